Source: an optimization exercise on an open RTL-to-GDS flow (aim: small area). Production flows keep margins and buffers that such runs may drop. At most, simulation tests tie the RTL to the original design; equivalence was not proved. The runs stand in the order in which they began. Some may have run side by side, so a run need not build on the results above it, and the first need not be the original design. Some runs may be left out. An edit can pass the tests and still lose a function that they never use. For runs 3 to 5, 7 and 8, only the layout was checked, not whether the RTL still works. Power is estimated from default activity; no workload was simulated.

<file path="flow/design.v">
`timescale 1ns/10ps
`default_nettype none
module baud_timer #(
    parameter int CLKS_PER_BIT = 868
) (
    input  logic clk,
    input  logic TxD_reset,
    input  logic bit_start,
    input  logic bit_enable,
    output logic sample_tick
);
    localparam int CW = $clog2(CLKS_PER_BIT);
    logic [CW-1:0] count;
    assign sample_tick = bit_enable && (count == '0);
    always_ff @(posedge clk) begin
        if (TxD_reset) begin
            count <= '0;
        end else if (bit_start) begin
            count <= CW'(CLKS_PER_BIT / 2 - 1);
        end else if (bit_enable) begin
            if (count == '0) begin
                count <= CW'(CLKS_PER_BIT - 1);
            end else begin
                count <= count - 1'b1;
            end
        end
    end
endmodule
`default_nettype wire
`timescale 1ns/10ps
`default_nettype none
module uart_rx #(
    parameter int CLKS_PER_BIT = 868
) (
    input  logic       clk,
    input  logic       TxD_reset,
    input  logic       serial_in,
    output logic [7:0] byte_data,
    output logic       byte_valid
);
    localparam logic [1:0] RX_IDLE  = 2'd0;
    localparam logic [1:0] RX_START = 2'd1;
    localparam logic [1:0] RX_DATA  = 2'd2;
    localparam logic [1:0] RX_STOP  = 2'd3;
    logic [1:0] phase;
    logic       rx_meta;
    logic       rx_sync;
    logic [2:0] bit_cnt;
    logic       bit_start;
    logic       bit_enable;
    logic       sample_tick;
    assign bit_start  = (phase == RX_IDLE) && !rx_sync;
    assign bit_enable = (phase != RX_IDLE);
    baud_timer #(
        .CLKS_PER_BIT(CLKS_PER_BIT)
    ) u_baud_timer (
        .clk        (clk),
        .TxD_reset  (TxD_reset),
        .bit_start  (bit_start),
        .bit_enable (bit_enable),
        .sample_tick(sample_tick)
    );
    always_ff @(posedge clk) begin
        if (TxD_reset) begin
            rx_meta <= 1'b1;
            rx_sync <= 1'b1;
        end else begin
            rx_meta <= serial_in;
            rx_sync <= rx_meta;
        end
    end
    always_ff @(posedge clk) begin
        if (TxD_reset) begin
            phase      <= RX_IDLE;
            bit_cnt    <= '0;
            byte_valid <= 1'b0;
        end else begin
            byte_valid <= 1'b0;
            case (phase)
                RX_IDLE: begin
                    if (bit_start) begin
                        phase <= RX_START;
                    end
                end
                RX_START: begin
                    if (sample_tick) begin
                        phase   <= rx_sync ? RX_IDLE : RX_DATA;
                        bit_cnt <= '0;
                    end
                end
                RX_DATA: begin
                    if (sample_tick) begin
                        byte_data <= {rx_sync, byte_data[7:1]};
                        bit_cnt   <= bit_cnt + 1'b1;
                        if (bit_cnt == 3'd7) begin
                            phase <= RX_STOP;
                        end
                    end
                end
                RX_STOP: begin
                    if (sample_tick) begin
                        byte_valid <= rx_sync;
                        phase      <= RX_IDLE;
                    end
                end
                default: phase <= RX_IDLE;
            endcase
        end
    end
endmodule
`default_nettype wire
`timescale 1ns/10ps
`default_nettype none
module packet_fsm (
    input  logic        clk,
    input  logic        TxD_reset,
    input  logic [7:0]  byte_data,
    input  logic        byte_valid,
    input  logic [7:0]  min_index,
    input  logic [7:0]  max_index,
    output logic        scan_clear,
    output logic        sample_valid,
    output logic [15:0] sample,
    output logic [7:0]  sample_index,
    output logic        div_start,
    output logic [31:0] div_numerator,
    output logic [7:0]  div_denominator,
    input  logic        div_busy,
    input  logic        div_done,
    input  logic [15:0] div_quotient,
    output logic        result_valid,
    output logic [15:0] min_angle,
    output logic [15:0] max_angle
);
    localparam logic [3:0] HUNT_A     = 4'd0;
    localparam logic [3:0] HUNT_B     = 4'd1;
    localparam logic [3:0] GET_CT     = 4'd2;
    localparam logic [3:0] GET_FSA_LO = 4'd3;
    localparam logic [3:0] GET_FSA_HI = 4'd4;
    localparam logic [3:0] GET_LSA_LO = 4'd5;
    localparam logic [3:0] GET_LSA_HI = 4'd6;
    localparam logic [3:0] GET_LO     = 4'd7;
    localparam logic [3:0] GET_HI     = 4'd8;
    localparam logic [3:0] DIV_MIN    = 4'd9;
    localparam logic [3:0] DIV_MAX    = 4'd10;
    localparam logic [3:0] REPORT     = 4'd11;
    logic [3:0]  state;
    logic [7:0]  ct;
    logic [15:0] fsa;
    logic [15:0] lsa;
    logic [7:0]  lo_byte;
    logic [7:0]  idx;
    logic        div_launched;
    logic [15:0] span;
    logic [15:0] result_angle;
    logic [7:0]  pick_index;
    assign span         = lsa - fsa;
    assign result_angle = fsa + div_quotient;
    assign pick_index   = (state == DIV_MIN) ? min_index : max_index;
    assign result_valid = (state == REPORT);
    always_ff @(posedge clk) begin
        if (TxD_reset) begin
            state        <= HUNT_A;
            idx          <= '0;
            div_launched <= 1'b0;
            scan_clear   <= 1'b0;
            sample_valid <= 1'b0;
            div_start    <= 1'b0;
        end else begin
            scan_clear   <= 1'b0;
            sample_valid <= 1'b0;
            div_start    <= 1'b0;
            case (state)
                DIV_MIN, DIV_MAX: begin
                    if (!div_launched && !sample_valid && !div_busy) begin
                        div_start       <= 1'b1;
                        div_numerator   <= 32'(pick_index) * 32'(span);
                        div_denominator <= ct - 8'd1;
                        div_launched    <= 1'b1;
                    end
                    if (div_done) begin
                        div_launched <= 1'b0;
                        if (state == DIV_MIN) begin
                            min_angle <= result_angle;
                            state     <= DIV_MAX;
                        end else begin
                            max_angle <= result_angle;
                            state     <= REPORT;
                        end
                    end
                end
                REPORT: state <= HUNT_A;
                default: begin
                    if (byte_valid) begin
                        case (state)
                            HUNT_A: begin
                                if (byte_data == 8'h55) begin
                                    state <= HUNT_B;
                                end
                            end
                            HUNT_B: begin
                                if (byte_data == 8'hAA) begin
                                    state      <= GET_CT;
                                    scan_clear <= 1'b1;
                                end else begin
                                    state <= HUNT_A;
                                end
                            end
                            GET_CT: begin
                                if (byte_data < 8'd2) begin
                                    state <= HUNT_A;
                                end else begin
                                    ct    <= byte_data;
                                    state <= GET_FSA_LO;
                                end
                            end
                            GET_FSA_LO: begin
                                lo_byte <= byte_data;
                                state   <= GET_FSA_HI;
                            end
                            GET_FSA_HI: begin
                                fsa   <= {byte_data, lo_byte};
                                state <= GET_LSA_LO;
                            end
                            GET_LSA_LO: begin
                                lo_byte <= byte_data;
                                state   <= GET_LSA_HI;
                            end
                            GET_LSA_HI: begin
                                lsa   <= {byte_data, lo_byte};
                                idx   <= '0;
                                state <= GET_LO;
                            end
                            GET_LO: begin
                                lo_byte <= byte_data;
                                state   <= GET_HI;
                            end
                            GET_HI: begin
                                sample       <= {byte_data, lo_byte};
                                sample_index <= idx;
                                sample_valid <= 1'b1;
                                idx          <= idx + 1'b1;
                                state        <= (idx == ct - 8'd1) ? DIV_MIN : GET_LO;
                            end
                            default: state <= HUNT_A;
                        endcase
                    end
                end
            endcase
        end
    end
endmodule
`default_nettype wire
`timescale 1ns/10ps
`default_nettype none
module scan_stats (
    input  logic        clk,
    input  logic        TxD_reset,
    input  logic        scan_clear,
    input  logic        sample_valid,
    input  logic [15:0] sample,
    input  logic [7:0]  sample_index,
    output logic [7:0]  min_index,
    output logic [7:0]  max_index,
    output logic [15:0] alert_bits
);
    logic [15:0] min_dist;
    logic [15:0] max_dist;
    logic        use_sample;
    logic        near;
    assign use_sample = sample_valid && (sample != '0);
    assign near       = sample < 16'(16'h0400);
    always_ff @(posedge clk) begin
        if (TxD_reset || scan_clear) begin
            min_dist   <= '1;
            max_dist   <= '0;
            min_index  <= '0;
            max_index  <= '0;
            alert_bits <= '0;
        end else if (use_sample) begin
            if (sample < min_dist) begin
                min_dist  <= sample;
                min_index <= sample_index;
            end
            if (sample > max_dist) begin
                max_dist  <= sample;
                max_index <= sample_index;
            end
            if (sample_index < 8'(16)) begin
                alert_bits <= {near, alert_bits[15:1]};
            end
        end
    end
endmodule
`default_nettype wire
`timescale 1ns/10ps
`default_nettype none
module angle_divider (
    input  logic        clk,
    input  logic        TxD_reset,
    input  logic        start,
    input  logic [31:0] numerator,
    input  logic [7:0]  denominator,
    output logic        busy,
    output logic        done,
    output logic [15:0] quotient
);
    localparam int CW = $clog2(32 + 1);
    logic [CW-1:0] steps_left;
    logic [31:0]   num_q;
    logic [7:0]    den_q;
    logic [7:0]    rem_q;
    logic [15:0]   quo_q;
    logic [8:0]    shifted;
    logic          fits;
    assign shifted  = {rem_q, num_q[31]};
    assign fits     = shifted >= {1'b0, den_q};
    assign busy     = (steps_left != '0);
    assign quotient = quo_q;
    always_ff @(posedge clk) begin
        if (TxD_reset) begin
            steps_left <= '0;
            done       <= 1'b0;
        end else begin
            done <= (steps_left == CW'(1));
            if (start) begin
                steps_left <= CW'(32);
                num_q      <= numerator;
                den_q      <= denominator;
                rem_q      <= '0;
                quo_q      <= '0;
            end else if (busy) begin
                steps_left <= steps_left - 1'b1;
                num_q      <= num_q << 1;
                rem_q      <= fits ? 8'(shifted - {1'b0, den_q}) : shifted[7:0];
                quo_q      <= {quo_q[14:0], fits};
            end
        end
    end
endmodule
`default_nettype wire
`timescale 1ns/10ps
`default_nettype none
module lidar_scan_top #(
    parameter int CLKS_PER_BIT = 868
) (
    input  logic        clk,
    input  logic        TxD_reset,
    input  logic        serial_in,
    output logic        result_valid,
    output logic [15:0] min_angle,
    output logic [15:0] max_angle,
    output logic [15:0] obs_alert
);
    logic [7:0]  byte_data;
    logic        byte_valid;
    logic [7:0]  min_index;
    logic [7:0]  max_index;
    logic        scan_clear;
    logic        sample_valid;
    logic [15:0] sample;
    logic [7:0]  sample_index;
    logic        div_start;
    logic [31:0] div_numerator;
    logic [7:0]  div_denominator;
    logic        div_busy;
    logic        div_done;
    logic [15:0] div_quotient;
    uart_rx #(
        .CLKS_PER_BIT(CLKS_PER_BIT)
    ) u_uart_rx (
        .clk       (clk),
        .TxD_reset (TxD_reset),
        .serial_in (serial_in),
        .byte_data (byte_data),
        .byte_valid(byte_valid)
    );
    packet_fsm u_packet_fsm (
        .clk            (clk),
        .TxD_reset      (TxD_reset),
        .byte_data      (byte_data),
        .byte_valid     (byte_valid),
        .min_index      (min_index),
        .max_index      (max_index),
        .scan_clear     (scan_clear),
        .sample_valid   (sample_valid),
        .sample         (sample),
        .sample_index   (sample_index),
        .div_start      (div_start),
        .div_numerator  (div_numerator),
        .div_denominator(div_denominator),
        .div_busy       (div_busy),
        .div_done       (div_done),
        .div_quotient   (div_quotient),
        .result_valid   (result_valid),
        .min_angle      (min_angle),
        .max_angle      (max_angle)
    );
    scan_stats u_scan_stats (
        .clk         (clk),
        .TxD_reset   (TxD_reset),
        .scan_clear  (scan_clear),
        .sample_valid(sample_valid),
        .sample      (sample),
        .sample_index(sample_index),
        .min_index   (min_index),
        .max_index   (max_index),
        .alert_bits  (obs_alert)
    );
    angle_divider u_angle_divider (
        .clk        (clk),
        .TxD_reset  (TxD_reset),
        .start      (div_start),
        .numerator  (div_numerator),
        .denominator(div_denominator),
        .busy       (div_busy),
        .done       (div_done),
        .quotient   (div_quotient)
    );
endmodule
`default_nettype wire
</file>
<file path="flow/run.sh">
#!/bin/bash
# synth_recipe.tcl (not shown) runs the flow's synth.tcl, then flattens the netlist and writes it again
# the make line also repeats each setting of config.mk as NAME=value (left out here)
make -C /OpenROAD-flow-scripts/flow DESIGN_CONFIG=/design/flow/config.mk WORK_HOME=/design/flow/orfs CLKGATE_MAP_FILE= SYNTH_SCRIPT=/design/flow/synth_recipe.tcl finish
</file>
<file path="flow/config.mk">
export PLATFORM = sky130hd
export DESIGN_NAME = lidar_scan_top
export DESIGN_NICKNAME = lidar_scan_top
export VERILOG_FILES = /design/flow/design.v
export SDC_FILE = /design/flow/constraint.sdc
export NUM_CORES = 4
export LEC_CHECK = 0
export CAP_MARGIN = 20
export CORE_MARGIN = 2
export CORE_UTILIZATION = 40
export SLEW_MARGIN = 20
</file>
<file path="flow/constraint.sdc">
create_clock -name core_clock -period 10.0 [get_ports {clk}]
set_input_delay 2.0000 -clock core_clock [delete_from_list [all_inputs] [get_ports {clk}]]
set_output_delay 2.0000 -clock core_clock [all_outputs]
set_load 0.01 [all_outputs]
</file>
==> run notes, run 1 <==
- For this run, the top clock speed supported by timing is 143 MHz.
- The slew at the pin closest to its max-slew limit is 1.08 ns.
- The die is around 220 um wide.
- Counting flops with a built-in enable in the synthesized netlist gives 208.
- In the layout the commonest cells are sky130_fd_sc_hd__nor2_1, sky130_fd_sc_hd__edfxtp_1, sky130_fd_sc_hd__inv_1, sky130_fd_sc_hd__ha_1, sky130_fd_sc_hd__dfxtp_1.
- The detailed-placement wirelength estimate is 25,300 um.
- The H-tree generated during clock tree synthesis spans 2 levels.
- The number of antenna violations at the first check in global routing is 0.
- The flow ran to the end and the layout has no timing, DRC or antenna violations.
- Tracing the worst setup path back leads to its startpoint at u_packet_fsm.fsa[0]$_DFFE_PP_.
- The number of clock buffers added by TritonCTS is 38.
- The count of maximum capacitance violations is 0.
- The cell count after synthesis is 1,648.
- In this run the power density over the cells is 176 nW/um2.
- The TritonCTS clock tree is done.
- The die covers approximately 46,000 um2.
- The minimum setup slack after placement is between 2 and 3 ns.
- For this run, the slowest stage of the critical path takes between 0.5 and 0.6 ns.
- 0 antenna diodes ended up in the layout.
- The first global-routing pass estimated 60,400 um of wire.
- The count of nets left with antenna violations once routing finished came out at 0.
- The register clock-pin slew on the reported worst setup and hold paths is 0.06 ns.
- Compared with the post-synthesis result, the final layout area differs by 14.6%.
- Dividing the final minimum period by the clock period gives 70.1%.
- The most frequent cell on the critical path is sky130_fd_sc_hd__fa_1.
- The average cell area after synthesis is 10.8 um2.
- Counting buffers and inverters, the worst setup path is 25 cells deep.
- Global routing finished with a remaining overflow of 0.
- The via count normalized by instance count is 5.04.
- In the final design database the tool counted 1,921 nets.
- The number of primary I/O pins is 52.
- The critical path's top delay family is adder cells.
- The count of pins over their slew limit came to 0.
- The critical path capture point is u_packet_fsm.div_numerator[23]$_DFFE_PP_.
- Internal power comes to 2.68 mW.
- The worst-case clock buffer depth is 3.
- STA classifies the critical path startpoint as a flop.
- The number of distinct library cells after synthesis is 65.
- The worst ir drop on vdd is 0.112 mV.
- The violation count after the first detailed-route iteration is 568.
- Adding up every negative setup slack in the final design gives 0 ns.
- Of all nets on the critical path, the largest fanout is 8.
- The register-to-register setup slack is 2.99 ns.
- The placer's final routability congestion estimate is 0.860.
- The least setup slack across all paths after layout is 2.99 ns.
- The synthesized design contains about 310 register bits.
- The wire length reported by the detailed router is 35,800 um.
- Yosys printed 5 warnings.
- The most frequently used flop master after synthesis is sky130_fd_sc_hd__edfxtp_1.
- The vertical die dimension is 215 um.
- Setup violations remaining at the end of the flow were counted as 0.
- The via count of the first global-routing pass was ~12,000.
- After detailed routing, the average wire length per cell comes to ~15 um.
- The endpoint arrival time on the critical path is ~7.3 ns.
- The capture instance of the worst register-to-register path is u_packet_fsm.div_numerator[23]$_DFFE_PP_.
- The remaining max-slew budget at the tightest pin is 27.2%.
- The global routing usage summed across all routing layers is between 15 and 20%.
- The clock root buffer is sky130_fd_sc_hd__clkbuf_16.
- Across the routed clock network, the largest skew measured is 0.0217 ns.
- The count of vias placed by the detailed router is 11,700.
- Hold repair after CTS inserted 0 buffers.
- The core outline area is 44,100 um2.
- After detailed routing, the number of remaining DRC violations is 0.
- The critical path contains buffers and inverters numbering 2 combined.
- The clock network latency to the later pin of the worst-skew pair is 0.57 ns.
- Of all flip-flops after synthesis, the portion carrying an async set or reset was 0%.
- The sequential fraction of design power is 44.8%.
- The sequential cell area fraction in the yosys report is between 40% and 50%.
- When the netlist entered floorplanning its net count stood at ~1,900.
- The final critical delay including setup and external delays is 7.01 ns.
- The switching power as a share of total power is 25.6%.
- STA classifies the critical path endpoint as a flop.
- The part of the power in the clock network is 40.6%.
- The relative contribution of combinational cells to total power is about 15%.
- The switching power is 923 uW.
- Entering global routing, the biggest net connects 66 pins.
- The effective utilization at floorplan is 40.5%.
- The path type of the worst min-delay path is flop to flop.
- The number of cells on the worst reg-to-reg path is 25.
- The final hold violation count is 0.
- The count of clock tree sinks is 313.
- The worst register-to-register path begins at u_packet_fsm.fsa[0]$_DFFE_PP_.
- The first TritonRoute pass finished after 5 iterations.
- Summing every instance area after synthesis gives 17,900 um2.
- Leaving out fill and tap cells, the most frequent cell in the layout is sky130_fd_sc_hd__nor2_1.
- The leakage power summed over all cells is between 8 and 9 nW.
- Gates resized during post-CTS repair numbered 0.
- The count of buffers inserted at the top-level ports is 51.
- Setup repair after global routing left no endpoint under its margin.
- The post-CTS repair timing setup buffer count is 0.
- The slowest stage of the critical path belongs to the cell sky130_fd_sc_hd__a311oi_2.
- The site row count is 77.
- The post-route netlist has a little under 9% of its cells at a drive strength greater than 1.
- The critical setup path kind is flop to flop.
- The data required time of the critical path is 10.30 ns.
power by group through the flow:
stage	clock, mW	combinational, mW	sequential, mW
final	1.47	0.527	1.61
after detailed placement	0	0.534	1.64
after floorplan	0	0.424	1.63
after CTS	1.51	0.536	1.62
after global routing	1.56	0.603	1.63
after global placement	0	0.517	1.64
layer usage:
| layer | track usage, % | vias to the layer above | share of wire, % |
|---|---|---|---|
| met2 | 26.5 | 177 | 47 |
| met4 | 5.54 | 0 | 2.2 |
| li1 | - | 5801 | - |
| met3 | 2.69 | 47 | 3.7 |
| met1 | 21.0 | 5713 | 47 |
| met5 | 0 | - | 0 |
per-stage QoR:
step / cell area, um2 / util (%) / power, mW / std cells / hold WS, ns
after floorplan: 17900 / - / 2.05 / 1648 / 0.389
after global placement: 19100 / 43.3 / 2.16 / 2259 / 0.394
after detailed placement: 19100 / 43.3 / 2.17 / 2259 / 0.399
after CTS: 20500 / 46.4 / 3.66 / 2329 / 0.411
after global routing: 20500 / 46.4 / 3.79 / 2329 / 0.430
final: 20500 / 46.4 / 3.61 / 2329 / 0.407
Yosys cell counts, types with 8 or more instances:
master,count,share of area (%)
sky130_fd_sc_hd__mux2i_1,28,1.6
sky130_fd_sc_hd__xnor2_1,50,2.5
sky130_fd_sc_hd__buf_1,8,0.17
sky130_fd_sc_hd__o31ai_1,19,0.80
sky130_fd_sc_hd__o211ai_1,19,0.80
sky130_fd_sc_hd__a21oi_1,63,1.8
sky130_fd_sc_hd__o21ai_0,52,1.5
sky130_fd_sc_hd__nor3_1,20,0.56
sky130_fd_sc_hd__o21a_1,18,0.76
sky130_fd_sc_hd__o21bai_1,11,0.46
sky130_fd_sc_hd__a21o_1,24,1.0
sky130_fd_sc_hd__ha_1,124,8.7
sky130_fd_sc_hd__a211oi_1,14,0.59
sky130_fd_sc_hd__clkbuf_1,39,0.82
sky130_fd_sc_hd__xor2_1,23,1.1
sky130_fd_sc_hd__nor4_1,17,0.60
sky130_fd_sc_hd__nand4_1,12,0.42
sky130_fd_sc_hd__mux2_2,25,1.6
sky130_fd_sc_hd__fa_1,87,9.7
sky130_fd_sc_hd__nand3_1,46,1.3
sky130_fd_sc_hd__nand2_1,80,1.7
sky130_fd_sc_hd__dfxtp_1,105,12
sky130_fd_sc_hd__nor2b_1,36,1.3
sky130_fd_sc_hd__nor2_1,211,4.4
sky130_fd_sc_hd__nand2b_1,19,0.67
sky130_fd_sc_hd__inv_1,186,3.9
sky130_fd_sc_hd__edfxtp_1,208,35
sky130_fd_sc_hd__or2_2,30,1.1
cell type report:
| cell class | instances | area, um2 |
|---|---|---|
| clock buffer | 46 | 1030 |
| inverter | 186 | 698 |
| fill | 4159 | 23700 |
| sequential | 313 | 8350 |
| multi-input combinational | 1098 | 8680 |
| timing repair buffer | 70 | 653 |
| clock inverter | 24 | 323 |
| tap | 592 | 741 |
flip-flops by register name (all words and copies together) (netlist names), 16 cells and up, named ones only:
signal,cells
u_scan_stats.min_dist,16
u_scan_stats.alert_bits,16
u_packet_fsm.max_angle,16
u_packet_fsm.fsa,16
u_angle_divider.quo_q,16
u_packet_fsm.lsa,16
u_packet_fsm.min_angle,16
u_scan_stats.max_dist,16
u_packet_fsm.div_numerator,24
u_packet_fsm.sample,16
u_angle_divider.num_q,32
logic make-up after synthesis:
| family | synth area share [%] |
|---|---|
| simple gates | 13.4 |
| xor+xnor | 3.76 |
| compound gates | 9.48 |
| fa+ha+maj | 18.4 |
| mux | 3.22 |
| buf+inv | 5.01 |
| flops | 46.7 |
worst min path at each step:
stage / from / end / slack (ns) / cells after the start
after detailed placement: u_uart_rx.rx_meta$_SDFF_PP1_ / u_uart_rx.rx_sync$_SDFF_PP1_ / 0.40 / 1
after global routing: u_uart_rx.rx_meta$_SDFF_PP1_ / u_uart_rx.rx_sync$_SDFF_PP1_ / 0.43 / 1
after CTS: u_uart_rx.rx_meta$_SDFF_PP1_ / u_uart_rx.rx_sync$_SDFF_PP1_ / 0.41 / 1
after floorplan: u_uart_rx.rx_meta$_SDFF_PP1_ / u_uart_rx.rx_sync$_SDFF_PP1_ / 0.39 / 1
after global placement: u_uart_rx.rx_meta$_SDFF_PP1_ / u_uart_rx.rx_sync$_SDFF_PP1_ / 0.39 / 1
final: u_uart_rx.rx_meta$_SDFF_PP1_ / u_uart_rx.rx_sync$_SDFF_PP1_ / 0.41 / 1
==> run 2, diff against run 1 <==
==> flow/design.v (replaced) <==
`timescale 1ns/10ps
`default_nettype none
module lidar_scan_top (
    input  logic        clk,
    input  logic        TxD_reset,
    input  logic        serial_in,
    output logic        result_valid,
    output logic [15:0] min_angle,
    output logic [15:0] max_angle,
    output logic [15:0] obs_alert
);
    localparam logic [9:0] BT_T    = 10'h3FF;
    localparam logic [9:0] BT_HALF = 10'h021;
    localparam logic [9:0] BT_FULL = 10'h00C;
    localparam logic [3:0] U_IDLE  = 4'd0;
    localparam logic [3:0] U_START = 4'd1;
    localparam logic [3:0] U_STOP  = 4'd10;
    logic       rx_meta;
    logic       rx_sync;
    logic [3:0] ust;
    logic [9:0] bt;
    logic       tick;
    logic       u_data;
    logic [7:0] bb;
    logic       pend;
    assign tick   = (ust != U_IDLE) && (bt == BT_T);
    assign u_data = (ust != U_IDLE) && (ust != U_START) && (ust != U_STOP);
    always_ff @(posedge clk) begin
        if (TxD_reset) begin
            rx_meta <= 1'b1;
            rx_sync <= 1'b1;
        end else begin
            rx_meta <= serial_in;
            rx_sync <= rx_meta;
        end
    end
    always_ff @(posedge clk) begin
        if ((ust == U_IDLE) && !rx_sync) begin
            bt <= BT_HALF;
        end else if (tick) begin
            bt <= BT_FULL;
        end else begin
            bt <= {bt[8:0], bt[9] ^ bt[6]};
        end
    end
    always_ff @(posedge clk) begin
        if (TxD_reset) begin
            ust <= U_IDLE;
        end else if (ust == U_IDLE) begin
            if (!rx_sync) ust <= U_START;
        end else if (tick) begin
            if (ust == U_STOP || (ust == U_START && rx_sync)) ust <= U_IDLE;
            else ust <= ust + 4'd1;
        end
    end
    localparam logic [3:0] P_HUNT_A = 4'd0;
    localparam logic [3:0] P_HUNT_B = 4'd1;
    localparam logic [3:0] P_CT     = 4'd2;
    localparam logic [3:0] P_FL     = 4'd3;
    localparam logic [3:0] P_FH     = 4'd4;
    localparam logic [3:0] P_LL     = 4'd5;
    localparam logic [3:0] P_LH     = 4'd6;
    localparam logic [3:0] P_SL     = 4'd7;
    localparam logic [3:0] P_SH     = 4'd8;
    localparam logic [3:0] P_CALC   = 4'd9;
    localparam logic [3:0] P_REPORT = 4'd10;
    localparam logic [1:0] C_INIT = 2'd0;
    localparam logic [1:0] C_F1   = 2'd1;
    localparam logic [1:0] C_F2   = 2'd2;
    localparam logic [1:0] C_ADD  = 2'd3;
    logic [3:0] ph;
    logic [3:0] pst;
    logic       run;
    logic       sub;
    logic       which;
    logic [1:0] cs;
    logic [3:0] cnt;
    logic ph0;
    logic ph15;
    logic lo_half;
    logic take;
    logic calc;
    assign ph0     = (ph == 4'd0);
    assign ph15    = (ph == 4'd15);
    assign lo_half = !ph[3];
    assign take    = pend && ph15 && !run;
    assign calc    = (pst == P_CALC);
    logic [15:0] fsa_r;
    logic [15:0] span_r;
    logic [15:0] min_r;
    logic [15:0] max_r;
    logic [15:0] alrt_r;
    logic [7:0]  d_r;
    logic [7:0]  idx_r;
    logic [7:0]  mnx_r;
    logic [7:0]  mxx_r;
    logic [7:0]  lo_r;
    logic ta, tb, tc, td, te, tf;
    logic s, sn;
    logic op_clr, op_ldd, op_fl, op_fh, op_ll, op_lh, op_sub, op_sl, op_p1, op_p2;
    logic op_init, op_f1, op_f2, op_add;
    assign op_clr  = run && (pst == P_HUNT_B);
    assign op_ldd  = run && (pst == P_CT);
    assign op_fl   = run && (pst == P_FL);
    assign op_fh   = run && (pst == P_FH);
    assign op_ll   = run && (pst == P_LL);
    assign op_lh   = run && (pst == P_LH) && !sub;
    assign op_sub  = run && (pst == P_LH) && sub;
    assign op_sl   = run && (pst == P_SL);
    assign op_p1   = run && (pst == P_SH) && !sub;
    assign op_p2   = run && (pst == P_SH) && sub;
    assign op_init = calc && (cs == C_INIT);
    assign op_f1   = calc && (cs == C_F1);
    assign op_f2   = calc && (cs == C_F2);
    assign op_add  = calc && (cs == C_ADD);
    logic bb_rot;
    assign bb_rot = run && !calc;
    always_ff @(posedge clk) begin
        if (bb_rot || (tick && u_data)) begin
            bb <= {bb_rot ? bb[0] : rx_sync, bb[7:1]};
        end
    end
    always_ff @(posedge clk) begin
        if (TxD_reset) begin
            ph <= 4'd0;
        end else begin
            ph <= ph + 4'd1;
        end
    end
    always_ff @(posedge clk) begin
        if (TxD_reset) begin
            pend <= 1'b0;
        end else if (tick && (ust == U_STOP) && rx_sync) begin
            pend <= 1'b1;
        end else if (take) begin
            pend <= 1'b0;
        end
    end
    logic eq_end;
    assign eq_end = te;
    always_ff @(posedge clk) begin
        if (TxD_reset) begin
            pst <= P_HUNT_A;
            run <= 1'b0;
            sub <= 1'b0;
        end else if (pst == P_REPORT) begin
            pst <= P_HUNT_A;
        end else if (take) begin
            case (pst)
                P_HUNT_A: if (bb == 8'h55) pst <= P_HUNT_B;
                P_HUNT_B: if (bb == 8'hAA) run <= 1'b1; else pst <= P_HUNT_A;
                P_CT:     if (bb[7:1] == 7'd0) pst <= P_HUNT_A; else run <= 1'b1;
                default:  run <= 1'b1;
            endcase
        end else if (run && ph15) begin
            case (pst)
                P_HUNT_B: begin pst <= P_CT; run <= 1'b0; end
                P_CT:     begin pst <= P_FL; run <= 1'b0; end
                P_FL:     begin pst <= P_FH; run <= 1'b0; end
                P_FH:     begin pst <= P_LL; run <= 1'b0; end
                P_LL:     begin pst <= P_LH; run <= 1'b0; end
                P_LH: begin
                    if (!sub) begin
                        sub <= 1'b1;
                    end else begin
                        sub <= 1'b0;
                        run <= 1'b0;
                        pst <= P_SL;
                    end
                end
                P_SL:     begin pst <= P_SH; run <= 1'b0; end
                P_SH: begin
                    if (!sub) begin
                        sub <= 1'b1;
                    end else begin
                        sub <= 1'b0;
                        if (eq_end) begin
                            pst <= P_CALC;
                        end else begin
                            pst <= P_SL;
                            run <= 1'b0;
                        end
                    end
                end
                P_CALC: begin
                    if (cs == C_ADD && which) begin
                        pst <= P_REPORT;
                        run <= 1'b0;
                    end
                end
                default: begin pst <= P_HUNT_A; run <= 1'b0; end
            endcase
        end
    end
    always_ff @(posedge clk) begin
        if (!calc) begin
            cs    <= C_INIT;
            which <= 1'b0;
            cnt   <= 4'd0;
        end else if (ph15) begin
            case (cs)
                C_INIT: begin cs <= C_F1; cnt <= cnt - 4'd1; end
                C_F1:   cs <= C_F2;
                C_F2: begin
                    if (cnt == 4'd0) begin
                        cs <= C_ADD;
                    end else begin
                        cs  <= C_F1;
                        cnt <= cnt - 4'd1;
                    end
                end
                default: begin cs <= C_INIT; which <= 1'b1; end
            endcase
        end
    end
    assign result_valid = (pst == P_REPORT);
    assign min_angle    = min_r;
    assign max_angle    = max_r;
    assign obs_alert    = alrt_r;
    logic smp;
    assign smp = ph[3] ? bb[0] : lo_r[0];
    logic q0, i0;
    logic m_lo, m_sh;
    logic r_prev, si, xk, cx, d1k, d2k, b1i, b2i;
    logic dg0, dg1, selk, bwi, dk, cqi;
    logic ci;
    assign q0     = which ? max_r[0] : min_r[0];
    assign i0     = which ? mxx_r[0] : mnx_r[0];
    assign m_lo   = !ph[3];
    assign m_sh   = (ph != 4'd0) && (!ph[3] || ph == 4'd8);
    assign r_prev = (op_f1 ? lo_r[7] : td) && m_sh;
    assign si     = s && i0 && m_lo;
    assign cx     = ph0 ? 1'b0 : ta;
    assign xk     = r_prev ^ si ^ cx;
    assign d1k    = d_r[0] && m_lo;
    assign d2k    = d_r[7] && m_sh;
    assign b1i    = ph0 ? 1'b0 : tb;
    assign b2i    = ph0 ? 1'b0 : tc;
    assign dg1    = !tc;
    assign dg0    = tc && !tb;
    assign selk   = dg1 ? d2k : (dg0 && d1k);
    assign bwi    = ph0 ? 1'b0 : te;
    assign dk     = ph0 ? dg0 : ((ph == 4'd1) && dg1);
    assign cqi    = ph0 ? 1'b0 : tf;
    assign ci     = ph0 ? (op_ldd || op_sl) : ta;
    function automatic logic bor(input logic a, input logic b, input logic c);
        bor = (!a && b) || (!(a ^ b) && c);
    endfunction
    function automatic logic maj(input logic a, input logic b, input logic c);
        maj = (a && b) || (a && c) || (b && c);
    endfunction
    logic q_in;
    always_comb begin
        q_in = q0;
        if (op_init) q_in = 1'b0;
        else if (op_f1) q_in = ph0 ? 1'b0 : td;
        else if (op_f2) q_in = q0 ^ dk ^ cqi;
        else if (op_add) q_in = q0 ^ fsa_r[0] ^ ci;
    end
    logic fsa_in, span_in, min_in, max_in, alrt_in, d_in, idx_in, mnx_in, mxx_in, lo_in;
    logic upd_min;
    assign upd_min = tc && ta;
    always_comb begin
        fsa_in = fsa_r[0];
        if ((op_fl && lo_half) || (op_fh && !lo_half)) fsa_in = bb[0];
        span_in = span_r[0];
        if ((op_ll && lo_half) || (op_lh && !lo_half)) span_in = bb[0];
        else if (op_sub) span_in = span_r[0] ^ fsa_r[0] ^ ci;
        min_in = min_r[0];
        if (op_clr) min_in = 1'b1;
        else if (op_p2 && upd_min) min_in = smp;
        else if (calc && !which) min_in = q_in;
        max_in = max_r[0];
        if (op_clr) max_in = 1'b0;
        else if (op_p2 && tb) max_in = smp;
        else if (calc && which) max_in = q_in;
        mnx_in = mnx_r[0];
        if (op_clr) mnx_in = 1'b0;
        else if (op_p2 && upd_min) mnx_in = idx_r[0];
        mxx_in = mxx_r[0];
        if (op_clr) mxx_in = 1'b0;
        else if (op_p2 && tb) mxx_in = idx_r[0];
        alrt_in = alrt_r[0];
        if (op_clr) alrt_in = 1'b0;
        else if (op_p2 && tc && !tf) alrt_in = ph15 ? !td : alrt_r[1];
        idx_in = idx_r[0];
        if (op_clr) idx_in = 1'b1;
        else if (op_sl && lo_half) idx_in = idx_r[0] ^ ci;
        d_in = d_r[0];
        if (op_ldd && lo_half) d_in = bb[0] ^ ci;
        lo_in = lo_r[0];
        if (op_sl) lo_in = bb[0];
        else if (op_init) lo_in = 1'b0;
        else if (op_f2 && m_lo) lo_in = xk ^ selk ^ bwi;
    end
    always_ff @(posedge clk) begin
        fsa_r  <= {fsa_in,  fsa_r[15:1]};
        span_r <= {span_in, span_r[15:1]};
        min_r  <= {min_in,  min_r[15:1]};
        max_r  <= {max_in,  max_r[15:1]};
        alrt_r <= {alrt_in, alrt_r[15:1]};
        d_r    <= {d_in,    d_r[7:1]};
        idx_r  <= {idx_in,  idx_r[7:1]};
        mnx_r  <= {mnx_in,  mnx_r[7:1]};
        mxx_r  <= {mxx_in,  mxx_r[7:1]};
        lo_r   <= {lo_in,   lo_r[7:1]};
    end
    always_ff @(posedge clk) begin
        if (op_ldd) begin
            ta <= ci && !bb[0];
        end else if (op_sl) begin
            ta <= ci && idx_r[0];
        end else if (op_sub) begin
            ta <= bor(span_r[0], fsa_r[0], ci);
        end else if (op_add) begin
            ta <= maj(q0, fsa_r[0], ci);
        end else if (op_f1 || op_f2) begin
            ta <= maj(r_prev, si, cx);
        end else if (op_p1) begin
            ta <= (smp != min_r[0]) ? min_r[0] : (!ph0 && ta);
        end
        if (op_f1) begin
            tb <= bor(xk, d1k, b1i);
            tc <= bor(xk, d2k, b2i);
        end else if (op_p1) begin
            tb <= (smp != max_r[0]) ? smp : (!ph0 && tb);
            tc <= (!ph0 && tc) || smp;
        end
        if (op_f1) begin
            td <= q0;
        end else if (op_f2) begin
            td <= lo_r[0];
        end else if (op_p1) begin
            td <= (!ph0 && td) || (smp && ph >= 4'd10);
        end
        if (op_f2) begin
            te <= bor(xk, selk, bwi);
            tf <= maj(q0, dk, cqi);
        end else if (op_p1) begin
            te <= (ph0 || te) && (ph[3] || (idx_r[0] == d_r[0]));
            tf <= (!ph0 && tf) || (idx_r[0] && ph[3:2] == 2'b01);
        end
        if ((op_init || op_f2) && ph == cnt) sn <= span_r[15];
        if ((op_init || op_f2) && ph15) s <= (ph == cnt) ? span_r[15] : sn;
    end
endmodule
`default_nettype wire
==> run notes, run 2 <==
- The die is 124 um tall.
- The critical register-to-register path startpoint is pst[3]$_SDFFE_PP0P_.
- The via count of the first global-routing pass came to around 3,500.
- Clock-pin slew was measured on the worst setup and hold paths at 0.06 ns.
- The remaining max-slew budget at the tightest pin is 43.8%.
- The final design instance area without fill is 7010 um2.
- STA puts the critical path data required time at around 8.0 ns.
- The residual antenna-violating net count after detailed routing is 0.
- The number of buffers inserted for hold repair after clock tree synthesis is 0.
- Dividing the detail-routed wire length by the instance count gives ~15 um.
- The kind of end point of the critical path is an output pin.
- The pre-antenna-repair detailed-routing pass consisted of 5 iterations.
- The count of flip-flops with a built-in enable after synthesis is 16.
- For this run, design rule violations remaining after detail routing come to 0.
- The count of pins over their slew limit was 0.
- The endpoint arrival time on the critical path is approximately 2.4 ns.
- Setup repair after global routing left no endpoint under its margin.
- The worst-case IR drop observed on VDD is 0.147 mV.
- Global routing used 15.8% of the available tracks across all layers.
- The first global-routing pass estimated 18,100 um of wire.
- The final critical delay including setup and external delays is 4.39 ns.
- Ranked by instance count, the synthesized netlist is headed by sky130_fd_sc_hd__dfxtp_1, sky130_fd_sc_hd__nor2_1, sky130_fd_sc_hd__nand2_1.
- The most frequently used flop master after synthesis is sky130_fd_sc_hd__dfxtp_1.
- The power density relative to cell area is 200 nW/um2.
- The slew at the pin closest to its max-slew limit is 0.832 ns.
- Wires add up to ~11,000 um.
- In the post-route analysis, the smallest setup slack over all paths is 5.61 ns.
- The number of antenna violations at the first check in global routing is 0.
- The core outline area is approximately 14,000 um2.
- TritonCTS built the clock tree.
- The synthesized-area fraction occupied by adder cells is 4.93%.
- After synthesis, flip-flops and latches occupy 62.1% of the total area.
- At the placement stage, the worst setup path has a slack of 6.07 ns.
- The overall power after layout is 1.40 mW.
- Across the run, the number of max-cap violations was 0.
- After floorplanning, the core was divided into between 40 and 50 placement rows.
- Of the total synthesized cell area, the portion taken by AND, OR, NAND and NOR gates is around 15%.
- The area growth from synthesis to layout is 22.1%.
- The path type of the worst min-delay path is flop to flop.
- The synthesized netlist devotes 9.64% of its cell area to compound gates.
- After synthesis the netlist holds a flip-flop and latch count of 170.
- The global route total overflow is 0.
- Measured against the total synthesized area, the mux share comes to under 10%.
- Post-CTS timing repair inserted 0 buffers for setup.
- The flow ran to the end and the layout has no timing, DRC or antenna violations.
- The number of clock buffers added by TritonCTS is 17.
- The number of distinct library cells after synthesis is 59.
- Setup violations remaining at the end of the flow were counted as 0.
- For this block, the initial DRC count from the detailed router was 221.
- In this run the cell area of the synthesized design comes to 5740 um2.
- The number of primary I/O pins is between 50 and 60.
- Final hold analysis gives a worst-case slack of 0.325 ns.
- Leaving out fill and tap cells, the most frequent cells in the layout are sky130_fd_sc_hd__dfxtp_1, sky130_fd_sc_hd__clkdlybuf4s50_1, sky130_fd_sc_hd__nor2_1, sky130_fd_sc_hd__nand2_1, sky130_fd_sc_hd__inv_1.
- Summed over its instances, the top area cell type makes up a little over half of the synthesized netlist area.
- In this run the worst path has a maximum fanout of 16.
- The H-tree level count is 4.
- The post-place instance area is 6390 um2.
- The number of nets in the layout is 589.
- CTS saw 170 sinks.
- The tree is rooted in a sky130_fd_sc_hd__clkbuf_16.
- The clock network latency to the later pin of the worst-skew pair is 0.42 ns.
- The count of vias placed by the detailed router is 3,843.
- The number of nets in the synthesized netlist is 539.
- The floorplan step defined a die boundary enclosing 15,300 um2.
- For this run, the number of Yosys warnings is 1.
- In this run, post-CTS repair resized a total of 0 instances.
- The critical path launch point is pst[1]$_SDFFE_PP0P_.
- For this configuration, the core starts out at a cell density of between 40% and 50%.
- The launch point of the worst hold path is fsa_r[1]$_DFF_P_.
- The cell count after synthesis came out at around 520.
- Summed over all instances, the cell type with the most area after synthesis is sky130_fd_sc_hd__dfxtp_1.
- The repair_antennas step left the layout with diodes totalling 0.
- Measured along the x axis, the die boundary spans between 100 and 150 um.
- In this run the tool buffered the top-level ports with roughly 50 buffer cells.
- The average cell area after synthesis is 11.1 um2.
- The worst path uses 43.9% of the clock period.
- The congestion estimate from routability-driven global placement came to 0.932.
- The proportion of layout cells with a drive suffix above 1 is between 7 and 8%.
- The maximum clock frequency is around 230 MHz.
- Entering global routing, the biggest net connects 23 pins.
- Sorting the synthesized cells by area gives the leading types as sky130_fd_sc_hd__dfxtp_1, sky130_fd_sc_hd__edfxtp_1, sky130_fd_sc_hd__ha_1.
- After routing, the total negative slack on setup checks comes to 0 ns.
- The depth of the worst register-to-register path is 10.
- The clock skew is 0.00921 ns.
- The leakage power summed over all cells is about 2.7 nW.
- The via count normalized by instance count is 5.05.
- Along the worst hold path, the cell count comes to 0.
- The dominant cell by count in the synthesized netlist is sky130_fd_sc_hd__dfxtp_1.
- STA classifies the critical path startpoint as a flop.
- After synthesis, the largest family of logic cells by area is simple AND/OR/NAND/NOR gates.
- The library cell used most frequently in the layout, excluding fill and tap cells, is sky130_fd_sc_hd__dfxtp_1.
- The share of flip-flops with an asynchronous set or reset after synthesis is 0%.
- The setup path with the least slack is of type flop to output pin.
- After Yosys synthesis, XOR and XNOR cells account for 2.29% of the synthesized area.
- The final hold violation count came to 0.
- Counting along the longest clock path gives a buffer depth of 2.
- The detailed-placement wirelength estimate is 7760 um.
run 2: changes by cell type after synthesis, sizes merged, moves of 36 or more:
cell    delta
edfxtp   -192
nor2     -177
inv      -161
ha       -111
fa        -82
dfxtp     +49
nand2     -48
a21oi     -40
xnor2     -38
nand3     -36
run 2: stage by stage:
step	utilization [%]	instances
final	50.3	761
after global routing	50.3	761
after floorplan	-	518
after CTS	50.2	760
after global placement	45.9	728
after detailed placement	45.9	728
run 2: path summary, 6_finish.rpt:
check | to | slack, ns
worst min-delay path | fsa_r[0]$_DFF_P_ | 0.33
worst max-delay path | result_valid | 5.61
worst max register to register | lo_r[7]$_DFF_P_ | 6.50
worst min register to register | fsa_r[0]$_DFF_P_ | 0.33
run 2: layer usage:
layer  wire length, um  track usage, %  vias to the layer above
li1                  -               -                     1899
met1              5150            20.9                     1825
met2              5140            23.8                      106
met3               678            5.49                       13
met4               167            5.68                        0
met5                 0               0                        -
run 2: area by class of cell:
cell class / count / area, um2
fill: 1236 / 6930
sequential: 170 / 3560
multi-input combinational: 301 / 1990
timing repair buffer: 52 / 522
clock buffer: 21 / 482
tap: 180 / 225
clock inverter: 11 / 121
inverter: 26 / 97.6
run 2: kinds of logic (layout without fill, tap and decap cells):
logic type / count (synthesis) / in the layout
simple gates: 164 / 164
mux: 15 / 15
fa+ha+maj: 20 / 20
buf+inv: 47 / 110
compound gates: 87 / 87
xor+xnor: 15 / 15
flops: 170 / 170
run 2: report_power, final:
group          total (mW)  switching, mW  internal [mW]
clock network       0.649          0.270          0.379
registers           0.715         0.0112          0.704
logic              0.0405         0.0200         0.0205
total                1.40          0.301           1.10
run 2: critical path: stages, from the launching register on:
cell and delay [ns]:
sky130_fd_sc_hd__dfxtp_1 0.63, sky130_fd_sc_hd__nor3b_1 0.49, sky130_fd_sc_hd__and2_1 0.28, sky130_fd_sc_hd__clkdlybuf4s50_1 0.56
==> run 3, diff against run 2 <==
--- a/flow/design.v
+++ b/flow/design.v
@@ -98,3 +98,3 @@
     logic ta, tb, tc, td, te, tf;
-    logic s, sn;
+    logic s;
     logic op_clr, op_ldd, op_fl, op_fh, op_ll, op_lh, op_sub, op_sl, op_p1, op_p2;
@@ -268,2 +268,3 @@
         else if (op_sub) span_in = span_r[0] ^ fsa_r[0] ^ ci;
+        else if (op_f1) span_in = ph0 ? span_r[15] : te;
         min_in = min_r[0];
@@ -335,2 +336,5 @@
         end
+        if (op_f1) begin
+            te <= span_r[0];
+        end
         if (op_f2) begin
@@ -342,4 +346,3 @@
         end
-        if ((op_init || op_f2) && ph == cnt) sn <= span_r[15];
-        if ((op_init || op_f2) && ph15) s <= (ph == cnt) ? span_r[15] : sn;
+        if ((op_init || op_f2) && ph15) s <= span_r[0];
     end
--- a/flow/config.mk
+++ b/flow/config.mk
@@ -9,3 +9,5 @@
 export CORE_MARGIN = 2
-export CORE_UTILIZATION = 40
+export CORE_UTILIZATION = 70
+export CTS_BUF_LIST = sky130_fd_sc_hd__clkbuf_8
+export PLACE_DENSITY = 0.78
 export SLEW_MARGIN = 20
==> run notes, run 3 <==
- Counting flops with a built-in enable in the synthesized netlist gives 16.
- The global routing usage summed across all routing layers is 30.8%.
- From bottom edge to top edge, the die measures ~94 um.
- The count of buffers inserted at the top-level ports is 51.
- The worst path uses 42.6% of the clock period.
- The path type of the worst min-delay path is flop to flop.
- The floorplan step defined a die boundary enclosing 8800 um2.
- The critical path launch point is pst[1]$_SDFFE_PP0P_.
- The area share of the leading cell type in the synthesized netlist is a little over half.
- The maximum clock frequency is 234 MHz.
- The internal power summed over all cells is 953 uW.
- The via count normalized by instance count is just over 6.
- Of the total power, combinational logic draws 3.3%.
- In the synthesized netlist the dominant register cell turns out to be sky130_fd_sc_hd__dfxtp_1.
- The count of pins over their slew limit is 0.
- The proportion of layout cells with a drive suffix above 1 is 8.27%.
- STA classifies the critical path startpoint as a flop.
- For this run, global-route usage on met3 was measured as 7.38%.
- On the critical path the largest part of the delay comes from flip-flops.
- Synthesis instantiated 64 different standard cells from the library.
- A synthesized cell averages 11.2 um2.
- The filler cells instantiated in the layout total between 400 and 500.
- The synthesis-to-finish area growth is 17.0%.
- On the worst path, the slowest cell contributes a delay of about 0.73 ns.
- In this run the power density over the cells is 188 nW/um2.
- For flop-to-flop paths, the worst setup slack is 6.42 ns.
- The wire length reported by the detailed router is about 13,000 um.
- For this configuration, the core starts out at a cell density of 72.7%.
- The clock network latency to the later pin of the worst-skew pair is ~0.46 ns.
- The count of clock tree sinks is 169.
- The kind of end point of the critical path is an output pin.
- The clock arrives with roughly 0.014 ns of skew.
- The largest net degree at the start of global routing is 23.
- Along the worst path, the maximum fanout reaches 22.
- Summed over all cells, the static leakage comes to 2.53 nW.
- The final hold violation count is 0.
- The flow ran to the end and the layout has no timing, DRC or antenna violations.
- The post-place instance area is a little over 6000 um2.
- The wire length of the first global-routing pass is 20,000 um.
- Setup repair after global routing left no endpoint under its margin.
- For this run, design rule violations remaining after detail routing come to 0.
- Gates resized during post-CTS repair numbered 0.
- Sequential cells account for 57.1% of the total power.
- The library cells used most frequently in the layout, excluding fill and tap cells, are sky130_fd_sc_hd__dfxtp_1, sky130_fd_sc_hd__clkdlybuf4s50_1, sky130_fd_sc_hd__nand2_1, sky130_fd_sc_hd__nor2_1, sky130_fd_sc_hd__o21ai_0.
- The number of antenna violations at the first check in global routing is 0.
- The number of primary I/O pins is 52.
- sky130_fd_sc_hd__dfxtp_1 is the most common cell in the netlist.
- The routing usage on met1 is approximately a third.
- By area the synthesized netlist is led by sky130_fd_sc_hd__dfxtp_1, sky130_fd_sc_hd__edfxtp_1, sky130_fd_sc_hd__ha_1.
- The largest individual stage delay along the critical path comes from the cell sky130_fd_sc_hd__dfxtp_1.
- The most crowded layer after global routing is met2.
- The tree is rooted in a sky130_fd_sc_hd__clkbuf_8.
- The antenna diode count is 0.
- Across the run, the number of max-cap violations was 0.
- At the pin with the least slew margin, the transition time is 0.872 ns.
- For this run, the number of Yosys warnings is 1.
- The number of buffers inserted for hold repair after clock tree synthesis is 0.
- TritonCTS built the clock tree.
- The via count of the first global-routing pass is 4,035.
- In this run, the number of DRC markers left after iteration 0 of detailed routing was 308.
- The synthesized netlist net count is between 500 and 600.
- In this run the post-CTS setup repair buffer count came out at 0.
- In this run the number of H-tree levels came out at 4.
- The worst pin sits at a relative slew slack of 41.5%.
- For the worst setup path, the data arrival time is about 2.3 ns.
- After routing, the total negative slack on setup checks comes to 0 ns.
- The congestion estimate from routability-driven global placement came to 0.890.
- The cell count after synthesis came out at 506.
- Global routing used 52.1% of the available met2 tracks.
- The overall power after layout is 1.25 mW.
- The post-detailed-route wirelength per cell is 19.4 um.
- The final design instance area without fill is 6610 um2.
- In the synthesized netlist, the cells that appear most often are sky130_fd_sc_hd__dfxtp_1, sky130_fd_sc_hd__nand2_1, sky130_fd_sc_hd__nor2_1.
- The worst path in the final design needs a cycle of 4.26 ns, including I/O delays and setup.
- Traced cell by cell, the critical path runs through nand2b_1 > nor2_1 > clkdlybuf4s50_1.
- The register clock-pin slew on the reported worst setup and hold paths is around 0.09 ns.
- Detailed placement finished with a half-perimeter wire length of 8460 um.
- After floorplanning, the core was divided into 32 placement rows.
- The flop and latch count out of synthesis is between 150 and 200.
- The leading area contributor after synthesis is sky130_fd_sc_hd__dfxtp_1.
- After synthesis, the share of flip-flops with an asynchronous set or reset is 0%.
- The critical path is of the flop to output pin type.
- Measured along the x axis, the die boundary spans ~94 um.
- The part of the power in the clock network is about two fifths.
- The startpoint identified for the worst register-to-register timing path is pst[0]$_SDFFE_PP0P_.
- Of the total power, the share spent switching nets is between 20% and 30%.
- The switching power is 292 uW.
- The number of nets in the layout is 576.
- The total buffers and inverters traversed by the critical path is 1.
- The core outline area is 7770 um2.
- For the worst setup path, the data required time is around 8 ns.
- The worst ir drop on vdd is 0.176 mV.
- The worst hold path begins at span_r[14]$_DFF_P_.
- The number of buffers inserted during clock tree synthesis is 17.
- The count of nets left with antenna violations once routing finished came out at 0.
- The global route total overflow is 0.
- The sequential cell area fraction in the yosys report is 62.7%.
- The post-synthesis instance area is 5650 um2.
- The first detailed-routing pass ran for 6 iterations.
- The longest clock path from root to sink contains 2 buffers.
- The library cell used most frequently in the layout, excluding fill and tap cells, is sky130_fd_sc_hd__dfxtp_1.
- The final setup violation count is 0.
- The routed layout has ~4,000 vias.
## run 3: cell type report
| cell class | instances | area (um2) | area share (%) |
|---|---|---|---|
| Timing Repair Buffer | 52 | 518 | 7.84 |
| Tap cell | 102 | 128 | 1.93 |
| Multi-Input combinational cell | 293 | 1930 | 29.2 |
| Inverter | 22 | 82.6 | 1.25 |
| Clock inverter | 14 | 160 | 2.42 |
| Sequential cell | 169 | 3540 | 53.6 |
| Clock buffer | 18 | 248 | 3.75 |
## run 3: cells by family after synthesis
kind of cell               count (synthesis)  synth area share [%]
adders and majority gates                 19                  4.83
AOI/OAI and AO/OA                         89                  10.1
muxes                                     16                  2.95
and+or+nand+nor                          159                  14.7
buffers and inverters                     44                  3.08
DFF                                      169                  62.7
xor gates and xnor gates                  10                  1.55
## run 3: routing by layer
layer / vias to the layer above / share of wire [%]
met2: 216 / 50
met5: - / 0
li1: 1854 / -
met1: 1941 / 38
met4: 0 / 4.6
met3: 61 / 7.8
## run 3: worst paths after layout
check | depth (start not counted) | end
worst max-delay path | 3 | result_valid
worst min-delay path | 0 | span_r[13]$_DFF_P_
worst max register to register | 11 | lo_r[7]$_DFF_P_
worst min register to register | 0 | span_r[13]$_DFF_P_
## run 3: power groups by stage
stage	Sequential (mW)	Clock [mW]	Combinational (mW)
after global routing	0.714	0.524	0.0455
after global placement	0.725	0	0.0359
after detailed placement	0.726	0	0.0399
final	0.711	0.493	0.0415
after floorplan	0.722	0	0.0318
after CTS	0.711	0.496	0.0409
## run 3: metrics by stage
| step | setup WS, ns | std cells | utilization (%) | hold WS [ns] |
|---|---|---|---|---|
| after CTS | 5.75 | 670 | 85.1 | 0.323 |
| after floorplan | 6.93 | 506 | - | 0.310 |
| after detailed placement | 6.26 | 638 | 79.8 | 0.312 |
| after global routing | 5.65 | 670 | 85.1 | 0.323 |
| final | 5.74 | 670 | 85.1 | 0.323 |
| after global placement | 6.31 | 638 | 79.8 | 0.311 |
==> run 4, diff against run 3 <==
--- a/flow/config.mk
+++ b/flow/config.mk
@@ -11,2 +11,4 @@
 export CTS_BUF_LIST = sky130_fd_sc_hd__clkbuf_8
+export CTS_CLUSTER_DIAMETER = 60
+export CTS_CLUSTER_SIZE = 16
 export PLACE_DENSITY = 0.78
==> run notes, run 4 <==
- The remaining max-slew budget at the tightest pin is 41.5%.
- The vertical die dimension is 93.8 um.
- Combinational cells account for 3.3% of the total power.
- The endpoint arrival time on the critical path is 2.26 ns.
- Of the total power, the share spent switching nets is 23.5%.
- For this design the ratio of total power to cell area is 188 nW/um2.
- The clock network latency to the later pin of the worst-skew pair is about 0.46 ns.
- The delay of the slowest cell on the worst path is between 0.7 and 0.8 ns.
- After legalization and detailed placement, the total HPWL measured 8460 um.
- The library cells used most frequently in the layout, excluding fill and tap cells, are sky130_fd_sc_hd__dfxtp_1, sky130_fd_sc_hd__clkdlybuf4s50_1, sky130_fd_sc_hd__nand2_1, sky130_fd_sc_hd__nor2_1, sky130_fd_sc_hd__o21ai_0.
- The count of buffers inserted at the top-level ports is 51.
- The share of total power dissipated in sequential elements is 57.1%.
- Timing would allow up to ~230 MHz.
- After synthesis, the most frequently instantiated cells are sky130_fd_sc_hd__dfxtp_1, sky130_fd_sc_hd__nand2_1, sky130_fd_sc_hd__nor2_1.
- Compared with the post-synthesis result, the final layout area differs by 17.0%.
- 0 antenna diodes ended up in the layout.
- Setup repair after global routing left no endpoint under its margin.
- The total buffers and inverters traversed by the critical path is 1.
- For this run, the number of Yosys warnings is 1.
- The site row count is 32.
- The wire length of the first global-routing pass is 20,000 um.
- Counting cells, the worst reg-to-reg path comes to 11.
- The full die area is roughly 9000 um2.
- For this run, the post-layout net count is 576.
- The congestion estimate from routability-driven global placement came to 0.890.
- Summing the areas of all xor and xnor instances in the mapped netlist gives approximately 1.6% of the synthesized area.
- Summing all flip-flop and latch instances after layout gives 3540 um2.
- In this run the remaining antenna-violating nets after routing total 0.
- The post-synthesis instance area is 5650 um2.
- Cells fill 85.1% of the core in the end.
- The number of primary I/O pins is 52.
- The number of gates resized after CTS was 0.
- The commonest non-fill, non-tap cell in the layout is sky130_fd_sc_hd__dfxtp_1.
- The register clock-pin slew on the reported worst setup and hold paths is 0.09 ns.
- After detailed routing, the average wire length per cell comes to between 15 and 20 um.
- The critical path in this run is classified as flop to output pin.
- The via count of the first global-routing pass is 4,035.
- The global route total overflow is 0.
- The worst setup path is launched from a flop.
- The minimum setup slack after placement is 6.26 ns.
- The filler cell count is between 400 and 500.
- The first TritonRoute pass finished after 6 iterations.
- The worst hold path belongs to the class flop to flop.
- For this run, the register share of the synthesized area comes to 62.7%.
- Summed over all nets, the switching power comes to approximately 290 uW.
- The maximum fanout encountered on the critical timing path is 22.
- The average cell area after synthesis is 11.2 um2.
- Wires add up to 13,000 um.
- By area the synthesized netlist is led by sky130_fd_sc_hd__dfxtp_1, sky130_fd_sc_hd__edfxtp_1, sky130_fd_sc_hd__ha_1.
- After Yosys synthesis, and, or, nand and nor cells account for 14.7% of the synthesized area.
- The number of distinct library cells after synthesis is 64.
- Setup violations remaining at the end of the flow were counted as 0.
- The via count normalized by instance count is 6.08.
- The leading area contributor after synthesis is sky130_fd_sc_hd__dfxtp_1.
- The synthesized design contains 16 enable-type register cells.
- TritonCTS built the clock tree.
- The longest clock path from root to sink contains 2 buffers.
- The floorplan step set the die width to 93.8 um.
- The residual DRC count is 0.
- The worst-case IR drop observed on VDD is 0.176 mV.
- The synthesized netlist net count is about 530.
- The data required time of the critical path is 8.00 ns.
- The final hold violation count came to 0.
- Entering global routing, the biggest net connects 23 pins.
- For this block, the initial DRC count from the detailed router was slightly above 300.
- The share of total power dissipated in the clock network is 39.6%.
- The depth of the critical timing path with buffers and inverters included is 3.
- The dominant cell by count in the synthesized netlist is sky130_fd_sc_hd__dfxtp_1.
- Traced cell by cell, the critical path runs through nand2b_1 > nor2_1 > clkdlybuf4s50_1.
- The kind of end point of the critical path is an output pin.
- The clock skew is 0.0143 ns.
- By area, the combinational part of the netlist is dominated by simple AND/OR/NAND/NOR gates.
- The run finished with no timing, DRC or antenna violations.
- For this run, the total global-route usage over all layers was measured as 30.8%.
- The effective utilization at floorplan is 72.7%.
- The cell depth of the worst min-delay path is 0.
- The count of vias placed by the detailed router is between 4,000 and 5,000.
- Buffers added to address setup during post-CTS repair amount to 0.
- The slew at the pin closest to its max-slew limit is ~0.87 ns.
- In the synthesized netlist, mux cells make up 2.95% of the area.
- In the final layout, the share of cells above drive strength 1 is 8.27%.
- The final setup TNS is 0 ns.
- Buffers inserted to repair hold after CTS numbered 0.
- The cell with the largest stage delay on the worst path is sky130_fd_sc_hd__dfxtp_1.
- Counting the buffers created by CTS gives 17.
- The overall power after layout is 1.25 mW.
- The synthesized netlist devotes 10.1% of its cell area to compound gates.
- The count of maximum capacitance violations is 0.
- The H-tree generated during clock tree synthesis spans 4 levels.
- Summed over all cells, the static leakage comes to 2.53 nW.
- The number of antenna violations at the first check in global routing is 0.
- The count of clock tree sinks is roughly 170.
- The final critical delay including setup and external delays is 4.26 ns.
- The cell sitting at the root of the clock tree is a sky130_fd_sc_hd__clkbuf_8.
- Synthesis inferred roughly 170 register bits.
- Counting flops with an async set or reset pin after synthesis yields a share of 0%.
- In the synthesized netlist, the number of instances is 506.
- In the synthesized netlist the dominant register cell turns out to be sky130_fd_sc_hd__dfxtp_1.
- Summed over its instances, the top area cell type makes up 54.2% of the synthesized netlist area.
- On the critical path the largest part of the delay comes from flip-flops.
- The final period utilization is 42.6%.
- The synthesized netlist devotes 4.83% of its cell area to adder and majority cells.
- The internal power summed over all cells is 953 uW.
- The core outline area is 7770 um2.
- The count of pins over their slew limit is 0.
- In the final layout, the multi-input gates occupy 1930 um2.
- Setup slack closes at approximately 5.7 ns.
==> run 4: layer usage <==
metal,share of wire [%],GRT usage (%),up-vias
met2,50,52.1,216
met4,4.6,18.7,0
met5,0,0,-
li1,-,-,1854
met3,7.8,7.38,61
met1,38,35.2,1941
==> run 4: power by group through the flow <==
stage	Sequential (mW)	Combinational (mW)	Clock, mW
2_1_floorplan	0.722	0.0318	0
3_3_place_gp	0.725	0.0359	0
3_5_place_dp	0.726	0.0399	0
4_1_cts	0.711	0.0409	0.496
5_1_grt	0.714	0.0455	0.524
6_report	0.711	0.0415	0.493
==> run 4: path summary, 6_finish.rpt <==
kind                             end  slack (ns)                start
setup / recovery        result_valid        5.74  pst[1]$_SDFFE_PP0P_
hold / removal    span_r[13]$_DFF_P_        0.32   span_r[14]$_DFF_P_
setup reg to reg     lo_r[7]$_DFF_P_        6.42  pst[0]$_SDFFE_PP0P_
hold reg to reg   span_r[13]$_DFF_P_        0.32   span_r[14]$_DFF_P_
==> run 4: cell type report <==
type	count	area share (%)
Tap cell	102	1.93
Sequential cell	169	53.6
Timing Repair Buffer	52	7.84
Multi-Input combinational cell	293	29.2
Clock buffer	18	3.75
Clock inverter	14	2.42
Inverter	22	1.25
==> run 4: per-stage QoR <==
step / std cells / hold slack (ns) / instance area [um2]
2_1_floorplan: 506 / 0.310 / 5650
3_3_place_gp: 638 / 0.311 / 6200
3_5_place_dp: 638 / 0.312 / 6200
4_1_cts: 670 / 0.323 / 6610
5_1_grt: 670 / 0.323 / 6610
6_report: 670 / 0.323 / 6610
==> run 4: worst register-to-register path, delay by kind of cell (launching register included) <==
family / cells / cell delay [ns]
adders and majority gates: 2 / 1.12
and+or+nand+nor: 5 / 0.89
DFF: 1 / 0.71
AOI/OAI and AO/OA: 3 / 0.53
buffers and inverters: 1 / 0.22
==> run 4: cell families after synthesis <==
| group | Yosys count |
|---|---|
| multiplexers | 16 |
| adder cells (fa/ha/maj) | 19 |
| flip-flops | 169 |
| AO/OA/AOI/OAI | 89 |
| buffers and inverters | 44 |
| XOR/XNOR | 10 |
| AND/OR/NAND/NOR | 159 |
==> run 5, diff against run 4 <==
==> flow/flow/run.sh (new file) <==
#!/bin/bash
# Standard ORFS layout (standard.sh), with the port buffers that
# buffer_ports inserts taken from the smallest buffer cell.
set -euo pipefail
export BUFFER_PORTS_ARGS="-buffer_cell sky130_fd_sc_hd__buf_1"
bash standard.sh > standard_flow.log 2>&1
==> flow/standard.sh (new file) <==
#!/bin/bash
# synth_recipe.tcl (not shown) runs the flow's synth.tcl, then flattens the netlist and writes it again
# the make line also repeats each setting of config.mk as NAME=value (left out here)
make -C /OpenROAD-flow-scripts/flow DESIGN_CONFIG=/design/flow/config.mk WORK_HOME=/design/flow/orfs CLKGATE_MAP_FILE= SYNTH_SCRIPT=/design/flow/synth_recipe.tcl "${@:-finish}"
--- a/flow/config.mk
+++ b/flow/config.mk
@@ -11,4 +11,2 @@
 export CTS_BUF_LIST = sky130_fd_sc_hd__clkbuf_8
-export CTS_CLUSTER_DIAMETER = 60
-export CTS_CLUSTER_SIZE = 16
 export PLACE_DENSITY = 0.78
removed: flow/run.sh
==> run notes, run 5 <==
- In this run the worst path has a maximum fanout of 22.
- Of all cell types, the one taking the most synthesized area is sky130_fd_sc_hd__dfxtp_1.
- The tool flagged a number of max-cap violations equal to 0.
- For this design the static power due to leakage is 2.43 nW.
- The final period utilization is 38.6%.
- The data required time of the critical path is about 8 ns.
- The share of flip-flops with an asynchronous set or reset after synthesis is 0%.
- The final setup violation count is 0.
- The wire length reported by the detailed router is approximately 13,000 um.
- The count of flip-flops with a built-in enable after synthesis is 16.
- The cell area that synthesis handed to floorplanning was 5650 um2.
- The number of nets in the layout is 577.
- Leaving out fill and tap cells, the most frequent cells in the layout are sky130_fd_sc_hd__dfxtp_1, sky130_fd_sc_hd__buf_1, sky130_fd_sc_hd__nand2_1, sky130_fd_sc_hd__nor2_1, sky130_fd_sc_hd__o21ai_0.
- STA classifies the critical path startpoint as a flop.
- In the synthesized netlist the dominant register cell turns out to be sky130_fd_sc_hd__dfxtp_1.
- The site row count is 32.
- The region available for standard cell placement spans 7770 um2.
- The routed design could run at a clock period as short as slightly below 4 ns.
- Timing would allow up to about 260 MHz.
- The synthesized-area fraction occupied by adder cells is 4.83%.
- The number of buffers inserted for hold repair after clock tree synthesis is 0.
- Measured against its own limit, the worst slew margin works out to 49.0%.
- By startpoint and endpoint, the worst setup path is classified as flop to output pin.
- The fraction of the core area covered by cells at the end of the flow is 81.3%.
- Counting the buffers created by CTS gives 17.
- The worst ir drop on vdd is 0.207 mV.
- Clock-pin slew was measured on the worst setup and hold paths at 0.11 ns.
- Data arrives at the worst endpoint at 1.86 ns.
- The die covers 8800 um2.
- The area share of the leading cell type in the synthesized netlist is 54.2%.
- The count of synthesis-stage warnings from yosys is 1.
- After layout, the design draws a total of 1.25 mW.
- The worst-case clock buffer depth is 2.
- The vertical die dimension is approximately 94 um.
- The sequential cell area fraction in the yosys report is 62.7%.
- 52 I/O pins were placed.
- Relative to the synthesized area, the layout overhead comes to 11.7%.
- Setup repair after global routing left no endpoint under its margin.
- Averaged over all synthesized cells, the footprint is 11.2 um2.
- The path type of the worst min-delay path is flop to flop.
- By count the netlist is led by sky130_fd_sc_hd__dfxtp_1, sky130_fd_sc_hd__nand2_1, sky130_fd_sc_hd__nor2_1.
- The number of nets handed over by synthesis was about 530.
- The placed cell count is around 640.
- The congestion estimate from routability-driven global placement came to 0.950.
- The detailed-routing iteration count for the pre-antenna-repair pass is 5.
- The flow ran to the end and the layout has no timing, DRC or antenna violations.
- TritonCTS built the clock tree.
- In this run the power density over the cells is 198 nW/um2.
- Leaving out fill and tap cells, the most frequent cell in the layout is sky130_fd_sc_hd__dfxtp_1.
- Yosys attributes the largest share of cell area to sky130_fd_sc_hd__dfxtp_1, sky130_fd_sc_hd__edfxtp_1, sky130_fd_sc_hd__ha_1.
- At the pin with the least slew margin, the transition time is 0.765 ns.
- For the worst-skew pair, the clock arrives at the later sink with an insertion delay of 0.46 ns.
- The final hold violation count is 0.
- The synthesized netlist contains 64 unique library cells.
- The count of vias placed by the detailed router is 3,979.
- The number of resized instances in the post-cts repair step is 0.
- The clock root buffer is sky130_fd_sc_hd__clkbuf_8.
- The main combinational cell family by area after synthesis is simple AND/OR/NAND/NOR gates.
- In the routed layout, each cell is associated on average with a via count of 5.93.
- Counting every instance in the synthesized netlist gives 506.
- The wire length of the first global-routing pass is between 15,000 and 20,000 um.
- Of the post-synthesis cell area, the part taken by muxes is 2.95%.
- After detailed routing, the average wire length per cell comes to approximately 19 um.
- In the global route stage, overall resource usage came out at 30.5%.
- The clock skew is 0.0103 ns.
- The detailed-placement wirelength estimate is 8390 um.
- Once detail routing completed, the nets flagged for antenna violations numbered 0.
- Synthesis inferred around 170 register bits.
- Counting the fill cells in the layout gives 476.
- The count of buffers inserted at the top-level ports is slightly above 50.
- The via count of the first global-routing pass is just under 4,000.
- The repair_antennas step left the layout with diodes totalling 0.
- The global route total overflow is 0.
- STA classifies the critical path endpoint as an output pin.
- The largest net degree at the start of global routing is 23.
- After the first detailed-routing iteration, the DRC count stood at 354.
- Once the floorplan was initialized, standard cells occupied 72.7% of the core.
- Of the cells placed in the final design, the portion with a size suffix greater than 1 is around 8.6%.
- The count of pins over their slew limit was 0.
- The number of antenna violations at the first check in global routing is 0.
- Setup total negative slack on the finished layout was measured at 0 ns.
- Excluding fillers, the count of instances in the completed layout stands at 671.
- The die boundary width is approximately 94 um.
- The post-CTS repair timing setup buffer count is 0.
- The dominant cell by count in the synthesized netlist is sky130_fd_sc_hd__dfxtp_1.
- The synthesized-area fraction occupied by and/or/nand/nor cells is 14.7%.
- The xor and xnor area share after synthesis is 1.55%.
- The clock drives 169 sinks.
- The residual DRC count is 0.
- The synthesized-area fraction occupied by ao, oa, aoi and oai cells is about a tenth.
- The H-tree level count is 4.
-- run 5: routing by layer --
metal / vias to the layer above / share of wire (%) / track usage (%)
li1: 1857 / - / -
met1: 1915 / 41 / 37.2
met2: 164 / 50 / 50.1
met3: 43 / 6.4 / 8.43
met4: 0 / 3.2 / 14.6
met5: - / 0 / 0
-- run 5: path summary, 6_finish.rpt --
path,start,endpoint,slack (ns),cells after the start
worst max-delay path,pst[1]$_SDFFE_PP0P_,result_valid,6.14,3
worst max register to register,pst[0]$_SDFFE_PP0P_,lo_r[7]$_DFF_P_,6.37,11
worst min register to register,span_r[14]$_DFF_P_,span_r[13]$_DFF_P_,0.32,0
worst min-delay path,span_r[14]$_DFF_P_,span_r[13]$_DFF_P_,0.32,0
-- run 5: logic make-up (layout without fill, tap and decap cells) --
kind of cell	after synthesis	in the layout
flops	169	169
simple gates	159	159
compound gates	89	89
buf+inv	44	107
fa+ha+maj	19	19
mux	16	16
xor+xnor	10	10
-- run 5: metrics by stage --
step	area (um2)	hold WS (ns)	setup slack (ns)
after detailed placement	5890	0.312	6.49
after floorplan	5650	0.310	6.93
after CTS	6310	0.324	6.16
after global placement	5880	0.310	6.71
after global routing	6310	0.330	6.02
final	6310	0.323	6.14
-- run 5: layout make-up --
class	instances	area, um2	area share (%)
clock buffer	17	234	3.71
timing repair buffer	53	204	3.23
clock inverter	15	189	2.99
sequential	169	3540	56.1
inverter	22	82.6	1.31
multi-input combinational	293	1930	30.6
tap	102	128	2.02
-- run 5: where the power goes --
part | internal [mW] | switching [mW]
sequential | 0.700 | 0.0127
combinational | 0.0193 | 0.0213
clock | 0.197 | 0.297
-- run 5: worst max-delay path, stage by stage, from the launching register on --
cell and delay (ns):
sky130_fd_sc_hd__dfxtp_1 0.76, sky130_fd_sc_hd__nand2b_1 0.21, sky130_fd_sc_hd__nor2_1 0.26, sky130_fd_sc_hd__buf_1 0.18
==> run 6, diff against run 5 <==
--- a/flow/design.v
+++ b/flow/design.v
@@ -11,5 +11,5 @@
 );
-    localparam logic [9:0] BT_T    = 10'h3FF;
-    localparam logic [9:0] BT_HALF = 10'h021;
-    localparam logic [9:0] BT_FULL = 10'h00C;
+    localparam logic [9:0] BT_T    = 10'h12D;
+    localparam logic [9:0] BT_HALF = 10'h238;
+    localparam logic [9:0] BT_FULL = 10'h239;
     localparam logic [3:0] U_IDLE  = 4'd0;
@@ -37,8 +37,6 @@
     always_ff @(posedge clk) begin
-        if ((ust == U_IDLE) && !rx_sync) begin
-            bt <= BT_HALF;
-        end else if (tick) begin
-            bt <= BT_FULL;
+        if (((ust == U_IDLE) && !rx_sync) || tick) begin
+            bt <= {BT_HALF[9:1], tick};
         end else begin
-            bt <= {bt[8:0], bt[9] ^ bt[6]};
+            bt <= {bt[8:0], bt[9] ^ bt[2]};
         end
@@ -55,13 +53,16 @@
     end
-    localparam logic [3:0] P_HUNT_A = 4'd0;
-    localparam logic [3:0] P_HUNT_B = 4'd1;
-    localparam logic [3:0] P_CT     = 4'd2;
-    localparam logic [3:0] P_FL     = 4'd3;
-    localparam logic [3:0] P_FH     = 4'd4;
-    localparam logic [3:0] P_LL     = 4'd5;
-    localparam logic [3:0] P_LH     = 4'd6;
-    localparam logic [3:0] P_SL     = 4'd7;
-    localparam logic [3:0] P_SH     = 4'd8;
-    localparam logic [3:0] P_CALC   = 4'd9;
-    localparam logic [3:0] P_REPORT = 4'd10;
+    localparam logic [4:0] S_CT     = 5'b00_000;
+    localparam logic [4:0] S_SL     = 5'b00_101;
+    localparam logic [4:0] S_HUNT_A = 5'b01_000;
+    localparam logic [4:0] S_HUNT_B = 5'b01_001;
+    localparam logic [4:0] S_REPORT = 5'b01_010;
+    localparam logic [4:0] S_INIT0  = 5'b11_000;
+    localparam logic [2:0] F_LDD = 3'd0;    
+    localparam logic [2:0] F_FL  = 3'd1;
+    localparam logic [2:0] F_FH  = 3'd2;
+    localparam logic [2:0] F_LL  = 3'd3;
+    localparam logic [2:0] F_LH  = 3'd4;
+    localparam logic [2:0] F_SL  = 3'd5;
+    localparam logic [2:0] F_P1  = 3'd6;
+    localparam logic [2:0] F_P2  = 3'd7;
     localparam logic [1:0] C_INIT = 2'd0;
@@ -71,7 +72,3 @@
     logic [3:0] ph;
-    logic [3:0] pst;
-    logic       run;
-    logic       sub;
-    logic       which;
-    logic [1:0] cs;
+    logic [4:0] st;
     logic [3:0] cnt;
@@ -81,3 +78,6 @@
     logic take;
+    logic frame;
     logic calc;
+    logic which;
+    logic [1:0] cs;
     assign ph0     = (ph == 4'd0);
@@ -85,4 +85,7 @@
     assign lo_half = !ph[3];
-    assign take    = pend && ph15 && !run;
-    assign calc    = (pst == P_CALC);
+    assign take    = pend && ph15 && !st[4];
+    assign frame   = (st[4:3] == 2'b10);
+    assign calc    = (st[4:3] == 2'b11);
+    assign which   = st[2];
+    assign cs      = st[1:0];
     logic [15:0] fsa_r;
@@ -99,14 +102,12 @@
     logic s;
-    logic op_clr, op_ldd, op_fl, op_fh, op_ll, op_lh, op_sub, op_sl, op_p1, op_p2;
+    logic op_ldd, op_fl, op_fh, op_ll, op_lh, op_sl, op_p1, op_p2;
     logic op_init, op_f1, op_f2, op_add;
-    assign op_clr  = run && (pst == P_HUNT_B);
-    assign op_ldd  = run && (pst == P_CT);
-    assign op_fl   = run && (pst == P_FL);
-    assign op_fh   = run && (pst == P_FH);
-    assign op_ll   = run && (pst == P_LL);
-    assign op_lh   = run && (pst == P_LH) && !sub;
-    assign op_sub  = run && (pst == P_LH) && sub;
-    assign op_sl   = run && (pst == P_SL);
-    assign op_p1   = run && (pst == P_SH) && !sub;
-    assign op_p2   = run && (pst == P_SH) && sub;
+    assign op_ldd  = frame && (st[2:0] == F_LDD);
+    assign op_fl   = frame && (st[2:0] == F_FL);
+    assign op_fh   = frame && (st[2:0] == F_FH);
+    assign op_ll   = frame && (st[2:0] == F_LL);
+    assign op_lh   = frame && (st[2:0] == F_LH);
+    assign op_sl   = frame && (st[2:0] == F_SL);
+    assign op_p1   = frame && (st[2:0] == F_P1);
+    assign op_p2   = frame && (st[2:0] == F_P2);
     assign op_init = calc && (cs == C_INIT);
@@ -115,7 +116,5 @@
     assign op_add  = calc && (cs == C_ADD);
-    logic bb_rot;
-    assign bb_rot = run && !calc;
     always_ff @(posedge clk) begin
-        if (bb_rot || (tick && u_data)) begin
-            bb <= {bb_rot ? bb[0] : rx_sync, bb[7:1]};
+        if (frame || (tick && u_data)) begin
+            bb <= {frame ? bb[0] : rx_sync, bb[7:1]};
         end
@@ -138,56 +137,32 @@
     end
-    logic eq_end;
-    assign eq_end = te;
     always_ff @(posedge clk) begin
         if (TxD_reset) begin
-            pst <= P_HUNT_A;
-            run <= 1'b0;
-            sub <= 1'b0;
-        end else if (pst == P_REPORT) begin
-            pst <= P_HUNT_A;
+            st <= S_HUNT_A;
+        end else if (st == S_REPORT) begin
+            st <= S_HUNT_A;
         end else if (take) begin
-            case (pst)
-                P_HUNT_A: if (bb == 8'h55) pst <= P_HUNT_B;
-                P_HUNT_B: if (bb == 8'hAA) run <= 1'b1; else pst <= P_HUNT_A;
-                P_CT:     if (bb[7:1] == 7'd0) pst <= P_HUNT_A; else run <= 1'b1;
-                default:  run <= 1'b1;
-            endcase
-        end else if (run && ph15) begin
-            case (pst)
-                P_HUNT_B: begin pst <= P_CT; run <= 1'b0; end
-                P_CT:     begin pst <= P_FL; run <= 1'b0; end
-                P_FL:     begin pst <= P_FH; run <= 1'b0; end
-                P_FH:     begin pst <= P_LL; run <= 1'b0; end
-                P_LL:     begin pst <= P_LH; run <= 1'b0; end
-                P_LH: begin
-                    if (!sub) begin
-                        sub <= 1'b1;
-                    end else begin
-                        sub <= 1'b0;
-                        run <= 1'b0;
-                        pst <= P_SL;
-                    end
+            if (st == S_HUNT_A) begin
+                if (bb == 8'h55) st <= S_HUNT_B;
+            end else if (st == S_HUNT_B) begin
+                st <= (bb == 8'hAA) ? S_CT : S_HUNT_A;
+            end else if (st == S_CT && bb[7:1] == 7'd0) begin
+                st <= S_HUNT_A;
+            end else begin
+                st[4] <= 1'b1;
+            end
+        end else if (ph15 && st[4]) begin
+            if (frame) begin
+                if (st[2:0] == F_P2) begin
+                    st <= te ? S_INIT0 : S_SL;
+                end else begin
+                    st[4]   <= (st[2:0] == F_P1);
+                    st[2:0] <= st[2:0] + 3'd1;
                 end
-                P_SL:     begin pst <= P_SH; run <= 1'b0; end
-                P_SH: begin
-                    if (!sub) begin
-                        sub <= 1'b1;
-                    end else begin
-                        sub <= 1'b0;
-                        if (eq_end) begin
-                            pst <= P_CALC;
-                        end else begin
-                            pst <= P_SL;
-                            run <= 1'b0;
-                        end
-                    end
-                end
-                P_CALC: begin
-                    if (cs == C_ADD && which) begin
-                        pst <= P_REPORT;
-                        run <= 1'b0;
-                    end
-                end
-                default: begin pst <= P_HUNT_A; run <= 1'b0; end
-            endcase
+            end else if (cs == C_F2 && cnt != 4'd0) begin
+                st[1:0] <= C_F1;
+            end else if (st[2:0] == 3'b111) begin
+                st <= S_REPORT;
+            end else begin
+                st[2:0] <= st[2:0] + 3'd1;
+            end
         end
@@ -196,22 +171,8 @@
         if (!calc) begin
-            cs    <= C_INIT;
-            which <= 1'b0;
-            cnt   <= 4'd0;
-        end else if (ph15) begin
-            case (cs)
-                C_INIT: begin cs <= C_F1; cnt <= cnt - 4'd1; end
-                C_F1:   cs <= C_F2;
-                C_F2: begin
-                    if (cnt == 4'd0) begin
-                        cs <= C_ADD;
-                    end else begin
-                        cs  <= C_F1;
-                        cnt <= cnt - 4'd1;
-                    end
-                end
-                default: begin cs <= C_INIT; which <= 1'b1; end
-            endcase
+            cnt <= 4'd0;
+        end else if (ph15 && (cs == C_INIT || (cs == C_F2 && cnt != 4'd0))) begin
+            cnt <= cnt - 4'd1;
         end
     end
-    assign result_valid = (pst == P_REPORT);
+    assign result_valid = (st == S_REPORT);
     assign min_angle    = min_r;
@@ -266,7 +227,6 @@
         span_in = span_r[0];
-        if ((op_ll && lo_half) || (op_lh && !lo_half)) span_in = bb[0];
-        else if (op_sub) span_in = span_r[0] ^ fsa_r[0] ^ ci;
+        if ((op_ll && lo_half) || (op_lh && !lo_half)) span_in = bb[0] ^ fsa_r[0] ^ ci;
         else if (op_f1) span_in = ph0 ? span_r[15] : te;
         min_in = min_r[0];
-        if (op_clr) min_in = 1'b1;
+        if (op_ldd) min_in = 1'b1;
         else if (op_p2 && upd_min) min_in = smp;
@@ -274,3 +234,3 @@
         max_in = max_r[0];
-        if (op_clr) max_in = 1'b0;
+        if (op_ldd) max_in = 1'b0;
         else if (op_p2 && tb) max_in = smp;
@@ -278,12 +238,12 @@
         mnx_in = mnx_r[0];
-        if (op_clr) mnx_in = 1'b0;
+        if (op_ldd) mnx_in = 1'b0;
         else if (op_p2 && upd_min) mnx_in = idx_r[0];
         mxx_in = mxx_r[0];
-        if (op_clr) mxx_in = 1'b0;
+        if (op_ldd) mxx_in = 1'b0;
         else if (op_p2 && tb) mxx_in = idx_r[0];
         alrt_in = alrt_r[0];
-        if (op_clr) alrt_in = 1'b0;
+        if (op_ldd) alrt_in = 1'b0;
         else if (op_p2 && tc && !tf) alrt_in = ph15 ? !td : alrt_r[1];
         idx_in = idx_r[0];
-        if (op_clr) idx_in = 1'b1;
+        if (op_ldd) idx_in = 1'b1;
         else if (op_sl && lo_half) idx_in = idx_r[0] ^ ci;
@@ -313,4 +273,4 @@
             ta <= ci && idx_r[0];
-        end else if (op_sub) begin
-            ta <= bor(span_r[0], fsa_r[0], ci);
+        end else if ((op_ll && lo_half) || (op_lh && !lo_half)) begin
+            ta <= bor(bb[0], fsa_r[0], ci);
         end else if (op_add) begin
==> run notes, run 6 <==
- Counting tap cells, the placed design contains a total of 603 instances.
- Once the clock tree was built, the setup fixing pass inserted 0 buffers.
- The die is 91.9 um wide.
- The count of synthesis-stage warnings from yosys is 1.
- The final setup violation count is 0.
- By count the netlist is led by sky130_fd_sc_hd__dfxtp_1, sky130_fd_sc_hd__nand2_1, sky130_fd_sc_hd__nor2_1.
- The count of clock tree sinks is 165.
- The placer's final routability congestion estimate is 0.891.
- In this run, synthesis produced a sequential element count of 165.
- The maximum clock frequency is ~270 MHz.
- The worst setup path is captured at an output pin.
- The clock reaches the later pin of the worst-skew pair after between 0.4 and 0.5 ns.
- The share of flip-flops with an asynchronous set or reset after synthesis is 0%.
- At the pin with the least slew margin, the transition time is 0.705 ns.
- At the end of the flow the core is filled with cells to 80.4%.
- The share of the Yosys chip area taken by registers is 64.0%.
- After clock tree synthesis, the clock-pin slew on the worst setup and hold paths is around 0.090 ns.
- The maximum fanout encountered on the critical timing path is 11.
- Dividing the detail-routed via count by the number of cells gives 5.84.
- The core outline area is 7610 um2.
- Across all register-to-register paths, the minimum setup slack is about 6.7 ns.
- The average cell area after synthesis is 11.6 um2.
- The number of buffers inserted for hold repair after clock tree synthesis is 0.
- The area of all sequential standard cells is 3460 um2.
- For this design the static power due to leakage is 2.40 nW.
- The synthesis-to-finish area growth is 13.0%.
- The post-route netlist has 8.83% of its cells at a drive strength greater than 1.
- The clock skew is 0.0121 ns.
- Hold is met by 0.325 ns.
- The final design instance area without fill is 6110 um2.
- Gates resized during post-CTS repair numbered 0.
- The overall power after layout is about 1.3 mW.
- The count of buffers inserted at the top-level ports is 51.
- The floorplan step set the die height to 91.9 um.
- Per report_power, the sequential group accounts for 54.9% of the total.
- The analysis attributes to net switching a power of 286 uW.
- Synthesis produced a netlist with a net count of 492.
- Once detail routing completed, the nets flagged for antenna violations numbered 0.
- 52 I/O pins were placed.
- The detailed-placement wirelength estimate is 7570 um.
- The cell area that synthesis handed to floorplanning was 5410 um2.
- The initialized floorplan defines 32 standard-cell rows.
- The number of antenna violations at the first check in global routing is 0.
- The run finished with no timing, DRC or antenna violations.
- The library cell used most frequently in the layout, excluding fill and tap cells, is sky130_fd_sc_hd__dfxtp_1.
- After detailed routing, the total wire length is 11,400 um.
- The startpoint class of the critical path is a flop.
- The final hold violation count was 0.
- After detailed routing, the average wire length per cell comes to 18.0 um.
- Setup repair after global routing left no endpoint under its margin.
- The top cell types in the final layout, fill and taps aside, are sky130_fd_sc_hd__dfxtp_1, sky130_fd_sc_hd__buf_1, sky130_fd_sc_hd__nand2_1, sky130_fd_sc_hd__nor2_1, sky130_fd_sc_hd__a21oi_1.
- Dividing the final minimum period by the clock period gives 36.9%.
- The antenna diode count is 0.
- In the post-synthesis netlist, the cell with the most instances is sky130_fd_sc_hd__dfxtp_1.
- For the final routed database, the setup TNS stands at 0 ns.
- The finished layout holds between 600 and 700 standard cells, fillers aside.
- The final critical delay including setup and external delays is 3.69 ns.
- Counting the buffers created by CTS gives 17.
- By area the synthesized netlist is led by sky130_fd_sc_hd__dfxtp_1, sky130_fd_sc_hd__edfxtp_1, sky130_fd_sc_hd__ha_1.
- The count of vias placed by the detailed router is between 3,000 and 4,000.
- The TritonCTS clock tree is done.
- For this configuration, the core starts out at a cell density of between 70 and 80%.
- The cell count after synthesis is 465.
- The path type of the worst min-delay path is flop to flop.
- The relative contribution of combinational cells to total power is 3.6%.
- The largest net degree at the start of global routing is 17.
- The first detailed-routing pass took 6 iterations.
- Prior to clock tree synthesis, the placed netlist has a worst setup slack of 6.76 ns.
- Of all cell types, the one taking the most synthesized area is sky130_fd_sc_hd__dfxtp_1.
- The filler cells instantiated in the layout total 432.
- The remaining max-slew budget at the tightest pin is 51.7%.
- The count of pins over their slew limit was 0.
- Summing all multi-input logic gate instances after layout gives 1820 um2.
- The area share of the leading cell type in the synthesized netlist is 55.1%.
- The full die area is 8450 um2.
- Of the total power, the share spent switching nets is 22.4%.
- The internal power of the cells totals 987 uW.
- The wire length of the first global-routing pass is 18,200 um.
- The global routing usage summed across all routing layers is 28.6%.
- The endpoint arrival time on the critical path is 1.69 ns.
- The netlist uses 66 different library cells.
- After detailed routing, the number of remaining DRC violations is 0.
- The number of nets in the layout is 547.
- The global route total overflow is 0.
- Across the run, the number of max-cap violations was 0.
- In this run the number of H-tree levels came out at 4.
- After layout, the worst setup slack is ~6.3 ns.
- After detailed placement, the total cell area comes to 5670 um2.
- The worst ir drop on vdd is 0.163 mV.
- In this run the power density over the cells is between 200 and 250 nW/um2.
- The clock root buffer is sky130_fd_sc_hd__clkbuf_8.
- The critical setup path kind is flop to output pin.
- The violation count after the first detailed-route iteration is 354.
- The via count of the first global-routing pass came to around 3,600.
- The worst-case clock buffer depth is 2.
- The count of flip-flops with a built-in enable after synthesis is 16.
- The data required time of the critical path is 8.00 ns.
- For this run, the leading register cell type out of synthesis is sky130_fd_sc_hd__dfxtp_1.
- The part of the power in the clock network is 41.6%.
==> run 6: cell families after synthesis <==
family / after synthesis / share of synthesized area [%]
compound gates: 80 / 9.57
fa+ha+maj: 26 / 6.64
buf+inv: 32 / 2.38
flops: 165 / 64.0
xor+xnor: 8 / 1.29
mux: 7 / 1.32
simple gates: 147 / 14.8
==> run 6: routing by layer <==
metal | share of wire, % | track usage, %
met1 | 40 | 35.5
met2 | 49 | 46.4
met3 | 8.2 | 9.78
met4 | 2.3 | 11.1
met5 | 0 | 0
==> run 6: critical path: stages (launching register included) <==
cell and delay [ns]:
sky130_fd_sc_hd__dfxtp_1 0.51, sky130_fd_sc_hd__nor3b_1 0.40, sky130_fd_sc_hd__and2_1 0.19, sky130_fd_sc_hd__buf_1 0.15
==> run 6: worst paths after layout <==
kind                 startpoint                to  depth (start not counted)
min            mnx_r[4]$_DFF_P_  mnx_r[3]$_DFF_P_                          0
min reg2reg    mnx_r[4]$_DFF_P_  mnx_r[3]$_DFF_P_                          0
max          st[3]$_SDFFE_PP1P_      result_valid                          3
max reg2reg  st[1]$_SDFFE_PP0P_      tb$_DFFE_PP_                         10
==> run 6: area by class of cell <==
class                   instances  area share [%]
clock buffers                  17            3.83
clock inverters                14            3.52
well taps                     102            2.09
flip-flops and latches        165            56.6
repair buffers                 51            3.13
inverters                      17            1.04
multi-input cells             268            29.8
==> run 6: power groups by stage <==
stage | logic (mW) | clock network (mW) | registers (mW)
2_1_floorplan | 0.0351 | 0 | 0.709
3_3_place_gp | 0.0403 | 0 | 0.712
3_5_place_dp | 0.0420 | 0 | 0.713
4_1_cts | 0.0451 | 0.539 | 0.698
5_1_grt | 0.0504 | 0.563 | 0.700
6_report | 0.0453 | 0.529 | 0.698
==> run 7, diff against run 6 <==
--- a/flow/design.v
+++ b/flow/design.v
@@ -58,3 +58,3 @@
     localparam logic [4:0] S_REPORT = 5'b01_010;
-    localparam logic [4:0] S_INIT0  = 5'b11_000;
+    localparam logic [4:0] S_F1_0   = 5'b11_000;
     localparam logic [2:0] F_LDD = 3'd0;    
@@ -67,5 +67,4 @@
     localparam logic [2:0] F_P2  = 3'd7;
-    localparam logic [1:0] C_INIT = 2'd0;
-    localparam logic [1:0] C_F1   = 2'd1;
-    localparam logic [1:0] C_F2   = 2'd2;
+    localparam logic [1:0] C_F1   = 2'd0;
+    localparam logic [1:0] C_F2   = 2'd1;
     localparam logic [1:0] C_ADD  = 2'd3;
@@ -73,3 +72,2 @@
     logic [4:0] st;
-    logic [3:0] cnt;
     logic ph0;
@@ -103,3 +101,3 @@
     logic op_ldd, op_fl, op_fh, op_ll, op_lh, op_sl, op_p1, op_p2;
-    logic op_init, op_f1, op_f2, op_add;
+    logic op_f1, op_f2, op_add;
     assign op_ldd  = frame && (st[2:0] == F_LDD);
@@ -112,3 +110,2 @@
     assign op_p2   = frame && (st[2:0] == F_P2);
-    assign op_init = calc && (cs == C_INIT);
     assign op_f1   = calc && (cs == C_F1);
@@ -155,3 +152,3 @@
                 if (st[2:0] == F_P2) begin
-                    st <= te ? S_INIT0 : S_SL;
+                    st <= te ? S_F1_0 : S_SL;
                 end else begin
@@ -160,8 +157,10 @@
                 end
-            end else if (cs == C_F2 && cnt != 4'd0) begin
-                st[1:0] <= C_F1;
-            end else if (st[2:0] == 3'b111) begin
-                st <= S_REPORT;
+            end else if (cs == C_F1) begin
+                st[1:0] <= C_F2;
+            end else if (cs == C_F2) begin
+                st[1:0] <= last ? C_ADD : C_F1;
+            end else if (!which) begin
+                st[2:0] <= {1'b1, C_F1};
             end else begin
-                st[2:0] <= st[2:0] + 3'd1;
+                st <= S_REPORT;
             end
@@ -169,9 +168,2 @@
     end
-    always_ff @(posedge clk) begin
-        if (!calc) begin
-            cnt <= 4'd0;
-        end else if (ph15 && (cs == C_INIT || (cs == C_F2 && cnt != 4'd0))) begin
-            cnt <= cnt - 4'd1;
-        end
-    end
     assign result_valid = (st == S_REPORT);
@@ -206,2 +198,5 @@
     assign ci     = ph0 ? (op_ldd || op_sl) : ta;
+    logic dbin, last;
+    assign dbin   = (ph == 4'd8) || ta;
+    assign last   = dbin && !idx_r[0];
     function automatic logic bor(input logic a, input logic b, input logic c);
@@ -215,4 +210,3 @@
         q_in = q0;
-        if (op_init) q_in = 1'b0;
-        else if (op_f1) q_in = ph0 ? 1'b0 : td;
+        if (op_f1) q_in = ph0 ? 1'b0 : td;
         else if (op_f2) q_in = q0 ^ dk ^ cqi;
@@ -249,2 +243,4 @@
         else if (op_sl && lo_half) idx_in = idx_r[0] ^ ci;
+        else if ((op_p2 && te && !lo_half) || op_add) idx_in = !ph[2];
+        else if (op_f2 && !lo_half) idx_in = idx_r[0] ^ dbin;
         d_in = d_r[0];
@@ -253,3 +249,3 @@
         if (op_sl) lo_in = bb[0];
-        else if (op_init) lo_in = 1'b0;
+        else if (op_p2 || op_add) lo_in = 1'b0;
         else if (op_f2 && m_lo) lo_in = xk ^ selk ^ bwi;
@@ -277,2 +273,4 @@
             ta <= maj(q0, fsa_r[0], ci);
+        end else if (op_f2 && !lo_half) begin
+            ta <= last;
         end else if (op_f1 || op_f2) begin
@@ -306,3 +304,3 @@
         end
-        if ((op_init || op_f2) && ph15) s <= span_r[0];
+        if ((op_p2 || op_f2 || op_add) && ph15) s <= span_r[0];
     end
==> flow/flow/run.sh (replaced) <==
#!/bin/bash
# Standard ORFS layout (standard.sh) with two changes: the port
# buffers come from the smallest buffer cell, and clock tree synthesis adds
# no dummy loads.
set -euo pipefail
export BUFFER_PORTS_ARGS="-buffer_cell sky130_fd_sc_hd__buf_1"
export CTS_ARGS="-sink_clustering_enable -repair_clock_nets -buf_list sky130_fd_sc_hd__clkbuf_8 -dont_use_dummy_load"
bash standard.sh > standard_flow.log 2>&1
--- a/flow/config.mk
+++ b/flow/config.mk
@@ -9,5 +9,4 @@
 export CORE_MARGIN = 2
-export CORE_UTILIZATION = 70
-export CTS_BUF_LIST = sky130_fd_sc_hd__clkbuf_8
-export PLACE_DENSITY = 0.78
+export CORE_UTILIZATION = 80
+export PLACE_DENSITY = 0.86
 export SLEW_MARGIN = 20
==> run notes, run 7 <==
- The tree is rooted in a sky130_fd_sc_hd__clkbuf_8.
- The launch point of the worst hold path is mnx_r[2]$_DFF_P_.
- The post-route worst hold slack is 0.310 ns.
- The register clock-pin slew on the reported worst setup and hold paths is 0.07 ns.
- The critical setup path kind is flop to output pin.
- The count of maximum capacitance violations is 0.
- The area growth from synthesis to layout is 8.42%.
- The slowest stage of the critical path is the sky130_fd_sc_hd__dfxtp_1 cell.
- Wire segments on met2 add up to 6560 um in the final route.
- The kind of end point of the critical path is an output pin.
- Cells with a size suffix above 1 make up 6.02% of the layout.
- The floorplan step defined a core boundary enclosing 6460 um2.
- The cell family contributing the most delay on the critical path is simple AND/OR/NAND/NOR gates.
- The startpoint class of the critical path is a flop.
- The leakage power summed over all cells is 2.27 nW.
- Of all nets on the critical path, the largest fanout is 22.
- The via count of the first global-routing pass is 4,206.
- The worst pin sits at a relative slew slack of between 40% and 50%.
- The final critical delay including setup and external delays is 4.12 ns.
- The final period utilization is approximately two fifths.
- For this run, the number of Yosys warnings is 1.
- The H-tree level count is 4.
- After filler insertion, the fill cell instance count of the layout stands at 247.
- Counting every net in the synthesized netlist gives 509.
- The total met3 wirelength after detailed routing is 1380 um.
- The die boundary width is between 80 and 90 um.
- Dividing the synthesized area by the synthesized cell count gives 11.2 um2.
- By instance count, the leading cell after synthesis is sky130_fd_sc_hd__dfxtp_1.
- The pre-antenna-repair detailed-routing pass consisted of 6 iterations.
- The total buffers and inverters traversed by the critical path is 1.
- The site row count is 29.
- The post-detailed-route wirelength per cell is approximately 22 um.
- The violation count after the first detailed-route iteration is 694.
- At the end of the flow the core is filled with cells to between 90% and 100%.
- TritonCTS built the clock tree.
- Walking the worst path, the cells encountered are nor3b_1 > and2_1 > buf_1.
- The HPWL after detailed placement is approximately 8600 um.
- The path type of the worst min-delay path is flop to flop.
- After synthesis, the cell types taking the most area are sky130_fd_sc_hd__dfxtp_1, sky130_fd_sc_hd__edfxtp_1, sky130_fd_sc_hd__ha_1.
- For this block, the routed nets add up to 13,500 um of wire.
- The effective utilization at floorplan is 83.8%.
- The register-to-register setup slack is 6.11 ns.
- For this run, design rule violations remaining after detail routing come to 0.
- The wire length of the first global-routing pass is 21,500 um.
- The post-synthesis instance area is 5410 um2.
- Global routing finished with a remaining overflow of 0.
- In this run the worst setup path begins at st[3]$_SDFFE_PP1P_.
- The die covers 7440 um2.
- The most frequently used flop master after synthesis is sky130_fd_sc_hd__dfxtp_1.
- The vertical die dimension is 86.2 um.
- The clock skew is 0.0354 ns.
- For the worst-skew pair, the clock arrives at the later sink with an insertion delay of 0.45 ns.
- In this run the power density over the cells is between 150 and 200 nW/um2.
- The number of clock buffers added by TritonCTS is 17.
- The count of pins over their slew limit came to 0.
- The longest clock path from root to sink contains 2 buffers.
- Summed over its instances, the top area cell type makes up between 50% and 60% of the synthesized netlist area.
- By count the netlist is led by sky130_fd_sc_hd__dfxtp_1, sky130_fd_sc_hd__nand2_1, sky130_fd_sc_hd__nor2_1.
- STA puts the critical path data required time at 8.00 ns.
- The largest net degree at the start of global routing is 26.
- In this run the critical register-to-register path is captured at max_r[15]$_SDFF_PN0_.
- Input and output buffers added on the ports amount to 51.
- Setup slack closes at 5.88 ns.
- The startpoint identified for the worst register-to-register timing path is st[1]$_SDFFE_PP0P_.
- The clock drives 161 sinks.
- Summed over all instances, the cell type with the most area after synthesis is sky130_fd_sc_hd__dfxtp_1.
- The share of flip-flops with an asynchronous set or reset after synthesis is 0%.
- The detail route stage leaves a number of antenna-violating nets equal to 0.
- The flow ran to the end and the layout has no timing, DRC or antenna violations.
- The placer's final routability congestion estimate is ~1.1.
- The worst hold path was traced through 0 stages.
- Setup violations remaining at the end of the flow were counted as 0.
- In this run, synthesis produced a sequential element count of between 150 and 200.
- The antenna diode count is 0.
- The global routing usage summed across all routing layers is 38.8%.
- The slew at the pin closest to its max-slew limit is 0.845 ns.
- Signal routing reaches up to met4.
- The number of distinct library cells after synthesis is 56.
- Gates resized during post-CTS repair numbered 0.
- The count of flip-flops with a built-in enable after synthesis is 16.
- For the worst flop-to-flop path, the logic depth is 13.
- The via count normalized by instance count is between 6 and 7.
- Setup repair after global routing left no endpoint under its margin.
- In this run the count of I/O pins placed on the die edge is 52.
- The sequential cell area fraction in the yosys report is a little over three fifths.
- The number of setup buffers added after CTS is 0.
- The library cell used most frequently in the layout, excluding fill and tap cells, is sky130_fd_sc_hd__dfxtp_1.
- Setup total negative slack on the finished layout was measured at 0 ns.
- The terminating pin of the worst hold path is mnx_r[1]$_DFF_P_.
- The number of buffers inserted for hold repair after clock tree synthesis is 0.
- The met1 routed wirelength after detailed routing is approximately 4700 um.
- OpenSTA, run right after detailed placement, puts the worst setup slack at 6.34 ns.
- In the synthesized netlist, the number of instances is between 400 and 500.
- The count of vias placed by the detailed router is 4,059.
- The final hold violation count is 0.
- The maximum clock frequency is 243 MHz.
- The endpoint arrival time on the critical path is 2.12 ns.
- The top cell types in the final layout, fill and taps aside, are sky130_fd_sc_hd__dfxtp_1, sky130_fd_sc_hd__buf_1, sky130_fd_sc_hd__nand2_1, sky130_fd_sc_hd__nor2_1, sky130_fd_sc_hd__a21oi_1.
- The worst ir drop on vdd is 0.195 mV.
- The delay of the slowest cell on the worst path is 0.74 ns.
- The net count of the finished layout is ~560.
- The number of antenna violations at the first check in global routing is 0.
-- run 7: cell count changes in the layout (fill, tap and decap cells not counted), moves of 4 or more --
cell and change:
sky130_fd_sc_hd__nor2_1 +7, sky130_fd_sc_hd__o31ai_1 +4, sky130_fd_sc_hd__inv_6 -5, sky130_fd_sc_hd__nand2_1 +7, sky130_fd_sc_hd__o21ai_0 +6, sky130_fd_sc_hd__xnor2_1 -4, sky130_fd_sc_hd__nand2b_1 +4, sky130_fd_sc_hd__a221oi_1 +4
sky130_fd_sc_hd__bufinv_16 -4, sky130_fd_sc_hd__dfxtp_1 -4, sky130_fd_sc_hd__nand3_1 +4
-- run 7: how the worst max path moves through the flow --
stage | slack, ns | depth (start not counted) | to
3_3_place_gp | 6.48 | 3 | result_valid
3_5_place_dp | 6.34 | 12 | max_r[15]$_SDFF_PN0_
2_1_floorplan | 6.91 | 14 | max_r[15]$_SDFF_PN0_
5_1_grt | 5.74 | 3 | result_valid
4_1_cts | 5.94 | 3 | result_valid
6_report | 5.88 | 3 | result_valid
-- run 7: cell type report --
| cell class | count | area, um2 | share of cell area, % |
|---|---|---|---|
| Sequential cell | 161 | 3380 | 57.7 |
| Multi-Input combinational cell | 284 | 1890 | 32.2 |
| Clock buffer | 17 | 234 | 3.99 |
| Timing Repair Buffer | 52 | 199 | 3.39 |
| Tap cell | 77 | 96.3 | 1.64 |
| Inverter | 18 | 67.6 | 1.15 |
-- run 7: through the flow --
stage	area [um2]	power (mW)	std cells
after floorplan	5410	0.730	482
after global placement	5630	0.739	592
after detailed placement	5630	0.746	592
after CTS	5870	1.08	609
after global routing	5870	1.11	609
final	5870	1.08	609
-- run 7: cells by family after synthesis --
family | Yosys count | synth area share [%]
flops | 161 | 62.5
simple gates | 159 | 15.1
compound gates | 84 | 10.4
buf+inv | 37 | 2.61
fa+ha+maj | 26 | 6.61
mux | 10 | 1.92
xor+xnor | 5 | 0.809
-- run 7: routing by layer --
metal | track usage, % | vias to the layer above
met5 | 0 | -
met3 | 11.9 | 100
met1 | 44.4 | 1888
li1 | - | 1758
met2 | 63.6 | 313
met4 | 24.1 | 0
-- run 7: where the power goes --
part           switching [mW]  internal [mW]
logic                  0.0264         0.0240
clock network           0.195          0.150
registers              0.0147          0.671
==> run 8, diff against run 7 <==
--- a/flow/config.mk
+++ b/flow/config.mk
@@ -9,4 +9,4 @@
 export CORE_MARGIN = 2
-export CORE_UTILIZATION = 80
-export PLACE_DENSITY = 0.86
+export CORE_UTILIZATION = 70
+export PLACE_DENSITY = 0.78
 export SLEW_MARGIN = 20
==> run notes, run 8 <==
- The post-route non-filler standard cell count is 633.
- The leading area contributor after synthesis is sky130_fd_sc_hd__dfxtp_1.
- The startpoint class of the critical path is a flop.
- Summing every instance area after synthesis gives roughly 5400 um2.
- Leaving out fill and tap cells, the most frequent cell in the layout is sky130_fd_sc_hd__dfxtp_1.
- The wire length of the first global-routing pass is about 18,000 um.
- The sequential cell area fraction in the yosys report is 62.5%.
- The worst ir drop on vdd is about 0.16 mV.
- The min-delay analysis places its worst path in the category flop to flop.
- Sorting the synthesized cells by how often they occur yields sky130_fd_sc_hd__dfxtp_1, sky130_fd_sc_hd__nand2_1, sky130_fd_sc_hd__nor2_1.
- The clock skew is 0.0232 ns.
- After detailed routing, the total wire length is ~12,000 um.
- Post-CTS timing repair inserted 0 buffers for setup.
- In the global route stage, overall resource usage came out at between 20% and 30%.
- The count of vias placed by the detailed router is 3,755.
- The share of flip-flops with an asynchronous set or reset after synthesis is 0%.
- Max-cap violations in this run came to 0.
- The remaining max-slew budget at the tightest pin is a little over two fifths.
- The floorplan step defined a die boundary enclosing 8450 um2.
- The effective utilization at floorplan is 71.1%.
- The core outline area is approximately 7600 um2.
- When the netlist entered floorplanning its net count stood at 509.
- The count of flip-flops with a built-in enable after synthesis is 16.
- The via count of the first global-routing pass was 3,642.
- The repair_antennas step left the layout with diodes totalling 0.
- After detailed routing, the average wire length per cell comes to between 15 and 20 um.
- The number of primary I/O pins is 52.
- In this run, distinct cell masters in the synthesized netlist total between 50 and 60.
- The final setup violation count is 0.
- Buffers placed on the I/O ports in this run total 51.
- The count of pins over their slew limit is 0.
- Before antenna repair, the detailed router went through 6 iterations.
- The placer's final routability congestion estimate is 0.936.
- The final critical delay including setup and external delays is a little over 4 ns.
- Buffers inserted to repair hold after CTS numbered 0.
- Setup repair after global routing left no endpoint under its margin.
- For this run, the post-layout net count is 560.
- For the worst setup path, the data required time is around 8.0 ns.
- The residual antenna-violating net count after detailed routing is 0.
- In this run, the number of DRC markers left after iteration 0 of detailed routing was approximately 410.
- The global route total overflow is 0.
- The number of antenna violations at the first check in global routing is 0.
- For the final routed database, the setup TNS stands at 0 ns.
- In this run, CTS created clock tree buffers numbering 17.
- Cells fill 77.5% of the core in the end.
- The wire-length estimate of the detail-placed layout is 7890 um.
- The placed cell count is 616.
- The number of resized instances in the post-cts repair step is 0.
- After clock tree synthesis, the clock-pin slew on the worst setup and hold paths is 0.08 ns.
- In the routed layout, each cell is associated on average with a via count of 5.93.
- The final hold violation count is 0.
- In the layout the commonest cells are sky130_fd_sc_hd__dfxtp_1, sky130_fd_sc_hd__buf_1, sky130_fd_sc_hd__nand2_1, sky130_fd_sc_hd__nor2_1, sky130_fd_sc_hd__a21oi_1.
- Entering global routing, the biggest net connects 26 pins.
- The layout has 501 filler cells.
- The cell sitting at the root of the clock tree is a sky130_fd_sc_hd__clkbuf_8.
- By startpoint and endpoint, the worst setup path is classified as flop to output pin.
- The worst-case clock buffer depth is 2.
- The final period utilization is 41.5%.
- The clock network latency to the later pin of the worst-skew pair is ~0.44 ns.
- The count of synthesis-stage warnings from yosys is 1.
- The maximum clock frequency is 241 MHz.
- Compared with the post-synthesis result, the final layout area differs by 8.95%.
- Along the worst path, the maximum fanout reaches 22.
- The vertical die dimension is between 90 and 100 um.
- The slew at the pin closest to its max-slew limit is 0.841 ns.
- TritonCTS built the clock tree.
- Dividing total power by cell area gives a power density of 182 nW/um2.
- The die boundary width is approximately 92 um.
- Counting flops and latches in the post-synthesis netlist gives around 160.
- The initialized floorplan defines 32 standard-cell rows.
- In the post-synthesis netlist, the biggest area contributors are sky130_fd_sc_hd__dfxtp_1, sky130_fd_sc_hd__edfxtp_1, sky130_fd_sc_hd__ha_1.
- sky130_fd_sc_hd__dfxtp_1 is the most common cell in the netlist.
- Dividing the synthesized area by the synthesized cell count gives 11.2 um2.
- The synthesized design devotes to its leading area cell type 53.6% of total area.
- The flow ran to the end and the layout has no timing, DRC or antenna violations.
- The kind of end point of the critical path is an output pin.
- The post-route netlist has 6.03% of its cells at a drive strength greater than 1.
- STA puts the critical path data arrival time at 2.15 ns.
- For this run, design rule violations remaining after detail routing come to 0.
- In the synthesized netlist, the number of instances is 482.
- The most frequently used flop master after synthesis is sky130_fd_sc_hd__dfxtp_1.
- Summed over all cells, the static leakage comes to 2.26 nW.
- The H-tree was split into 4 levels.
- The count of clock tree sinks is around 160.
[run 8: cell counts after synthesis]
No cell type changed its count.
[run 8: area by class of cell]
class	count	area (um2)	share of cell area [%]
clock buffers	17	234	3.97
inverters	18	67.6	1.15
multi-input cells	284	1890	32.1
flip-flops and latches	161	3380	57.4
well taps	102	128	2.16
repair buffers	51	191	3.25
[run 8: where the power goes]
group / total [mW] / switching, mW / leakage [nW] / internal [mW]
clock: 0.340 / 0.190 / 0.122 / 0.150
combinational: 0.0485 / 0.0247 / 0.818 / 0.0237
sequential: 0.684 / 0.0127 / 1.32 / 0.671
[run 8: cell families (layout without fill, tap and decap cells)]
kind of cell	after synthesis	in the layout	share of synthesized area, %
flip-flops	161	161	62.5
AND/OR/NAND/NOR	159	159	15.1
AO/OA/AOI/OAI	84	84	10.4
buffers and inverters	37	86	2.61
adder cells (fa/ha/maj)	26	26	6.61
multiplexers	10	10	1.92
XOR/XNOR	5	5	0.809
[run 8: path summary, 6_finish.rpt]
check	start	endpoint	slack (ns)	cells past startpoint
setup / recovery	st[3]$_SDFFE_PP1P_	result_valid	5.85	3
setup reg to reg	st[0]$_SDFFE_PP0P_	max_r[15]$_SDFF_PN0_	6.19	12
hold reg to reg	fsa_r[6]$_DFF_P_	fsa_r[5]$_DFF_P_	0.31	0
hold / removal	fsa_r[6]$_DFF_P_	fsa_r[5]$_DFF_P_	0.31	0
[run 8: worst max-delay path, stage by stage (launching register included)]
cell and delay, ns:
sky130_fd_sc_hd__dfxtp_1 0.75, sky130_fd_sc_hd__nor3b_1 0.61, sky130_fd_sc_hd__and2_1 0.22, sky130_fd_sc_hd__buf_1 0.15
[run 8: metrics by stage]
| step | total power, mW | worst slack, ns | area (um2) | hold WS, ns |
|---|---|---|---|---|
| 5_1_grt | 1.11 | 5.69 | 5900 | 0.314 |
| 2_1_floorplan | 0.730 | 6.91 | 5410 | 0.310 |
| 6_report | 1.07 | 5.85 | 5900 | 0.309 |
| 3_5_place_dp | 0.745 | 6.35 | 5660 | 0.313 |
| 3_3_place_gp | 0.741 | 6.38 | 5660 | 0.311 |
| 4_1_cts | 1.08 | 5.89 | 5890 | 0.309 |
[run 8: routing by layer]
metal  routed length (um)  track usage (%)  up-vias  share of wire [%]
li1                     -                -     1753                  -
met1                 4760             38.0     1783                 41
met2                 5620             44.8      189                 49
met3                  870             8.13       30                7.5
met4                  313             11.7        0                2.7
met5                    0                0        -                  0
==> run 9, diff against run 8 <==
--- a/flow/design.v
+++ b/flow/design.v
@@ -57,3 +57,2 @@
     localparam logic [4:0] S_HUNT_B = 5'b01_001;
-    localparam logic [4:0] S_REPORT = 5'b01_010;
     localparam logic [4:0] S_F1_0   = 5'b11_000;
@@ -70,2 +69,3 @@
     localparam logic [1:0] C_ADD  = 2'd3;
+    localparam logic [1:0] C_DONE = 2'd2;    
     logic [3:0] ph;
@@ -137,4 +137,2 @@
             st <= S_HUNT_A;
-        end else if (st == S_REPORT) begin
-            st <= S_HUNT_A;
         end else if (take) begin
@@ -161,6 +159,6 @@
                 st[1:0] <= last ? C_ADD : C_F1;
-            end else if (!which) begin
-                st[2:0] <= {1'b1, C_F1};
+            end else if (cs == C_DONE) begin
+                st <= S_HUNT_A;
             end else begin
-                st <= S_REPORT;
+                st[2:0] <= which ? {1'b1, C_DONE} : {1'b1, C_F1};
             end
@@ -168,3 +166,3 @@
     end
-    assign result_valid = (st == S_REPORT);
+    assign result_valid = (st == {2'b11, 1'b1, C_DONE}) && ph0;
     assign min_angle    = min_r;
==> run notes, run 9 <==
- The antenna diode count is 0.
- For this configuration, the core starts out at a cell density of 72.8%.
- The most frequently used flop master after synthesis is sky130_fd_sc_hd__dfxtp_1.
- The worst-case IR drop observed on VDD is ~0.21 mV.
- Dividing the detail-routed wire length by the instance count gives 17.4 um.
- The synthesized netlist contains 57 unique library cells.
- Summed over all failing endpoints, the final setup total negative slack is 0 ns.
- In this run the horizontal extent of the chip is slightly above 90 um.
- The switching power as a share of total power is 20.9%.
- The startpoint class of the critical path is a flop.
- The leakage power summed over all cells is 2.26 nW.
- The critical path launch point is ph[1]$_SDFF_PP0_.
- The total buffers and inverters traversed by the critical path is 2.
- Traced cell by cell, the critical path runs through inv_1 > ha_1 > or3b_1 > nor2_1 > buf_1.
- The post-CTS repair timing setup buffer count is 0.
- The H-tree level count is 4.
- By startpoint and endpoint, the worst setup path is classified as flop to output pin.
- The analysis attributes to net switching a power of approximately 220 uW.
- The cell sitting at the root of the clock tree is a sky130_fd_sc_hd__clkbuf_8.
- The clock passes through at most 2 buffers.
- The synthesis-to-finish area growth is 9.05%.
- The final critical delay including setup and external delays is roughly 4 ns.
- The placer's final routability congestion estimate is 0.977.
- The path type of the worst min-delay path is flop to flop.
- The wire length of the first global-routing pass is 17,400 um.
- For this design, the CTS-stage hold fixing added 0 buffers.
- At the pin with the least slew margin, the transition time is 0.764 ns.
- The flop and latch count out of synthesis is 161.
- The synthesized-area fraction occupied by and/or/nand/nor cells is 14.7%.
- The main combinational cell family by area after synthesis is simple AND/OR/NAND/NOR gates.
- The commonest cells after synthesis are sky130_fd_sc_hd__dfxtp_1, sky130_fd_sc_hd__nand2_1, sky130_fd_sc_hd__nor2_1.
- The commonest non-fill, non-tap cell in the layout is sky130_fd_sc_hd__dfxtp_1.
- Setup violations remaining at the end of the flow were counted as 0.
- Using the TritonRoute via totals, the vias-per-cell ratio works out to around 5.8.
- In this run the worst path has a maximum fanout of 11.
- In the global route stage, overall resource usage came out at a little over a quarter.
- After synthesis, the share of flip-flops with an asynchronous set or reset is 0%.
- The via count of the first global-routing pass is between 3,000 and 4,000.
- When the netlist entered floorplanning its net count stood at 499.
- Of the synthesized area, sequential elements account for 63.4%.
- The wire length reported by the detailed router is 10,900 um.
- Of the post-synthesis cell area, the part taken by muxes is 2.16%.
- The synthesized design contains 16 enable-type register cells.
- The dominant cell by count in the synthesized netlist is sky130_fd_sc_hd__dfxtp_1.
- The launch point of the worst hold path is mnx_r[3]$_DFF_P_.
- In the post-synthesis netlist, the biggest area contributors are sky130_fd_sc_hd__dfxtp_1, sky130_fd_sc_hd__edfxtp_1, sky130_fd_sc_hd__ha_1.
- STA puts the critical path data arrival time at between 2 and 2.5 ns.
- Prior to clock tree synthesis, the placed netlist has a worst setup slack of 6.43 ns.
- Among all stages on the critical path, the largest delay is contributed by sky130_fd_sc_hd__or3b_1.
- The synthesized-area fraction occupied by adder cells is 6.52%.
- After clock tree synthesis, the clock-pin slew on the worst setup and hold paths is 0.10 ns.
- The largest single stage delay on the critical path is 0.53 ns.
- The mapped netlist covers 5340 um2.
- Dividing the final minimum period by the clock period gives 40.1%.
- Internal power comes to about 840 uW.
- Setup repair after global routing left no endpoint under its margin.
- In this run, the combinational gates consume approximately 4.1% of the power.
- The net count of the finished layout is around 550.
- The xor and xnor area share after synthesis is less than 1%.
- The least setup slack across all paths after layout is 5.99 ns.
- Grouping stages by cell kind, the critical path spends the most delay in simple AND/OR/NAND/NOR gates.
- At the worst endpoint, the required time is 8.00 ns.
- Gates resized during post-CTS repair numbered 0.
- The full die area is 8340 um2.
- Buffers placed on the I/O ports in this run total 51.
- The part of the power in the clock network is 31.9%.
- The count of nets left with antenna violations once routing finished came out at 0.
- The largest net degree at the start of global routing is 26.
- In this run the power density over the cells is 183 nW/um2.
- The detailed-routing iteration count for the pre-antenna-repair pass is 6.
- The TritonCTS clock tree is done.
- In this run the core area contains 31 standard-cell rows.
- Detailed placement ended at an HPWL of 7450 um.
- The clock network latency to the later pin of the worst-skew pair is 0.44 ns.
- The final hold violation count came to 0.
- The tool flagged a number of max-cap violations equal to 0.
- The run finished with no timing, DRC or antenna violations.
- The count of pins over their slew limit is 0.
- The number of antenna violations at the first check in global routing was 0.
- The critical register-to-register path startpoint is st[0]$_SDFFE_PP0P_.
- The average cell area after synthesis is 11.3 um2.
- The cell count after synthesis is 472.
- For this run, the number of Yosys warnings is 1.
- For this run the aggregate overflow at the end of global routing stands at 0.
- 52 I/O pins were placed.
- The residual DRC count is 0.
- The first routing iteration left 346 violations.
- Static timing analysis puts the maximum clock frequency at 249 MHz.
- The proportion of layout cells with a drive suffix above 1 is 5.73%.
- The area share of the leading cell type in the synthesized netlist is 54.4%.
- The leading area contributor after synthesis is sky130_fd_sc_hd__dfxtp_1.
- The number of buffers inserted during clock tree synthesis is 17.
- The top cell types in the final layout, fill and taps aside, are sky130_fd_sc_hd__dfxtp_1, sky130_fd_sc_hd__buf_1, sky130_fd_sc_hd__nand2_1, sky130_fd_sc_hd__nor2_1, sky130_fd_sc_hd__a21oi_1.
- The count of vias placed by the detailed router is between 3,000 and 4,000.
- Counting every sink on the clock net gives 161.
- The clock skew is 0.0401 ns.
- The worst setup path is captured at an output pin.
- The synthesized-area fraction occupied by ao, oa, aoi and oai cells is 9.92%.
- The remaining max-slew budget at the tightest pin is 49.0%.
- The core outline area is 7330 um2.
- The sequential fraction of design power is 64.0%.
- The vertical die dimension is 91.3 um.
==> run 9: area by class of cell <==
cell class | count | area [um2]
well taps | 99 | 124
fillers | 443 | 1510
inverters | 20 | 75.1
flip-flops and latches | 161 | 3380
repair buffers | 51 | 191
clock buffers | 17 | 234
multi-input cells | 275 | 1810
==> run 9: kinds of logic after synthesis <==
group | Yosys count
xor+xnor | 4
compound gates | 86
fa+ha+maj | 25
mux | 11
buf+inv | 36
flops | 161
simple gates | 149
==> run 9: path summary, 6_finish.rpt <==
path	to	slack (ns)	depth (start not counted)
worst max-delay path	result_valid	5.99	5
worst min-delay path	mnx_r[2]$_DFF_P_	0.29	0
worst max register to register	min_r[15]$_SDFF_PN1_	6.52	12
worst min register to register	mnx_r[2]$_DFF_P_	0.29	0
==> run 9: power groups by stage <==
stage	registers (mW)	logic, mW	clock network (mW)
6_report	0.681	0.0438	0.340
5_1_grt	0.683	0.0497	0.369
4_1_cts	0.681	0.0436	0.348
3_5_place_dp	0.695	0.0426	0
3_3_place_gp	0.695	0.0418	0
2_1_floorplan	0.692	0.0353	0
==> run 9: worst reg2reg max path, stage by stage, from the launching register on <==
cell                       delay [ns]
sky130_fd_sc_hd__dfxtp_1         0.34
sky130_fd_sc_hd__inv_1           0.11
sky130_fd_sc_hd__ha_1            0.45
sky130_fd_sc_hd__nor3b_2         0.31
sky130_fd_sc_hd__and2_1          0.27
sky130_fd_sc_hd__nor2_1          0.10
sky130_fd_sc_hd__o21ai_0         0.33
sky130_fd_sc_hd__inv_1           0.14
sky130_fd_sc_hd__fa_1            0.48
sky130_fd_sc_hd__a221oi_1        0.28
sky130_fd_sc_hd__o21ai_0         0.18
sky130_fd_sc_hd__o211a_1         0.24
sky130_fd_sc_hd__o21ai_0         0.14
==> run 9: layer usage <==
layer  part of all wire (%)  vias to the layer above  track usage, %  routed length [um]
met1                     42                     1701            35.9                4580
met4                    1.8                        0            9.60                 200
met2                     48                      177            44.1                5210
met5                      0                        -               0                   0
li1                       -                     1727               -                   -
met3                    7.9                       23            7.22                 862
==> run 9: through the flow <==
step / instances / hold WS (ns) / utilization, % / total power, mW / instance area (um2)
after detailed placement: 606 / 0.312 / 76.2 / 0.738 / 5580
after floorplan: 472 / 0.310 / - / 0.727 / 5340
after CTS: 623 / 0.302 / 79.4 / 1.07 / 5820
final: 623 / 0.294 / 79.4 / 1.06 / 5820
after global routing: 623 / 0.297 / 79.4 / 1.10 / 5820
after global placement: 606 / 0.310 / 76.2 / 0.736 / 5580
==> run 10, diff against run 9 <==
--- a/flow/flow/run.sh
+++ b/flow/flow/run.sh
@@ -6,3 +6,3 @@
 export BUFFER_PORTS_ARGS="-buffer_cell sky130_fd_sc_hd__buf_1"
-export CTS_ARGS="-sink_clustering_enable -repair_clock_nets -buf_list sky130_fd_sc_hd__clkbuf_8 -dont_use_dummy_load"
+export CTS_ARGS="-sink_clustering_enable -repair_clock_nets -buf_list {sky130_fd_sc_hd__clkbuf_8 sky130_fd_sc_hd__clkbuf_16} -sink_clustering_size 23 -sink_clustering_max_diameter 100 -dont_use_dummy_load"
 bash standard.sh > standard_flow.log 2>&1
==> run notes, run 10 <==
- Of all cell types, the one taking the most synthesized area is sky130_fd_sc_hd__dfxtp_1.
- Setup repair after global routing left no endpoint under its margin.
- The wire length of the first global-routing pass is 18,600 um.
- Data on the critical path is required at its endpoint by 8.00 ns.
- The detailed router put a total of roughly 4700 um of wire on met1.
- The proportion of layout cells with a drive suffix above 1 is 5.73%.
- The H-tree level count is 4.
- Hold repair after CTS inserted 0 buffers.
- TritonCTS built the clock tree.
- The launch point of the worst hold path is mnx_r[3]$_DFF_P_.
- The count of pins over their slew limit is 0.
- The clock net in this run drives a total of 161 sinks.
- The initialized floorplan defines 31 standard-cell rows.
- The leakage power summed over all cells is 2.34 nW.
- The full die area is 8340 um2.
- For this configuration, the core starts out at a cell density of between 70 and 80%.
- The final hold violation count is 0.
- The number of buffers inserted during clock tree synthesis is 17.
- The detailed-routing iteration count for the pre-antenna-repair pass is 5.
- Summed over all nets, wire length on met3 after detailed routing comes to about 980 um.
- Overall power consumption after layout is estimated at 1.22 mW.
- Across all hold checks on the routed design, the worst slack comes to around 0.3 ns.
- Buffers added to address setup during post-CTS repair amount to 0.
- The run finished with no timing, DRC or antenna violations.
- IR analysis of the VDD net gives a maximum drop of ~0.16 mV.
- The library cell used most frequently in the layout, excluding fill and tap cells, is sky130_fd_sc_hd__dfxtp_1.
- In this run the cell area of the synthesized design comes to 5340 um2.
- The area share of the leading cell type in the synthesized netlist is 54.4%.
- The power density relative to cell area is 204 nW/um2.
- After detailed routing, the number of remaining DRC violations is 0.
- The slew at the pin closest to its max-slew limit is 0.774 ns.
- The amount of wire on met2 after detailed routing is 5820 um.
- The startpoint identified for the worst register-to-register timing path is ph[3]$_SDFF_PP0_.
- The core outline area is 7330 um2.
- The dominant cell by count in the synthesized netlist is sky130_fd_sc_hd__dfxtp_1.
- The final critical delay including setup and external delays is a little over 4 ns.
- In this run the mean area of a mapped cell was roughly 11 um2.
- Compared with the post-synthesis result, the final layout area differs by 12.4%.
- The number of antenna violations at the first check in global routing came to 1.
- The cell sitting at the root of the clock tree is a sky130_fd_sc_hd__clkbuf_8.
- The final setup violation count is 0.
- The count of vias placed by the detailed router is approximately 3,700.
- The synthesized netlist net count is 499.
- The count of buffers inserted at the top-level ports is between 50 and 60.
- The via count of the first global-routing pass is 3,642.
- Once layout is complete, the utilization of the core stands at about 82%.
- 52 I/O pins were placed.
- The endpoint arrival time on the critical path is 2.15 ns.
- The clock arrives with 0.0248 ns of skew.
- The violation count after the first detailed-route iteration is 419.
- The uppermost layer routed is met5.
- The path type of the worst min-delay path is flop to flop.
- The library cells used most frequently in the layout, excluding fill and tap cells, are sky130_fd_sc_hd__dfxtp_1, sky130_fd_sc_hd__buf_1, sky130_fd_sc_hd__nand2_1, sky130_fd_sc_hd__nor2_1, sky130_fd_sc_hd__a21oi_1.
- Gates resized during post-CTS repair numbered 0.
- The netlist uses 57 different library cells.
- The sequential cell area fraction in the yosys report is 63.4%.
- For this run, the number of Yosys warnings is 1.
- The kind of end point of the critical path is an output pin.
- Counting every instance in the synthesized netlist gives 472.
- STA classifies the critical path startpoint as a flop.
- The most frequently used flop master after synthesis is sky130_fd_sc_hd__dfxtp_1.
- After synthesis, the cell types taking the most area are sky130_fd_sc_hd__dfxtp_1, sky130_fd_sc_hd__edfxtp_1, sky130_fd_sc_hd__ha_1.
- The clock network latency to the later pin of the worst-skew pair is about 0.52 ns.
- The critical path launch point is ph[1]$_SDFF_PP0_.
- In the routed layout, each cell is associated on average with a via count of 5.98.
- The die boundary width is 91.3 um.
- The final setup TNS is 0 ns.
- The antenna diode count is 0.
- In this run the worst path has a maximum fanout of 11.
- The worst-case clock buffer depth is 2.
- Routability-driven placement finished with a final weighted congestion of 0.977.
- Yosys mapped a number of flops with a built-in enable equal to 16.
- Summed over all nets, the half-perimeter wirelength after detailed placement is 7450 um.
- In the final design database the tool counted 553 nets.
- The residual antenna-violating net count after detailed routing is 0.
- The floorplan step set the die height to 91.3 um.
- The largest net degree at the start of global routing is 26.
- The wire length reported by the detailed router is 11,700 um.
- The count of maximum capacitance violations is 0.
- In the synthesized netlist, the cells that appear most often are sky130_fd_sc_hd__dfxtp_1, sky130_fd_sc_hd__nand2_1, sky130_fd_sc_hd__nor2_1.
- In the synthesized netlist the async set-or-reset flop fraction comes to 0%.
- The remaining max-slew budget at the tightest pin is 48.4%.
- The post-detailed-route wirelength per cell is 18.9 um.
- Global routing used between 20 and 30% of the available tracks.
- Setup slack on the worst reg-to-reg path comes out at 6.44 ns.
- By startpoint and endpoint, the worst setup path is classified as flop to output pin.
- After global routing the overflow that remains totals 0.
- Clock-pin slew was measured on the worst setup and hold paths at 0.08 ns.
- Of the available clock period, the critical path in the final layout requires 41.5%.
- After synthesis the netlist holds a flip-flop and latch count of 161.
- Static timing analysis puts the maximum clock frequency at 241 MHz.
run 10: changes by cell type in the layout (fill, tap and decap cells not counted):
cell / delta
sky130_fd_sc_hd__clkbuf_16: +16
sky130_fd_sc_hd__clkbuf_8: -16
run 10: area by class of cell:
class	instances	area, um2
Sequential cell	161	3380
Multi-Input combinational cell	275	1810
Fill cell	409	1330
Clock buffer	17	414
Timing Repair Buffer	51	191
Tap cell	99	124
Inverter	20	75.1
run 10: cell families after synthesis:
| group | count (synthesis) | synth area share (%) |
|---|---|---|
| xor+xnor | 4 | 0.657 |
| flops | 161 | 63.4 |
| fa+ha+maj | 25 | 6.52 |
| compound gates | 86 | 9.92 |
| mux | 11 | 2.16 |
| buf+inv | 36 | 2.65 |
| simple gates | 149 | 14.7 |
run 10: metrics by stage:
step	setup slack (ns)	instances	instance area (um2)
2_1_floorplan	6.66	472	5340
3_3_place_gp	6.49	606	5580
3_5_place_dp	6.43	606	5580
4_1_cts	5.85	623	6000
5_1_grt	5.76	623	6000
6_report	5.85	623	6000
run 10: final timing paths:
path / endpoint / cells after the start
max: result_valid / 5
min: mnx_r[2]$_DFF_P_ / 0
min reg2reg: mnx_r[2]$_DFF_P_ / 0
max reg2reg: tc$_DFFE_PP_ / 8
run 10: critical path, stage by stage (launching register included):
cell and delay, ns:
sky130_fd_sc_hd__dfxtp_1 0.35, sky130_fd_sc_hd__inv_1 0.11, sky130_fd_sc_hd__ha_1 0.22, sky130_fd_sc_hd__or3b_1 0.55, sky130_fd_sc_hd__nor2_1 0.22, sky130_fd_sc_hd__buf_1 0.20
run 10: power breakdown:
group	total, mW	switching (mW)	internal, mW	leakage, nW
Sequential	0.682	0.0110	0.671	1.32
Clock	0.494	0.212	0.282	0.204
Combinational	0.0453	0.0228	0.0225	0.817
Total	1.22	0.245	0.976	2.34
run 10: metal layers:
layer  up-vias  track usage, %
met4         2            11.7
met5         -               0
met2       205            48.1
li1       1728               -
met1      1766            36.7
met3        26            8.96
==> run 11, diff against run 10 <==
==> flow/flow/run.sh (replaced) <==
#!/bin/bash
# Standard ORFS layout (standard.sh) with two changes: the port
# buffers come from the smallest buffer cell, and clock tree synthesis adds
# no dummy loads.
set -euo pipefail
export BUFFER_PORTS_ARGS="-buffer_cell sky130_fd_sc_hd__buf_1"
export CTS_ARGS="-sink_clustering_enable -repair_clock_nets -buf_list sky130_fd_sc_hd__clkbuf_8 -sink_clustering_size 23 -sink_clustering_max_diameter 100 -dont_use_dummy_load"
bash standard.sh > standard_flow.log 2>&1
==> run notes, run 11 <==
- The count of flip-flops with a built-in enable after synthesis is 16.
- The synthesized-area fraction occupied by ao, oa, aoi and oai cells is 9.92%.
- After Yosys synthesis, XOR and XNOR cells account for 0.657% of the synthesized area.
- Combinational logic is responsible for 4.1% of the overall power.
- Measured on the finished design, the core utilization comes to 79.4%.
- Summing internal, switching and leakage power gives between 1 and 1.5 mW.
- The layout has 443 filler cells.
- The slew at the pin closest to its max-slew limit is 0.764 ns.
- The synthesized-area fraction occupied by adder cells is 6.52%.
- The count of vias placed by the detailed router is 3,628.
- The remaining max-slew budget at the tightest pin is 49.0%.
- The number of antenna violations at the first check in global routing is 0.
- The endpoint arrival time on the critical path is about 2.0 ns.
- The worst path meets setup with 5.99 ns of slack.
- Of all flip-flops after synthesis, the portion carrying an async set or reset was 0%.
- In this run the count of I/O pins placed on the die edge is 52.
- In this run the biggest area consumer among cell types represents 54.4% of the synthesized area.
- The minimum setup slack after placement is 6.43 ns.
- Dividing the synthesized area by the synthesized cell count gives 11.3 um2.
- The proportion of layout cells with a drive suffix above 1 is 5.73%.
- The final hold violation count is 0.
- STA classifies the critical path startpoint as a flop.
- The number of nets in the layout is 553.
- For this block, the initial DRC count from the detailed router was 346.
- The H-tree level count is 4.
- The count of maximum capacitance violations is 0.
- The data required time of the critical path is 8.00 ns.
- The congestion estimate from routability-driven global placement came to 0.977.
- The worst register-to-register path has a depth of 12.
- In the layout the commonest cells are sky130_fd_sc_hd__dfxtp_1, sky130_fd_sc_hd__buf_1, sky130_fd_sc_hd__nand2_1, sky130_fd_sc_hd__nor2_1, sky130_fd_sc_hd__a21oi_1.
- The sequential fraction of design power is 64.0%.
- The switching power as a share of total power is 20.9%.
- The flop and latch count out of synthesis is roughly 160.
- The flow ran to the end and the layout has no timing, DRC or antenna violations.
- The global route total overflow is 0.
- The final setup violation count is 0.
- Clock tree synthesis found a total of 161 sinks.
- The commonest non-fill, non-tap cell in the layout is sky130_fd_sc_hd__dfxtp_1.
- The number of buffers inserted for hold repair after clock tree synthesis is 0.
- The cell depth of the worst min-delay path is 0.
- The clock root buffer is sky130_fd_sc_hd__clkbuf_8.
- Across the VDD grid, the largest voltage drop is around 0.21 mV.
- The register clock-pin slew on the reported worst setup and hold paths is 0.10 ns.
- The residual DRC count is 0.
- The multiplexer area fraction after synthesis is 2.16%.
- Global routing consumed, over all layers together, a little over a quarter of the routing resources.
- After routing the design area is 5820 um2.
- The number of resized instances in the post-cts repair step is 0.
- The post-route worst hold slack is between 0.2 and 0.3 ns.
- Summed over all nets, the switching power comes to 222 uW.
- After floorplanning, the core was sized to cover around 7300 um2.
- The antenna diode count is 0.
- The wire length reported by the detailed router is between 10,000 and 15,000 um.
- The clock skew is around 0.040 ns.
- Of the total power, the clock network draws 31.9%.
- The wire length of the first global-routing pass is 17,400 um.
- The via count of the first global-routing pass came to around 3,500.
- The vertical die dimension is 91.3 um.
- The cell count after synthesis is between 400 and 500.
- The sequential cell area fraction in the yosys report is 63.4%.
- Using the TritonRoute via totals, the vias-per-cell ratio works out to 5.82.
- After layout, the worst path uses around 40% of the clock period.
- Timing would allow up to 249 MHz.
- The pre-antenna-repair detailed-routing pass consisted of 6 iterations.
- The worst-case clock buffer depth is 2.
- The largest net degree at the start of global routing is 26.
- Setup repair after global routing left no endpoint under its margin.
- The final critical delay including setup and external delays is 4.01 ns.
- During placement, the flow inserted port buffers numbering 51.
- The post-route non-filler standard cell count is 623.
- The TritonCTS clock tree is done.
- Of all nets on the critical path, the largest fanout is 11.
- The die boundary width is 91.3 um.
- The residual antenna-violating net count after detailed routing is 0.
- The path type of the worst min-delay path is flop to flop.
- The detailed-placement wirelength estimate is 7450 um.
- The internal power summed over all cells is ~840 uW.
- At the later pin of the worst-skew pair, clock insertion delay measures 0.44 ns.
- Once the floorplan was initialized, standard cells occupied 72.8% of the core.
- In this run the static leakage power is between 2 and 2.5 nW.
- Power spread over the standard cell area amounts to 183 nW/um2.
- The site row count is 31.
- After synthesis, the most frequently instantiated cells are sky130_fd_sc_hd__dfxtp_1, sky130_fd_sc_hd__nand2_1, sky130_fd_sc_hd__nor2_1.
- By instance count, the leading cell after synthesis is sky130_fd_sc_hd__dfxtp_1.
- The final setup TNS is 0 ns.
- In the synthesized netlist the dominant register cell turns out to be sky130_fd_sc_hd__dfxtp_1.
- The post-place instance area is approximately 5600 um2.
- In this run, CTS created clock tree buffers numbering 17.
- The post-detailed-route wirelength per cell is 17.4 um.
- The synthesized netlist occupies a cell area of 5340 um2.
- The die covers between 8000 and 9000 um2.
- The post-CTS repair timing setup buffer count is 0.
- The worst setup path is captured at an output pin.
- When the netlist entered floorplanning its net count stood at around 500.
- The placed cell count is 606.
- The main combinational cell family by area after synthesis is simple AND/OR/NAND/NOR gates.
- The critical setup path kind is flop to output pin.
- The synthesis-to-finish area growth is 9.05%.
- Yosys mapped the design onto 57 distinct sky130hd cell types.
- The synthesized design spends more area on one cell type than any other, namely sky130_fd_sc_hd__dfxtp_1.
- By area the synthesized netlist is led by sky130_fd_sc_hd__dfxtp_1, sky130_fd_sc_hd__edfxtp_1, sky130_fd_sc_hd__ha_1.
- Of the total synthesized cell area, the portion taken by AND, OR, NAND and NOR gates is roughly 15%.
- The count of synthesis-stage warnings from yosys is 1.
- The count of pins over their slew limit is 0.
run 11: cell count changes in the layout (fill, tap and decap cells not counted):
cell,change
sky130_fd_sc_hd__clkbuf_8,+16
sky130_fd_sc_hd__clkbuf_16,-16
run 11: final cells by class:
type	instances	area (um2)	area share (%)
clock buffers	17	234	4.02
multi-input cells	275	1810	31.1
inverters	20	75.1	1.29
repair buffers	51	191	3.29
well taps	99	124	2.13
flip-flops and latches	161	3380	58.2
run 11: cell families after synthesis:
kind of cell | Yosys count
mux | 11
fa+ha+maj | 25
buf+inv | 36
flops | 161
compound gates | 86
simple gates | 149
xor+xnor | 4
run 11: worst paths after layout:
kind	start	endpoint	slack, ns
setup reg to reg	st[0]$_SDFFE_PP0P_	min_r[15]$_SDFF_PN1_	6.52
hold / removal	mnx_r[3]$_DFF_P_	mnx_r[2]$_DFF_P_	0.29
setup / recovery	ph[1]$_SDFF_PP0_	result_valid	5.99
hold reg to reg	mnx_r[3]$_DFF_P_	mnx_r[2]$_DFF_P_	0.29
run 11: routing by layer:
metal	up-vias	part of all wire, %	GRT usage, %	routed length, um
li1	1727	-	-	-
met1	1701	42	35.9	4580
met2	177	48	44.1	5210
met3	23	7.9	7.22	862
met4	0	1.8	9.60	200
met5	-	0	0	0
run 11: power groups by stage:
stage	Sequential [mW]	Clock [mW]	Combinational, mW
floorplan	0.692	0	0.0353
global route	0.683	0.369	0.0497
finish	0.681	0.340	0.0438
global placement	0.695	0	0.0418
detailed placement	0.695	0	0.0426
CTS	0.681	0.348	0.0436
run 11: worst max-delay path, cell delays in order, from the launching register on:
cell	delay [ns]
sky130_fd_sc_hd__dfxtp_1	0.35
sky130_fd_sc_hd__inv_1	0.09
sky130_fd_sc_hd__ha_1	0.21
sky130_fd_sc_hd__or3b_1	0.53
sky130_fd_sc_hd__nor2_1	0.20
sky130_fd_sc_hd__buf_1	0.20
==> run 12, diff against run 11 <==
==> flow/flow/run.sh (replaced) <==
#!/bin/bash
# Layout flow: standard.sh (ORFS) in three parts.
#  1. the standard synthesis, unchanged, up to the Yosys netlist;
#  2. flow/remap.sh maps that netlist's combinational logic again with an
#     area-oriented ABC script; every flip-flop keeps its instance name, its
#     cell and its connections;
#  3. the rest of the standard flow on that netlist, with two changes: the
#     port buffers come from the smallest buffer cell (buf_1), and clock tree
#     synthesis adds no dummy loads.
# Each tool's output goes to a log file of its own in this folder.
set -euo pipefail
export BUFFER_PORTS_ARGS="-buffer_cell sky130_fd_sc_hd__buf_1"
export CTS_ARGS="-sink_clustering_enable -repair_clock_nets -buf_list sky130_fd_sc_hd__clkbuf_8 -dont_use_dummy_load"
R="$PWD/orfs/results/${FLOW_PLATFORM:-sky130hd}/lidar_scan_top/base"
bash standard.sh "$R/1_2_yosys.v" > standard_synth.log 2>&1
cp "$R/1_2_yosys.v" "$R/1_2_yosys_standard.v"
bash flow/remap.sh "$R/1_2_yosys_standard.v" "$R/1_2_yosys.v" > remap.log 2>&1
touch "$R/1_2_yosys.v"
bash standard.sh > standard_flow.log 2>&1
==> flow/flow/abc_area.script (new file) <==
strash; &get -n; &st; &dc2; &dch -f; &nf -R 1000 -a; &put
==> flow/flow/comb_models.py (new file) <==
# usage: comb_models.py ALLCELLS.v OUT.v
# Keeps the combinational cell models (no always block, no reg) of a
# Verilog dump of the liberty file, for techmap.
import re, sys
t = open(sys.argv[1]).read()
mods = re.findall(r'(module\s+(\w+)\s*\((.*?)\);(.*?)endmodule)', t, re.S)
keep = [m[0] for m in mods if 'always' not in m[3] and not re.search(r'\breg\b', m[3])]
open(sys.argv[2], 'w').write('\n\n'.join(keep) + '\n')
==> flow/flow/remap.sh (new file) <==
#!/bin/bash
# usage: remap.sh IN.v OUT.v
# Maps the combinational cells of a mapped sky130hd netlist again with
# flow/abc_area.script.  Sequential cells are read as black boxes, so every
# flip-flop keeps its instance name, cell type and connections.
set -euo pipefail
IN=$1; OUT=$2
HERE=$(cd "$(dirname "$0")" && pwd)
PLAT=${FLOW_HOME:-/OpenROAD-flow-scripts/flow}/platforms/sky130hd
LIB=$PLAT/lib/sky130_fd_sc_hd__tt_025C_1v80.lib
W=$PWD/remap_work
mkdir -p "$W"
# functional models of the library's combinational cells
yosys -q -l "$W/models.log" -p "read_liberty -ignore_miss_func $LIB; write_verilog -noattr $W/allcells.v"
python3 "$HERE/comb_models.py" "$W/allcells.v" "$W/cells_comb.v"
# the platform's don't-use cells stay unused
DU=""
for c in $(sed -n '/^export DONT_USE_CELLS/,/^#/p' "$PLAT/config.mk" | grep -oE 'sky130_fd_sc_hd__[a-z0-9_]+'); do
  DU="$DU -dont_use $c"
done
TOP=${FLOW_TOP:-lidar_scan_top}
cat > "$W/remap.ys" <<EOS
read_liberty -lib $LIB
read_verilog $IN
hierarchy -top $TOP
techmap -map $W/cells_comb.v
techmap
opt -fast
opt_clean
abc -script $HERE/abc_area.script -liberty $LIB $DU
opt_clean -purge
hilomap -singleton -hicell sky130_fd_sc_hd__conb_1 HI -locell sky130_fd_sc_hd__conb_1 LO
insbuf -buf sky130_fd_sc_hd__buf_4 A X
opt_clean -purge
check -assert -mapped
tee -o $W/stat.txt stat -liberty $LIB
write_verilog -noattr -noexpr -nohex -nodec $OUT
EOS
yosys -l "$W/remap_yosys.log" -s "$W/remap.ys" > /dev/null
==> run notes, run 12 <==
- The final hold violation count is 0.
- In this run the worst path has a maximum fanout of 19.
- The library cells used most frequently in the layout, excluding fill and tap cells, are sky130_fd_sc_hd__dfxtp_1, sky130_fd_sc_hd__buf_1, sky130_fd_sc_hd__nor2_1, sky130_fd_sc_hd__nand2_1, sky130_fd_sc_hd__a21oi_1.
- The post-CTS repair timing setup buffer count is 0.
- The worst ir drop on vdd is 0.142 mV.
- The worst pin sits at a relative slew slack of 27.0%.
- The violation count after the first detailed-route iteration is roughly 370.
- In the routed layout, each cell is associated on average with a via count of 6.04.
- The global routing usage summed across all routing layers is 29.8%.
- The tool flagged a number of max-cap violations equal to 0.
- The clock passes through at most 2 buffers.
- The maximum clock frequency is 232 MHz.
- After routing, the total negative slack on setup checks comes to 0 ns.
- The post-place instance area is ~5200 um2.
- After routing the design area is 5450 um2.
- The final critical delay including setup and external delays is 4.32 ns.
- The detailed-routing iteration count for the pre-antenna-repair pass is 5.
- Setup violations remaining at the end of the flow were counted as 0.
- After floorplanning, the core was sized to cover 6790 um2.
- The H-tree level count is 4.
- After clock tree synthesis, the clock-pin slew on the worst setup and hold paths is ~0.080 ns.
- The TritonCTS clock tree is done.
- The number of primary I/O pins is between 50 and 60.
- The routed design uses 5220 um of met2 wire.
- The total met3 wirelength after detailed routing is about 900 um.
- The leakage power summed over all cells is between 2 and 2.5 nW.
- The antenna diode count is 0.
- TritonCTS created 17 clock buffers.
- For this design the ratio of total power to cell area is between 150 and 200 nW/um2.
- The residual antenna-violating net count after detailed routing is 0.
- In the final routing, the length of wire on met1 measures 4260 um.
- The fraction of the core area covered by cells at the end of the flow is 80.3%.
- The number of antenna violations at the first check in global routing is 0.
- For this run, the number of Yosys warnings is 1.
- The critical path in this run is classified as flop to output pin.
- The library cell used most frequently in the layout, excluding fill and tap cells, is sky130_fd_sc_hd__dfxtp_1.
- The count of vias placed by the detailed router is 3,669.
- The worst setup path is launched from a flop.
- In the final layout, the share of cells above drive strength 1 is about 3.5%.
- Setup repair after global routing left no endpoint under its margin.
- After layout, the worst setup slack is 5.68 ns.
- The overall power after layout is roughly 1.0 mW.
- The clock network latency to the later pin of the worst-skew pair is 0.44 ns.
- The post-synthesis instance area is 4900 um2.
- The cell count after synthesis is around 440.
- The global route total overflow is 0.
- The number of nets in the synthesized netlist is 445.
- The residual DRC count is 0.
- Once the clock tree was built, the resizer swapped 0 gates to a different size.
- The run finished with no timing, DRC or antenna violations.
- The count of pins over their slew limit is 0.
- The final period utilization is 43.2%.
- The via count of the first global-routing pass is approximately 3,500.
- The synthesis-to-finish area growth is 11.3%.
- Clock skew on the completed layout was measured at around 0.029 ns.
- The path type of the worst min-delay path is flop to flop.
- The count of buffers added on input and output ports is 51.
- Averaged over all synthesized cells, the footprint is 11.1 um2.
- Dividing the detail-routed wire length by the instance count gives ~18 um.
- The detailed-placement wirelength estimate is 7500 um.
- In the final design database the tool counted 516 nets.
- Entering global routing, the biggest net connects 21 pins.
- The effective utilization at floorplan is 72.1%.
- The site row count is 30.
- At the placement stage, the worst setup path has a slack of 6.19 ns.
- The slew at the pin closest to its max-slew limit is 1.07 ns.
- The data required time of the critical path is about 8.0 ns.
- Clock tree synthesis selected as its root buffer the cell sky130_fd_sc_hd__clkbuf_8.
- The endpoint arrival time on the critical path is 2.32 ns.
- The placer's final routability congestion estimate is 0.963.
- The first global-routing pass estimated 17,000 um of wire.
- The count of clock tree sinks is 161.
- The number of buffers inserted for hold repair after clock tree synthesis is 0.
- The full die area is just under 8000 um2.
- The uppermost layer routed is met4.
- The die boundary width is around 88 um.
- The vertical die dimension is 87.7 um.
- The worst setup path is captured at an output pin.
- After detailed routing, the total wire length is around 11,000 um.
## run 12: power by group
| group | total (mW) | internal, mW | switching [mW] |
|---|---|---|---|
| logic | 0.0317 | 0.0145 | 0.0171 |
| clock network | 0.336 | 0.150 | 0.186 |
| registers | 0.681 | 0.668 | 0.0122 |
| total | 1.05 | 0.833 | 0.216 |
## run 12: layout make-up
cell class / instances / area [um2]
clock buffer: 17 / 234
fill: 399 / 1340
inverter: 5 / 18.8
multi-input combinational: 276 / 1500
sequential: 161 / 3380
tap: 96 / 120
timing repair buffer: 52 / 199
## run 12: final timing paths
kind | startpoint | cells after the start | endpoint | slack (ns)
worst max-delay path | ph[3]$_SDFF_PP0_ | 4 | result_valid | 5.68
worst min-delay path | mxx_r[3]$_DFF_P_ | 0 | mxx_r[2]$_DFF_P_ | 0.31
worst max register to register | ph[3]$_SDFF_PP0_ | 9 | tb$_DFFE_PP_ | 6.74
worst min register to register | mxx_r[3]$_DFF_P_ | 0 | mxx_r[2]$_DFF_P_ | 0.31
## run 12: per-layer routing
metal | vias to the layer above | GRT usage [%]
li1 | 1703 | -
met1 | 1686 | 36.0
met2 | 228 | 47.9
met3 | 52 | 8.29
met4 | 0 | 17.5
met5 | - | 0
## run 12: through the flow
stage / cells / hold WS (ns)
5_1_grt: 607 / 0.316
3_5_place_dp: 590 / 0.312
6_report: 607 / 0.310
2_1_floorplan: 442 / 0.310
4_1_cts: 607 / 0.313
3_3_place_gp: 590 / 0.310
## run 12: critical path, cell delays in order (launching register included)
cell	delay, ns
sky130_fd_sc_hd__dfxtp_1	0.73
sky130_fd_sc_hd__clkinv_1	0.41
sky130_fd_sc_hd__nand2_1	0.46
sky130_fd_sc_hd__nor3_1	0.13
sky130_fd_sc_hd__buf_1	0.15
==> run 13, diff against run 12 <==
--- a/flow/design.v
+++ b/flow/design.v
@@ -14,5 +14,5 @@
     localparam logic [9:0] BT_FULL = 10'h239;
-    localparam logic [3:0] U_IDLE  = 4'd0;
-    localparam logic [3:0] U_START = 4'd1;
-    localparam logic [3:0] U_STOP  = 4'd10;
+    localparam logic [3:0] U_IDLE  = 4'b0000;
+    localparam logic [3:0] U_START = 4'b0001;
+    localparam logic [3:0] U_STOP  = 4'b0010;
     logic       rx_meta;
@@ -26,3 +26,3 @@
     assign tick   = (ust != U_IDLE) && (bt == BT_T);
-    assign u_data = (ust != U_IDLE) && (ust != U_START) && (ust != U_STOP);
+    assign u_data = ust[3];
     always_ff @(posedge clk) begin
@@ -49,4 +49,4 @@
         end else if (tick) begin
-            if (ust == U_STOP || (ust == U_START && rx_sync)) ust <= U_IDLE;
-            else ust <= ust + 4'd1;
+            if (ust[3]) ust <= (ust[2:0] == 3'd7) ? U_STOP : {1'b1, ust[2:0] + 3'd1};
+            else ust <= (ust[0] && !rx_sync) ? 4'b1000 : U_IDLE;
         end
@@ -134,2 +134,25 @@
     end
+    logic [4:0] st_nx;
+    always_comb begin
+        st_nx = st;
+        case (st[4:3])
+            2'b00: st_nx = (st[2:0] == 3'd0 && bb[7:1] == 7'd0) ? S_HUNT_A : {2'b10, st[2:0]};
+            2'b01: begin
+                if (st[0]) st_nx = (bb == 8'hAA) ? S_CT : S_HUNT_A;
+                else st_nx = (bb == 8'h55) ? S_HUNT_B : S_HUNT_A;
+            end
+            2'b10: begin
+                if (st[2:0] == F_P2) st_nx = te ? S_F1_0 : S_SL;    
+                else st_nx = {st[2:1] == 2'b11, 1'b0, st[2:0] + 3'd1};
+            end
+            default: begin
+                case (cs)
+                    C_F1:   st_nx = {st[4:2], C_F2};
+                    C_F2:   st_nx = {st[4:2], last ? C_ADD : C_F1};
+                    C_ADD:  st_nx = {st[4:3], 1'b1, which ? C_DONE : C_F1};
+                    default: st_nx = S_HUNT_A;
+                endcase
+            end
+        endcase
+    end
     always_ff @(posedge clk) begin
@@ -137,29 +160,4 @@
             st <= S_HUNT_A;
-        end else if (take) begin
-            if (st == S_HUNT_A) begin
-                if (bb == 8'h55) st <= S_HUNT_B;
-            end else if (st == S_HUNT_B) begin
-                st <= (bb == 8'hAA) ? S_CT : S_HUNT_A;
-            end else if (st == S_CT && bb[7:1] == 7'd0) begin
-                st <= S_HUNT_A;
-            end else begin
-                st[4] <= 1'b1;
-            end
-        end else if (ph15 && st[4]) begin
-            if (frame) begin
-                if (st[2:0] == F_P2) begin
-                    st <= te ? S_F1_0 : S_SL;
-                end else begin
-                    st[4]   <= (st[2:0] == F_P1);
-                    st[2:0] <= st[2:0] + 3'd1;
-                end
-            end else if (cs == C_F1) begin
-                st[1:0] <= C_F2;
-            end else if (cs == C_F2) begin
-                st[1:0] <= last ? C_ADD : C_F1;
-            end else if (cs == C_DONE) begin
-                st <= S_HUNT_A;
-            end else begin
-                st[2:0] <= which ? {1'b1, C_DONE} : {1'b1, C_F1};
-            end
+        end else if (ph15 && (st[4] || pend)) begin
+            st <= st_nx;
         end
==> run notes, run 13 <==
- The count of buffers inserted at the top-level ports is 51.
- The final critical path takes up between 40 and 50% of the cycle.
- The count of pins over their slew limit is 0.
- In this run the core area contains 30 standard-cell rows.
- The final hold violation count is 0.
- The die boundary width is just under 90 um.
- The signal on the critical path passes through clkinv_1 > nand2_1 > nor3_1 > buf_1.
- The slew at the pin closest to its max-slew limit is between 0.9 and 1 ns.
- The detailed-routing iteration count for the pre-antenna-repair pass is 6.
- The fraction of the core area covered by cells at the end of the flow is 79.6%.
- Dividing the detail-routed via count by the number of cells gives ~6.4.
- The first global-routing pass estimated 18,100 um of wire.
- The area growth from synthesis to layout is 10.9%.
- The region available for standard cell placement spans 6720 um2.
- The count of clock tree sinks is about 160.
- In the global route stage, met3 resource usage came out at 10.9%.
- The number of resized instances in the post-cts repair step is 0.
- The H-tree level count is 4.
- The kind of end point of the critical path is an output pin.
- In this run the deepest clock path goes through 2 buffers.
- The largest net degree at the start of global routing is 18.
- The maximum fanout encountered on the critical timing path is 16.
- STA classifies the critical path startpoint as a flop.
- The via count of the first global-routing pass is 3,558.
- The final critical delay including setup and external delays is 4.32 ns.
- The flow ran to the end and the layout has no timing, DRC or antenna violations.
- STA puts the critical path data required time at about 8.0 ns.
- At the worst endpoint, the arrival time is 2.32 ns.
- Setup violations remaining at the end of the flow were counted as 0.
- The vertical die dimension is 87.0 um.
- After clock tree synthesis, the clock-pin slew on the worst setup and hold paths is 0.08 ns.
- The count of maximum capacitance violations is 0.
- The critical path's top delay family is flip-flops.
- Summed over all cells, the static leakage comes to 1.97 nW.
- The count of vias placed by the detailed router is 3,639.
- The placer's final routability congestion estimate is 1.04.
- TritonCTS built the clock tree.
- The initial utilization of the core area, before any placement, comes to 71.8%.
- The global routing usage on met2 is 52.5%.
- The cell with the largest stage delay on the worst path is sky130_fd_sc_hd__dfxtp_1.
- The critical setup path kind is flop to output pin.
- In this design, the stage delay of the slowest critical-path cell is 0.70 ns.
- For this design the top-level I/O count stands at 52.
- The total buffers and inverters traversed by the critical path is 2.
- The routing usage on met1 is 39.0%.
- The clock network latency to the later pin of the worst-skew pair is 0.44 ns.
- The number of buffers inserted during clock tree synthesis is 17.
- The final setup TNS is 0 ns.
- The number of nets in the layout is 496.
- The violation count after the first detailed-route iteration is 366.
- Summing every instance area after synthesis gives slightly below 5000 um2.
- The global routing usage summed across all routing layers is 32.6%.
- The residual antenna-violating net count after detailed routing is 0.
- The maximum clock frequency is 231 MHz.
- The clock skew is 0.0293 ns.
- The synthesized netlist net count is about 430.
- The count of synthesis-stage warnings from yosys is 1.
- Dividing the synthesized area by the synthesized cell count gives 11.4 um2.
- In this run the clock root is driven by a sky130_fd_sc_hd__clkbuf_8.
- The number of antenna violations at the first check in global routing is 1.
- The wire length reported by the detailed router is between 10,000 and 15,000 um.
- In the layout the commonest cells are sky130_fd_sc_hd__dfxtp_1, sky130_fd_sc_hd__buf_1, sky130_fd_sc_hd__nand2_1, sky130_fd_sc_hd__nor2_1, sky130_fd_sc_hd__a21oi_1.
- The post-detailed-route wirelength per cell is 20.3 um.
- The residual DRC count is 0.
- The full die area is about 7600 um2.
- For this run the aggregate overflow at the end of global routing stands at 0.
- In this run the most used layer during global routing was met2.
- The antenna diode count is 0.
- The filler cell count is 383.
- In this run the post-CTS setup repair buffer count came out at 0.
- The cell count after synthesis came out at 423.
- Setup repair after global routing left no endpoint under its margin.
- The commonest non-fill, non-tap cell in the layout is sky130_fd_sc_hd__dfxtp_1.
- After legalization and detailed placement, the total HPWL measured 7690 um.
- The remaining max-slew budget at the tightest pin is 38.7%.
- Cells with a size suffix above 1 make up 3.46% of the layout.
- The number of buffers inserted for hold repair after clock tree synthesis is 0.
- The path type of the worst min-delay path is flop to flop.
- Final hold analysis gives a worst-case slack of just over 0.3 ns.
- The worst ir drop on vdd is 0.145 mV.
- Power spread over the standard cell area amounts to 207 nW/um2.
run 13: final timing paths:
path	start	endpoint	slack, ns	cells past startpoint
worst min register to register	span_r[13]$_DFF_P_	span_r[12]$_DFF_P_	0.31	0
worst min-delay path	span_r[13]$_DFF_P_	span_r[12]$_DFF_P_	0.31	0
worst max-delay path	ph[3]$_SDFF_PP0_	result_valid	5.68	4
worst max register to register	st[4]$_SDFFE_PP0P_	lo_r[7]$_DFF_P_	6.46	10
run 13: where the power goes:
group          internal, mW  switching (mW)  leakage (nW)
registers             0.691          0.0236          1.33
logic                0.0221          0.0314         0.523
clock network         0.150           0.190         0.122
total                 0.863           0.245          1.97
run 13: area by class of cell:
| cell class | instances | area (um2) | share of cell area, % |
|---|---|---|---|
| Clock buffer | 17 | 234 | 4.37 |
| Inverter | 5 | 18.8 | 0.351 |
| Multi-Input combinational cell | 257 | 1420 | 26.6 |
| Sequential cell | 161 | 3380 | 63.3 |
| Tap cell | 80 | 100 | 1.87 |
| Timing Repair Buffer | 51 | 191 | 3.58 |
run 13: per-layer routing:
metal / vias to the layer above / part of all wire (%)
met4: 0 / 4.4
met1: 1674 / 38
met2: 271 / 49
li1: 1641 / -
met3: 53 / 9.3
met5: - / 0
run 13: metrics by stage:
stage	setup WS [ns]	power (mW)	instances	area (um2)
2_1_floorplan	6.60	0.757	423	4820
3_3_place_gp	6.24	0.773	554	5110
3_5_place_dp	6.18	0.779	554	5110
4_1_cts	5.73	1.11	571	5350
5_1_grt	5.54	1.14	571	5350
6_report	5.68	1.11	571	5350
run 13: worst register-to-register path, stage by stage, from the launching register on:
cell and delay, ns:
sky130_fd_sc_hd__dfxtp_1 0.59, sky130_fd_sc_hd__nand2_1 0.33, sky130_fd_sc_hd__nor2_1 0.77, sky130_fd_sc_hd__mux2i_1 0.19, sky130_fd_sc_hd__or4_1 0.57, sky130_fd_sc_hd__nand2_1 0.10
sky130_fd_sc_hd__xor2_1 0.36, sky130_fd_sc_hd__o21ai_0 0.13, sky130_fd_sc_hd__a21oi_1 0.13, sky130_fd_sc_hd__nor3_1 0.07, sky130_fd_sc_hd__a22o_1 0.22
==> run 14, diff against run 13 <==
--- a/flow/config.mk
+++ b/flow/config.mk
@@ -9,4 +9,4 @@
 export CORE_MARGIN = 2
-export CORE_UTILIZATION = 70
-export PLACE_DENSITY = 0.78
+export CORE_UTILIZATION = 85
+export PLACE_DENSITY = 0.92
 export SLEW_MARGIN = 20
==> run notes, run 14 <==
- The clock tree synthesis step divided the H-tree into 4 levels.
- The number of buffers inserted during clock tree synthesis is 17.
- The number of primary I/O pins is 52.
- The post-CTS repair timing setup buffer count is 0.
- The placer's final routability congestion estimate is 1.11.
- During placement, the flow inserted port buffers numbering 51.
- The vertical die dimension is 79.3 um.
- The run stopped with a tool error.
- For this run, the number of Yosys warnings is 1.
- The global route total overflow is 18.
- Global routing consumed, over all layers together, 73.1% of the routing resources.
- The synthesized netlist net count is 426.
- For this design, the CTS-stage hold fixing added 0 buffers.
- The last flow stage reached is global routing.
- The cell count after synthesis is between 400 and 500.
- The placed cell count is 546.
- The post-synthesis instance area is 4820 um2.
- The average cell area after synthesis is 11.4 um2.
- The die boundary width is 79.3 um.
- The first error in the log reads "[ERROR GRT-0232] Routing congestion too high. Check the congestion heatmap in the GUI".
- Counting along the longest clock path gives a buffer depth of 2.
- The clock root buffer is sky130_fd_sc_hd__clkbuf_8.
- For this configuration, the core starts out at a cell density of 87.6%.
- The detailed-placement wirelength estimate is a little over 10,000 um.
- After clock tree synthesis, the repair step resized 0 gates.
- The largest net degree at the start of global routing is 18.
- The site row count is 27.
-- run 14: through the flow --
| step | cell area [um2] | worst slack (ns) |
|---|---|---|
| 2_1_floorplan | 4820 | 6.60 |
| 3_3_place_gp | 5100 | 6.35 |
| 3_5_place_dp | 5100 | 6.00 |
| 4_1_cts | 5340 | 5.37 |
-- run 14: how the worst max path moves through the flow --
stage | slack (ns) | startpoint | cells after the start | endpoint
CTS | 5.37 | ph[3]$_SDFF_PP0_ | 4 | result_valid
detailed placement | 6.00 | ph[3]$_SDFF_PP0_ | 4 | result_valid
global placement | 6.35 | ph[3]$_SDFF_PP0_ | 4 | result_valid
floorplan | 6.60 | ph[0]$_SDFF_PP0_ | 3 | result_valid
-- run 14: power groups by stage --
stage / clock, mW / sequential [mW] / combinational [mW]
2_1_floorplan: 0 / 0.719 / 0.0377
3_3_place_gp: 0 / 0.724 / 0.0465
3_5_place_dp: 0 / 0.728 / 0.0572
4_1_cts: 0.352 / 0.717 / 0.0627
-- run 14: layer usage --
metal | overflow | track usage [%]
met1 | 0 | 73.9
met2 | 3 | 90.6
met3 | 0 | 52.7
met4 | 15 | 77.8
met5 | 0 | 13.6
==> run 15, diff against run 14 <==
==> flow/flow/abc_area.script (replaced) <==
strash; &get -n; &st; &deepsyn -I 1 -T 60; &dch -f; &nf -R 1000 -a; &put; strash; &get -n; &st; &deepsyn -I 1 -T 60; &dch -f; &nf -R 1000 -a; &put
--- a/flow/flow/remap.sh
+++ b/flow/flow/remap.sh
@@ -3,3 +3,4 @@
 # Maps the combinational cells of a mapped sky130hd netlist again with
-# flow/abc_area.script.  Sequential cells are read as black boxes, so every
+# flow/abc_area.script (time-limited deep AIG synthesis, then area-recovery
+# mapping).  Sequential cells are read as black boxes, so every
 # flip-flop keeps its instance name, cell type and connections.
--- a/flow/config.mk
+++ b/flow/config.mk
@@ -9,4 +9,4 @@
 export CORE_MARGIN = 2
-export CORE_UTILIZATION = 85
-export PLACE_DENSITY = 0.92
+export CORE_UTILIZATION = 70
+export PLACE_DENSITY = 0.78
 export SLEW_MARGIN = 20
==> run notes, run 15 <==
- The endpoint arrival time on the critical path is between 2 and 2.5 ns.
- When the netlist entered floorplanning its net count stood at 402.
- The filler cell count is 383.
- The number of antenna violations at the first check in global routing is 0.
- The site row count is 29.
- Setup repair after global routing left no endpoint under its margin.
- The data required time of the critical path is 8.00 ns.
- The effective utilization at floorplan is between 70% and 80%.
- The slowest stage of the critical path is the sky130_fd_sc_hd__nor3_1 cell.
- For this run the aggregate overflow at the end of global routing stands at 0.
- The path type of the worst min-delay path is flop to flop.
- The final design instance area without fill is between 5000 and 6000 um2.
- The library cell used most frequently in the layout, excluding fill and tap cells, is sky130_fd_sc_hd__dfxtp_1.
- The first global-routing pass estimated 16,600 um of wire.
- The proportion of layout cells with a drive suffix above 1 is 3.85%.
- The number of buffers inserted for hold repair after clock tree synthesis is 0.
- The critical path launch point is ph[0]$_SDFF_PP0_.
- The post-route worst hold slack is 0.311 ns.
- The capture instance of the worst register-to-register path is te$_DFFE_PP_.
- Counting the buffers created by CTS gives 17.
- The tree built by TritonCTS fans out to 161 sinks.
- The count of maximum capacitance violations is 0.
- The TritonCTS clock tree is done.
- Setup violations remaining at the end of the flow were counted as 0.
- The critical register-to-register path startpoint is ph[3]$_SDFF_PP0_.
- The cell count after synthesis is between 300 and 400.
- The slew at the pin closest to its max-slew limit is 0.774 ns.
- For this run, the number of Yosys warnings is 1.
- The power density relative to cell area is around 210 nW/um2.
- The antenna diode count is 0.
- The worst setup path is launched from a flop.
- Measured along the x axis, the die boundary spans between 80 and 90 um.
- The routed design has 10,600 um of wire.
- In this run the cell area measured after placement is roughly 5000 um2.
- In the finished design, the share of the clock period the worst path needs comes to 41.1%.
- The final setup TNS is 0 ns.
- The count of buffers inserted at the top-level ports is 51.
- The worst-case clock buffer depth is 2.
- The average cell area after synthesis is 11.9 um2.
- Between clock sinks in the finished design, the worst skew comes to 0.0286 ns.
- Following the worst setup path forward leads to its endpoint at result_valid.
- For this block, the initial DRC count from the detailed router was 319.
- Walking the worst path, the cells encountered are nor3_1 > nand2b_1 > nor3_1 > buf_1.
- After synthesis the cells add up to 4740 um2.
- The later pin in the worst-skew pair is clocked with a latency of 0.44 ns.
- Gates resized during post-CTS repair numbered 0.
- The largest net degree at the start of global routing is 23.
- The most frequent cell on the critical path is sky130_fd_sc_hd__nor3_1.
- Measured in cells, the most critical reg-to-reg path has a length of 6.
- The floorplan step defined a die boundary enclosing ~7400 um2.
- The run finished with no timing, DRC or antenna violations.
- Across all setup checks in the final design, the least slack found is just under 6 ns.
- In this run the remaining antenna-violating nets after routing total 0.
- On the worst path, the slowest cell contributes a delay of 0.42 ns.
- The worst ir drop on vdd is 0.181 mV.
- Pin placement for this block handled 52 I/O pins.
- The final critical delay including setup and external delays is 4.11 ns.
- The core outline area is 6460 um2.
- The register clock-pin slew on the reported worst setup and hold paths is approximately 0.070 ns.
- The overall power after layout is approximately 1.1 mW.
- The first detailed-routing pass ran for 8 iterations.
- The H-tree level count is 4.
- The analysis attributes to cell leakage a power of 1.99 nW.
- CTS placed an instance of sky130_fd_sc_hd__clkbuf_8 at the clock tree root.
- From bottom edge to top edge, the die measures 86.3 um.
- Headroom to the max-slew limit came out at 47.8%.
- The detailed-placement wirelength estimate is 7540 um.
- The congestion estimate from routability-driven global placement came to 0.938.
- The final hold violation count is 0.
- Summing over every cut layer, the via total after detailed routing is roughly 3,300.
- The worst setup path is captured at an output pin.
- The library cells used most frequently in the layout, excluding fill and tap cells, are sky130_fd_sc_hd__dfxtp_1, sky130_fd_sc_hd__buf_1, sky130_fd_sc_hd__nor2_1, sky130_fd_sc_hd__nand2_1, sky130_fd_sc_hd__a21oi_1.
- For this run, the total global-route usage over all layers was measured as between 30 and 40%.
- The synthesis-to-finish area growth is 11.2%.
- By startpoint and endpoint, the worst setup path is classified as flop to output pin.
- In the routed layout, each cell is associated on average with a via count of ~6.1.
- The minimum setup slack after placement is between 6 and 7 ns.
- Based on the critical path, the design can be clocked at up to approximately 240 MHz.
- The number of buffers and inverters on the critical path is 1.
- The via count of the first global-routing pass is 3,289.
- The residual DRC count is 0.
- The count of pins over their slew limit is 0.
- The post-detailed-route wirelength per cell is 19.5 um.
- The depth of the critical timing path with buffers and inverters included is 4.
- The critical path's top delay family is simple AND/OR/NAND/NOR gates.
- Once the clock tree was built, the setup fixing pass inserted 0 buffers.
- The maximum fanout encountered on the critical timing path is 14.
- The number of nets in the layout is 473.
- The setup check on the worst reg-to-reg path leaves a slack of 7.04 ns.
-- run 15: worst min-delay path by stage --
stage | from | to | slack [ns] | cells after the start
3_5_place_dp | mnx_r[6]$_DFF_P_ | mnx_r[5]$_DFF_P_ | 0.31 | 0
5_1_grt | mxx_r[4]$_DFF_P_ | mxx_r[3]$_DFF_P_ | 0.31 | 0
3_3_place_gp | mxx_r[6]$_DFF_P_ | mxx_r[5]$_DFF_P_ | 0.31 | 0
6_report | mxx_r[4]$_DFF_P_ | mxx_r[3]$_DFF_P_ | 0.31 | 0
2_1_floorplan | d_r[1]$_DFF_P_ | d_r[0]$_DFF_P_ | 0.31 | 0
4_1_cts | mxx_r[4]$_DFF_P_ | mxx_r[3]$_DFF_P_ | 0.31 | 0
-- run 15: where the power goes --
group	internal [mW]	leakage [nW]	switching [mW]	total (mW)
sequential	0.696	1.33	0.0244	0.720
clock	0.150	0.122	0.189	0.339
combinational	0.0278	0.539	0.0387	0.0664
total	0.874	1.99	0.252	1.13
-- run 15: layout make-up --
class / count / area [um2] / area share, %
Sequential cell: 161 / 3380 / 64.2
Multi-Input combinational cell: 237 / 1360 / 25.7
Clock buffer: 17 / 234 / 4.44
Timing Repair Buffer: 52 / 199 / 3.77
Tap cell: 77 / 96.3 / 1.83
Inverter: 1 / 3.75 / 0.0712
-- run 15: metrics by stage --
| step | utilization (%) | cells |
|---|---|---|
| floorplan | - | 399 |
| global placement | 78.0 | 528 |
| detailed placement | 78.0 | 528 |
| CTS | 81.6 | 545 |
| global route | 81.6 | 545 |
| finish | 81.6 | 545 |
-- run 15: routing by layer --
layer	track usage [%]	wire [um]	vias up
met5	0	0	-
met4	12.9	449	0
met3	9.71	791	42
met2	51.5	5230	180
met1	35.5	4130	1543
li1	-	-	1544
==> run 16, diff against run 15 <==
--- a/flow/design.v
+++ b/flow/design.v
@@ -53,4 +53,4 @@
     end
-    localparam logic [4:0] S_CT     = 5'b00_000;
-    localparam logic [4:0] S_SL     = 5'b00_101;
+    localparam logic [4:0] S_CT     = 5'b00_001;
+    localparam logic [4:0] S_SL     = 5'b00_110;
     localparam logic [4:0] S_HUNT_A = 5'b01_000;
@@ -58,10 +58,10 @@
     localparam logic [4:0] S_F1_0   = 5'b11_000;
-    localparam logic [2:0] F_LDD = 3'd0;    
-    localparam logic [2:0] F_FL  = 3'd1;
-    localparam logic [2:0] F_FH  = 3'd2;
-    localparam logic [2:0] F_LL  = 3'd3;
-    localparam logic [2:0] F_LH  = 3'd4;
-    localparam logic [2:0] F_SL  = 3'd5;
-    localparam logic [2:0] F_P1  = 3'd6;
-    localparam logic [2:0] F_P2  = 3'd7;
+    localparam logic [2:0] F_LDD = 3'b001;    
+    localparam logic [2:0] F_FL  = 3'b010;
+    localparam logic [2:0] F_FH  = 3'b101;
+    localparam logic [2:0] F_LL  = 3'b011;
+    localparam logic [2:0] F_LH  = 3'b111;
+    localparam logic [2:0] F_SL  = 3'b110;
+    localparam logic [2:0] F_P1  = 3'b100;
+    localparam logic [2:0] F_P2  = 3'b000;
     localparam logic [1:0] C_F1   = 2'd0;
@@ -138,3 +138,3 @@
         case (st[4:3])
-            2'b00: st_nx = (st[2:0] == 3'd0 && bb[7:1] == 7'd0) ? S_HUNT_A : {2'b10, st[2:0]};
+            2'b00: st_nx = (st[2:0] == F_LDD && bb[7:1] == 7'd0) ? S_HUNT_A : {2'b10, st[2:0]};
             2'b01: begin
@@ -145,3 +145,4 @@
                 if (st[2:0] == F_P2) st_nx = te ? S_F1_0 : S_SL;    
-                else st_nx = {st[2:1] == 2'b11, 1'b0, st[2:0] + 3'd1};
+                else if (st[2:0] == F_P1) st_nx = {2'b10, F_P2};
+                else st_nx = {2'b00, st[1:0], st[2] ^ st[1]};
             end
==> run notes, run 16 <==
- The worst path uses 41.2% of the clock period.
- OpenSTA, run right after detailed placement, puts the worst setup slack at about 6.4 ns.
- The total buffers and inverters traversed by the critical path is 2.
- The final setup TNS is 0 ns.
- Traced cell by cell, the critical path runs through clkinv_1 > nand2_1 > nor3_1 > buf_1.
- The data required time of the critical path is 8.00 ns.
- The least setup slack across all paths after layout is between 5 and 6 ns.
- At the end of the flow the core is filled with cells to slightly above 80%.
- Once the floorplan was initialized, standard cells occupied about 74% of the core.
- The filler cells instantiated in the layout total 354.
- The number of antenna violations at the first check in global routing came to 0.
- The site row count is 29.
- Summing every instance area after synthesis gives 4720 um2.
- The cell count after synthesis came out at 405.
- The proportion of layout cells with a drive suffix above 1 is ~3.8%.
- Leaving out fill and tap cells, the most frequent cells in the layout are sky130_fd_sc_hd__dfxtp_1, sky130_fd_sc_hd__buf_1, sky130_fd_sc_hd__nor2_1, sky130_fd_sc_hd__a21oi_1, sky130_fd_sc_hd__nand2_1.
- The full die area is 7420 um2.
- The delay of the slowest cell on the worst path is 0.66 ns.
- The register clock-pin slew on the reported worst setup and hold paths is 0.07 ns.
- The final hold violation count is 0.
- The H-tree was split into 4 levels.
- The placed cell count is approximately 530.
- The clock network latency to the later pin of the worst-skew pair is 0.45 ns.
- The largest individual stage delay along the critical path comes from the cell sky130_fd_sc_hd__dfxtp_1.
- In this run the remaining antenna-violating nets after routing total 0.
- Max-cap violations in this run came to 0.
- Global routing used around a third of the available tracks.
- The final setup violation count is 0.
- The final critical delay including setup and external delays is 4.12 ns.
- The largest net degree at the start of global routing is 18.
- Setup repair after global routing left no endpoint under its margin.
- The number of buffers inserted during clock tree synthesis is 17.
- The clock root buffer is sky130_fd_sc_hd__clkbuf_8.
- The post-route non-filler standard cell count is 551.
- Dividing the detail-routed via count by the number of cells gives 6.25.
- The path class of the tightest hold or removal check is flop to flop.
- Summed over all layers, the global routing overflow is 0.
- The synthesis-to-finish area growth is 11.2%.
- For this design the ratio of total power to cell area is 204 nW/um2.
- At the end of the flow, the number of nets in the layout was 479.
- Buffers added to address setup during post-CTS repair amount to 0.
- The violation count after the first detailed-route iteration is 468.
- For this block, the routed nets add up to about 11,000 um of wire.
- The die boundary width is approximately 86 um.
- The maximum clock frequency is 243 MHz.
- The library cell used most frequently in the layout, excluding fill and tap cells, is sky130_fd_sc_hd__dfxtp_1.
- Broken down by cell family, the worst path's largest delay share belongs to flip-flops.
- The first TritonRoute pass finished after 7 iterations.
- After synthesis, the mean cell area works out to 11.7 um2.
- The kind of end point of the critical path is an output pin.
- The antenna diode count is 0.
- The core outline area is 6420 um2.
- The first global-routing pass estimated 17,700 um of wire.
- Along the worst path, the maximum fanout reaches 15.
- The count of clock tree sinks is around 160.
- The worst-case clock buffer depth is 2.
- STA classifies the critical path startpoint as a flop.
- The vertical die dimension is 86.1 um.
- The count of pins over their slew limit is 0.
- IR analysis of the VDD net gives a maximum drop of 0.199 mV.
- In this run the count of I/O pins placed on the die edge is 52.
- In the routed design, unresolved DRC markers number 0.
- The TritonCTS clock tree is done.
- The critical path in this run is classified as flop to output pin.
- The slew at the pin closest to its max-slew limit is 0.907 ns.
- The routed layout has 3,445 vias.
- After clock tree synthesis, the repair step resized 0 gates.
- Across the routed clock network, the largest skew measured is around 0.027 ns.
- Port buffering added 51 buffers.
- The endpoint arrival time on the critical path is around 2.1 ns.
- The via count of the first global-routing pass is 3,346.
- The number of buffers inserted for hold repair after clock tree synthesis is 0.
- The placer's final routability congestion estimate is 0.949.
- The leakage power summed over all cells is 1.95 nW.
- In this run the tightest slew margin relative to its limit is between 30% and 40%.
- For this run, the number of Yosys warnings is 1.
- Summed over all nets, the half-perimeter wirelength after detailed placement is around 7400 um.
- The overall power after layout is 1.07 mW.
- The synthesized netlist net count is between 400 and 500.
- The post-detailed-route wirelength per cell is about 20 um.
- The run finished with no timing, DRC or antenna violations.
[run 16: area by class of cell]
class,count,area (um2),area share (%)
Sequential cell,161,3380,64.4
Clock buffer,17,234,4.46
Timing Repair Buffer,52,199,3.79
Tap cell,77,96.3,1.83
Multi-Input combinational cell,235,1310,24.9
Inverter,9,33.8,0.643
[run 16: path summary, 6_finish.rpt]
| kind | startpoint | endpoint | slack (ns) | depth (start not counted) |
|---|---|---|---|---|
| worst min register to register | span_r[3]$_DFF_P_ | span_r[2]$_DFF_P_ | 0.31 | 0 |
| worst max register to register | ph[3]$_SDFF_PP0_ | te$_DFFE_PP_ | 6.87 | 9 |
| worst min-delay path | span_r[3]$_DFF_P_ | span_r[2]$_DFF_P_ | 0.31 | 0 |
| worst max-delay path | ph[3]$_SDFF_PP0_ | result_valid | 5.88 | 4 |
[run 16: worst register-to-register path: cells and delay by family, from the launching register on]
family                 cells  cell delay [ns]
AND/OR/NAND/NOR            2             0.64
AO/OA/AOI/OAI              4             0.77
buffers and inverters      1             0.32
XOR/XNOR                   2             0.46
flip-flops                 1             0.66
[run 16: power breakdown]
part | switching (mW) | internal, mW
clock network | 0.190 | 0.150
logic | 0.0222 | 0.0184
registers | 0.0165 | 0.672
total | 0.229 | 0.840
[run 16: metrics by stage]
stage	hold slack, ns	area (um2)
floorplan	0.310	4720
global placement	0.310	5020
detailed placement	0.312	5020
CTS	0.311	5250
global route	0.312	5250
finish	0.315	5250
[run 16: metal layers]
metal  GRT usage [%]  up-vias  part of all wire (%)
met4            16.9        0                   4.5
met5               0        -                     0
li1                -     1555                     -
met1            38.1     1618                    38
met3            9.91       48                   7.8
met2            53.6      224                    50
==> run 17, diff against run 16 <==
--- a/flow/design.v
+++ b/flow/design.v
@@ -25,3 +25,3 @@
     logic       pend;
-    assign tick   = (ust != U_IDLE) && (bt == BT_T);
+    assign tick   = (bt == BT_T);
     assign u_data = ust[3];
@@ -37,3 +37,3 @@
     always_ff @(posedge clk) begin
-        if (((ust == U_IDLE) && !rx_sync) || tick) begin
+        if ((ust == U_IDLE) || tick) begin
             bt <= {BT_HALF[9:1], tick};
==> run notes, run 17 <==
- The post-synthesis instance area is 4750 um2.
- Dividing the detail-routed via count by the number of cells gives about 6.
- TritonCTS built the clock tree.
- Once detailed placement completed, the half-perimeter wirelength came to 6970 um.
- After detailed routing, the number of remaining DRC violations is 0.
- The startpoint class of the critical path is a flop.
- Measured along the x axis, the die boundary spans 86.4 um.
- The number of resized instances in the post-cts repair step is 0.
- Leaving out fill and tap cells, the most frequent cells in the layout are sky130_fd_sc_hd__dfxtp_1, sky130_fd_sc_hd__buf_1, sky130_fd_sc_hd__nor2_1, sky130_fd_sc_hd__nand2_1, sky130_fd_sc_hd__o21ai_0.
- For this run, the number of Yosys warnings is 1.
- The worst ir drop on vdd is 0.156 mV.
- Counting every instance in the synthesized netlist gives 404.
- The commonest non-fill, non-tap cell in the layout is sky130_fd_sc_hd__dfxtp_1.
- The count of buffers inserted at the top-level ports is 51.
- Once layout is complete, the utilization of the core stands at 79.3%.
- The placed cell count is ~540.
- STA puts the critical path data required time at 8.00 ns.
- The count of maximum capacitance violations is 0.
- The site row count is 30.
- The worst pin sits at a relative slew slack of 31.5%.
- The post-route non-filler standard cell count is 554.
- The kind of end point of the critical path is an output pin.
- The design draws 1.07 mW.
- For the worst setup path, the data arrival time is 1.96 ns.
- In this run the worst hold path is classified as flop to flop.
- The final setup TNS is 0 ns.
- The post-CTS repair timing setup buffer count is 0.
- The floorplan step defined a die boundary enclosing 7460 um2.
- On the final layout, the worst clock skew is 0.0273 ns.
- After clock tree synthesis, the clock-pin slew on the worst setup and hold paths is roughly 0.080 ns.
- The antenna diode count is 0.
- Entering global routing, the biggest net connects 22 pins.
- Setup repair after global routing left no endpoint under its margin.
- The count of nets left with antenna violations once routing finished came out at 0.
- Across every metal layer, demand over resource in global routing totals between 20% and 30%.
- Once the floorplan was initialized, standard cells occupied 71.1% of the core.
- The worst-case clock buffer depth is 2.
- The violation count after the first detailed-route iteration is approximately 210.
- The number of buffers inserted during clock tree synthesis is 17.
- The least setup slack across all paths after layout is between 6 and 7 ns.
- The number of primary I/O pins is 52.
- Global routing finished with a remaining overflow of 0.
- The synthesis-to-finish area growth is 11.5%.
- The wire length reported by the detailed router is 9840 um.
- For this design the ratio of total power to cell area is 201 nW/um2.
- The detailed-routing iteration count for the pre-antenna-repair pass is 6.
- In this run the static leakage power is around 2.0 nW.
- Each instance of the synthesized netlist takes up on average 11.8 um2.
- The number of nets in the layout is 479.
- When the netlist entered floorplanning its net count stood at 407.
- The maximum clock frequency is approximately 250 MHz.
- The filler cell count is 409.
- The routed layout has 3,348 vias.
- Before CTS, the worst setup slack after placement is 6.50 ns.
- The core region is 6680 um2.
- For the worst-skew pair, the clock arrives at the later sink with an insertion delay of 0.44 ns.
- The count of pins over their slew limit is 0.
- The via count of the first global-routing pass is 3,110.
- The vertical die dimension is 86.4 um.
- The wire length of the first global-routing pass is 15,300 um.
- The clock root buffer is sky130_fd_sc_hd__clkbuf_8.
- Cells with a size suffix above 1 make up 4.22% of the layout.
- The number of antenna violations at the first check in global routing was 0.
- The flow ran to the end and the layout has no timing, DRC or antenna violations.
- The H-tree level count is 4.
- The maximum fanout encountered on the critical timing path is 8.
- The final hold violation count was 0.
- After detailed routing, the average wire length per cell comes to 17.8 um.
- CTS saw ~160 sinks.
- The final critical delay including setup and external delays is 3.96 ns.
- The worst setup path is of the flop to output pin kind.
- The number of hold buffers added after CTS was 0.
- The final period utilization is 39.6%.
- For the pin with the worst max-slew slack, the measured transition is 1.02 ns.
- The final setup violation count is 0.
- At the end of routability-driven placement, the weighted congestion stood at between 0.9 and 1.
==> run 17: worst max-delay path, cell delays in order, from the launching register on <==
cell                       delay [ns]
sky130_fd_sc_hd__dfxtp_1         0.37
sky130_fd_sc_hd__nor3_1          0.37
sky130_fd_sc_hd__nand2b_1        0.28
sky130_fd_sc_hd__nor4_1          0.32
sky130_fd_sc_hd__buf_1           0.20
==> run 17: layout make-up <==
type / count / area, um2 / share of cell area (%)
multi-input cells: 236 / 1350 / 25.5
flip-flops and latches: 161 / 3380 / 63.8
clock buffers: 17 / 234 / 4.42
well taps: 80 / 100 / 1.89
repair buffers: 53 / 206 / 3.90
inverters: 7 / 26.3 / 0.496
==> run 17: final timing paths <==
| path | start | endpoint | slack (ns) | depth (start not counted) |
|---|---|---|---|---|
| setup / recovery | ph[2]$_SDFF_PP0_ | result_valid | 6.04 | 4 |
| hold / removal | mnx_r[4]$_DFF_P_ | mnx_r[3]$_DFF_P_ | 0.31 | 0 |
| setup reg to reg | st[4]$_SDFFE_PP0P_ | te$_DFFE_PP_ | 6.66 | 9 |
| hold reg to reg | mnx_r[4]$_DFF_P_ | mnx_r[3]$_DFF_P_ | 0.31 | 0 |
==> run 17: stage by stage <==
stage               hold WS, ns  area (um2)
detailed placement        0.312        5060
finish                    0.308        5300
floorplan                 0.310        4750
global route              0.315        5300
CTS                       0.314        5290
global placement          0.310        5060
==> run 17: metal layers <==
metal,track usage [%],up-vias,wire length (um)
li1,-,1565,-
met5,0,-,0
met4,10.5,0,259
met3,8.67,32,629
met2,45.6,170,4900
met1,34.4,1581,4050
==> run 17: where the power goes <==
group,internal [mW],switching [mW],leakage (nW)
Sequential,0.671,0.0149,1.32
Combinational,0.0204,0.0279,0.519
Clock,0.150,0.183,0.122
Total,0.841,0.226,1.96

## separate check: timing with driven ports
The results above use ideal ports. As a check the final layouts listed here were re-extracted and re-timed, cells and wires unchanged. Step 1, drivers: a clkbuf_16 drives clk and a buf_2 each remaining input, both assumed. Step 2, shift: input delay + t, output delay - t, t = (earliest + latest rising clock arrival at the registers) / 2. This alone moves slack from input paths to output paths. Slacks: ideal / step 1 / step 2; pairs: ideal / step 1.
| run | t, ns | slack for setup (ns) | clock arrival spread, ns | worst register clock-pin slew, ns | pins driven straight from the clock port |
|---|---|---|---|---|---|
| run 1 | 0.611 | 2.990 / 2.990 / 2.990 | 0.023 / 0.023 | 0.06 / 0.06 | 1 |
| run 2 | 0.456 | 5.612 / 5.575 / 6.031 | 0.010 / 0.010 | 0.07 / 0.07 | 1 |
| run 3 | 0.491 | 5.735 / 5.701 / 6.192 | 0.015 / 0.015 | 0.10 / 0.10 | 1 |
| run 4 | 0.491 | 5.735 / 5.701 / 6.192 | 0.015 / 0.015 | 0.10 / 0.10 | 1 |
| run 5 | 0.485 | 6.139 / 6.107 / 6.367 | 0.014 / 0.014 | 0.11 / 0.11 | 1 |
| run 6 | 0.465 | 6.305 / 6.273 / 6.677 | 0.013 / 0.013 | 0.09 / 0.09 | 1 |
| run 7 | 0.457 | 5.881 / 5.854 / 6.111 | 0.036 / 0.036 | 0.09 / 0.09 | 1 |
| run 8 | 0.457 | 5.847 / 5.815 / 6.191 | 0.032 / 0.032 | 0.09 / 0.09 | 1 |
| run 9 | 0.451 | 5.988 / 5.958 / 6.408 | 0.040 / 0.041 | 0.10 / 0.10 | 1 |
| run 10 | 0.538 | 5.850 / 5.819 / 6.357 | 0.027 / 0.026 | 0.08 / 0.08 | 1 |
| run 11 | 0.451 | 5.988 / 5.958 / 6.408 | 0.040 / 0.041 | 0.10 / 0.10 | 1 |
| run 12 | 0.457 | 5.684 / 5.652 / 6.109 | 0.030 / 0.030 | 0.09 / 0.09 | 1 |
| run 13 | 0.461 | 5.676 / 5.644 / 6.105 | 0.030 / 0.030 | 0.09 / 0.09 | 1 |
| run 15 | 0.456 | 5.888 / 5.858 / 6.314 | 0.029 / 0.029 | 0.08 / 0.08 | 1 |
| run 16 | 0.465 | 5.880 / 5.848 / 6.313 | 0.031 / 0.030 | 0.09 / 0.09 | 1 |
| run 17 | 0.454 | 6.043 / 6.011 / 6.465 | 0.028 / 0.028 | 0.08 / 0.08 | 1 |
After both steps setup and hold are still met in every run listed.
